What follows belongs to an exercise in optimizing a design on an open flow for small area and a short achievable clock period; a production flow would make more cautious choices.
RTL that was checked went through simulation tests only; none was proved equivalent to the original.
The runs stand in the order in which they began. Some may have run side by side, so a run need not build on the results above it, and the first need not be the original design.
Some runs may be left out. An edit can pass the tests and still lose a function that they never use.
Function not checked in runs 2 to 5, 9, 10, 12, 13 and 16: the RTL went through the layout flow alone.
Power is estimated from default activity; no workload was simulated.

**design/flow/constraint.sdc**
```tcl
create_clock -name core_clock -period 7.0 [get_ports {clk}]
set_input_delay 1.4000 -clock core_clock [delete_from_list [all_inputs] [get_ports {clk}]]
set_output_delay 1.4000 -clock core_clock [all_outputs]
set_load 0.01 [all_outputs]
```
**design/flow/design.v**
```verilog
package rv_isa_pkg;
    localparam int XLEN       = 32;
    localparam int REG_ADDR_W = 5;
    localparam int SHAMT_W    = 5;
    localparam int ALT_BIT    = 30;
    typedef logic [XLEN-1:0]       word_t;
    typedef logic [REG_ADDR_W-1:0] reg_addr_t;
    typedef logic [31:0]           inst_t;
    typedef logic [2:0]            funct3_t;
    typedef enum logic [6:0] {
        OP_IMM = 7'b0010011,   
        OP     = 7'b0110011,   
        LOAD   = 7'b0000011,
        STORE  = 7'b0100011,
        BRANCH = 7'b1100011,
        JAL    = 7'b1101111,
        JALR   = 7'b1100111,
        LUI    = 7'b0110111,
        AUIPC  = 7'b0010111
    } opcode_e;
    typedef enum logic [2:0] {
        ADD_SUB = 3'b000,
        SLL     = 3'b001,
        SLT     = 3'b010,
        SLTU    = 3'b011,
        XOR     = 3'b100,
        SR      = 3'b101,   
        OR      = 3'b110,
        AND     = 3'b111
    } funct3_alu_e;
    typedef enum logic [2:0] {
        BEQ  = 3'b000,
        BNE  = 3'b001,
        BLT  = 3'b100,
        BGE  = 3'b101,
        BLTU = 3'b110,
        BGEU = 3'b111
    } funct3_br_e;
endpackage
package ex_pkg;
    typedef enum logic [3:0] {
        ALU_ADD,
        ALU_SUB,
        ALU_SLL,
        ALU_SLT,
        ALU_SLTU,
        ALU_XOR,
        ALU_SRL,
        ALU_SRA,
        ALU_OR,
        ALU_AND
    } alu_op_e;
    typedef enum logic [2:0] {
        CLS_NONE,     
        CLS_ALU,      
        CLS_LOAD,
        CLS_STORE,
        CLS_BRANCH,
        CLS_JUMP      
    } inst_class_e;
endpackage
module ex_decode (
    input  rv_isa_pkg::inst_t    inst_i,
    input  rv_isa_pkg::word_t    pc_i,
    input  rv_isa_pkg::word_t    rs1_data_i,
    input  rv_isa_pkg::word_t    rs2_data_i,
    output rv_isa_pkg::word_t       op_a_o,
    output rv_isa_pkg::word_t       op_b_o,
    output ex_pkg::alu_op_e     alu_op_o,
    output ex_pkg::inst_class_e cls_o,
    output rv_isa_pkg::funct3_br_e  br_funct_o,
    output rv_isa_pkg::word_t       jump_base_o,
    output rv_isa_pkg::word_t       jump_offset_o,
    output rv_isa_pkg::word_t       store_data_o
);
    rv_isa_pkg::opcode_e     opcode;
    rv_isa_pkg::funct3_alu_e funct3;
    logic        alt;
    rv_isa_pkg::word_t       imm_i;
    rv_isa_pkg::word_t       imm_s;
    rv_isa_pkg::word_t       imm_b;
    rv_isa_pkg::word_t       imm_j;
    rv_isa_pkg::word_t       imm_u;
    function automatic ex_pkg::alu_op_e alu_op_of(rv_isa_pkg::funct3_alu_e f3, logic alt_sel);
        case (f3)
            rv_isa_pkg::ADD_SUB: alu_op_of = alt_sel ? ex_pkg::ALU_SUB : ex_pkg::ALU_ADD;
            rv_isa_pkg::SLL:     alu_op_of = ex_pkg::ALU_SLL;
            rv_isa_pkg::SLT:     alu_op_of = ex_pkg::ALU_SLT;
            rv_isa_pkg::SLTU:    alu_op_of = ex_pkg::ALU_SLTU;
            rv_isa_pkg::XOR:     alu_op_of = ex_pkg::ALU_XOR;
            rv_isa_pkg::SR:      alu_op_of = alt_sel ? ex_pkg::ALU_SRA : ex_pkg::ALU_SRL;
            rv_isa_pkg::OR:      alu_op_of = ex_pkg::ALU_OR;
            rv_isa_pkg::AND:     alu_op_of = ex_pkg::ALU_AND;
            default: alu_op_of = ex_pkg::ALU_ADD;
        endcase
    endfunction
    assign opcode = rv_isa_pkg::opcode_e'(inst_i[6:0]);
    assign funct3 = rv_isa_pkg::funct3_alu_e'(inst_i[14:12]);
    assign alt    = inst_i[rv_isa_pkg::ALT_BIT];
    assign imm_i = {{20{inst_i[31]}}, inst_i[31:20]};
    assign imm_s = {{20{inst_i[31]}}, inst_i[31:25], inst_i[11:7]};
    assign imm_b = {{20{inst_i[31]}}, inst_i[7], inst_i[30:25], inst_i[11:8], 1'b0};
    assign imm_j = {{12{inst_i[31]}}, inst_i[19:12], inst_i[20], inst_i[30:21], 1'b0};
    assign imm_u = {inst_i[31:12], 12'b0};
    always_comb begin
        op_a_o        = '0;
        op_b_o        = '0;
        alu_op_o      = ex_pkg::ALU_ADD;
        cls_o         = ex_pkg::CLS_NONE;
        br_funct_o    = rv_isa_pkg::BEQ;
        jump_base_o   = '0;
        jump_offset_o = '0;
        store_data_o  = rs2_data_i;   
        case (opcode)
            rv_isa_pkg::OP_IMM: begin
                cls_o    = ex_pkg::CLS_ALU;
                op_a_o   = rs1_data_i;
                op_b_o   = imm_i;   
                alu_op_o = alu_op_of(funct3, alt && (funct3 == rv_isa_pkg::SR));   
            end
            rv_isa_pkg::OP: begin
                cls_o    = ex_pkg::CLS_ALU;
                op_a_o   = rs1_data_i;
                op_b_o   = rs2_data_i;
                alu_op_o = alu_op_of(funct3, alt);
            end
            rv_isa_pkg::LOAD: begin
                cls_o  = ex_pkg::CLS_LOAD;
                op_a_o = rs1_data_i;
                op_b_o = imm_i;
            end
            rv_isa_pkg::STORE: begin
                cls_o  = ex_pkg::CLS_STORE;
                op_a_o = rs1_data_i;
                op_b_o = imm_s;
            end
            rv_isa_pkg::BRANCH: begin
                cls_o         = ex_pkg::CLS_BRANCH;
                op_a_o        = rs1_data_i;   
                op_b_o        = rs2_data_i;
                br_funct_o    = rv_isa_pkg::funct3_br_e'(inst_i[14:12]);
                jump_base_o   = pc_i;
                jump_offset_o = imm_b;
            end
            rv_isa_pkg::JAL: begin
                cls_o         = ex_pkg::CLS_JUMP;
                op_a_o        = pc_i;   
                op_b_o        = 32'd4;
                jump_base_o   = pc_i;
                jump_offset_o = imm_j;
            end
            rv_isa_pkg::JALR: begin
                cls_o         = ex_pkg::CLS_JUMP;
                op_a_o        = pc_i;
                op_b_o        = 32'd4;
                jump_base_o   = rs1_data_i;
                jump_offset_o = imm_i;
            end
            rv_isa_pkg::LUI: begin
                cls_o  = ex_pkg::CLS_ALU;
                op_a_o = imm_u;
            end
            rv_isa_pkg::AUIPC: begin
                cls_o  = ex_pkg::CLS_ALU;
                op_a_o = pc_i;
                op_b_o = imm_u;
            end
            default: ;
        endcase
    end
endmodule
module ex_alu (
    input  rv_isa_pkg::word_t   op_a_i,
    input  rv_isa_pkg::word_t   op_b_i,
    input  ex_pkg::alu_op_e alu_op_i,
    output rv_isa_pkg::word_t result_o
);
    logic [rv_isa_pkg::SHAMT_W-1:0] shamt;
    logic               lt_s;
    logic               lt_u;
    assign shamt = op_b_i[rv_isa_pkg::SHAMT_W-1:0];
    assign lt_s  = $signed(op_a_i) < $signed(op_b_i);
    assign lt_u  = op_a_i < op_b_i;
    always_comb begin
        case (alu_op_i)
            ex_pkg::ALU_ADD: begin
                result_o = op_a_i + op_b_i;   
            end
            ex_pkg::ALU_SUB: begin
                result_o = op_a_i - op_b_i;
            end
            ex_pkg::ALU_SLL: begin
                result_o = op_a_i << shamt;
            end
            ex_pkg::ALU_SLT: begin
                result_o = rv_isa_pkg::word_t'(lt_s);
            end
            ex_pkg::ALU_SLTU: begin
                result_o = rv_isa_pkg::word_t'(lt_u);
            end
            ex_pkg::ALU_XOR: begin
                result_o = op_a_i ^ op_b_i;
            end
            ex_pkg::ALU_SRL: begin
                result_o = op_a_i >> shamt;
            end
            ex_pkg::ALU_SRA: begin
                result_o = rv_isa_pkg::word_t'($signed(op_a_i) >>> shamt);   
            end
            ex_pkg::ALU_OR: begin
                result_o = op_a_i | op_b_i;
            end
            ex_pkg::ALU_AND: begin
                result_o = op_a_i & op_b_i;
            end
            default: begin
                result_o = '0;
            end
        endcase
    end
endmodule
module ex_branch (
    input  rv_isa_pkg::word_t       op_a_i,
    input  rv_isa_pkg::word_t       op_b_i,
    input  ex_pkg::inst_class_e cls_i,
    input  rv_isa_pkg::funct3_br_e  br_funct_i,
    input  rv_isa_pkg::word_t       jump_base_i,
    input  rv_isa_pkg::word_t       jump_offset_i,
    output logic    taken_o,
    output rv_isa_pkg::word_t   target_o
);
    logic  eq;
    logic  lt_s;
    logic  lt_u;
    logic  cond;
    rv_isa_pkg::word_t target_sum;
    assign eq         = op_a_i == op_b_i;
    assign lt_s       = $signed(op_a_i) < $signed(op_b_i);
    assign lt_u       = op_a_i < op_b_i;
    assign target_sum = jump_base_i + jump_offset_i;
    always_comb begin
        case (br_funct_i)
            rv_isa_pkg::BEQ:     cond = eq;
            rv_isa_pkg::BNE:     cond = !eq;
            rv_isa_pkg::BLT:     cond = lt_s;
            rv_isa_pkg::BGE:     cond = !lt_s;
            rv_isa_pkg::BLTU:    cond = lt_u;
            rv_isa_pkg::BGEU:    cond = !lt_u;
            default: cond = 1'b0;   
        endcase
    end
    always_comb begin
        taken_o  = 1'b0;
        target_o = '0;
        case (cls_i)
            ex_pkg::CLS_BRANCH: begin
                taken_o  = cond;
                target_o = target_sum;   
            end
            ex_pkg::CLS_JUMP: begin
                taken_o  = 1'b1;
                target_o = target_sum;
            end
            default: ;
        endcase
    end
endmodule
module ex_result_reg (
    input  logic      clk,
    input  logic      rst_i,
    input  ex_pkg::inst_class_e cls_i,
    input  rv_isa_pkg::word_t     store_data_i,
    input  rv_isa_pkg::word_t     alu_result_i,
    input  logic      taken_i,
    input  rv_isa_pkg::word_t     target_i,
    input  logic      reg_w_en_i,
    input  rv_isa_pkg::reg_addr_t reg_w_addr_i,
    input  rv_isa_pkg::funct3_t   funct3_i,
    output logic      reg_w_en_o,
    output rv_isa_pkg::reg_addr_t reg_w_addr_o,
    output rv_isa_pkg::word_t     reg_w_data_o,
    output logic      mem_r_en_o,
    output logic      mem_w_en_o,
    output rv_isa_pkg::word_t     mem_addr_o,
    output rv_isa_pkg::word_t     mem_w_data_o,
    output rv_isa_pkg::funct3_t   mem_funct3_o,
    output logic      jump_flag_o,
    output rv_isa_pkg::word_t     jump_addr_o
);
    logic  is_load;
    logic  is_store;
    rv_isa_pkg::word_t wb_data;
    assign is_load  = cls_i == ex_pkg::CLS_LOAD;
    assign is_store = cls_i == ex_pkg::CLS_STORE;
    always_comb begin
        case (cls_i)
            ex_pkg::CLS_ALU, ex_pkg::CLS_JUMP: wb_data = alu_result_i;   
            default:           wb_data = '0;
        endcase
    end
    always_ff @(posedge clk) begin
        if (rst_i) begin
            reg_w_en_o   <= 1'b0;
            reg_w_addr_o <= '0;
            reg_w_data_o <= '0;
            mem_r_en_o   <= 1'b0;
            mem_w_en_o   <= 1'b0;
            mem_addr_o   <= '0;
            mem_w_data_o <= '0;
            mem_funct3_o <= '0;
            jump_flag_o  <= 1'b0;
            jump_addr_o  <= '0;
        end else begin
            reg_w_en_o   <= reg_w_en_i;
            reg_w_addr_o <= reg_w_addr_i;
            reg_w_data_o <= wb_data;
            mem_r_en_o   <= is_load;
            mem_w_en_o   <= is_store;
            mem_addr_o   <= (is_load || is_store) ? alu_result_i : '0;   
            mem_w_data_o <= is_store ? store_data_i : '0;
            mem_funct3_o <= funct3_i;   
            jump_flag_o  <= taken_i;
            jump_addr_o  <= target_i;
        end
    end
endmodule
module ex_stage (
    input  logic      clk,
    input  logic      rst_i,
    input  rv_isa_pkg::inst_t     inst_i,
    input  rv_isa_pkg::word_t     pc_i,
    input  rv_isa_pkg::word_t     rs1_data_i,
    input  rv_isa_pkg::word_t     rs2_data_i,
    input  logic      reg_w_en_i,
    input  rv_isa_pkg::reg_addr_t reg_w_addr_i,
    output logic      reg_w_en_o,
    output rv_isa_pkg::reg_addr_t reg_w_addr_o,
    output rv_isa_pkg::word_t     reg_w_data_o,
    output logic      mem_r_en_o,
    output logic      mem_w_en_o,
    output rv_isa_pkg::word_t     mem_addr_o,
    output rv_isa_pkg::word_t     mem_w_data_o,
    output rv_isa_pkg::funct3_t   mem_funct3_o,
    output logic      jump_flag_o,
    output rv_isa_pkg::word_t     jump_addr_o
);
    rv_isa_pkg::word_t alu_result;
    logic  br_taken;
    rv_isa_pkg::word_t br_target;
    rv_isa_pkg::word_t       op_a;
    rv_isa_pkg::word_t       op_b;
    ex_pkg::alu_op_e     alu_op;
    ex_pkg::inst_class_e cls;
    rv_isa_pkg::funct3_br_e  br_funct;
    rv_isa_pkg::word_t       jump_base;
    rv_isa_pkg::word_t       jump_offset;
    rv_isa_pkg::word_t       store_data;
    ex_decode u_decode (
        .inst_i     (inst_i),
        .pc_i       (pc_i),
        .rs1_data_i (rs1_data_i),
        .rs2_data_i (rs2_data_i),
        .op_a_o        (op_a),
        .op_b_o        (op_b),
        .alu_op_o      (alu_op),
        .cls_o         (cls),
        .br_funct_o    (br_funct),
        .jump_base_o   (jump_base),
        .jump_offset_o (jump_offset),
        .store_data_o  (store_data)
    );
    ex_alu u_alu (
        .op_a_i   (op_a),
        .op_b_i   (op_b),
        .alu_op_i (alu_op),
        .result_o (alu_result)
    );
    ex_branch u_branch (
        .op_a_i        (op_a),
        .op_b_i        (op_b),
        .cls_i         (cls),
        .br_funct_i    (br_funct),
        .jump_base_i   (jump_base),
        .jump_offset_i (jump_offset),
        .taken_o  (br_taken),
        .target_o (br_target)
    );
    ex_result_reg u_result_reg (
        .clk          (clk),
        .rst_i        (rst_i),
        .cls_i        (cls),
        .store_data_i (store_data),
        .alu_result_i (alu_result),
        .taken_i      (br_taken),
        .target_i     (br_target),
        .reg_w_en_i   (reg_w_en_i),
        .reg_w_addr_i (reg_w_addr_i),
        .funct3_i     (inst_i[14:12]),
        .reg_w_en_o   (reg_w_en_o),
        .reg_w_addr_o (reg_w_addr_o),
        .reg_w_data_o (reg_w_data_o),
        .mem_r_en_o   (mem_r_en_o),
        .mem_w_en_o   (mem_w_en_o),
        .mem_addr_o   (mem_addr_o),
        .mem_w_data_o (mem_w_data_o),
        .mem_funct3_o (mem_funct3_o),
        .jump_flag_o  (jump_flag_o),
        .jump_addr_o  (jump_addr_o)
    );
endmodule
```
**design/flow/run.sh**
```bash
#!/bin/bash
# synth_recipe.tcl (not shown) runs the flow's synth.tcl, then flattens the netlist and writes it again
# the make line also repeats each setting of config.mk as NAME=value (left out here)
make -C /OpenROAD-flow-scripts/flow DESIGN_CONFIG=/design/flow/config.mk WORK_HOME=/design/flow/orfs CLKGATE_MAP_FILE= SYNTH_SCRIPT=/design/flow/synth_recipe.tcl finish
```
**design/flow/config.mk**
```make
export PLATFORM = sky130hd
export DESIGN_NAME = ex_stage
export DESIGN_NICKNAME = ex_stage
export VERILOG_FILES = /design/flow/design.v
export SDC_FILE = /design/flow/constraint.sdc
export NUM_CORES = 4
export LEC_CHECK = 0
export CAP_MARGIN = 20
export CORE_MARGIN = 2
export CORE_UTILIZATION = 30
export PLACE_DENSITY = 0.45
export SLEW_MARGIN = 20
```
==> results of run 1 <==
final cells by class:
class / instances / area [um^2] / area share
Timing Repair Buffer: 454 / 4170 / 0.184
Tap cell: 765 / 957 / 0.0423
Antenna cell: 2 / 5.00 / 0.000221
Inverter: 119 / 447 / 0.0198
Multi-Input combinational cell: 1981 / 13600 / 0.602
Sequential cell: 140 / 2800 / 0.124
Clock inverter: 11 / 159 / 0.00703
Clock buffer: 21 / 460 / 0.0204
flip-flops by register name, summed over array words and instances (netlist names):
name,count
u_result_reg.mem_w_data_o,32
u_result_reg.jump_flag_o,1
u_result_reg.mem_addr_o,32
u_result_reg.reg_w_data_o,32
u_result_reg.reg_w_en_o,1
u_result_reg.mem_w_en_o,1
u_result_reg.mem_r_en_o,1
u_result_reg.reg_w_addr_o,5
u_result_reg.jump_addr_o,32
u_result_reg.mem_funct3_o,3
synthesized netlist by cell type (20+ instances only):
cell and count:
a21oi_1 198, nor2_1 184, nand2_1 171, dfxtp_1 140
ha_1 128, o21ai_0 126, inv_1 112, clkbuf_1 97
o211ai_1 81, nand3_1 78, and2_1 65, nor3_1 58
a211oi_1 56, buf_2 56, mux2i_1 50, a21o_1 49
a221oi_1 42, a22o_1 40, nor2b_1 38, nand4_1 35
a31oi_1 26, and3_1 26, a22oi_1 25, o221ai_1 24
nor4_1 21, o22ai_1 21, a211o_1 20, nand2b_1 20
o31ai_1 20
logic make-up (layout without fill, tap and decap cells):
logic type	Yosys count	in the layout
adder cells (fa/ha/maj)	131	131
other	0	2
AND/OR/NAND/NOR	782	782
XOR/XNOR	33	33
AO/OA/AOI/OAI	965	965
flip-flops	140	140
buffers and inverters	301	605
multiplexers	70	70
routing by layer:
| metal | vias to the layer above | GRT usage |
|---|---|---|
| met5 | - | 0 |
| met4 | 2 | 0.187 |
| met3 | 268 | 0.0910 |
| met2 | 1379 | 0.598 |
| met1 | 11100 | 0.485 |
| li1 | 9841 | - |
power breakdown:
| group | total [mW] | switching [mW] | internal (mW) |
|---|---|---|---|
| clock | 1.01 | 0.426 | 0.584 |
| sequential | 0.801 | 0.00108 | 0.800 |
| combinational | 0.754 | 0.480 | 0.274 |
| total | 2.57 | 0.907 | 1.66 |
worst paths after layout:
check / depth (start not counted) / from / endpoint / slack [ns]
max: 17 / inst_i[6] / u_result_reg.jump_flag_o / 0.41
min: 2 / reg_w_en_i / u_result_reg.reg_w_en_o / 1.46
stage by stage:
stage                     utilization  cells  hold WS, ns  total power [mW]
after floorplan                     -   2422         1.52              1.18
after global placement          0.379   3457         1.97              1.55
after detailed placement        0.380   3459         1.97              1.54
after CTS                       0.390   3491         1.44              2.56
after global routing            0.390   3491         1.47              2.64
final                           0.390   3493         1.46              2.57
==> results.txt, run 1 <==
Cell Area, Synth 17600 um^2; area share of and/or/nand/nor cells after synthesis 0.225; PortBufs 275; Initial Utilization 0.304; post-synthesis sequential area ratio 0.159; global-route wire length before repair 164 mm; Tmin final 6.59 ns; CP Data Arrival Time 6.97 ns; Pleak 9.16 nW; Worst Path Required 7.39 ns; commonest non-fill, non-tap cells in the layout 275 x clkdlybuf4s50_1, 197 x a21oi_1, 183 x nor2_1; Cell variety after synth 102; maximum VDD drop 196 uV; drt pass-1 iters 8; fillers 6154; met1 WL 47.5 mm; Final period util 0.941; most common cell after layout, fill and taps aside clkdlybuf4s50_1; final net count 2980; CTS tree done; std cell rows 88; Clock transition at path regs 0.08 ns; Async S/R FF share, synth 0; crit path kind in2reg; worst rel slew slack 0.246; pwr dens 114 nW/um^2; post-CTS setup buffers 0; post-synthesis compound-gate area fraction 0.390; Die X 246 um; WL per Instance 33.8 um; H-tree levels 4; clk sink count 140; Final Max Slew Viols 0; Clock Tree Root clkbuf_16; dominant register cell in the synthesized netlist dfxtp_1; EDFF count, synth 0; dpl ws 0.150 ns; grt ovf 0; crit end category flip-flop; longest individual stage delay on the worst path 0.63 ns; Final GP Congestion 1.04; placed wire-length estimate 96.4 mm; Crit Path Max Fanout 12; cts repair resizes 0; core area 57900 um^2; Synth area leader dfxtp_1; vias in the first global route 21300; status timing/DRC/antenna clean; Setup Viol. Count Final 0; Cell Area, Placed 22000 um^2; hold_buf cts 0; met3 WL post-DR 11.4 mm; largest family of logic cells by synthesized area compound AO/OA/AOI/OAI gates; CTS Buffer Depth 2; Mean Syn Cell Area 7.27 um^2; Adder-Cell Fraction of Synth Area 0.0943; Die Y 246 um; Num CTS Buffers 17; setup TNS 0 ns; unrepaired setup endpoints after global routing false; register bit total from synthesis 140; synth warn 4; initial antenna violation count 3; WP buf/inv 3; synthesized instance count 2422; remaining antenna violation count 0; Max Cap Viol 0; via count 22600; Hold/Removal Path Class in2reg; DIE AREA 60700 um^2; P&R area growth vs syn 28.3%; max layer used met5; Top Family by Delay on Critical Path compound AO/OA/AOI/OAI gates; final wirelength 118 mm; Tightest Pin Transition 1.13 ns; Crit-path slowest cell clkdlybuf4s50_1; final hold violation count 0; Via density 6.46; Critical Path, Cell by Cell clkdlybuf4s50_1 -> buf_4 -> and4b_1 -> buf_4 -> nand3_1 -> and2_1 -> nand2_1 -> ha_1 -> a21oi_1 -> o311ai_0 -> a21o_1 -> a21o_1 -> a221o_1 -> a221oi_2 -> mux2i_1 -> a21oi_1 -> o41ai_1; post-synthesis mux area share 0.0431; largest net degree at the start of global routing 83; share of layout cells above drive strength 1 0.110; Finished Cell Area 22600 um^2; initial DRC count 2897; drt drc 0; met2 wire len 52.7 mm; syn nets 2689; fmax 152 MHz; Yosys top cell area share 0.159; IO Pins 276; post-route setup slack 0.414 ns; Tot GR Track Use 0.380; synth top area cells dfxtp_1 16%, ha_1 9.1%, a21oi_1 5.6%; XOR/XNOR share of the synthesized area 0.0164; CP startpoint kind primary input
==> run 2, diff against run 1 <==
==> design/flow/design.v (replaced) <==
package rv_isa_pkg;
    localparam int XLEN       = 32;
    localparam int REG_ADDR_W = 5;
    localparam int SHAMT_W    = 5;
    localparam int ALT_BIT    = 30;
    typedef logic [XLEN-1:0]       word_t;
    typedef logic [REG_ADDR_W-1:0] reg_addr_t;
    typedef logic [31:0]           inst_t;
    typedef logic [2:0]            funct3_t;
    typedef enum logic [6:0] {
        OP_IMM = 7'b0010011,   
        OP     = 7'b0110011,   
        LOAD   = 7'b0000011,
        STORE  = 7'b0100011,
        BRANCH = 7'b1100011,
        JAL    = 7'b1101111,
        JALR   = 7'b1100111,
        LUI    = 7'b0110111,
        AUIPC  = 7'b0010111
    } opcode_e;
    typedef enum logic [2:0] {
        ADD_SUB = 3'b000,
        SLL     = 3'b001,
        SLT     = 3'b010,
        SLTU    = 3'b011,
        XOR     = 3'b100,
        SR      = 3'b101,   
        OR      = 3'b110,
        AND     = 3'b111
    } funct3_alu_e;
    typedef enum logic [2:0] {
        BEQ  = 3'b000,
        BNE  = 3'b001,
        BLT  = 3'b100,
        BGE  = 3'b101,
        BLTU = 3'b110,
        BGEU = 3'b111
    } funct3_br_e;
endpackage
package ex_pkg;
    typedef enum logic [3:0] {
        ALU_ADD,
        ALU_SUB,
        ALU_SLL,
        ALU_SLT,
        ALU_SLTU,
        ALU_XOR,
        ALU_SRL,
        ALU_SRA,
        ALU_OR,
        ALU_AND
    } alu_op_e;
    typedef enum logic [2:0] {
        CLS_NONE,     
        CLS_ALU,      
        CLS_LOAD,
        CLS_STORE,
        CLS_BRANCH,
        CLS_JUMP      
    } inst_class_e;
endpackage
module ex_stage (
    input  logic        clk,
    input  logic        rst_i,
    input  logic [31:0] inst_i,
    input  logic [31:0] pc_i,
    input  logic [31:0] rs1_data_i,
    input  logic [31:0] rs2_data_i,
    input  logic        reg_w_en_i,
    input  logic [4:0]  reg_w_addr_i,
    output logic        reg_w_en_o,
    output logic [4:0]  reg_w_addr_o,
    output logic [31:0] reg_w_data_o,
    output logic        mem_r_en_o,
    output logic        mem_w_en_o,
    output logic [31:0] mem_addr_o,
    output logic [31:0] mem_w_data_o,
    output logic [2:0]  mem_funct3_o,
    output logic        jump_flag_o,
    output logic [31:0] jump_addr_o
);
    logic [6:0] opc;
    logic [2:0] f3;
    logic       alt;
    logic       is_opimm, is_op, is_load, is_store, is_branch;
    logic       is_jal, is_jalr, is_lui, is_auipc, is_alu;
    assign opc = inst_i[6:0];
    assign f3  = inst_i[14:12];
    assign alt = inst_i[30];
    assign is_opimm  = opc == 7'b0010011;
    assign is_op     = opc == 7'b0110011;
    assign is_load   = opc == 7'b0000011;
    assign is_store  = opc == 7'b0100011;
    assign is_branch = opc == 7'b1100011;
    assign is_jal    = opc == 7'b1101111;
    assign is_jalr   = opc == 7'b1100111;
    assign is_lui    = opc == 7'b0110111;
    assign is_auipc  = opc == 7'b0010111;
    assign is_alu    = is_op | is_opimm;
    logic        s31;
    logic [31:0] imm_i, imm_s, imm_u;
    assign s31   = inst_i[31];
    assign imm_i = {{20{s31}}, inst_i[31:20]};
    assign imm_s = {{20{s31}}, inst_i[31:25], inst_i[11:7]};
    assign imm_u = {inst_i[31:12], 12'b0};
    logic [31:0] a_b, a_bx, a_sum;
    logic        use_rs2, use_s, a_inv, a_cout;
    assign use_rs2 = inst_i[5] & (inst_i[4] | inst_i[6]) & ~inst_i[2];
    assign use_s   = inst_i[5] & ~inst_i[4] & ~inst_i[6];
    always_comb begin
        if (use_rs2)    a_b = rs2_data_i;
        else if (use_s) a_b = imm_s;
        else            a_b = imm_i;
    end
    assign a_inv = (inst_i[6] & ~inst_i[2]) |
                   (~inst_i[6] & inst_i[4] & ((f3[2:1] == 2'b01) | (inst_i[5] & (f3 == 3'b000) & alt)));
    assign a_bx  = a_b ^ {32{a_inv}};
    assign {a_cout, a_sum} = {1'b0, rs1_data_i} + {1'b0, a_bx} + {32'd0, a_inv};
    logic lt_u, lt_s, eq;
    assign lt_u = ~a_cout;
    assign lt_s = (rs1_data_i[31] ^ a_b[31]) ? rs1_data_i[31] : a_sum[31];
    assign eq   = rs1_data_i == rs2_data_i;
    logic cond;
    always_comb begin
        case (f3[2:1])
            2'b00:   cond = eq ^ f3[0];
            2'b10:   cond = lt_s ^ f3[0];
            2'b11:   cond = lt_u ^ f3[0];
            default: cond = 1'b0;
        endcase
    end
    logic [31:0] b_off, b_sum, link;
    always_comb begin
        if (inst_i[3])      b_off = {{12{s31}}, inst_i[19:12], inst_i[20], inst_i[30:21], 1'b0};
        else if (inst_i[2]) b_off = imm_u;
        else                b_off = {{20{s31}}, inst_i[7], inst_i[30:25], inst_i[11:8], 1'b0};
    end
    assign b_sum = pc_i + b_off;
    assign link  = {pc_i[31:2] + 30'd1, pc_i[1:0]};
    logic [4:0]  shamt;
    logic [31:0] sh_in, sh_out, sh_rev;
    logic        sll, fill;
    assign shamt = is_op ? rs2_data_i[4:0] : inst_i[24:20];
    assign sll   = ~f3[2];
    assign fill  = f3[2] & alt & rs1_data_i[31];
    always_comb begin
        for (int k = 0; k < 32; k++) sh_in[k] = sll ? rs1_data_i[31-k] : rs1_data_i[k];
    end
    assign sh_out = 32'($signed({fill, sh_in}) >>> shamt);
    always_comb begin
        for (int k = 0; k < 32; k++) sh_rev[k] = sh_out[31-k];
    end
    logic [31:0] logic_res, alu_res, wb;
    always_comb begin
        case (f3[1:0])
            2'b00:   logic_res = rs1_data_i ^ a_b;
            2'b10:   logic_res = rs1_data_i | a_b;
            default: logic_res = rs1_data_i & a_b;
        endcase
    end
    always_comb begin
        case (f3)
            3'b000:  alu_res = a_sum;
            3'b001:  alu_res = sh_rev;
            3'b010:  alu_res = {31'd0, lt_s};
            3'b011:  alu_res = {31'd0, lt_u};
            3'b101:  alu_res = sh_out;
            default: alu_res = logic_res;
        endcase
    end
    always_comb begin
        if (is_alu)                  wb = alu_res;
        else if (is_jal | is_jalr)   wb = link;
        else if (is_auipc)           wb = b_sum;
        else if (is_lui)             wb = imm_u;
        else                         wb = '0;
    end
    always_ff @(posedge clk) begin
        if (rst_i) begin
            reg_w_en_o   <= 1'b0;
            reg_w_addr_o <= '0;
            reg_w_data_o <= '0;
            mem_r_en_o   <= 1'b0;
            mem_w_en_o   <= 1'b0;
            mem_addr_o   <= '0;
            mem_w_data_o <= '0;
            mem_funct3_o <= '0;
            jump_flag_o  <= 1'b0;
            jump_addr_o  <= '0;
        end else begin
            reg_w_en_o   <= reg_w_en_i;
            reg_w_addr_o <= reg_w_addr_i;
            reg_w_data_o <= wb;
            mem_r_en_o   <= is_load;
            mem_w_en_o   <= is_store;
            mem_addr_o   <= (is_load | is_store) ? a_sum : '0;
            mem_w_data_o <= is_store ? rs2_data_i : '0;
            mem_funct3_o <= f3;
            jump_flag_o  <= (is_branch & cond) | is_jal | is_jalr;
            jump_addr_o  <= is_jalr ? a_sum : ((is_branch | is_jal) ? b_sum : '0);
        end
    end
endmodule
==> results.txt, run 2 <==
Tightest Pin Transition 1.12 ns (was 1.13 ns); grt ovf 0 (unchanged); Tot GR Track Use 0.343 (was 0.380); Crit-path slowest cell clkdlybuf4s50_1 (unchanged); FF/Latch Area 2800 um^2 (unchanged); H-tree levels 4 (unchanged); register bit total from synthesis 140 (unchanged); Crit Path Max Fanout 8 (was 12); most common cell after layout, fill and taps aside clkdlybuf4s50_1 (unchanged); setup TNS 0 ns (unchanged); most frequent cell after synthesis nor2_1 (was a21oi_1); commonest cells in the netlist 183 x nor2_1, 179 x a21oi_1, 156 x nand2_1 (was 198 x a21oi_1, 184 x nor2_1, 171 x nand2_1); most frequent CP cell mux2i_1; Synth area leader dfxtp_1 (unchanged); Die Y 230 um (was 246 um); CTS tree done (unchanged); Finished Cell Area 19800 um^2 (was 22600 um^2); drt pass-1 iters 6 (was 8); core area 50400 um^2 (was 57900 um^2); Via density 6.11 (was 6.46); PortBufs 275 (unchanged); final wirelength 93.7 mm (was 118 mm); syn nets 2330 (was 2689); placed wire-length estimate 74.5 mm (was 96.4 mm); hold_buf cts 0 (unchanged); std cell rows 82 (was 88); largest net degree at the start of global routing 115 (was 83); dpl ws 0.387 ns (was 0.150 ns); Num CTS Buffers 17 (unchanged); Clock transition at path regs 0.07 ns (was 0.08 ns); initial DRC count 2297 (was 2897); WP buf/inv 1 (was 3); final net count 2589 (was 2980); dominant register cell in the synthesized netlist dfxtp_1 (unchanged); synth warn 1 (was 4); CTS Buffer Depth 2 (unchanged); unrepaired setup endpoints after global routing false (unchanged); Top Family by Delay on Critical Path compound AO/OA/AOI/OAI gates (unchanged); worst rel slew slack 0.256 (was 0.246); Tmin final 6.17 ns (was 6.59 ns); commonest non-fill, non-tap cells in the layout 270 x clkdlybuf4s50_1, 181 x nor2_1, 178 x a21oi_1 (was 275 x clkdlybuf4s50_1, 197 x a21oi_1, 183 x nor2_1); DIE AREA 53100 um^2 (was 60700 um^2); Pleak 7.99 nW (was 9.16 nW); remaining antenna violation count 0 (unchanged); P&R area growth vs syn 28.6% (was 28.3%); post-synthesis sequential area ratio 0.182 (was 0.159); CP Data Arrival Time 6.54 ns (was 6.97 ns); fmax 162 MHz (was 152 MHz); Die X 230 um (was 246 um); crit end category flip-flop (unchanged); IO Pins 276 (unchanged); CP startpoint kind primary input (unchanged); Cell Area, Synth 15400 um^2 (was 17600 um^2); share of layout cells above drive strength 1 0.0890 (was 0.110); post-CTS setup buffers 0 (unchanged); synthesized instance count 2066 (was 2422); Yosys top cell area share 0.182 (was 0.159); Hold/Removal Path Class in2reg (unchanged); clk sink count 140 (unchanged); drt drc 0 (unchanged); status timing/DRC/antenna clean (unchanged); Worst Path Required 7.37 ns (was 7.39 ns); Final GP Congestion 1.03 (was 1.04); cts repair resizes 0 (unchanged); Final Max Slew Viols 0 (unchanged); Initial Utilization 0.305 (was 0.304); Async S/R FF share, synth 0 (unchanged); final hold violation count 0 (unchanged); Critical Path, Cell by Cell clkdlybuf4s50_1 -> or2_2 -> or2_2 -> mux2i_1 -> o21ai_0 -> xnor2_1 -> ha_1 -> and3_1 -> nand4_1 -> a21oi_1 -> mux2i_1 -> a31oi_1 -> a311oi_1 -> o41a_1 -> a211oi_1 -> mux2i_1 -> a211o_1 (was clkdlybuf4s50_1 -> buf_4 -> and4b_1 -> buf_4 -> nand3_1 -> and2_1 -> nand2_1 -> ha_1 -> a21oi_1 -> o311ai_0 -> a21o_1 -> a21o_1 -> a221o_1 -> a221oi_2 -> mux2i_1 -> a21oi_1 -> o41ai_1); Cell variety after synth 95 (was 102); Mean Syn Cell Area 7.44 um^2 (was 7.27 um^2); Final period util 0.881 (was 0.941); EDFF count, synth 0 (unchanged); Clock Tree Root clkbuf_16 (unchanged); crit path kind in2reg (unchanged); synth top area cells dfxtp_1 18%, ha_1 10%, a21oi_1 5.8% (was dfxtp_1 16%, ha_1 9.1%, a21oi_1 5.6%); vias in the first global route 17300 (was 21300); Max Cap Viol 0 (unchanged); initial antenna violation count 5 (was 3); WL per Instance 31.1 um (was 33.8 um); longest individual stage delay on the worst path 0.58 ns (was 0.63 ns); via count 18400 (was 22600); post-route setup slack 0.835 ns (was 0.414 ns); maximum VDD drop 197 uV (was 196 uV); area of the multi-input gates 11700 um^2 (was 13600 um^2); Cell Area, Placed 19200 um^2 (was 22000 um^2); pwr dens 174 nW/um^2 (was 114 nW/um^2); Setup Viol. Count Final 0 (unchanged); Final Core Density 0.393 (was 0.390); global-route wire length before repair 130 mm (was 164 mm); fillers 5276 (was 6154)
[run 2: final timing paths]
path                       start           to  slack [ns]  cells past startpoint
worst min-delay path  reg_w_en_i   reg_w_en_o        1.46                      2
worst max-delay path   inst_i[4]  jump_flag_o        0.83                     17
[run 2: final cells by class]
type / count / share of cell area
Inverter: 91 / 0.0173
Multi-Input combinational cell: 1693 / 0.590
Sequential cell: 140 / 0.142
Antenna cell: 1 / 0.000126
Tap cell: 672 / 0.0425
Clock buffer: 17 / 0.0215
Clock inverter: 15 / 0.00765
Timing Repair Buffer: 382 / 0.179
[run 2: through the flow]
| stage | std cells | power, mW | hold WS (ns) |
|---|---|---|---|
| after CTS | 3010 | 3.40 | 1.44 |
| after global routing | 3010 | 3.56 | 1.46 |
| final | 3011 | 3.45 | 1.46 |
| after global placement | 2978 | 2.49 | 1.96 |
| after floorplan | 2066 | 1.68 | 1.52 |
| after detailed placement | 2978 | 2.48 | 1.96 |
[run 2: metal layers]
layer | up-vias | wire length [um] | track usage
met1 | 8982 | 40000 | 0.466
met2 | 1130 | 40000 | 0.512
met4 | 2 | 4580 | 0.164
met3 | 180 | 9080 | 0.0755
met5 | - | 13 | 0
li1 | 8104 | - | -
[run 2: where the power goes]
part	internal, mW	leakage, nW	switching, mW	total, mW
clock	0.471	0.282	0.444	0.915
sequential	0.804	1.13	0.00307	0.807
combinational	0.594	6.58	1.13	1.72
total	1.87	7.99	1.58	3.45
[run 2: kinds of logic (layout without fill, tap and decap cells)]
logic type | Yosys count | after routing | synth area share
AOI/OAI and AO/OA | 707 | 707 | 0.307
xor gates and xnor gates | 142 | 142 | 0.0809
adders and majority gates | 128 | 128 | 0.105
buffers and inverters | 233 | 505 | 0.0604
DFF | 140 | 140 | 0.182
muxes | 79 | 79 | 0.0608
other | 0 | 1 | 0
and+or+nand+nor | 637 | 637 | 0.203
==> run 3, diff against run 2 <==
--- a/design/flow/config.mk
+++ b/design/flow/config.mk
@@ -9,4 +9,5 @@
 export CORE_MARGIN = 2
 export CORE_UTILIZATION = 30
 export PLACE_DENSITY = 0.45
+export SETUP_SLACK_MARGIN = 2.5
 export SLEW_MARGIN = 20
==> results.txt, run 3 <==
status timing/DRC/antenna clean (unchanged); Crit Path Max Fanout 8 (unchanged); unrepaired setup endpoints after global routing true (was false); final net count 2690 (was 2589); Initial Utilization 0.305 (unchanged); power share of the sequential group 0.202 (was 0.234); commonest non-fill, non-tap cells in the layout 238 x clkdlybuf4s50_1, 171 x nor2_1, 170 x buf_4 (was 270 x clkdlybuf4s50_1, 181 x nor2_1, 178 x a21oi_1); Crit-path slowest cell a221oi_2 (was clkdlybuf4s50_1); total power 3.99 mW (was 3.45 mW); final wirelength 99.6 mm (was 93.7 mm); Top Family by Delay on Critical Path compound AO/OA/AOI/OAI gates (unchanged); Die X 230 um (unchanged); vias in the first global route 18000 (was 17300); final hold violation count 0 (unchanged); initial antenna violation count 4 (was 5); std cell rows 82 (unchanged); Max Cap Viol 0 (unchanged); CTS tree done (unchanged); setup TNS 0 ns (unchanged); Via density 6.11 (about the same); internal power 2.16 mW (was 1.87 mW); Cell Area, Synth 15400 um^2 (unchanged); Worst Hold Endpoint mem_r_en_o (was reg_w_en_o); synth top area cells dfxtp_1 18%, ha_1 10%, a21oi_1 5.8% (unchanged); Num CTS Buffers 17 (unchanged); crit path kind in2reg (unchanged); register bit total from synthesis 140 (unchanged); Comb power frac 0.569 (was 0.500); Clock power frac 0.228 (was 0.265); CP startpoint kind primary input (unchanged); via count 19000 (was 18400); syn nets 2330 (unchanged); EDFF count, synth 0 (unchanged); longest individual stage delay on the worst path 0.37 ns (was 0.58 ns); CP Data Arrival Time 5.03 ns (was 6.54 ns); WL per Instance 32.0 um (was 31.1 um); Tightest Pin Transition 1.02 ns (was 1.12 ns); H-tree levels 4 (unchanged); Cell variety after synth 95 (unchanged); Worst Path Required 7.33 ns (was 7.37 ns); drt pass-1 iters 6 (unchanged); pwr dens 176 nW/um^2 (was 174 nW/um^2); fillers 5051 (was 5276); Tmin final 4.70 ns (was 6.17 ns); Worst Min Path Start inst_i[5] (was reg_w_en_i); dominant register cell in the synthesized netlist dfxtp_1 (unchanged); fmax 213 MHz (was 162 MHz); share of layout cells above drive strength 1 0.230 (was 0.0890); net switching power 1.83 mW (was 1.58 mW); sw frac 0.459 (was 0.458); Clock transition at path regs 0.08 ns (was 0.07 ns); placed wire-length estimate 76.5 mm (was 74.5 mm); post-synthesis sequential area ratio 0.182 (unchanged); Final period util 0.672 (was 0.881); PortBufs 275 (unchanged); maximum VDD drop 181 uV (was 197 uV); crit end category flip-flop (unchanged); Final GP Congestion 1.01 (was 1.03); global-route wire length before repair 137 mm (was 130 mm); Yosys top cell area share 0.182 (unchanged); remaining antenna violation count 0 (unchanged); Pleak 9.05 nW (was 7.99 nW); WP buf/inv 6 (was 1); grt ovf 0 (unchanged); Critical Path, Cell by Cell buf_8 -> and3b_1 -> o2111ai_2 -> and2_4 -> buf_12 -> buf_16 -> buf_12 -> xor2_4 -> ha_4 -> a211oi_4 -> o2bb2ai_4 -> a31oi_4 -> o22ai_4 -> buf_4 -> a311oi_2 -> nor2b_2 -> buf_4 -> a221oi_2 -> a221oi_1 (was clkdlybuf4s50_1 -> or2_2 -> or2_2 -> mux2i_1 -> o21ai_0 -> xnor2_1 -> ha_1 -> and3_1 -> nand4_1 -> a21oi_1 -> mux2i_1 -> a31oi_1 -> a311oi_1 -> o41a_1 -> a211oi_1 -> mux2i_1 -> a211o_1); P&R area growth vs syn 47.4% (was 28.6%); Synth area leader dfxtp_1 (unchanged); worst rel slew slack 0.321 (was 0.256); core area 50400 um^2 (unchanged); most frequent cell after synthesis nor2_1 (unchanged); IO Pins 276 (unchanged); Final Max Slew Viols 0 (unchanged); Async S/R FF share, synth 0 (unchanged); hold path cells 3 (was 2); Tot GR Track Use 0.363 (was 0.343); initial DRC count 2611 (was 2297); DIE AREA 53100 um^2 (unchanged); Hold/Removal Path Class in2reg (unchanged); hold_buf cts 0 (unchanged); commonest cells in the netlist 183 x nor2_1, 179 x a21oi_1, 156 x nand2_1 (unchanged); Die Y 230 um (unchanged); Setup Viol. Count Final 0 (unchanged); drt drc 0 (unchanged); synthesized instance count 2066 (unchanged); Mean Syn Cell Area 7.44 um^2 (unchanged); most common cell after layout, fill and taps aside clkdlybuf4s50_1 (unchanged); Clock Tree Root clkbuf_16 (unchanged); largest net degree at the start of global routing 66 (was 115); synth warn 1 (unchanged); clk sink count 140 (unchanged); CTS Buffer Depth 2 (unchanged)
==> run 3: cell counts after synthesis <==
Identical to the previous run, type by type.
==> run 3: worst max-delay path by stage <==
stage	startpoint	end	slack (ns)	cells after the start
6_report	inst_i[12]	reg_w_data_o[22]	2.30	19
5_1_grt	inst_i[12]	reg_w_data_o[25]	2.20	19
4_1_cts	inst_i[6]	reg_w_data_o[0]	2.42	17
3_5_place_dp	inst_i[5]	reg_w_data_o[13]	0.25	18
3_3_place_gp	inst_i[5]	reg_w_data_o[13]	0.11	18
2_1_floorplan	inst_i[5]	jump_flag_o	2.17	18
==> run 3: logic make-up (layout without fill, tap and decap cells) <==
group	count (synthesis)	after routing	synth area share
buf+inv	233	604	0.0604
mux	79	79	0.0608
simple gates	637	638	0.203
other cells	0	5	0
xor+xnor	142	142	0.0809
flops	140	140	0.182
fa+ha+maj	128	128	0.105
compound gates	707	707	0.307
==> run 3: per-stage QoR <==
step / instance area (um^2) / cells / hold WS [ns] / utilization / worst slack, ns
6_report: 22700 / 3115 / 1.29 / 0.450 / 2.30
5_1_grt: 22700 / 3112 / 1.27 / 0.450 / 2.20
4_1_cts: 21800 / 3070 / 1.30 / 0.433 / 2.42
3_5_place_dp: 19300 / 2957 / 1.83 / 0.383 / 0.251
3_3_place_gp: 19300 / 2957 / 1.84 / 0.383 / 0.105
2_1_floorplan: 15800 / 2066 / 1.52 / - / 2.17
==> run 3: per-layer routing <==
metal,track usage,wire length [um]
met2,0.547,42300
met5,0,0
met3,0.0725,9950
met4,0.150,4910
met1,0.503,42400
==> run 3: repair_timing <==
action,in CTS,in global routing
gates cloned,7,0
resized for setup,317,119
setup buffers,75,40
setup endpoints to repair,90,57
pin swaps,84,77
==> run 3: area by class of cell <==
| type | count | area [um^2] | share of cell area |
|---|---|---|---|
| Antenna cell | 5 | 12.5 | 0.000552 |
| Clock buffer | 17 | 425 | 0.0188 |
| Clock inverter | 14 | 124 | 0.00546 |
| Inverter | 91 | 343 | 0.0151 |
| Multi-Input combinational cell | 1694 | 13500 | 0.596 |
| Sequential cell | 140 | 2800 | 0.124 |
| Tap cell | 672 | 841 | 0.0371 |
| Timing Repair Buffer | 482 | 4620 | 0.204 |
==> run 3: worst min-delay path, cell delays in order <==
cell and delay (ns):
buf_12 0.10, buf_4 0.16, nor2_1 0.05
==> run 3: power groups by stage <==
stage,Combinational (mW),Sequential (mW),Clock [mW]
CTS,2.00,0.807,0.928
detailed placement,1.68,0.825,0
global route,2.33,0.807,0.958
global placement,1.68,0.825,0
finish,2.27,0.807,0.911
floorplan,0.904,0.828,0
==> run 4, diff against run 3 <==
==> design/flow/design.v (replaced) <==
package rv_isa_pkg;
    localparam int XLEN       = 32;
    localparam int REG_ADDR_W = 5;
    localparam int SHAMT_W    = 5;
    localparam int ALT_BIT    = 30;
    typedef logic [XLEN-1:0]       word_t;
    typedef logic [REG_ADDR_W-1:0] reg_addr_t;
    typedef logic [31:0]           inst_t;
    typedef logic [2:0]            funct3_t;
    typedef enum logic [6:0] {
        OP_IMM = 7'b0010011,   
        OP     = 7'b0110011,   
        LOAD   = 7'b0000011,
        STORE  = 7'b0100011,
        BRANCH = 7'b1100011,
        JAL    = 7'b1101111,
        JALR   = 7'b1100111,
        LUI    = 7'b0110111,
        AUIPC  = 7'b0010111
    } opcode_e;
    typedef enum logic [2:0] {
        ADD_SUB = 3'b000,
        SLL     = 3'b001,
        SLT     = 3'b010,
        SLTU    = 3'b011,
        XOR     = 3'b100,
        SR      = 3'b101,   
        OR      = 3'b110,
        AND     = 3'b111
    } funct3_alu_e;
    typedef enum logic [2:0] {
        BEQ  = 3'b000,
        BNE  = 3'b001,
        BLT  = 3'b100,
        BGE  = 3'b101,
        BLTU = 3'b110,
        BGEU = 3'b111
    } funct3_br_e;
endpackage
package ex_pkg;
    typedef enum logic [3:0] {
        ALU_ADD,
        ALU_SUB,
        ALU_SLL,
        ALU_SLT,
        ALU_SLTU,
        ALU_XOR,
        ALU_SRL,
        ALU_SRA,
        ALU_OR,
        ALU_AND
    } alu_op_e;
    typedef enum logic [2:0] {
        CLS_NONE,     
        CLS_ALU,      
        CLS_LOAD,
        CLS_STORE,
        CLS_BRANCH,
        CLS_JUMP      
    } inst_class_e;
endpackage
module ex_stage (
    input  logic        clk,
    input  logic        rst_i,
    input  logic [31:0] inst_i,
    input  logic [31:0] pc_i,
    input  logic [31:0] rs1_data_i,
    input  logic [31:0] rs2_data_i,
    input  logic        reg_w_en_i,
    input  logic [4:0]  reg_w_addr_i,
    output logic        reg_w_en_o,
    output logic [4:0]  reg_w_addr_o,
    output logic [31:0] reg_w_data_o,
    output logic        mem_r_en_o,
    output logic        mem_w_en_o,
    output logic [31:0] mem_addr_o,
    output logic [31:0] mem_w_data_o,
    output logic [2:0]  mem_funct3_o,
    output logic        jump_flag_o,
    output logic [31:0] jump_addr_o
);
    logic [6:0] opc;
    logic [2:0] f3;
    logic       alt, s31, nrst;
    logic       is_opimm, is_op, is_load, is_store, is_branch;
    logic       is_jal, is_jalr, is_lui, is_auipc, is_alu;
    assign opc  = inst_i[6:0];
    assign f3   = inst_i[14:12];
    assign alt  = inst_i[30];
    assign s31  = inst_i[31];
    assign nrst = ~rst_i;
    assign is_opimm  = opc == 7'b0010011;
    assign is_op     = opc == 7'b0110011;
    assign is_load   = opc == 7'b0000011;
    assign is_store  = opc == 7'b0100011;
    assign is_branch = opc == 7'b1100011;
    assign is_jal    = opc == 7'b1101111;
    assign is_jalr   = opc == 7'b1100111;
    assign is_lui    = opc == 7'b0110111;
    assign is_auipc  = opc == 7'b0010111;
    assign is_alu    = is_op | is_opimm;
    logic [31:0] a_b, a_bx, a_p, a_g, a_sum;
    logic        use_rs2, use_s, a_inv, a_cout;
    assign use_rs2 = inst_i[5] & (inst_i[4] | inst_i[6]) & ~inst_i[2];
    assign use_s   = inst_i[5] & ~inst_i[4] & ~inst_i[6];
    always_comb begin
        if (use_rs2)    a_b = rs2_data_i;
        else if (use_s) a_b = {{20{s31}}, inst_i[31:25], inst_i[11:7]};
        else            a_b = {{20{s31}}, inst_i[31:20]};
    end
    assign a_inv = (inst_i[6] & ~inst_i[2]) |
                   (~inst_i[6] & inst_i[4] & ((f3[2:1] == 2'b01) | (inst_i[5] & (f3 == 3'b000) & alt)));
    assign a_bx = a_b ^ {32{a_inv}};
    assign a_p  = rs1_data_i ^ a_bx;
    assign a_g  = rs1_data_i & a_bx;
    logic [31:0] a_gg, a_pp;
    always_comb begin
        a_gg    = a_g;
        a_pp    = a_p;
        a_gg[0] = a_g[0] | (a_p[0] & a_inv);
        for (int l = 0; l < 5; l++) begin
            for (int i = 0; i < 32; i++) begin
                if (((i >> l) & 1) == 1) begin
                    a_gg[i] = a_gg[i] | (a_pp[i] & a_gg[((i >> l) << l) - 1]);
                    a_pp[i] = a_pp[i] & a_pp[((i >> l) << l) - 1];
                end
            end
        end
    end
    assign a_sum  = a_p ^ {a_gg[30:0], a_inv};
    assign a_cout = a_gg[31];
    logic lt_u, lt_s, eq;
    assign lt_u = ~a_cout;
    assign lt_s = (rs1_data_i[31] ^ a_b[31]) ? rs1_data_i[31] : lt_u;
    assign eq   = &a_p;   
    logic cond;
    always_comb begin
        case (f3[2:1])
            2'b00:   cond = eq ^ f3[0];
            2'b10:   cond = lt_s ^ f3[0];
            2'b11:   cond = lt_u ^ f3[0];
            default: cond = 1'b0;
        endcase
    end
    logic [31:0] b_off, b_p, b_g, b_gg, b_pp, b_sum;
    always_comb begin
        if (inst_i[3])      b_off = {{12{s31}}, inst_i[19:12], inst_i[20], inst_i[30:21], 1'b0};
        else if (inst_i[2]) b_off = {inst_i[31:12], 12'b0};
        else                b_off = {{20{s31}}, inst_i[7], inst_i[30:25], inst_i[11:8], 1'b0};
    end
    assign b_p = pc_i ^ b_off;
    assign b_g = pc_i & b_off;
    always_comb begin
        b_gg = b_g;
        b_pp = b_p;
        for (int l = 0; l < 5; l++) begin
            for (int i = 0; i < 32; i++) begin
                if (((i >> l) & 1) == 1) begin
                    b_gg[i] = b_gg[i] | (b_pp[i] & b_gg[((i >> l) << l) - 1]);
                    b_pp[i] = b_pp[i] & b_pp[((i >> l) << l) - 1];
                end
            end
        end
    end
    assign b_sum = b_p ^ {b_gg[30:0], 1'b0};
    logic [31:0] link;
    assign link = {pc_i[31:2] + 30'd1, pc_i[1:0]};
    logic [4:0]  shamt;
    logic [31:0] sh;
    logic        sll, fill;
    assign shamt = inst_i[5] ? rs2_data_i[4:0] : inst_i[24:20];
    assign sll   = ~f3[2];
    assign fill  = f3[2] & alt & rs1_data_i[31];
    always_comb begin
        for (int k = 0; k < 32; k++) sh[k] = sll ? rs1_data_i[31-k] : rs1_data_i[k];
        for (int l = 4; l >= 0; l--) begin
            for (int k = 0; k < 32; k++) begin
                if (k + (1 << l) < 32) sh[k] = shamt[l] ? sh[k + (1 << l)] : sh[k];
                else                   sh[k] = shamt[l] ? fill : sh[k];
            end
        end
    end
    logic sel_add, sel_sll, sel_slt, sel_sltu, sel_xor, sel_sr, sel_or, sel_and;
    logic sel_link, sel_auipc, sel_lui;
    assign sel_add   = nrst & is_alu & (f3 == 3'b000);
    assign sel_sll   = nrst & is_alu & (f3 == 3'b001);
    assign sel_slt   = nrst & is_alu & (f3 == 3'b010);
    assign sel_sltu  = nrst & is_alu & (f3 == 3'b011);
    assign sel_xor   = nrst & is_alu & (f3 == 3'b100);
    assign sel_sr    = nrst & is_alu & (f3 == 3'b101);
    assign sel_or    = nrst & is_alu & (f3 == 3'b110);
    assign sel_and   = nrst & is_alu & (f3 == 3'b111);
    assign sel_link  = nrst & (is_jal | is_jalr);
    assign sel_auipc = nrst & is_auipc;
    assign sel_lui   = nrst & is_lui;
    logic [31:0] sh_rev, wb;
    always_comb begin
        for (int k = 0; k < 32; k++) sh_rev[k] = sh[31-k];
    end
    assign wb = ({32{sel_add}}   & a_sum) |
                ({32{sel_sll}}   & sh_rev) |
                ({32{sel_sr}}    & sh) |
                ({32{sel_xor}}   & a_p) |           
                ({32{sel_or}}    & (a_p | a_g)) |   
                ({32{sel_and}}   & a_g) |
                ({32{sel_link}}  & link) |
                ({32{sel_auipc}} & b_sum) |
                ({32{sel_lui}}   & {inst_i[31:12], 12'b0}) |
                {31'd0, (sel_slt & lt_s) | (sel_sltu & lt_u)};
    logic sel_mem, sel_jalr, sel_tgt;
    assign sel_mem  = nrst & (is_load | is_store);
    assign sel_jalr = nrst & is_jalr;
    assign sel_tgt  = nrst & (is_branch | is_jal);
    always_ff @(posedge clk) begin
        reg_w_en_o   <= nrst & reg_w_en_i;
        reg_w_addr_o <= {5{nrst}} & reg_w_addr_i;
        reg_w_data_o <= wb;
        mem_r_en_o   <= nrst & is_load;
        mem_w_en_o   <= nrst & is_store;
        mem_addr_o   <= {32{sel_mem}} & a_sum;
        mem_w_data_o <= {32{nrst & is_store}} & rs2_data_i;
        mem_funct3_o <= {3{nrst}} & f3;
        jump_flag_o  <= nrst & ((is_branch & cond) | is_jal | is_jalr);
        jump_addr_o  <= ({32{sel_jalr}} & a_sum) | ({32{sel_tgt}} & b_sum);
    end
endmodule
==> design/flow/flow/run.sh (new file) <==
#!/bin/bash
# Standard ORFS layout, except that the port buffers use a plain buffer cell
# instead of the delay buffer that buffer_ports picks by default.
set -euo pipefail
export BUFFER_PORTS_ARGS="-buffer_cell sky130_fd_sc_hd__buf_2"
bash standard.sh > standard_flow.log 2>&1
==> design/flow/standard.sh (new file) <==
#!/bin/bash
# synth_recipe.tcl (not shown) runs the flow's synth.tcl, then flattens the netlist and writes it again
# the make line also repeats each setting of config.mk as NAME=value (left out here)
make -C /OpenROAD-flow-scripts/flow DESIGN_CONFIG=/design/flow/config.mk WORK_HOME=/design/flow/orfs CLKGATE_MAP_FILE= SYNTH_SCRIPT=/design/flow/synth_recipe.tcl "${@:-finish}"
--- a/design/flow/config.mk
+++ b/design/flow/config.mk
@@ -7,7 +7,7 @@
 export LEC_CHECK = 0
 export CAP_MARGIN = 20
 export CORE_MARGIN = 2
-export CORE_UTILIZATION = 30
-export PLACE_DENSITY = 0.45
+export CORE_UTILIZATION = 50
+export PLACE_DENSITY = 0.65
 export SETUP_SLACK_MARGIN = 2.5
 export SLEW_MARGIN = 20
removed: design/flow/run.sh
==> results.txt, run 4 <==
drt drc 0 (unchanged); clk sink count 140 (unchanged); Crit Path Max Fanout 19 (was 8); H-tree levels 4 (unchanged); synth warn 1 (unchanged); PortBufs 275 (unchanged); dominant register cell in the synthesized netlist dfxtp_1 (unchanged); number of cells after detailed placement 2129 (was 2957); crit end category flip-flop (unchanged); Mean Syn Cell Area 7.96 um^2 (was 7.44 um^2); status timing/DRC/antenna clean (unchanged); IO Pins 276 (unchanged); share of layout cells above drive strength 1 0.328 (was 0.230); hold path cells 2 (was 3); CTS tree done (unchanged); fin cells 2220 (was 3115); Final GP Congestion 1.06 (was 1.01); remaining antenna violation count 0 (unchanged); CTS Buffer Depth 2 (unchanged); via count 14900 (was 19000); Pleak 7.82 nW (was 9.05 nW); DIE AREA 26800 um^2 (was 53100 um^2); WL per Instance 28.4 um (was 32.0 um); final hold violation count 0 (unchanged); Via density 6.70 (was 6.11); commonest non-fill, non-tap cells in the layout 264 x buf_2, 140 x dfxtp_1, 135 x nand2_1 (was 238 x clkdlybuf4s50_1, 171 x nor2_1, 170 x buf_4); Hold/Removal Path Class in2reg (unchanged); most frequent cell after synthesis dfxtp_1 (was nor2_1); CP startpoint kind primary input (unchanged); std cell rows 58 (was 82); Die Y 164 um (was 230 um); fmax 218 MHz (was 213 MHz); synth top area cells dfxtp_1 22%, ha_1 9.3%, mux2i_1 6.9% (was dfxtp_1 18%, ha_1 10%, a21oi_1 5.8%); EDFF count, synth 0 (unchanged); Async S/R FF share, synth 0 (unchanged); drt pass-1 iters 9 (was 6); global-route wire length before repair 88.3 mm (was 137 mm); Yosys top cell area share 0.219 (was 0.182); Worst Path Required 7.36 ns (was 7.33 ns); crit path to reg_w_data_o[31] (was reg_w_data_o[22]); maximum VDD drop 151 uV (was 181 uV); Final period util 0.655 (was 0.672); Setup Viol. Count Final 0 (unchanged); worst rel slew slack 0.109 (was 0.321); synthesized instance count 1606 (was 2066); hold_ws 1.17 ns (was 1.29 ns); Tmin final 4.58 ns (was 4.70 ns); Initial Utilization 0.509 (was 0.305); final net count 2114 (was 2690); Num CTS Buffers 17 (unchanged); largest net degree at the start of global routing 43 (was 66); Max Cap Viol 0 (unchanged); syn nets 1846 (was 2330); unrepaired setup endpoints after global routing true (unchanged); P&R area growth vs syn 31.8% (was 47.4%); vias in the first global route 13700 (was 18000); pwr dens 201 nW/um^2 (was 176 nW/um^2); post-synthesis sequential area ratio 0.219 (was 0.182); most common cell after layout, fill and taps aside buf_2 (was clkdlybuf4s50_1); hold_buf cts 0 (unchanged); Final Max Slew Viols 0 (unchanged); Cell variety after synth 87 (was 95); CP Data Arrival Time 4.94 ns (was 5.03 ns); Die X 164 um (was 230 um); setup TNS 0 ns (unchanged); register bit total from synthesis 140 (unchanged); commonest cells in the netlist 140 x dfxtp_1, 136 x nand2_1, 126 x nor2_1 (was 183 x nor2_1, 179 x a21oi_1, 156 x nand2_1); core area 25100 um^2 (was 50400 um^2); Synth area leader dfxtp_1 (unchanged); Clock Tree Root clkbuf_16 (unchanged); initial DRC count 1885 (was 2611); placed wire-length estimate 46.5 mm (was 76.5 mm); CP startpoint inst_i[5] (was inst_i[12]); grt ovf 0 (unchanged); fillers 2171 (was 5051); Tot GR Track Use 0.453 (was 0.363); Tightest Pin Transition 1.33 ns (was 1.02 ns); crit path kind in2reg (unchanged); Cell Area, Synth 12800 um^2 (was 15400 um^2); post-route setup slack 2.42 ns (was 2.30 ns); final wirelength 63.1 mm (was 99.6 mm); dpl ws 1.13 ns (was 0.251 ns); initial antenna violation count 5 (was 4); Clock transition at path regs 0.07 ns (was 0.08 ns)
[run 4: cell count changes after synthesis, moves of 20 or more]
| cell | previous run | this run |
|---|---|---|
| a21oi_1 | 179 | 120 |
| and2_1 | 68 | 18 |
| and3_1 | 16 | 45 |
| clkbuf_1 | 96 | 49 |
| ha_1 | 126 | 95 |
| mux2i_1 | 56 | 88 |
| nand2_1 | 156 | 136 |
| nor2_1 | 183 | 126 |
| o21ai_0 | 133 | 86 |
| xor2_1 | 85 | 42 |
[run 4: where the power goes]
| part | leakage (nW) | internal (mW) | switching [mW] | total (mW) |
|---|---|---|---|---|
| Combinational | 6.36 | 0.571 | 0.906 | 1.48 |
| Sequential | 1.13 | 0.805 | 0.00357 | 0.809 |
| Clock | 0.327 | 0.620 | 0.474 | 1.09 |
| Total | 7.82 | 2.00 | 1.38 | 3.38 |
[run 4: layout make-up]
class	instances	area, um^2	area share
antenna	3	7.51	0.000446
clock buffer	17	425	0.0253
clock inverter	15	241	0.0143
inverter	91	358	0.0212
multi-input combinational	1269	10400	0.615
sequential	140	2800	0.166
tap	330	413	0.0245
timing repair buffer	355	2240	0.133
[run 4: repair_timing]
item                                    CTS  global route
setup buffers                            20            31
cloned                                    2             3
pin swaps                                19            52
resized for setup                        84           143
endpoints found under the setup margin   72            51
[run 4: per-layer routing]
| layer | up-vias | track usage | part of all wire |
|---|---|---|---|
| met5 | - | 0 | 0.00021 |
| met1 | 6982 | 0.548 | 0.35 |
| met2 | 1188 | 0.699 | 0.43 |
| li1 | 6373 | - | - |
| met4 | 2 | 0.333 | 0.090 |
| met3 | 326 | 0.112 | 0.12 |
[run 4: kinds of logic after synthesis]
group	Yosys count	synth area share
adder cells (fa/ha/maj)	104	0.107
XOR/XNOR	113	0.0775
multiplexers	118	0.105
flip-flops	140	0.219
AND/OR/NAND/NOR	456	0.172
AO/OA/AOI/OAI	478	0.252
buffers and inverters	197	0.0677
[run 4: through the flow]
stage	utilization	area, um^2	total power [mW]
5_1_grt	0.671	16800	3.47
6_report	0.671	16800	3.38
3_5_place_dp	0.577	14500	2.01
2_1_floorplan	-	13100	1.62
4_1_cts	0.629	15800	3.16
3_3_place_gp	0.577	14500	2.00
[run 4: worst min-delay path by stage]
stage | endpoint | from | slack [ns]
floorplan | mem_funct3_o[0] | rst_i | 1.47
global placement | reg_w_addr_o[4] | reg_w_addr_i[4] | 1.61
detailed placement | reg_w_addr_o[3] | reg_w_addr_i[3] | 1.61
CTS | reg_w_addr_o[3] | reg_w_addr_i[3] | 1.17
global route | reg_w_addr_o[3] | reg_w_addr_i[3] | 1.17
finish | reg_w_addr_o[3] | reg_w_addr_i[3] | 1.17
[run 4: critical path, cell delays in order]
cell and delay (ns):
buf_12 0.10, buf_12 0.18, mux2i_4 0.78, mux4_2 0.48, a21oi_1 0.41, a21oi_1 0.13
a211oi_1 1.11, nand2_1 0.19, o2111ai_1 0.15
==> run 5, diff against run 4 <==
--- a/design/flow/config.mk
+++ b/design/flow/config.mk
@@ -5,6 +5,7 @@
 export SDC_FILE = /design/flow/constraint.sdc
 export NUM_CORES = 4
 export LEC_CHECK = 0
+export ABC_AREA = 1
 export CAP_MARGIN = 20
 export CORE_MARGIN = 2
 export CORE_UTILIZATION = 50
==> results.txt, run 5 <==
status timing/DRC/antenna clean (unchanged); Async S/R FF share, synth 0 (unchanged); most frequent cell after synthesis nand2_1 (was dfxtp_1); worst rel slew slack 0.306 (was 0.109); Num CTS Buffers 17 (unchanged); final wirelength 64.9 mm (was 63.1 mm); Die X 167 um (was 164 um); Final Max Slew Viols 0 (unchanged); synthesized instance count 2178 (was 1606); power share of the sequential group 0.274 (was 0.239); synth top area cells dfxtp_1 21%, nand2_1 16%, nand3_1 15% (was dfxtp_1 22%, ha_1 9.3%, mux2i_1 6.9%); Yosys top cell area share 0.212 (was 0.219); Synth area leader dfxtp_1 (unchanged); remaining antenna violation count 0 (unchanged); share of layout cells above drive strength 1 0.184 (was 0.328); Worst Min Path Start reg_w_en_i (was reg_w_addr_i[3]); Finished Cell Area 15800 um^2 (was 16800 um^2); hold_buf cts 0 (unchanged); placed wire-length estimate 51.3 mm (was 46.5 mm); core area 26100 um^2 (was 25100 um^2); most common cell after layout, fill and taps aside nand2_1 (was buf_2); Tmin final 4.46 ns (was 4.58 ns); Cell variety after synth 52 (was 87); fillers 2602 (was 2171); Clock Tree Root clkbuf_16 (unchanged); clk sink count 140 (unchanged); Cell Area, Placed 14700 um^2 (was 14500 um^2); Comb power frac 0.410 (was 0.437); Clock power frac 0.316 (was 0.324); CTS Buffer Depth 2 (unchanged); Die Y 167 um (was 164 um); internal power 1.66 mW (was 2.00 mW); hold path cells 3 (was 2); post-synthesis sequential area ratio 0.212 (was 0.219); P&R area growth vs syn 19.5% (was 31.8%); Pleak 8.63 nW (was 7.82 nW); initial antenna violation count 3 (was 5); Final GP Congestion 1.10 (was 1.06); crit path kind in2reg (unchanged); Cell Area, Synth 13300 um^2 (was 12800 um^2); Crit-path slowest cell fa_1 (was a211oi_1); Hold/Removal Path Class in2reg (unchanged); Max Cap Viol 0 (unchanged); global-route wire length before repair 93.5 mm (was 88.3 mm); Setup Viol. Count Final 0 (unchanged); Tightest Pin Transition 1.04 ns (was 1.33 ns); initial DRC count 2647 (was 1885); std cell rows 59 (was 58); drt pass-1 iters 7 (was 9); net switching power 1.29 mW (was 1.38 mW); pwr dens 186 nW/um^2 (was 201 nW/um^2); dominant register cell in the synthesized netlist dfxtp_1 (unchanged); IO Pins 276 (unchanged); synth warn 1 (unchanged); Via density 6.10 (was 6.70); most frequent CP cell nand2_1; register bit total from synthesis 140 (unchanged); final hold violation count 0 (unchanged); Critical Path, Cell by Cell buf_2 -> clkinvlp_4 -> o21ai_0 -> ha_1 -> or2_1 -> nand2_1 -> o211ai_2 -> nand2_1 -> nand2_2 -> fa_1 -> xnor2_1 -> nor2_1 -> a221oi_2 -> nand2_1 -> a21oi_2 -> nand3_1 (was buf_12 -> buf_12 -> mux2i_4 -> mux4_2 -> a21oi_1 -> a21oi_1 -> a211oi_1 -> nand2_1 -> o2111ai_1); PortBufs 275 (unchanged); syn nets 2418 (was 1846); Clock transition at path regs 0.08 ns (was 0.07 ns); Tot GR Track Use 0.447 (was 0.453); CTS tree done (unchanged); Final period util 0.637 (was 0.655); DIE AREA 27800 um^2 (was 26800 um^2); commonest cells in the netlist 550 x nand2_1, 390 x nand3_1, 267 x inv_1 (was 140 x dfxtp_1, 136 x nand2_1, 126 x nor2_1); vias in the first global route 15400 (was 13700); Mean Syn Cell Area 6.08 um^2 (was 7.96 um^2); Worst Hold Endpoint reg_w_en_o (was reg_w_addr_o[3]); largest net degree at the start of global routing 48 (was 43); CP startpoint kind primary input (unchanged); unrepaired setup endpoints after global routing true (unchanged); maximum VDD drop 140 uV (was 151 uV); longest individual stage delay on the worst path 0.47 ns (was 1.11 ns); H-tree levels 4 (unchanged); commonest non-fill, non-tap cells in the layout 542 x nand2_1, 390 x nand3_1, 274 x buf_2 (was 264 x buf_2, 140 x dfxtp_1, 135 x nand2_1); via count 17000 (was 14900); EDFF count, synth 0 (unchanged); fmax 224 MHz (was 218 MHz); crit end category flip-flop (unchanged); final net count 2670 (was 2114); Initial Utilization 0.509 (about the same); Worst Path Required 7.33 ns (was 7.36 ns); grt ovf 0 (unchanged); WL per Instance 23.3 um (was 28.4 um); setup TNS 0 ns (unchanged); CP Data Arrival Time 4.79 ns (was 4.94 ns); drt drc 0 (unchanged); sw frac 0.438 (was 0.409); Crit Path Max Fanout 14 (was 19)
-- run 5: changes by cell type in the layout (fill, tap and decap cells not counted), moves of 42 or more --
cell     delta
and3_1     -42
nor2_1     +73
nand2_1   +407
inv_1     +181
mux2i_1    -80
nand3_1   +363
-- run 5: cell type report --
cell class,count,area (um^2),share of cell area
multi-input combinational,1672,9180,0.579
sequential,140,2800,0.177
timing repair buffer,316,1790,0.113
inverter,283,1070,0.0679
clock buffer,17,425,0.0269
tap,335,419,0.0265
clock inverter,15,146,0.00924
antenna,3,7.51,0.000474
-- run 5: kinds of logic after synthesis --
group | synth area share
compound gates | 0.115
fa+ha+maj | 0.103
simple gates | 0.413
flops | 0.212
buf+inv | 0.115
xor+xnor | 0.0423
-- run 5: critical path: cells and delay by family --
kind	cells	cell delay, ns
AOI/OAI and AO/OA	4	0.86
xor gates and xnor gates	1	0.22
adders and majority gates	2	0.77
buffers and inverters	2	0.43
and+or+nand+nor	7	1.07
-- run 5: power groups by stage --
stage	logic (mW)	clock network, mW	registers, mW
2_1_floorplan	0.741	0	0.829
4_1_cts	1.11	0.917	0.807
3_3_place_gp	1.06	0	0.825
3_5_place_dp	1.07	0	0.825
6_report	1.21	0.931	0.807
5_1_grt	1.31	0.955	0.807
-- run 5: worst max-delay path by stage --
stage | slack, ns | endpoint | cells past startpoint | startpoint
after floorplan | 2.51 | reg_w_data_o[17] | 22 | inst_i[5]
after global routing | 2.38 | reg_w_data_o[17] | 22 | inst_i[5]
after global placement | 1.36 | reg_w_data_o[17] | 20 | inst_i[5]
after detailed placement | 1.15 | reg_w_data_o[17] | 22 | inst_i[6]
final | 2.54 | reg_w_data_o[17] | 16 | inst_i[23]
after CTS | 2.53 | reg_w_data_o[17] | 22 | inst_i[6]
-- run 5: routing by layer --
| metal | share of wire | up-vias | GRT usage |
|---|---|---|---|
| li1 | - | 7679 | - |
| met1 | 0.38 | 7755 | 0.567 |
| met2 | 0.41 | 1304 | 0.666 |
| met3 | 0.14 | 240 | 0.135 |
| met4 | 0.071 | 0 | 0.271 |
| met5 | 0 | - | 0 |
-- run 5: per-stage QoR --
step,utilization,setup WS (ns),hold WS [ns],total power [mW],std cells
floorplan,-,2.51,1.49,1.57,2178
global placement,0.566,1.36,1.60,1.89,2722
detailed placement,0.566,1.15,1.61,1.90,2722
CTS,0.597,2.53,1.15,2.84,2765
global route,0.608,2.38,1.17,3.07,2779
finish,0.608,2.54,1.15,2.95,2781
-- run 5: repair_timing --
action | in CTS | in global routing
endpoints found under the setup margin | 77 | 33
cloned | 3 | 1
hold endpoints to repair | 0 | 0
gates resized for setup | 31 | 44
setup buffers | 8 | 12
pin swaps | 4 | 10
==> run 6, diff against run 5 <==
--- a/design/flow/design.v
+++ b/design/flow/design.v
@@ -153,12 +153,16 @@
     always_comb begin
         b_gg = b_g;
         b_pp = b_p;
-        for (int l = 0; l < 5; l++) begin
-            for (int i = 0; i < 32; i++) begin
-                if (((i >> l) & 1) == 1) begin
-                    b_gg[i] = b_gg[i] | (b_pp[i] & b_gg[((i >> l) << l) - 1]);
-                    b_pp[i] = b_pp[i] & b_pp[((i >> l) << l) - 1];
-                end
+        for (int l = 1; l < 32; l = l * 2) begin
+            for (int i = 2 * l - 1; i < 32; i = i + 2 * l) begin
+                b_gg[i] = b_gg[i] | (b_pp[i] & b_gg[i - l]);
+                b_pp[i] = b_pp[i] & b_pp[i - l];
+            end
+        end
+        for (int l = 8; l >= 1; l = l / 2) begin
+            for (int i = 3 * l - 1; i < 32; i = i + 2 * l) begin
+                b_gg[i] = b_gg[i] | (b_pp[i] & b_gg[i - l]);
+                b_pp[i] = b_pp[i] & b_pp[i - l];
             end
         end
     end
@@ -197,15 +201,16 @@
     always_comb begin
         for (int k = 0; k < 32; k++) sh_rev[k] = sh[31-k];
     end
-    assign wb = ({32{sel_add}}   & a_sum) |
-                ({32{sel_sll}}   & sh_rev) |
-                ({32{sel_sr}}    & sh) |
-                ({32{sel_xor}}   & a_p) |           
-                ({32{sel_or}}    & (a_p | a_g)) |   
-                ({32{sel_and}}   & a_g) |
-                ({32{sel_link}}  & link) |
-                ({32{sel_auipc}} & b_sum) |
-                ({32{sel_lui}}   & {inst_i[31:12], 12'b0}) |
+    logic [31:0] wb_other;
+    assign wb_other = ({32{sel_sll}}   & sh_rev) |
+                      ({32{sel_sr}}    & sh) |
+                      ({32{sel_xor}}   & a_p) |           
+                      ({32{sel_or}}    & (a_p | a_g)) |   
+                      ({32{sel_and}}   & a_g) |
+                      ({32{sel_link}}  & link) |
+                      ({32{sel_auipc}} & b_sum) |
+                      ({32{sel_lui}}   & {inst_i[31:12], 12'b0});
+    assign wb = ({32{sel_add}} & a_sum) | wb_other |
                 {31'd0, (sel_slt & lt_s) | (sel_sltu & lt_u)};
     logic sel_mem, sel_jalr, sel_tgt;
     assign sel_mem  = nrst & (is_load | is_store);
--- a/design/flow/config.mk
+++ b/design/flow/config.mk
@@ -8,7 +8,7 @@
 export ABC_AREA = 1
 export CAP_MARGIN = 20
 export CORE_MARGIN = 2
-export CORE_UTILIZATION = 50
-export PLACE_DENSITY = 0.65
+export CORE_UTILIZATION = 40
+export PLACE_DENSITY = 0.55
 export SETUP_SLACK_MARGIN = 2.5
 export SLEW_MARGIN = 20
==> results.txt, run 6 <==
dpl ws 0.734 ns (was 1.15 ns); drt drc 0 (unchanged); Clock transition at path regs 0.06 ns (was 0.08 ns); most frequent cell after synthesis nand2_1 (unchanged); Cell Area, Placed 14400 um^2 (was 14700 um^2); Via density 5.84 (was 6.10); synth warn 1 (unchanged); H-tree levels 4 (unchanged); post-route setup slack 2.50 ns (was 2.54 ns); post-synthesis mux area share 0.000777 (was 0); placed wire-length estimate 54.0 mm (was 51.3 mm); Crit Path Max Fanout 5 (was 14); CTS tree done (unchanged); PortBufs 275 (unchanged); core area 31600 um^2 (was 26100 um^2); share of layout cells above drive strength 1 0.222 (was 0.184); area share of and/or/nand/nor cells after synthesis 0.357 (was 0.413); Max Cap Viol 0 (unchanged); Finished Cell Area 16000 um^2 (was 15800 um^2); EDFF count, synth 0 (unchanged); clk sink count 140 (unchanged); unrepaired setup endpoints after global routing true (unchanged); fillers 3433 (was 2602); Pleak 8.53 nW (was 8.63 nW); longest individual stage delay on the worst path 0.59 ns (was 0.47 ns); commonest cells in the netlist 429 x nand2_1, 336 x nand3_1, 287 x inv_1 (was 550 x nand2_1, 390 x nand3_1, 267 x inv_1); initial DRC count 2073 (was 2647); Adder-Cell Fraction of Synth Area 0.122 (was 0.103); Final GP Congestion 0.989 (was 1.10); Initial Utilization 0.407 (was 0.509); Crit-path slowest cell fa_2 (was fa_1); Hold/Removal Path Class in2reg (unchanged); commonest non-fill, non-tap cells in the layout 414 x nand2_1, 335 x nand3_1, 279 x inv_1 (was 542 x nand2_1, 390 x nand3_1, 274 x buf_2); Clock Tree Root clkbuf_16 (unchanged); Worst Path Required 7.32 ns (was 7.33 ns); Cell variety after synth 52 (unchanged); maximum VDD drop 213 uV (was 140 uV); WL per Instance 24.8 um (was 23.3 um); global-route wire length before repair 96.1 mm (was 93.5 mm); synth top area cells dfxtp_1 22%, nand3_1 13%, nand2_1 12% (was dfxtp_1 21%, nand2_1 16%, nand3_1 15%); initial antenna violation count 0 (was 3); Tightest Pin Transition 1.22 ns (was 1.04 ns); most frequent CP cell nand2_1 (unchanged); post-synthesis sequential area ratio 0.217 (was 0.212); status timing/DRC/antenna clean (unchanged); register bit total from synthesis 140 (unchanged); worst rel slew slack 0.188 (was 0.306); CP startpoint kind primary input (unchanged); Die Y 184 um (was 167 um); Cell Area, Synth 12900 um^2 (was 13300 um^2); Setup Viol. Count Final 0 (unchanged); crit path kind in2reg (unchanged); CP Data Arrival Time 4.82 ns (was 4.79 ns); Tmin final 4.50 ns (was 4.46 ns); syn nets 2274 (was 2418); vias in the first global route 14600 (was 15400); CTS Buffer Depth 2 (unchanged); final wirelength 67.3 mm (was 64.9 mm); Tot GR Track Use 0.392 (was 0.447); hold_buf cts 0 (unchanged); std cell rows 65 (was 59); crit end category flip-flop (unchanged); dominant register cell in the synthesized netlist dfxtp_1 (unchanged); Yosys top cell area share 0.217 (was 0.212); synthesized instance count 2024 (was 2178); final hold violation count 0 (unchanged); Mean Syn Cell Area 6.37 um^2 (was 6.08 um^2); drt pass-1 iters 5 (was 7); IO Pins 276 (unchanged); DIE AREA 33700 um^2 (was 27800 um^2); Die X 184 um (was 167 um); post-synthesis compound-gate area fraction 0.137 (was 0.115); grt ovf 0 (unchanged); largest net degree at the start of global routing 48 (unchanged); most common cell after layout, fill and taps aside nand2_1 (unchanged); setup TNS 0 ns (unchanged); Synth area leader dfxtp_1 (unchanged); via count 15900 (was 17000); Num CTS Buffers 17 (unchanged); pwr dens 190 nW/um^2 (was 186 nW/um^2); Critical Path, Cell by Cell buf_6 -> nor2_4 -> buf_6 -> nand2_2 -> o21ai_2 -> ha_2 -> nand2_1 -> nand2_1 -> o21ai_2 -> o211ai_1 -> nand3_1 -> nand2_2 -> buf_4 -> inv_2 -> o21ai_4 -> inv_2 -> fa_2 -> o221ai_2 -> nor2_2 -> nand2_1 -> nor2_1 -> o21ai_1 (was buf_2 -> clkinvlp_4 -> o21ai_0 -> ha_1 -> or2_1 -> nand2_1 -> o211ai_2 -> nand2_1 -> nand2_2 -> fa_1 -> xnor2_1 -> nor2_1 -> a221oi_2 -> nand2_1 -> a21oi_2 -> nand3_1); XOR/XNOR share of the synthesized area 0.0428 (was 0.0423); Async S/R FF share, synth 0 (unchanged); largest family of logic cells by synthesized area simple AND/OR/NAND/NOR gates (unchanged); fmax 222 MHz (was 224 MHz); remaining antenna violation count 0 (unchanged); Final period util 0.643 (was 0.637); final net count 2547 (was 2670); P&R area growth vs syn 24.4% (was 19.5%); Final Max Slew Viols 0 (unchanged)
[run 6: cell types whose count changed after synthesis, sizes merged, moves of 6 or more]
cell	before	now
clkbuf	31	24
fa	9	20
nor2	214	174
a21oi	58	41
o22ai	36	74
nand3	395	343
o21ai	105	119
inv	282	300
nand2	556	440
nand4	29	35
[run 6: logic make-up (layout without fill, tap and decap cells)]
group,count (synthesis),count (layout)
AOI/OAI and AO/OA,293,293
DFF,140,140
buffers and inverters,380,663
and+or+nand+nor,1033,1036
other,0,1
muxes,1,1
adders and majority gates,114,114
xor gates and xnor gates,63,63
[run 6: worst max-delay path: cells and delay by family]
kind	cells	cell delay, ns
compound gates	6	0.94
fa+ha+maj	2	0.79
buf+inv	5	0.52
simple gates	9	1.15
[run 6: layout make-up]
class,count,area [um^2],area share
flip-flops and latches,140,2800,0.175
clock buffers,20,447,0.0279
multi-input cells,1507,9060,0.565
well taps,402,503,0.0314
diodes,1,2.50,0.000156
clock inverters,12,163,0.0101
repair buffers,330,1900,0.119
inverters,301,1150,0.0717
[run 6: final timing paths]
path / start / to / slack [ns] / cells past startpoint
setup / recovery: inst_i[3] / reg_w_data_o[20] / 2.50 / 22
hold / removal: reg_w_addr_i[4] / reg_w_addr_o[4] / 1.14 / 3
[run 6: repair_timing]
item,in CTS,in global routing
resized for setup,51,99
setup buffers,14,26
endpoints found under the setup margin,72,47
cloned,2,3
pin swaps,14,51
[run 6: power breakdown]
| group | switching, mW | internal [mW] |
|---|---|---|
| clock | 0.419 | 0.574 |
| combinational | 0.842 | 0.409 |
| sequential | 0.00224 | 0.804 |
| total | 1.26 | 1.79 |
[run 6: metrics by stage]
step           total power [mW]  instances   util  hold WS, ns
2_1_floorplan              1.54       2024      -         1.51
3_3_place_gp               1.91       2635  0.456         1.60
3_5_place_dp               1.91       2635  0.456         1.61
4_1_cts                    2.94       2683  0.488         1.13
5_1_grt                    3.18       2712  0.507         1.14
6_report                   3.05       2713  0.507         1.14
[run 6: routing by layer]
| layer | GRT usage | wire [um] | up-vias |
|---|---|---|---|
| met3 | 0.0666 | 6460 | 179 |
| li1 | - | - | 7251 |
| met1 | 0.526 | 27600 | 7385 |
| met5 | 0 | 0 | - |
| met2 | 0.597 | 29000 | 1041 |
| met4 | 0.219 | 4180 | 0 |
==> run 7, diff against run 6 <==
==> design/flow/flow/run.sh (replaced) <==
#!/bin/bash
# Standard ORFS layout with two changes:
#  - synthesis does not extract full and half adder cells (ADDER_MAP_FILE
#    empty), so ABC maps the adders' XOR and carry logic itself;
#  - port buffers are plain buf_2 cells on the inputs and buf_1 cells on the
#    outputs instead of the delay buffer that buffer_ports picks by default.
# The make output goes to standard_flow.log; ORFS keeps each step's log under
# orfs/logs.
set -euo pipefail
export ADDER_MAP_FILE=
export PRE_GLOBAL_PLACE_TCL="$PWD/flow/ports.tcl"
bash standard.sh > standard_flow.log 2>&1
==> design/flow/flow/ports.tcl (new file) <==
# global_place.tcl calls buffer_ports once with one cell for every port; buffer
# the inputs and the outputs with their own cells instead.
rename buffer_ports orfs_buffer_ports
proc buffer_ports { args } {
  orfs_buffer_ports -inputs -buffer_cell sky130_fd_sc_hd__buf_2
  orfs_buffer_ports -outputs -buffer_cell sky130_fd_sc_hd__buf_1
}
--- a/design/flow/config.mk
+++ b/design/flow/config.mk
@@ -10,5 +10,5 @@
 export CORE_MARGIN = 2
 export CORE_UTILIZATION = 40
 export PLACE_DENSITY = 0.55
-export SETUP_SLACK_MARGIN = 2.5
+export SETUP_SLACK_MARGIN = 3.0
 export SLEW_MARGIN = 20
==> results.txt, run 7 <==
power share of the sequential group 0.267 (was 0.264); Die Y 179 um (was 184 um); dominant register cell in the synthesized netlist dfxtp_1 (unchanged); Pleak 7.53 nW (was 8.53 nW); clk sink count 140 (unchanged); Max Cap Viol 0 (unchanged); final wirelength 66.0 mm (was 67.3 mm); Cell Area, Synth 12200 um^2 (was 12900 um^2); initial antenna violation count 2 (was 0); IO Pins 276 (unchanged); setup TNS 0 ns (unchanged); most common cell after layout, fill and taps aside nand2_1 (unchanged); CP Data Arrival Time 4.45 ns (was 4.82 ns); Via density 5.85 (was 5.84); P&R area growth vs syn 27.2% (was 24.4%); commonest non-fill, non-tap cells in the layout 582 x nand2_1, 252 x inv_1, 196 x nor2_1 (was 414 x nand2_1, 335 x nand3_1, 279 x inv_1); maximum VDD drop 306 uV (was 213 uV); Worst Path Required 7.34 ns (was 7.32 ns); Hold/Removal Path Class in2reg (unchanged); Clock transition at path regs 0.06 ns (about the same); crit path kind in2reg (unchanged); Critical Path, Cell by Cell buf_6 -> inv_4 -> nand2_1 -> nand2_4 -> nand2_8 -> nand2_4 -> xor2_1 -> nand2_1 -> nand2_1 -> nor2_1 -> nand2_1 -> nor2_1 -> a221oi_1 -> nand3b_1 -> nand2_1 -> o21ai_1 (was buf_6 -> nor2_4 -> buf_6 -> nand2_2 -> o21ai_2 -> ha_2 -> nand2_1 -> nand2_1 -> o21ai_2 -> o211ai_1 -> nand3_1 -> nand2_2 -> buf_4 -> inv_2 -> o21ai_4 -> inv_2 -> fa_2 -> o221ai_2 -> nor2_2 -> nand2_1 -> nor2_1 -> o21ai_1); hold_ws 1.14 ns (about the same); Mean Syn Cell Area 5.83 um^2 (was 6.37 um^2); unrepaired setup endpoints after global routing true (unchanged); share of layout cells above drive strength 1 0.178 (was 0.222); CTS tree done (unchanged); final net count 2512 (was 2547); Synth area leader dfxtp_1 (unchanged); Final period util 0.586 (was 0.643); DIE AREA 32000 um^2 (was 33700 um^2); std cell rows 63 (was 65); Tot GR Track Use 0.403 (was 0.392); Tightest Pin Transition 0.974 ns (was 1.22 ns); largest net degree at the start of global routing 58 (was 48); grt ovf 0 (unchanged); drt pass-1 iters 6 (was 5); syn nets 2231 (was 2274); most frequent CP cell nand2_1 (unchanged); synthesized instance count 2095 (was 2024); crit end category flip-flop (unchanged); Yosys top cell area share 0.229 (was 0.217); Crit Path Max Fanout 12 (was 5); Tmin final 4.11 ns (was 4.50 ns); Setup Viol. Count Final 0 (unchanged); vias in the first global route 14300 (was 14600); WP buf/inv 2 (was 5); post-synthesis sequential area ratio 0.229 (was 0.217); fmax 244 MHz (was 222 MHz); worst rel slew slack 0.345 (was 0.188); CTS Buffer Depth 2 (unchanged); synth top area cells dfxtp_1 23%, nand2_1 19%, inv_1 7.9% (was dfxtp_1 22%, nand3_1 13%, nand2_1 12%); placed wire-length estimate 51.4 mm (was 54.0 mm); commonest cells in the netlist 617 x nand2_1, 257 x inv_1, 214 x nor2_1 (was 429 x nand2_1, 336 x nand3_1, 287 x inv_1); core area 29900 um^2 (was 31600 um^2); status timing/DRC/antenna clean (unchanged); Async S/R FF share, synth 0 (unchanged); Comb power frac 0.390 (was 0.410); CP startpoint kind primary input (unchanged); Num CTS Buffers 17 (unchanged); remaining antenna violation count 0 (unchanged); synth warn 1 (unchanged); global-route wire length before repair 92.9 mm (was 96.1 mm); drt drc 0 (unchanged); register bit total from synthesis 140 (unchanged); Die X 179 um (was 184 um); Clock Tree Root clkbuf_16 (unchanged); internal power 1.75 mW (was 1.79 mW); EDFF count, synth 0 (unchanged); Final GP Congestion 1.05 (was 0.989); Final Max Slew Viols 0 (unchanged); WL per Instance 23.8 um (was 24.8 um); H-tree levels 4 (unchanged); Clock power frac 0.343 (was 0.325); final hold violation count 0 (unchanged); Top Family by Delay on Critical Path simple AND/OR/NAND/NOR gates (unchanged); Crit-path slowest cell a221oi_1 (was fa_2); via count 16300 (was 15900); pwr dens 195 nW/um^2 (was 190 nW/um^2); Initial Utilization 0.409 (was 0.407); PortBufs 275 (unchanged); Cell variety after synth 57 (was 52); net switching power 1.27 mW (was 1.26 mW); longest individual stage delay on the worst path 0.41 ns (was 0.59 ns); sw frac 0.421 (was 0.414); initial DRC count 1892 (was 2073); hold_buf cts 0 (unchanged); Final Core Density 0.520 (was 0.507); most frequent cell after synthesis nand2_1 (unchanged)
-- run 7: cell count changes after synthesis, sizes merged, moves of 24 or more --
cell and change:
mux2i +24, ha -94, o21ai +101, nor2 +49, inv -29, nand2 +188, buf -32, nand3 -216
o22ai -42, clkbuf +37
-- run 7: final timing paths --
kind / startpoint / to / cells after the start
setup / recovery: inst_i[14] / jump_addr_o[29] / 16
hold / removal: reg_w_addr_i[1] / reg_w_addr_o[1] / 3
-- run 7: timing repair --
action / CTS / global route
pin swaps: 11 / 23
setup buffers: 13 / 21
gates cloned: 9 / 3
hold endpoints to repair: 0 / 0
resized for setup: 61 / 131
endpoints found under the setup margin: 90 / 76
-- run 7: worst min-delay path, cell delays in order --
cell and delay [ns]:
buf_2 0.07, inv_1 0.03, nor2_1 0.06
-- run 7: kinds of logic (layout without fill, tap and decap cells) --
family / after synthesis / after routing / synth area share
and+or+nand+nor: 1062 / 1072 / 0.362
AOI/OAI and AO/OA: 435 / 435 / 0.218
buffers and inverters: 358 / 642 / 0.117
DFF: 140 / 140 / 0.229
xor gates and xnor gates: 75 / 75 / 0.0538
muxes: 25 / 25 / 0.0205
other: 0 / 1 / 0
-- run 7: cell type report --
class | instances | area [um^2]
Tap cell | 390 | 488
Timing Repair Buffer | 335 | 1770
Fill cell | 3245 | 14300
Multi-Input combinational cell | 1607 | 8770
Timing Repair inverter | 1 | 7.51
Inverter | 274 | 1060
Clock inverter | 14 | 209
Antenna cell | 1 | 2.50
Sequential cell | 140 | 2800
Clock buffer | 18 | 429
-- run 7: metrics by stage --
stage,instances,setup WS (ns),total power [mW],instance area [um^2]
finish,2780,2.89,3.02,15500
global route,2779,2.87,3.13,15500
CTS,2755,3.00,2.90,14800
detailed placement,2701,1.34,1.83,13700
global placement,2701,1.42,1.83,13700
floorplan,2095,3.42,1.46,12200
-- run 7: power groups by stage --
stage	sequential (mW)	combinational, mW	clock, mW
after global placement	0.824	1.00	0
after global routing	0.807	1.25	1.08
after CTS	0.807	1.05	1.04
after floorplan	0.828	0.634	0
after detailed placement	0.825	1.00	0
final	0.807	1.18	1.04
-- run 7: metal layers --
metal,track usage,vias to the layer above,share of wire
met5,0,-,0.00018
met3,0.0933,205,0.12
met1,0.549,7418,0.41
met4,0.207,2,0.054
li1,-,7419,-
met2,0.590,1209,0.41
==> run 8, diff against run 7 <==
--- a/design/flow/design.v
+++ b/design/flow/design.v
@@ -99,20 +99,22 @@
     assign is_lui    = opc == 7'b0110111;
     assign is_auipc  = opc == 7'b0010111;
     assign is_alu    = is_op | is_opimm;
-    logic [31:0] a_b, a_bx, a_p, a_g, a_sum;
+    logic [31:0] a_a, a_b, a_bx, a_p, a_g, a_sum;
     logic        use_rs2, use_s, a_inv, a_cout;
+    assign a_a     = inst_i[3] ? pc_i : rs1_data_i;   
     assign use_rs2 = inst_i[5] & (inst_i[4] | inst_i[6]) & ~inst_i[2];
     assign use_s   = inst_i[5] & ~inst_i[4] & ~inst_i[6];
     always_comb begin
-        if (use_rs2)    a_b = rs2_data_i;
-        else if (use_s) a_b = {{20{s31}}, inst_i[31:25], inst_i[11:7]};
-        else            a_b = {{20{s31}}, inst_i[31:20]};
+        if (use_rs2)        a_b = rs2_data_i;
+        else if (use_s)     a_b = {{20{s31}}, inst_i[31:25], inst_i[11:7]};
+        else if (inst_i[3]) a_b = {{12{s31}}, inst_i[19:12], inst_i[20], inst_i[30:21], 1'b0};
+        else                a_b = {{20{s31}}, inst_i[31:20]};
     end
     assign a_inv = (inst_i[6] & ~inst_i[2]) |
                    (~inst_i[6] & inst_i[4] & ((f3[2:1] == 2'b01) | (inst_i[5] & (f3 == 3'b000) & alt)));
     assign a_bx = a_b ^ {32{a_inv}};
-    assign a_p  = rs1_data_i ^ a_bx;
-    assign a_g  = rs1_data_i & a_bx;
+    assign a_p  = a_a ^ a_bx;
+    assign a_g  = a_a & a_bx;
     logic [31:0] a_gg, a_pp;
     always_comb begin
         a_gg    = a_g;
@@ -144,9 +146,9 @@
     end
     logic [31:0] b_off, b_p, b_g, b_gg, b_pp, b_sum;
     always_comb begin
-        if (inst_i[3])      b_off = {{12{s31}}, inst_i[19:12], inst_i[20], inst_i[30:21], 1'b0};
-        else if (inst_i[2]) b_off = {inst_i[31:12], 12'b0};
-        else                b_off = {{20{s31}}, inst_i[7], inst_i[30:25], inst_i[11:8], 1'b0};
+        if (~inst_i[2])     b_off = {{20{s31}}, inst_i[7], inst_i[30:25], inst_i[11:8], 1'b0};
+        else if (inst_i[6]) b_off = 32'd4;   
+        else                b_off = {inst_i[31:12], 12'b0};
     end
     assign b_p = pc_i ^ b_off;
     assign b_g = pc_i & b_off;
@@ -167,8 +169,6 @@
         end
     end
     assign b_sum = b_p ^ {b_gg[30:0], 1'b0};
-    logic [31:0] link;
-    assign link = {pc_i[31:2] + 30'd1, pc_i[1:0]};
     logic [4:0]  shamt;
     logic [31:0] sh;
     logic        sll, fill;
@@ -185,7 +185,7 @@
         end
     end
     logic sel_add, sel_sll, sel_slt, sel_sltu, sel_xor, sel_sr, sel_or, sel_and;
-    logic sel_link, sel_auipc, sel_lui;
+    logic sel_b, sel_lui;
     assign sel_add   = nrst & is_alu & (f3 == 3'b000);
     assign sel_sll   = nrst & is_alu & (f3 == 3'b001);
     assign sel_slt   = nrst & is_alu & (f3 == 3'b010);
@@ -194,9 +194,11 @@
     assign sel_sr    = nrst & is_alu & (f3 == 3'b101);
     assign sel_or    = nrst & is_alu & (f3 == 3'b110);
     assign sel_and   = nrst & is_alu & (f3 == 3'b111);
-    assign sel_link  = nrst & (is_jal | is_jalr);
-    assign sel_auipc = nrst & is_auipc;
+    assign sel_b     = nrst & (is_auipc | is_jal | is_jalr);
     assign sel_lui   = nrst & is_lui;
+    logic sel_p, sel_g;
+    assign sel_p = sel_xor | sel_or;
+    assign sel_g = sel_or | sel_and;
     logic [31:0] sh_rev, wb;
     always_comb begin
         for (int k = 0; k < 32; k++) sh_rev[k] = sh[31-k];
@@ -204,18 +206,16 @@
     logic [31:0] wb_other;
     assign wb_other = ({32{sel_sll}}   & sh_rev) |
                       ({32{sel_sr}}    & sh) |
-                      ({32{sel_xor}}   & a_p) |           
-                      ({32{sel_or}}    & (a_p | a_g)) |   
-                      ({32{sel_and}}   & a_g) |
-                      ({32{sel_link}}  & link) |
-                      ({32{sel_auipc}} & b_sum) |
+                      ({32{sel_p}}     & a_p) |   
+                      ({32{sel_g}}     & a_g) |   
+                      ({32{sel_b}}     & b_sum) |
                       ({32{sel_lui}}   & {inst_i[31:12], 12'b0});
     assign wb = ({32{sel_add}} & a_sum) | wb_other |
                 {31'd0, (sel_slt & lt_s) | (sel_sltu & lt_u)};
-    logic sel_mem, sel_jalr, sel_tgt;
+    logic sel_mem, sel_jump, sel_br;
     assign sel_mem  = nrst & (is_load | is_store);
-    assign sel_jalr = nrst & is_jalr;
-    assign sel_tgt  = nrst & (is_branch | is_jal);
+    assign sel_jump = nrst & (is_jal | is_jalr);
+    assign sel_br   = nrst & is_branch;
     always_ff @(posedge clk) begin
         reg_w_en_o   <= nrst & reg_w_en_i;
         reg_w_addr_o <= {5{nrst}} & reg_w_addr_i;
@@ -226,6 +226,6 @@
         mem_w_data_o <= {32{nrst & is_store}} & rs2_data_i;
         mem_funct3_o <= {3{nrst}} & f3;
         jump_flag_o  <= nrst & ((is_branch & cond) | is_jal | is_jalr);
-        jump_addr_o  <= ({32{sel_jalr}} & a_sum) | ({32{sel_tgt}} & b_sum);
+        jump_addr_o  <= ({32{sel_jump}} & a_sum) | ({32{sel_br}} & b_sum);
     end
 endmodule
==> results.txt, run 8 <==
CTS Buffer Depth 2 (unchanged); longest individual stage delay on the worst path 0.58 ns (was 0.41 ns); sw frac 0.438 (was 0.421); Clock Tree Root clkbuf_16 (unchanged); Tmin final 4.00 ns (was 4.11 ns); most common cell after layout, fill and taps aside nand2_1 (unchanged); status timing/DRC/antenna clean (unchanged); Top Family by Delay on Critical Path buffers and inverters (was simple AND/OR/NAND/NOR gates); CTS tree done (unchanged); vias in the first global route 13400 (was 14300); Max Cap Viol 0 (unchanged); most frequent CP cell buf_4 (was nand2_1); fmax 250 MHz (was 244 MHz); diode count 0 (was 1); initial antenna violation count 1 (was 2); DIE AREA 30900 um^2 (was 32000 um^2); Setup Viol. Count Final 0 (unchanged); Async S/R FF share, synth 0 (unchanged); met2 GRT Util 0.545 (was 0.590); Cell variety after synth 47 (was 57); grt met3 use 0.0848 (was 0.0933); commonest cells in the netlist 677 x nand2_1, 259 x inv_1, 199 x o21ai_0 (was 617 x nand2_1, 257 x inv_1, 214 x nor2_1); Cell Area, Synth 11800 um^2 (was 12200 um^2); Tightest Pin Transition 1.10 ns (was 0.974 ns); Final GP Congestion 1.01 (was 1.05); remaining antenna violation count 0 (unchanged); placed wire-length estimate 48.2 mm (was 51.4 mm); global-route wire length before repair 87.0 mm (was 92.9 mm); syn nets 2220 (was 2231); Clock power frac 0.332 (was 0.343); IO Pins 276 (unchanged); net switching power 1.33 mW (was 1.27 mW); Yosys top cell area share 0.237 (was 0.229); Initial Utilization 0.409 (about the same); Die X 176 um (was 179 um); PortBufs 275 (unchanged); synthesized instance count 2084 (was 2095); Synth area leader dfxtp_1 (unchanged); share of layout cells above drive strength 1 0.170 (was 0.178); pwr dens 202 nW/um^2 (was 195 nW/um^2); Num CTS Buffers 17 (unchanged); synth warn 1 (unchanged); register bit total from synthesis 140 (unchanged); post-synthesis sequential area ratio 0.237 (was 0.229); CP Data Arrival Time 4.27 ns (was 4.45 ns); crit path kind in2reg (unchanged); crit end category flip-flop (unchanged); WP buf/inv 8 (was 2); Final Core Density 0.520 (about the same); clk sink count 140 (unchanged); core area 28900 um^2 (was 29900 um^2); Pleak 7.64 nW (was 7.53 nW); EDFF count, synth 0 (unchanged); P&R area growth vs syn 27.0% (was 27.2%); drt drc 0 (unchanged); maximum VDD drop 136 uV (was 306 uV); drt pass-1 iters 6 (unchanged); Crit-path slowest cell a221oi_2 (was a221oi_1); final net count 2494 (was 2512); total power 3.04 mW (was 3.02 mW); initial DRC count 2005 (was 1892); final wirelength 61.9 mm (was 66.0 mm); CP startpoint kind primary input (unchanged); WL per Instance 22.5 um (was 23.8 um); Worst Path Required 7.27 ns (was 7.34 ns); largest net degree at the start of global routing 65 (was 58); Via density 5.55 (was 5.85); Final period util 0.572 (was 0.586); H-tree levels 4 (unchanged); power share of the sequential group 0.265 (was 0.267); hold_buf cts 0 (unchanged); Tot GR Track Use 0.384 (was 0.403); grt ovf 0 (unchanged); met1 GRT Util 0.550 (was 0.549); dominant register cell in the synthesized netlist dfxtp_1 (unchanged); Clock transition at path regs 0.09 ns (was 0.06 ns); worst rel slew slack 0.260 (was 0.345); Final Max Slew Viols 0 (unchanged); Die Y 176 um (was 179 um); Comb power frac 0.403 (was 0.390); internal power 1.71 mW (was 1.75 mW); Crit Path Max Fanout 25 (was 12); std cell rows 62 (was 63); Critical Path, Cell by Cell buf_2 -> buf_12 -> clkinvlp_4 -> buf_4 -> buf_4 -> nor2_1 -> inv_1 -> nor3_1 -> nor2_1 -> buf_4 -> inv_1 -> a221oi_2 -> o21ai_1 -> a31oi_1 -> o21ai_0 (was buf_6 -> inv_4 -> nand2_1 -> nand2_4 -> nand2_8 -> nand2_4 -> xor2_1 -> nand2_1 -> nand2_1 -> nor2_1 -> nand2_1 -> nor2_1 -> a221oi_1 -> nand3b_1 -> nand2_1 -> o21ai_1); Mean Syn Cell Area 5.67 um^2 (was 5.83 um^2); Top Usage Layer GRT met1 (was met2); setup TNS 0 ns (unchanged); Hold/Removal Path Class in2reg (unchanged); synth top area cells dfxtp_1 24%, nand2_1 22%, o21ai_0 8.4% (was dfxtp_1 23%, nand2_1 19%, inv_1 7.9%); final hold violation count 0 (unchanged); commonest non-fill, non-tap cells in the layout 654 x nand2_1, 255 x inv_1, 175 x nor2_1 (was 582 x nand2_1, 252 x inv_1, 196 x nor2_1); via count 15300 (was 16300); unrepaired setup endpoints after global routing true (unchanged); most frequent cell after synthesis nand2_1 (unchanged)
[run 8: cells by family after synthesis]
family,Yosys count,share of synthesized area
multiplexers,18,0.0152
XOR/XNOR,46,0.0341
AND/OR/NAND/NOR,1103,0.386
buffers and inverters,365,0.123
AO/OA/AOI/OAI,412,0.204
flip-flops,140,0.237
[run 8: power groups by stage]
stage | combinational [mW] | clock, mW | sequential [mW]
finish | 1.22 | 1.01 | 0.806
global route | 1.31 | 1.04 | 0.807
CTS | 1.09 | 1.01 | 0.807
detailed placement | 1.05 | 0 | 0.825
global placement | 1.05 | 0 | 0.825
floorplan | 0.696 | 0 | 0.829
[run 8: per-stage QoR]
step	setup WS (ns)	hold slack (ns)	std cells	instance area, um^2
after floorplan	3.38	1.51	2084	11800
after global placement	1.54	1.60	2676	13300
after detailed placement	1.68	1.61	2676	13300
after CTS	2.92	1.16	2722	14200
after global routing	2.95	1.17	2755	15000
final	3.00	1.16	2755	15000
[run 8: layer usage]
| metal | vias up | wire, um | part of all wire |
|---|---|---|---|
| met5 | - | 0 | 0 |
| met4 | 0 | 2990 | 0.048 |
| met3 | 120 | 7420 | 0.12 |
| met2 | 978 | 24800 | 0.40 |
| met1 | 6927 | 26700 | 0.43 |
| li1 | 7266 | - | - |
[run 8: layout make-up]
type / count / area (um^2)
sequential: 140 / 2800
timing repair buffer: 336 / 1750
tap: 384 / 480
fill: 3095 / 13800
multi-input combinational: 1587 / 8290
clock buffer: 18 / 439
timing repair inverter: 2 / 15.0
clock inverter: 14 / 178
inverter: 274 / 1060
[run 8: path summary, 6_finish.rpt]
kind                      startpoint               end  slack [ns]  depth (start not counted)
worst max-delay path       inst_i[2]   reg_w_data_o[3]        3.00                         15
worst min-delay path  rs2_data_i[16]  mem_w_data_o[16]        1.16                          3
[run 8: repair_timing]
item / 4_1_cts / 5_1_grt
endpoints found under the setup margin: 82 / 76
cloned: 4 / 6
gates resized for setup: 65 / 122
pin swaps: 6 / 17
setup buffers: 10 / 27
==> run 9, diff against run 8 <==
--- a/design/flow/design.v
+++ b/design/flow/design.v
@@ -170,18 +170,31 @@
     end
     assign b_sum = b_p ^ {b_gg[30:0], 1'b0};
     logic [4:0]  shamt;
-    logic [31:0] sh;
+    logic [31:0] sh, sh1, sh2;
     logic        sll, fill;
     assign shamt = inst_i[5] ? rs2_data_i[4:0] : inst_i[24:20];
     assign sll   = ~f3[2];
     assign fill  = f3[2] & alt & rs1_data_i[31];
     always_comb begin
         for (int k = 0; k < 32; k++) sh[k] = sll ? rs1_data_i[31-k] : rs1_data_i[k];
-        for (int l = 4; l >= 0; l--) begin
-            for (int k = 0; k < 32; k++) begin
-                if (k + (1 << l) < 32) sh[k] = shamt[l] ? sh[k + (1 << l)] : sh[k];
-                else                   sh[k] = shamt[l] ? fill : sh[k];
-            end
+        for (int k = 0; k < 32; k++) begin
+            case (shamt[4:3])
+                2'd0:    sh1[k] = sh[k];
+                2'd1:    sh1[k] = (k + 8  < 32) ? sh[(k + 8)  % 32] : fill;
+                2'd2:    sh1[k] = (k + 16 < 32) ? sh[(k + 16) % 32] : fill;
+                default: sh1[k] = (k + 24 < 32) ? sh[(k + 24) % 32] : fill;
+            endcase
+        end
+        for (int k = 0; k < 32; k++) begin
+            case (shamt[2:1])
+                2'd0:    sh2[k] = sh1[k];
+                2'd1:    sh2[k] = (k + 2 < 32) ? sh1[(k + 2) % 32] : fill;
+                2'd2:    sh2[k] = (k + 4 < 32) ? sh1[(k + 4) % 32] : fill;
+                default: sh2[k] = (k + 6 < 32) ? sh1[(k + 6) % 32] : fill;
+            endcase
+        end
+        for (int k = 0; k < 32; k++) begin
+            sh[k] = shamt[0] ? ((k + 1 < 32) ? sh2[(k + 1) % 32] : fill) : sh2[k];
         end
     end
     logic sel_add, sel_sll, sel_slt, sel_sltu, sel_xor, sel_sr, sel_or, sel_and;
==> design/flow/flow/run.sh (replaced) <==
#!/bin/bash
# Standard ORFS layout with three changes:
#  - synthesis does not extract full and half adder cells (ADDER_MAP_FILE
#    empty), so ABC maps the adders' XOR and carry logic itself;
#  - ABC's area script (used with ABC_AREA 1) is flow/abc_area.script: a copy
#    of ORFS's scripts folder is made in scripts/ with that one file replaced;
#  - port buffers are plain buf_2 cells on the inputs and buf_1 cells on the
#    outputs instead of the delay buffer that buffer_ports picks by default.
# The make output goes to standard_flow.log; ORFS keeps each step's log under
# orfs/logs.
set -euo pipefail
rm -rf scripts
cp -r "$FLOW_HOME/scripts" scripts
cp flow/abc_area.script scripts/abc_area.script
export SCRIPTS_DIR="$PWD/scripts"
export ADDER_MAP_FILE=
export PRE_GLOBAL_PLACE_TCL="$PWD/flow/ports.tcl"
bash standard.sh > standard_flow.log 2>&1
==> design/flow/flow/abc_area.script (new file) <==
strash
balance; rewrite; refactor; balance; rewrite; rewrite -z; balance; refactor -z; rewrite -z; balance
dch -f
map -B 0.9
topo
stime -c
buffer -c
upsize -c
dnsize -c
==> results.txt, run 9 <==
dpl ws 1.44 ns (was 1.68 ns); via count 14700 (was 15300); initial DRC count 1622 (was 2005); post-route setup slack 3.02 ns (was 3.00 ns); P&R area growth vs syn 29.5% (was 27.0%); final wirelength 57.3 mm (was 61.9 mm); commonest non-fill, non-tap cells in the layout 554 x nand2_1, 250 x inv_1, 143 x o21ai_0 (was 654 x nand2_1, 255 x inv_1, 175 x nor2_1); pwr dens 201 nW/um^2 (was 202 nW/um^2); synth top area cells dfxtp_1 25%, nand2_1 19%, inv_1 8.5% (was dfxtp_1 24%, nand2_1 22%, o21ai_0 8.4%); most common cell after layout, fill and taps aside nand2_1 (unchanged); Comb power frac 0.396 (was 0.403); Hold/Removal Path Class in2reg (unchanged); dominant register cell in the synthesized netlist dfxtp_1 (unchanged); sw frac 0.413 (was 0.438); Async S/R FF share, synth 0 (unchanged); PortBufs 275 (unchanged); placed wire-length estimate 43.6 mm (was 48.2 mm); syn nets 2076 (was 2220); hold_ws 1.15 ns (was 1.16 ns); net switching power 1.22 mW (was 1.33 mW); Tmin final 3.98 ns (was 4.00 ns); initial antenna violation count 0 (was 1); clk sink count 140 (unchanged); Final period util 0.568 (was 0.572); Crit Path Max Fanout 11 (was 25); setup TNS 0 ns (unchanged); power share of the sequential group 0.273 (was 0.265); IO Pins 276 (unchanged); total power 2.95 mW (was 3.04 mW); remaining antenna violation count 0 (unchanged); CTS Buffer Depth 2 (unchanged); drt drc 0 (unchanged); crit path kind in2reg (unchanged); commonest cells in the netlist 583 x nand2_1, 256 x inv_1, 164 x o21ai_0 (was 677 x nand2_1, 259 x inv_1, 199 x o21ai_0); EDFF count, synth 0 (unchanged); Synth area leader dfxtp_1 (unchanged); Yosys top cell area share 0.247 (was 0.237); status timing/DRC/antenna clean (unchanged); Worst Path Required 7.37 ns (was 7.27 ns); H-tree levels 4 (unchanged); crit end category flip-flop (unchanged); register bit total from synthesis 140 (unchanged); WL per Instance 21.9 um (was 22.5 um); Max Cap Viol 0 (unchanged); Via density 5.61 (was 5.55); Die X 172 um (was 176 um); Setup Viol. Count Final 0 (unchanged); maximum VDD drop 125 uV (was 136 uV); CP startpoint kind primary input (unchanged); fmax 251 MHz (was 250 MHz); Cell variety after synth 60 (was 47); synth warn 1 (unchanged); grt ovf 0 (unchanged); Clock power frac 0.331 (was 0.332); Final Max Slew Viols 0 (unchanged); unrepaired setup endpoints after global routing true (unchanged); global-route wire length before repair 81.7 mm (was 87.0 mm); Initial Utilization 0.407 (was 0.409); Final GP Congestion 1.01 (about the same); Cell Area, Synth 11300 um^2 (was 11800 um^2); Mean Syn Cell Area 5.85 um^2 (was 5.67 um^2); vias in the first global route 13300 (was 13400); Tightest Pin Transition 0.978 ns (was 1.10 ns); Num CTS Buffers 17 (unchanged); diode count 0 (unchanged); Clock Tree Root clkbuf_16 (unchanged); hold path cells 3 (unchanged); Die Y 172 um (was 176 um); internal power 1.74 mW (was 1.71 mW); final net count 2367 (was 2494); drt pass-1 iters 8 (was 6); synthesized instance count 1940 (was 2084); most frequent cell after synthesis nand2_1 (unchanged); final hold violation count 0 (unchanged); largest net degree at the start of global routing 53 (was 65); Pleak 7.24 nW (was 7.64 nW); CP Data Arrival Time 4.35 ns (was 4.27 ns); Clock transition at path regs 0.07 ns (was 0.09 ns); DIE AREA 29700 um^2 (was 30900 um^2); CTS tree done (unchanged); post-synthesis sequential area ratio 0.247 (was 0.237); worst rel slew slack 0.347 (was 0.260); share of layout cells above drive strength 1 0.183 (was 0.170); Tot GR Track Use 0.374 (was 0.384); core area 27900 um^2 (was 28900 um^2); std cell rows 61 (was 62)
## run 9: cell count changes after synthesis, sizes merged, moves of 13 or more
cell / delta
nand2: -97
nor2: -31
o21ai: -31
nand3: -13
## run 9: per-layer routing
layer,wire length [um],up-vias,global-route usage
li1,-,6926,-
met1,24100,6827,0.506
met2,25100,835,0.582
met3,5600,129,0.0652
met4,2540,0,0.164
met5,0,-,0
## run 9: power groups by stage
stage	combinational (mW)	clock, mW	sequential [mW]
6_report	1.17	0.978	0.807
5_1_grt	1.26	1.02	0.807
4_1_cts	1.04	0.983	0.807
3_5_place_dp	0.997	0	0.825
3_3_place_gp	0.998	0	0.825
2_1_floorplan	0.670	0	0.829
## run 9: cell type report
class | instances | area (um^2)
clock buffer | 18 | 429
multi-input combinational | 1453 | 7740
timing repair inverter | 3 | 21.3
fill | 2926 | 13200
inverter | 271 | 1060
timing repair buffer | 345 | 1990
tap | 378 | 473
clock inverter | 14 | 184
sequential | 140 | 2800
## run 9: logic make-up after synthesis
family,count (synthesis),share of synthesized area
DFF,140,0.247
and+or+nand+nor,973,0.360
xor gates and xnor gates,48,0.0390
AOI/OAI and AO/OA,420,0.222
muxes,8,0.00717
buffers and inverters,351,0.125
## run 9: stage by stage
stage | std cells | area [um^2] | util
3_3_place_gp | 2541 | 12900 | 0.461
5_1_grt | 2622 | 14700 | 0.528
4_1_cts | 2583 | 13900 | 0.498
6_report | 2622 | 14700 | 0.528
2_1_floorplan | 1940 | 11300 | -
3_5_place_dp | 2541 | 12900 | 0.461
## run 9: critical path, stage by stage
cell and delay (ns):
buf_2 0.23, inv_1 0.25, nand3_1 0.24, nor2_1 0.28, inv_1 0.13, nor2_1 0.10
inv_1 0.11, nor2_1 0.10, buf_4 0.24, clkinvlp_2 0.58, o221ai_1 0.42, a211oi_1 0.13
o211ai_1 0.13
## run 9: worst paths after layout
check                  startpoint               end
setup / recovery            rst_i  reg_w_data_o[17]
hold / removal    reg_w_addr_i[1]   reg_w_addr_o[1]
## run 9: timing repair
action,CTS,global route
hold buffers,0,0
setup buffers,6,31
gates cloned,4,7
resized for setup,68,119
pin swaps,6,20
endpoints found under the setup margin,91,64
==> run 10, diff against run 9 <==
--- a/design/flow/flow/run.sh
+++ b/design/flow/flow/run.sh
@@ -4,7 +4,7 @@
 #    empty), so ABC maps the adders' XOR and carry logic itself;
 #  - ABC's area script (used with ABC_AREA 1) is flow/abc_area.script: a copy
 #    of ORFS's scripts folder is made in scripts/ with that one file replaced;
-#  - port buffers are plain buf_2 cells on the inputs and buf_1 cells on the
+#  - port buffers are plain buf_1 cells on the inputs and buf_1 cells on the
 #    outputs instead of the delay buffer that buffer_ports picks by default.
 # The make output goes to standard_flow.log; ORFS keeps each step's log under
 # orfs/logs.
==> design/flow/flow/ports.tcl (replaced) <==
# global_place.tcl calls buffer_ports once with one cell for every port; buffer
# the inputs and the outputs with their own cells instead.
rename buffer_ports orfs_buffer_ports
proc buffer_ports { args } {
  orfs_buffer_ports -inputs -buffer_cell sky130_fd_sc_hd__buf_1
  orfs_buffer_ports -outputs -buffer_cell sky130_fd_sc_hd__buf_1
}
==> results.txt, run 10 <==
status timing/DRC/antenna clean (unchanged); synth top area cells dfxtp_1 25%, nand2_1 19%, inv_1 8.5% (unchanged); most frequent CP cell buf_4; longest individual stage delay on the worst path 0.44 ns (was 0.58 ns); Via density 5.66 (was 5.61); dpl ws 1.37 ns (was 1.44 ns); Final Max Slew Viols 0 (unchanged); core area 27900 um^2 (unchanged); grt ovf 0 (unchanged); share of layout cells above drive strength 1 0.125 (was 0.183); maximum VDD drop 192 uV (was 125 uV); number of cells after detailed placement 2543 (was 2541); Clock Tree Root clkbuf_16 (unchanged); commonest non-fill, non-tap cells in the layout 549 x nand2_1, 265 x buf_1, 249 x inv_1 (was 554 x nand2_1, 250 x inv_1, 143 x o21ai_0); area of the multi-input gates 7730 um^2 (was 7740 um^2); std cell rows 61 (unchanged); Final GP Congestion 1.02 (was 1.01); EDFF count, synth 0 (unchanged); Initial Utilization 0.407 (unchanged); largest net degree at the start of global routing 45 (was 53); FF/Latch Area 2800 um^2 (unchanged); Cell variety after synth 60 (unchanged); CTS tree done (unchanged); fin cells 2616 (was 2622); Synth area leader dfxtp_1 (unchanged); Yosys top cell area share 0.247 (unchanged); unrepaired setup endpoints after global routing true (unchanged); drt drc 0 (unchanged); Mean Syn Cell Area 5.85 um^2 (unchanged); clk sink count 140 (unchanged); fillers 3028 (was 2926); Cell Area, Synth 11300 um^2 (unchanged); most frequent cell after synthesis nand2_1 (unchanged); final net count 2360 (was 2367); Crit Path Max Fanout 20 (was 11); H-tree levels 4 (unchanged); initial antenna violation count 1 (was 0); synth warn 1 (unchanged); Die X 172 um (unchanged); IO Pins 276 (unchanged); CP startpoint kind primary input (unchanged); Tightest Pin Transition 0.986 ns (was 0.978 ns); Pleak 6.87 nW (was 7.24 nW); CP Data Arrival Time 4.33 ns (was 4.35 ns); Hold/Removal Path Class in2reg (unchanged); Clock transition at path regs 0.07 ns (about the same); DIE AREA 29700 um^2 (unchanged); register bit total from synthesis 140 (unchanged); initial DRC count 1477 (was 1622); CTS Buffer Depth 2 (unchanged); remaining antenna violation count 0 (unchanged); synthesized instance count 1940 (unchanged); WL per Instance 22.2 um (was 21.9 um); Setup Viol. Count Final 0 (unchanged); P&R area growth vs syn 27.3% (was 29.5%); crit end category flip-flop (unchanged); post-synthesis sequential area ratio 0.247 (unchanged); Max Cap Viol 0 (unchanged); commonest cells in the netlist 583 x nand2_1, 256 x inv_1, 164 x o21ai_0 (unchanged); pwr dens 202 nW/um^2 (was 201 nW/um^2); final wirelength 58.2 mm (was 57.3 mm); final hold violation count 0 (unchanged); placed wire-length estimate 44.7 mm (was 43.6 mm); fmax 252 MHz (was 251 MHz); syn nets 2076 (unchanged); post-route setup slack 3.04 ns (was 3.02 ns); dominant register cell in the synthesized netlist dfxtp_1 (unchanged); vias in the first global route 13500 (was 13300); via count 14800 (was 14700); PortBufs 275 (unchanged); setup TNS 0 ns (unchanged); hold_buf cts 0 (unchanged); Die Y 172 um (unchanged); Tot GR Track Use 0.381 (was 0.374); Tmin final 3.96 ns (was 3.98 ns); Worst Path Required 7.36 ns (was 7.37 ns); most common cell after layout, fill and taps aside nand2_1 (unchanged); Critical Path, Cell by Cell buf_4 -> buf_12 -> clkinvlp_4 -> buf_4 -> nand3_1 -> nor2_1 -> inv_1 -> nor2_1 -> inv_1 -> nor2_2 -> inv_1 -> buf_4 -> o211ai_1 -> a221oi_1 -> buf_4 -> o211ai_1 (was buf_2 -> inv_1 -> nand3_1 -> nor2_1 -> inv_1 -> nor2_1 -> inv_1 -> nor2_1 -> buf_4 -> clkinvlp_2 -> o221ai_1 -> a211oi_1 -> o211ai_1); global-route wire length before repair 82.2 mm (was 81.7 mm); drt pass-1 iters 5 (was 8); worst rel slew slack 0.342 (was 0.347); Num CTS Buffers 17 (unchanged); Async S/R FF share, synth 0 (unchanged); crit path kind in2reg (unchanged); Final period util 0.566 (was 0.568); Crit-path slowest cell nor2_2 (was clkinvlp_2); total power 2.91 mW (was 2.95 mW); Final Core Density 0.518 (was 0.528)
run 10: changes by cell type in the layout (fill, tap and decap cells not counted), moves of 4 or more:
cell,before,now
buf_2,130,3
buf_1,140,265
nand2_4,8,17
nand2_1,554,549
o21ai_0,143,148
o21ai_2,13,8
a221oi_1,7,11
a221oi_2,7,3
inv_2,7,11
nand2_2,42,38
run 10: path summary, 6_finish.rpt:
kind	from	to	slack [ns]	depth (start not counted)
hold / removal	reg_w_addr_i[3]	reg_w_addr_o[3]	1.11	3
setup / recovery	inst_i[2]	reg_w_data_o[26]	3.04	16
run 10: what timing repair did:
| item | CTS | global route |
|---|---|---|
| setup buffers | 5 | 27 |
| gates cloned | 5 | 3 |
| gates resized for setup | 68 | 131 |
| endpoints found under the setup margin | 92 | 61 |
| pin swaps | 6 | 38 |
run 10: final cells by class:
type	count	area share
Clock inverter	13	0.0107
Tap cell	378	0.0328
Clock buffer	19	0.0307
Timing Repair Buffer	341	0.122
Antenna cell	1	0.000173
Timing Repair inverter	2	0.00104
Multi-Input combinational cell	1451	0.535
Inverter	271	0.0736
Sequential cell	140	0.194
run 10: stage by stage:
| stage | hold WS, ns | area, um^2 |
|---|---|---|
| 4_1_cts | 1.11 | 13700 |
| 5_1_grt | 1.13 | 14400 |
| 3_5_place_dp | 1.59 | 12700 |
| 2_1_floorplan | 1.51 | 11300 |
| 6_report | 1.11 | 14400 |
| 3_3_place_gp | 1.58 | 12700 |
run 10: where the power goes:
group | switching [mW] | total (mW) | internal, mW
combinational | 0.804 | 1.15 | 0.349
sequential | 0.00252 | 0.807 | 0.805
clock | 0.408 | 0.950 | 0.542
run 10: kinds of logic (layout without fill, tap and decap cells):
logic type             after synthesis  count (layout)  synth area share
AO/OA/AOI/OAI                      420             420             0.222
XOR/XNOR                            48              48            0.0390
buffers and inverters              351             646             0.125
flip-flops                         140             140             0.247
multiplexers                         8               8           0.00717
other                                0               1                 0
AND/OR/NAND/NOR                    973             975             0.360
run 10: worst max-delay path, delay by kind of cell:
family / cells / cell delay (ns)
compound gates: 3 / 0.55
buf+inv: 9 / 1.32
simple gates: 4 / 1.03
run 10: layer usage:
| metal | routed length (um) | GRT usage | vias to the layer above |
|---|---|---|---|
| met5 | 12 | 0 | - |
| met4 | 3530 | 0.218 | 2 |
| met3 | 5870 | 0.0767 | 183 |
| met2 | 24800 | 0.586 | 896 |
| met1 | 24000 | 0.496 | 6817 |
| li1 | - | - | 6914 |
==> run 11, diff against run 10 <==
--- a/design/flow/design.v
+++ b/design/flow/design.v
@@ -170,31 +170,18 @@
     end
     assign b_sum = b_p ^ {b_gg[30:0], 1'b0};
     logic [4:0]  shamt;
-    logic [31:0] sh, sh1, sh2;
+    logic [31:0] sh;
     logic        sll, fill;
     assign shamt = inst_i[5] ? rs2_data_i[4:0] : inst_i[24:20];
     assign sll   = ~f3[2];
     assign fill  = f3[2] & alt & rs1_data_i[31];
     always_comb begin
         for (int k = 0; k < 32; k++) sh[k] = sll ? rs1_data_i[31-k] : rs1_data_i[k];
-        for (int k = 0; k < 32; k++) begin
-            case (shamt[4:3])
-                2'd0:    sh1[k] = sh[k];
-                2'd1:    sh1[k] = (k + 8  < 32) ? sh[(k + 8)  % 32] : fill;
-                2'd2:    sh1[k] = (k + 16 < 32) ? sh[(k + 16) % 32] : fill;
-                default: sh1[k] = (k + 24 < 32) ? sh[(k + 24) % 32] : fill;
-            endcase
-        end
-        for (int k = 0; k < 32; k++) begin
-            case (shamt[2:1])
-                2'd0:    sh2[k] = sh1[k];
-                2'd1:    sh2[k] = (k + 2 < 32) ? sh1[(k + 2) % 32] : fill;
-                2'd2:    sh2[k] = (k + 4 < 32) ? sh1[(k + 4) % 32] : fill;
-                default: sh2[k] = (k + 6 < 32) ? sh1[(k + 6) % 32] : fill;
-            endcase
-        end
-        for (int k = 0; k < 32; k++) begin
-            sh[k] = shamt[0] ? ((k + 1 < 32) ? sh2[(k + 1) % 32] : fill) : sh2[k];
+        for (int l = 4; l >= 0; l--) begin
+            for (int k = 0; k < 32; k++) begin
+                if (k + (1 << l) < 32) sh[k] = shamt[l] ? sh[k + (1 << l)] : sh[k];
+                else                   sh[k] = shamt[l] ? fill : sh[k];
+            end
         end
     end
     logic sel_add, sel_sll, sel_slt, sel_sltu, sel_xor, sel_sr, sel_or, sel_and;
--- a/design/flow/flow/run.sh
+++ b/design/flow/flow/run.sh
@@ -4,7 +4,7 @@
 #    empty), so ABC maps the adders' XOR and carry logic itself;
 #  - ABC's area script (used with ABC_AREA 1) is flow/abc_area.script: a copy
 #    of ORFS's scripts folder is made in scripts/ with that one file replaced;
-#  - port buffers are plain buf_1 cells on the inputs and buf_1 cells on the
+#  - port buffers are plain buf_2 cells on the inputs and buf_1 cells on the
 #    outputs instead of the delay buffer that buffer_ports picks by default.
 # The make output goes to standard_flow.log; ORFS keeps each step's log under
 # orfs/logs.
==> design/flow/flow/ports.tcl (replaced) <==
# global_place.tcl calls buffer_ports once with one cell for every port; buffer
# the inputs and the outputs with their own cells instead.
rename buffer_ports orfs_buffer_ports
proc buffer_ports { args } {
  orfs_buffer_ports -inputs -buffer_cell sky130_fd_sc_hd__buf_2
  orfs_buffer_ports -outputs -buffer_cell sky130_fd_sc_hd__buf_1
}
==> results.txt, run 11 <==
final net count 2387 (was 2360); Clock Tree Root clkbuf_16 (unchanged); Yosys top cell area share 0.243 (was 0.247); most frequent cell after synthesis nand2_1 (unchanged); Initial Utilization 0.405 (was 0.407); drt drc 0 (unchanged); most frequent CP cell buf_4 (unchanged); grt ovf 0 (unchanged); Die Y 174 um (was 172 um); hold path cells 3 (unchanged); clk sink count 140 (unchanged); P&R area growth vs syn 26.5% (was 27.3%); area of the multi-input gates 7780 um^2 (was 7730 um^2); placed wire-length estimate 46.2 mm (was 44.7 mm); CTS Buffer Depth 2 (unchanged); Cell Area, Synth 11500 um^2 (was 11300 um^2); Synth area leader dfxtp_1 (unchanged); Mean Syn Cell Area 5.85 um^2 (about the same); share of layout cells above drive strength 1 0.183 (was 0.125); Critical Path, Cell by Cell buf_2 -> inv_1 -> o21ai_2 -> buf_4 -> clkinvlp_4 -> buf_4 -> mux2i_1 -> o21ai_0 -> mux2i_1 -> buf_4 -> nor2_1 -> a211oi_1 -> o21a_1 -> o221ai_1 (was buf_4 -> buf_12 -> clkinvlp_4 -> buf_4 -> nand3_1 -> nor2_1 -> inv_1 -> nor2_1 -> inv_1 -> nor2_2 -> inv_1 -> buf_4 -> o211ai_1 -> a221oi_1 -> buf_4 -> o211ai_1); hold_buf cts 0 (unchanged); Clock transition at path regs 0.06 ns (was 0.07 ns); most common cell after layout, fill and taps aside nand2_1 (unchanged); total power 2.89 mW (was 2.91 mW); number of cells after detailed placement 2575 (was 2543); initial antenna violation count 4 (was 1); Tot GR Track Use 0.375 (was 0.381); EDFF count, synth 0 (unchanged); Num CTS Buffers 17 (unchanged); DIE AREA 30200 um^2 (was 29700 um^2); Cell variety after synth 60 (unchanged); synth warn 1 (unchanged); maximum VDD drop 163 uV (was 192 uV); largest net degree at the start of global routing 56 (was 45); Max Cap Viol 0 (unchanged); pwr dens 198 nW/um^2 (was 202 nW/um^2); Crit-path slowest cell buf_4 (was nor2_2); vias in the first global route 13600 (was 13500); Pleak 7.32 nW (was 6.87 nW); fmax 258 MHz (was 252 MHz); WL per Instance 22.4 um (was 22.2 um); PortBufs 275 (unchanged); commonest cells in the netlist 604 x nand2_1, 248 x inv_1, 182 x o21ai_0 (was 583 x nand2_1, 256 x inv_1, 164 x o21ai_0); Setup Viol. Count Final 0 (unchanged); CTS tree done (unchanged); setup TNS 0 ns (unchanged); drt pass-1 iters 6 (was 5); Final GP Congestion 1.05 (was 1.02); Tmin final 3.88 ns (was 3.96 ns); CP Data Arrival Time 4.18 ns (was 4.33 ns); longest individual stage delay on the worst path 0.39 ns (was 0.44 ns); Worst Path Required 7.31 ns (was 7.36 ns); dominant register cell in the synthesized netlist dfxtp_1 (unchanged); crit end category flip-flop (unchanged); core area 28500 um^2 (was 27900 um^2); global-route wire length before repair 84.4 mm (was 82.2 mm); synthesized instance count 1975 (was 1940); Die X 174 um (was 172 um); H-tree levels 4 (unchanged); Crit Path Max Fanout 36 (was 20); FF/Latch Area 2800 um^2 (unchanged); Tightest Pin Transition 1.05 ns (was 0.986 ns); Hold/Removal Path Class in2reg (unchanged); final hold violation count 0 (unchanged); synth top area cells dfxtp_1 24%, nand2_1 20%, inv_1 8.1% (was dfxtp_1 25%, nand2_1 19%, inv_1 8.5%); status timing/DRC/antenna clean (unchanged); fillers 3149 (was 3028); IO Pins 276 (unchanged); post-synthesis sequential area ratio 0.243 (was 0.247); remaining antenna violation count 0 (unchanged); final wirelength 59.4 mm (was 58.2 mm); Async S/R FF share, synth 0 (unchanged); Final Max Slew Viols 0 (unchanged); commonest non-fill, non-tap cells in the layout 581 x nand2_1, 239 x inv_1, 172 x nor2_1 (was 549 x nand2_1, 265 x buf_1, 249 x inv_1); CP startpoint kind primary input (unchanged); syn nets 2111 (was 2076); Via density 5.59 (was 5.66); unrepaired setup endpoints after global routing true (unchanged); register bit total from synthesis 140 (unchanged); std cell rows 62 (was 61); crit path kind in2reg (unchanged); worst rel slew slack 0.299 (was 0.342); via count 14800 (about the same); initial DRC count 1579 (was 1477); Final Core Density 0.512 (was 0.518); fin cells 2651 (was 2616); Final period util 0.554 (was 0.566)
run 11: cell type report:
cell class                      instances  share of cell area
Timing Repair Buffer                  340               0.130
Clock inverter                         14              0.0103
Clock buffer                           18              0.0301
Timing Repair inverter                  4             0.00188
Sequential cell                       140               0.192
Multi-Input combinational cell       1489               0.532
Antenna cell                            3            0.000514
Inverter                              259              0.0701
Tap cell                              384              0.0329
run 11: kinds of logic (layout without fill, tap and decap cells):
logic type	after synthesis	after routing	synth area share
compound gates	385	385	0.198
xor+xnor	49	49	0.0391
buf+inv	347	635	0.120
flops	140	140	0.243
mux	24	24	0.0209
other cells	0	3	0
simple gates	1030	1031	0.379
run 11: per-stage QoR:
stage               worst slack, ns  cell area, um^2  hold slack [ns]
floorplan                      3.29            11500             1.51
finish                         3.12            14600             1.16
global placement               1.76            13100             1.60
CTS                            2.96            13900             1.16
global route                   2.98            14600             1.17
detailed placement             1.72            13100             1.61
run 11: report_power, final:
part / internal [mW] / switching [mW] / total, mW
Clock: 0.513 / 0.427 / 0.940
Combinational: 0.350 / 0.799 / 1.15
Sequential: 0.804 / 0.00216 / 0.807
Total: 1.67 / 1.23 / 2.89
run 11: worst paths after layout:
path	start	endpoint	slack, ns
setup / recovery	inst_i[22]	reg_w_data_o[12]	3.12
hold / removal	reg_w_addr_i[0]	reg_w_addr_o[0]	1.16
run 11: what timing repair did:
item,CTS,global route
gates resized for setup,59,111
gates cloned,1,7
pin swaps,7,15
setup endpoints to repair,86,70
setup buffers,8,25
run 11: critical path: cells and delay by family:
kind / cells / cell delay (ns)
buffers and inverters: 6 / 1.33
muxes: 2 / 0.48
and+or+nand+nor: 1 / 0.05
AOI/OAI and AO/OA: 5 / 0.89
run 11: metal layers:
metal | up-vias | track usage | part of all wire
met5 | - | 0 | 0.00042
met1 | 6869 | 0.476 | 0.41
met2 | 859 | 0.596 | 0.44
li1 | 6927 | - | -
met4 | 4 | 0.188 | 0.049
met3 | 161 | 0.0890 | 0.10
==> run 12, diff against run 11 <==
--- a/design/flow/design.v
+++ b/design/flow/design.v
@@ -170,18 +170,31 @@
     end
     assign b_sum = b_p ^ {b_gg[30:0], 1'b0};
     logic [4:0]  shamt;
-    logic [31:0] sh;
+    logic [31:0] sh, sh1, sh2;
     logic        sll, fill;
     assign shamt = inst_i[5] ? rs2_data_i[4:0] : inst_i[24:20];
     assign sll   = ~f3[2];
     assign fill  = f3[2] & alt & rs1_data_i[31];
     always_comb begin
         for (int k = 0; k < 32; k++) sh[k] = sll ? rs1_data_i[31-k] : rs1_data_i[k];
-        for (int l = 4; l >= 0; l--) begin
-            for (int k = 0; k < 32; k++) begin
-                if (k + (1 << l) < 32) sh[k] = shamt[l] ? sh[k + (1 << l)] : sh[k];
-                else                   sh[k] = shamt[l] ? fill : sh[k];
-            end
+        for (int k = 0; k < 32; k++) begin
+            case (shamt[4:3])
+                2'd0:    sh1[k] = sh[k];
+                2'd1:    sh1[k] = (k + 8  < 32) ? sh[(k + 8)  % 32] : fill;
+                2'd2:    sh1[k] = (k + 16 < 32) ? sh[(k + 16) % 32] : fill;
+                default: sh1[k] = (k + 24 < 32) ? sh[(k + 24) % 32] : fill;
+            endcase
+        end
+        for (int k = 0; k < 32; k++) begin
+            case (shamt[2:1])
+                2'd0:    sh2[k] = sh1[k];
+                2'd1:    sh2[k] = (k + 2 < 32) ? sh1[(k + 2) % 32] : fill;
+                2'd2:    sh2[k] = (k + 4 < 32) ? sh1[(k + 4) % 32] : fill;
+                default: sh2[k] = (k + 6 < 32) ? sh1[(k + 6) % 32] : fill;
+            endcase
+        end
+        for (int k = 0; k < 32; k++) begin
+            sh[k] = shamt[0] ? ((k + 1 < 32) ? sh2[(k + 1) % 32] : fill) : sh2[k];
         end
     end
     logic sel_add, sel_sll, sel_slt, sel_sltu, sel_xor, sel_sr, sel_or, sel_and;
--- a/design/flow/flow/run.sh
+++ b/design/flow/flow/run.sh
@@ -4,7 +4,7 @@
 #    empty), so ABC maps the adders' XOR and carry logic itself;
 #  - ABC's area script (used with ABC_AREA 1) is flow/abc_area.script: a copy
 #    of ORFS's scripts folder is made in scripts/ with that one file replaced;
-#  - port buffers are plain buf_2 cells on the inputs and buf_1 cells on the
+#  - port buffers are plain buf_1 cells on the inputs and buf_1 cells on the
 #    outputs instead of the delay buffer that buffer_ports picks by default.
 # The make output goes to standard_flow.log; ORFS keeps each step's log under
 # orfs/logs.
==> design/flow/flow/ports.tcl (replaced) <==
# global_place.tcl calls buffer_ports once with one cell for every port; buffer
# the inputs and the outputs with their own cells instead.
rename buffer_ports orfs_buffer_ports
proc buffer_ports { args } {
  orfs_buffer_ports -inputs -buffer_cell sky130_fd_sc_hd__buf_1
  orfs_buffer_ports -outputs -buffer_cell sky130_fd_sc_hd__buf_1
}
--- a/design/flow/config.mk
+++ b/design/flow/config.mk
@@ -9,6 +9,7 @@
 export CAP_MARGIN = 20
 export CORE_MARGIN = 2
 export CORE_UTILIZATION = 40
+export GPL_TIMING_DRIVEN = 0
 export PLACE_DENSITY = 0.55
 export SETUP_SLACK_MARGIN = 3.0
 export SLEW_MARGIN = 20
==> results.txt, run 12 <==
longest individual stage delay on the worst path 0.53 ns (was 0.39 ns); WL per Instance 22.2 um (was 22.4 um); Async S/R FF share, synth 0 (unchanged); drt pass-1 iters 10 (was 6); total power 2.92 mW (was 2.89 mW); post-synthesis sequential area ratio 0.247 (was 0.243); dominant register cell in the synthesized netlist dfxtp_1 (unchanged); synth warn 1 (unchanged); Top Family by Delay on Critical Path simple AND/OR/NAND/NOR gates (was buffers and inverters); Max Cap Viol 0 (unchanged); worst rel slew slack 0.361 (was 0.299); EDFF count, synth 0 (unchanged); IO Pins 276 (unchanged); synthesized instance count 1940 (was 1975); Initial Utilization 0.407 (was 0.405); syn nets 2076 (was 2111); Worst Min Path Start reg_w_addr_i[4] (was reg_w_addr_i[0]); via count 15200 (was 14800); Final Max Slew Viols 0 (unchanged); WP buf/inv 5 (was 6); initial antenna violation count 2 (was 4); drt drc 0 (unchanged); PortBufs 272 (was 275); vias in the first global route 13700 (was 13600); synth top area cells dfxtp_1 25%, nand2_1 19%, inv_1 8.5% (was dfxtp_1 24%, nand2_1 20%, inv_1 8.1%); Worst Hold Endpoint reg_w_addr_o[4] (was reg_w_addr_o[0]); remaining antenna violation count 0 (unchanged); share of layout cells above drive strength 1 0.144 (was 0.183); Die X 172 um (was 174 um); Setup Viol. Count Final 0 (unchanged); crit path kind in2reg (unchanged); Crit-path slowest cell xor2_1 (was buf_4); Tmin final 4.06 ns (was 3.88 ns); Die Y 172 um (was 174 um); fmax 247 MHz (was 258 MHz); grt ovf 0 (unchanged); Hold/Removal Path Class in2reg (unchanged); CTS tree done (unchanged); maximum VDD drop 143 uV (was 163 uV); commonest non-fill, non-tap cells in the layout 546 x nand2_1, 265 x buf_1, 252 x inv_1 (was 581 x nand2_1, 239 x inv_1, 172 x nor2_1); final net count 2398 (was 2387); Tot GR Track Use 0.390 (was 0.375); global-route wire length before repair 83.8 mm (was 84.4 mm); Pleak 6.95 nW (was 7.32 nW); most frequent cell after synthesis nand2_1 (unchanged); initial DRC count 1880 (was 1579); Final period util 0.580 (was 0.554); P&R area growth vs syn 28.7% (was 26.5%); Via density 5.72 (was 5.59); Worst Path Required 7.26 ns (was 7.31 ns); setup TNS 0 ns (unchanged); Yosys top cell area share 0.247 (was 0.243); unrepaired setup endpoints after global routing true (unchanged); register bit total from synthesis 140 (unchanged); H-tree levels 4 (unchanged); CP Data Arrival Time 4.32 ns (was 4.18 ns); final hold violation count 0 (unchanged); DIE AREA 29700 um^2 (was 30200 um^2); clk sink count 140 (unchanged); std cell rows 61 (was 62); pwr dens 200 nW/um^2 (was 198 nW/um^2); Cell variety after synth 60 (unchanged); most common cell after layout, fill and taps aside nand2_1 (unchanged); commonest cells in the netlist 583 x nand2_1, 256 x inv_1, 164 x o21ai_0 (was 604 x nand2_1, 248 x inv_1, 182 x o21ai_0); Tightest Pin Transition 0.959 ns (was 1.05 ns); CP startpoint kind primary input (unchanged); Mean Syn Cell Area 5.85 um^2 (about the same); Num CTS Buffers 17 (unchanged); Critical Path, Cell by Cell buf_2 -> buf_8 -> nand2_1 -> inv_1 -> nand2_1 -> nand2_2 -> nand2_2 -> buf_6 -> clkbuf_4 -> nand3_1 -> nand3b_1 -> nand2_2 -> nor2_1 -> nand2_2 -> nand2_2 -> nand2_2 -> nand2_4 -> nand3_1 -> nand3_2 -> xor2_1 -> o221ai_1 (was buf_2 -> inv_1 -> o21ai_2 -> buf_4 -> clkinvlp_4 -> buf_4 -> mux2i_1 -> o21ai_0 -> mux2i_1 -> buf_4 -> nor2_1 -> a211oi_1 -> o21a_1 -> o221ai_1); core area 27900 um^2 (was 28500 um^2); crit end category flip-flop (unchanged); Cell Area, Synth 11300 um^2 (was 11500 um^2); Final GP Congestion 1.10 (was 1.05); largest net degree at the start of global routing 17 (was 56); Clock transition at path regs 0.07 ns (was 0.06 ns); Crit Path Max Fanout 6 (was 36); most frequent CP cell nand2_2 (was buf_4); hold path cells 3 (unchanged); Synth area leader dfxtp_1 (unchanged); Clock Tree Root clkbuf_16 (unchanged); status timing/DRC/antenna clean (unchanged); final wirelength 59.0 mm (was 59.4 mm); CTS Buffer Depth 2 (unchanged); placed wire-length estimate 48.1 mm (was 46.2 mm)
## run 12: changes by cell type after synthesis, moves of 13 or more
cell | before | now
o21ai_0 | 182 | 164
nand2_1 | 604 | 583
o21ai_1 | 10 | 31
a21oi_1 | 55 | 68
mux2i_1 | 23 | 7
nor2_1 | 180 | 156
a221oi_1 | 1 | 14
## run 12: how the worst max path moves through the flow
stage,cells after the start,endpoint,startpoint
2_1_floorplan,25,reg_w_data_o[30],inst_i[13]
3_3_place_gp,17,reg_w_data_o[29],inst_i[5]
3_5_place_dp,17,reg_w_data_o[29],inst_i[5]
4_1_cts,21,jump_flag_o,inst_i[5]
5_1_grt,30,reg_w_data_o[31],inst_i[5]
6_report,21,reg_w_data_o[12],inst_i[5]
## run 12: final cells by class
type                       instances  area, um^2
clock buffer                      20         447
inverter                         271        1030
timing repair buffer             303        1300
multi-input combinational       1449        7890
tap                              378         473
clock inverter                    12         115
sequential                       140        2800
fill                            2953       13300
antenna                            2        5.00
buffer                            80         537
## run 12: cells by family (layout without fill, tap and decap cells)
family / after synthesis / in the layout / share of synthesized area
xor gates and xnor gates: 48 / 48 / 0.0390
AOI/OAI and AO/OA: 420 / 420 / 0.222
and+or+nand+nor: 973 / 973 / 0.360
muxes: 8 / 8 / 0.00717
DFF: 140 / 140 / 0.247
other: 0 / 2 / 0
buffers and inverters: 351 / 686 / 0.125
## run 12: what timing repair did
action,CTS,global route
pin swaps,13,28
setup endpoints to repair,81,67
hold buffers,0,0
cloned,1,0
resized for setup,128,157
setup buffers,12,18
## run 12: tightest hold or removal path, stage by stage
cell    delay [ns]
buf_1         0.07
inv_1         0.04
nor2_1        0.03
## run 12: metal layers
layer | track usage | part of all wire | wire [um] | vias up
met3 | 0.104 | 0.12 | 6920 | 205
met2 | 0.588 | 0.42 | 24700 | 1004
li1 | - | - | - | 7000
met1 | 0.500 | 0.40 | 23600 | 6969
met5 | 0 | 0.00020 | 12 | -
met4 | 0.224 | 0.064 | 3760 | 2
## run 12: stage by stage
step	utilization	setup slack [ns]	std cells	hold slack [ns]	cell area, um^2
detailed placement	0.461	1.64	2590	1.60	12800
CTS	0.501	3.00	2635	1.13	14000
global route	0.524	2.92	2653	1.15	14600
floorplan	-	3.28	1940	1.51	11300
global placement	0.461	1.58	2590	1.59	12800
finish	0.524	2.94	2655	1.13	14600
## run 12: report_power, final
group          switching [mW]  internal (mW)
Combinational           0.849          0.364
Clock                   0.396          0.500
Sequential            0.00214          0.805
==> run 13, diff against run 12 <==
==> design/flow/flow/run.sh (replaced) <==
#!/bin/bash
# Standard ORFS layout with four changes:
#  - synthesis does not extract full and half adder cells (ADDER_MAP_FILE
#    empty), so ABC maps the adders' XOR and carry logic itself;
#  - ABC's area script (used with ABC_AREA 1) is flow/abc_area.script: a copy
#    of ORFS's scripts folder is made in scripts/ with that one file replaced;
#  - no timing repair after clock tree synthesis (SKIP_CTS_REPAIR_TIMING 1):
#    the timing repair after global routing does it all;
#  - port buffers are plain buf_1 cells on the inputs and buf_1 cells on the
#    outputs instead of the delay buffer that buffer_ports picks by default.
# The make output goes to standard_flow.log; ORFS keeps each step's log under
# orfs/logs.
set -euo pipefail
rm -rf scripts
cp -r "$FLOW_HOME/scripts" scripts
cp flow/abc_area.script scripts/abc_area.script
export SCRIPTS_DIR="$PWD/scripts"
export ADDER_MAP_FILE=
export SKIP_CTS_REPAIR_TIMING=1
export PRE_GLOBAL_PLACE_TCL="$PWD/flow/ports.tcl"
bash standard.sh > standard_flow.log 2>&1
--- a/design/flow/config.mk
+++ b/design/flow/config.mk
@@ -9,7 +9,6 @@
 export CAP_MARGIN = 20
 export CORE_MARGIN = 2
 export CORE_UTILIZATION = 40
-export GPL_TIMING_DRIVEN = 0
 export PLACE_DENSITY = 0.55
 export SETUP_SLACK_MARGIN = 3.0
 export SLEW_MARGIN = 20
==> results.txt, run 13 <==
placed wire-length estimate 44.7 mm (was 48.1 mm); commonest non-fill, non-tap cells in the layout 543 x nand2_1, 265 x buf_1, 250 x inv_1 (was 546 x nand2_1, 265 x buf_1, 252 x inv_1); most frequent cell after synthesis nand2_1 (unchanged); Cell Area, Synth 11300 um^2 (unchanged); Clock Tree Root clkbuf_16 (unchanged); Mean Syn Cell Area 5.85 um^2 (unchanged); synth warn 1 (unchanged); most common cell after layout, fill and taps aside nand2_1 (unchanged); diode count 0 (was 2); drt pass-1 iters 6 (was 10); synth top area cells dfxtp_1 25%, nand2_1 19%, inv_1 8.5% (unchanged); Yosys top cell area share 0.247 (unchanged); register bit total from synthesis 140 (unchanged); Final Max Slew Viols 0 (unchanged); dominant register cell in the synthesized netlist dfxtp_1 (unchanged); Die X 172 um (unchanged); Final period util 0.566 (was 0.580); Tot GR Track Use 0.372 (was 0.390); status timing/DRC/antenna clean (unchanged); final wirelength 58.1 mm (was 59.0 mm); setup TNS 0 ns (unchanged); P&R area growth vs syn 27.2% (was 28.7%); final net count 2358 (was 2398); largest net degree at the start of global routing 45 (was 17); WL per Instance 22.3 um (was 22.2 um); Final GP Congestion 1.02 (was 1.10); Die Y 172 um (unchanged); crit path to reg_w_data_o[30] (was reg_w_data_o[12]); pwr dens 201 nW/um^2 (was 200 nW/um^2); CP startpoint kind primary input (unchanged); Worst Min Path Start reg_w_addr_i[3] (was reg_w_addr_i[4]); Worst Path Required 7.36 ns (was 7.26 ns); DIE AREA 29700 um^2 (unchanged); via count 14700 (was 15200); Hold/Removal Path Class in2reg (unchanged); crit path kind in2reg (unchanged); fmax 253 MHz (was 247 MHz); post-synthesis sequential area ratio 0.247 (unchanged); CTS tree done (unchanged); final hold violation count 0 (unchanged); Clock transition at path regs 0.07 ns (about the same); Max Cap Viol 0 (unchanged); synthesized instance count 1940 (unchanged); crit end category flip-flop (unchanged); std cell rows 61 (unchanged); vias in the first global route 13300 (was 13700); initial antenna violation count 2 (unchanged); Num CTS Buffers 17 (unchanged); Cell variety after synth 60 (unchanged); CTS Buffer Depth 2 (unchanged); clk sink count 140 (unchanged); grt ovf 0 (unchanged); commonest cells in the netlist 583 x nand2_1, 256 x inv_1, 164 x o21ai_0 (unchanged); H-tree levels 4 (unchanged); maximum VDD drop 191 uV (was 143 uV); dpl ws 1.37 ns (was 1.64 ns); CP startpoint inst_i[23] (was inst_i[5]); share of layout cells above drive strength 1 0.125 (was 0.144); Initial Utilization 0.407 (unchanged); post-route setup slack 3.04 ns (was 2.94 ns); Synth area leader dfxtp_1 (unchanged); worst rel slew slack 0.361 (about the same); Setup Viol. Count Final 0 (unchanged); Async S/R FF share, synth 0 (unchanged); drt drc 0 (unchanged); Tightest Pin Transition 0.958 ns (was 0.959 ns); Via density 5.64 (was 5.72); Crit Path Max Fanout 10 (was 6); CP Data Arrival Time 4.32 ns (about the same); syn nets 2076 (unchanged); PortBufs 275 (was 272); core area 27900 um^2 (unchanged); initial DRC count 1622 (was 1880); IO Pins 276 (unchanged); Pleak 6.83 nW (was 6.95 nW); EDFF count, synth 0 (unchanged); global-route wire length before repair 80.5 mm (was 83.8 mm); unrepaired setup endpoints after global routing true (unchanged); remaining antenna violation count 0 (unchanged); Tmin final 3.96 ns (was 4.06 ns)
## run 13: cell counts after synthesis
Identical to the previous run, type by type.
## run 13: how the worst min path moves through the flow
stage	slack, ns	end	cells after the start
global placement	1.58	reg_w_addr_o[3]	3
global route	1.13	reg_w_addr_o[3]	3
detailed placement	1.59	reg_w_addr_o[0]	3
CTS	1.11	reg_w_addr_o[3]	3
finish	1.12	reg_w_addr_o[3]	3
floorplan	1.51	reg_w_addr_o[0]	2
## run 13: cell families (layout without fill, tap and decap cells)
kind of cell,count (synthesis),after routing,synth area share
AOI/OAI and AO/OA,420,420,0.222
and+or+nand+nor,973,977,0.360
xor gates and xnor gates,48,48,0.0390
buffers and inverters,351,642,0.125
muxes,8,8,0.00717
DFF,140,140,0.247
## run 13: area by class of cell
type	instances	area (um^2)
multi-input combinational	1453	7760
timing repair inverter	1	7.51
sequential	140	2800
tap	378	473
timing repair buffer	338	1730
fill	3040	13400
inverter	271	1060
clock inverter	13	155
clock buffer	19	443
## run 13: critical path: stages
cell and delay (ns):
buf_1 0.09, inv_1 0.25, o21ai_4 0.16, nor2_2 0.38, buf_4 0.23, o21ai_0 0.07, o21ai_0 0.21, o21ai_0 0.22
o221ai_1 0.26, o21ai_0 0.20, mux2i_2 0.45, a21oi_1 0.19, nand2_1 0.10, inv_1 0.04, o21ai_1 0.06
## run 13: stage by stage
stage / cell area, um^2 / power, mW / utilization / instances / hold WS [ns]
final: 14400 / 2.90 / 0.518 / 2613 / 1.12
after global routing: 14400 / 3.03 / 0.518 / 2613 / 1.13
after CTS: 13300 / 2.75 / 0.477 / 2575 / 1.11
after detailed placement: 12700 / 1.81 / 0.456 / 2543 / 1.59
after global placement: 12700 / 1.81 / 0.456 / 2543 / 1.58
after floorplan: 11300 / 1.50 / - / 1940 / 1.51
## run 13: where the power goes
group / switching [mW] / leakage (nW) / internal [mW] / total (mW)
Combinational: 0.802 / 5.42 / 0.344 / 1.15
Sequential: 0.00255 / 1.13 / 0.805 / 0.807
Clock: 0.407 / 0.284 / 0.542 / 0.949
Total: 1.21 / 6.83 / 1.69 / 2.90
## run 13: routing by layer
| metal | vias to the layer above | track usage | part of all wire |
|---|---|---|---|
| met2 | 846 | 0.567 | 0.43 |
| met4 | 4 | 0.218 | 0.060 |
| met5 | - | 0 | 0.00041 |
| li1 | 6906 | - | - |
| met3 | 160 | 0.0716 | 0.10 |
| met1 | 6812 | 0.488 | 0.41 |
==> run 14, diff against run 13 <==
--- a/design/flow/design.v
+++ b/design/flow/design.v
@@ -170,31 +170,18 @@
     end
     assign b_sum = b_p ^ {b_gg[30:0], 1'b0};
     logic [4:0]  shamt;
-    logic [31:0] sh, sh1, sh2;
+    logic [31:0] sh;
     logic        sll, fill;
     assign shamt = inst_i[5] ? rs2_data_i[4:0] : inst_i[24:20];
     assign sll   = ~f3[2];
     assign fill  = f3[2] & alt & rs1_data_i[31];
     always_comb begin
         for (int k = 0; k < 32; k++) sh[k] = sll ? rs1_data_i[31-k] : rs1_data_i[k];
-        for (int k = 0; k < 32; k++) begin
-            case (shamt[4:3])
-                2'd0:    sh1[k] = sh[k];
-                2'd1:    sh1[k] = (k + 8  < 32) ? sh[(k + 8)  % 32] : fill;
-                2'd2:    sh1[k] = (k + 16 < 32) ? sh[(k + 16) % 32] : fill;
-                default: sh1[k] = (k + 24 < 32) ? sh[(k + 24) % 32] : fill;
-            endcase
-        end
-        for (int k = 0; k < 32; k++) begin
-            case (shamt[2:1])
-                2'd0:    sh2[k] = sh1[k];
-                2'd1:    sh2[k] = (k + 2 < 32) ? sh1[(k + 2) % 32] : fill;
-                2'd2:    sh2[k] = (k + 4 < 32) ? sh1[(k + 4) % 32] : fill;
-                default: sh2[k] = (k + 6 < 32) ? sh1[(k + 6) % 32] : fill;
-            endcase
-        end
-        for (int k = 0; k < 32; k++) begin
-            sh[k] = shamt[0] ? ((k + 1 < 32) ? sh2[(k + 1) % 32] : fill) : sh2[k];
+        for (int l = 4; l >= 0; l--) begin
+            for (int k = 0; k < 32; k++) begin
+                if (k + (1 << l) < 32) sh[k] = shamt[l] ? sh[k + (1 << l)] : sh[k];
+                else                   sh[k] = shamt[l] ? fill : sh[k];
+            end
         end
     end
     logic sel_add, sel_sll, sel_slt, sel_sltu, sel_xor, sel_sr, sel_or, sel_and;
==> design/flow/flow/run.sh (replaced) <==
#!/bin/bash
# Standard ORFS layout with three changes:
#  - synthesis does not extract full and half adder cells (ADDER_MAP_FILE
#    empty), so ABC maps the adders' XOR and carry logic itself;
#  - ABC's area script (used with ABC_AREA 1) is flow/abc_area.script: a copy
#    of ORFS's scripts folder is made in scripts/ with that one file replaced;
#  - port buffers are plain buf_1 cells on the inputs and buf_1 cells on the
#    outputs instead of the delay buffer that buffer_ports picks by default.
# The make output goes to standard_flow.log; ORFS keeps each step's log under
# orfs/logs.
set -euo pipefail
rm -rf scripts
cp -r "$FLOW_HOME/scripts" scripts
cp flow/abc_area.script scripts/abc_area.script
export SCRIPTS_DIR="$PWD/scripts"
export ADDER_MAP_FILE=
export PRE_GLOBAL_PLACE_TCL="$PWD/flow/ports.tcl"
bash standard.sh > standard_flow.log 2>&1
==> results.txt, run 14 <==
status timing/DRC/antenna clean (unchanged); pwr dens 197 nW/um^2 (was 201 nW/um^2); initial antenna violation count 3 (was 2); Pleak 7.36 nW (was 6.83 nW); area of the multi-input gates 8250 um^2 (was 7760 um^2); DIE AREA 30200 um^2 (was 29700 um^2); Tot GR Track Use 0.381 (was 0.372); remaining antenna violation count 0 (unchanged); via count 14900 (was 14700); hold path cells 3 (unchanged); hold_buf cts 0; syn nets 2111 (was 2076); fmax 253 MHz (about the same); Async S/R FF share, synth 0 (unchanged); unrepaired setup endpoints after global routing true (unchanged); setup TNS 0 ns (unchanged); global-route wire length before repair 85.4 mm (was 80.5 mm); Die X 174 um (was 172 um); FF/Latch Area 2800 um^2 (unchanged); most common cell after layout, fill and taps aside nand2_1 (unchanged); crit end category flip-flop (unchanged); Final Max Slew Viols 0 (unchanged); Crit Path Max Fanout 26 (was 10); drt pass-1 iters 6 (unchanged); Crit-path slowest cell a2111oi_1 (was mux2i_2); fillers 3050 (was 3040); synth top area cells dfxtp_1 24%, nand2_1 20%, inv_1 8.1% (was dfxtp_1 25%, nand2_1 19%, inv_1 8.5%); P&R area growth vs syn 32.8% (was 27.2%); Worst Path Required 7.29 ns (was 7.36 ns); Die Y 174 um (was 172 um); Critical Path, Cell by Cell buf_1 -> inv_1 -> o21ai_1 -> buf_4 -> clkinvlp_4 -> nor2_1 -> a21oi_1 -> nand2_1 -> o21ai_0 -> a2111oi_1 -> o2111ai_1 (was buf_1 -> inv_1 -> o21ai_4 -> nor2_2 -> buf_4 -> o21ai_0 -> o21ai_0 -> o21ai_0 -> o221ai_1 -> o21ai_0 -> mux2i_2 -> a21oi_1 -> nand2_1 -> inv_1 -> o21ai_1); synthesized instance count 1975 (was 1940); largest net degree at the start of global routing 47 (was 45); Cell Area, Placed 12900 um^2 (was 12700 um^2); Hold/Removal Path Class in2reg (unchanged); synth warn 1 (unchanged); CP Data Arrival Time 4.24 ns (was 4.32 ns); CTS Buffer Depth 2 (unchanged); CTS tree done (unchanged); Tmin final 3.95 ns (was 3.96 ns); PortBufs 275 (unchanged); CP startpoint kind primary input (unchanged); final net count 2424 (was 2358); Stages on worst setup path 11 (was 15); core area 28500 um^2 (was 27900 um^2); total power 3.02 mW (was 2.90 mW); EDFF count, synth 0 (unchanged); worst rel slew slack 0.371 (was 0.361); Num CTS Buffers 17 (unchanged); std cell rows 62 (was 61); H-tree levels 4 (unchanged); WL per Instance 22.6 um (was 22.3 um); Cell Area, Synth 11500 um^2 (was 11300 um^2); crit path kind in2reg (unchanged); Cell variety after synth 60 (unchanged); Mean Syn Cell Area 5.85 um^2 (about the same); clk sink count 140 (unchanged); fin cells 2685 (was 2613); maximum VDD drop 144 uV (was 191 uV); Finished Cell Area 15300 um^2 (was 14400 um^2); longest individual stage delay on the worst path 0.68 ns (was 0.45 ns); share of layout cells above drive strength 1 0.170 (was 0.125); Final period util 0.564 (was 0.566); grt ovf 0 (unchanged); dominant register cell in the synthesized netlist dfxtp_1 (unchanged); final wirelength 60.6 mm (was 58.1 mm); post-synthesis sequential area ratio 0.243 (was 0.247); diode count 0 (unchanged); Max Cap Viol 0 (unchanged); Setup Viol. Count Final 0 (unchanged); final hold violation count 0 (unchanged); IO Pins 276 (unchanged); commonest non-fill, non-tap cells in the layout 545 x nand2_1, 267 x buf_1, 239 x inv_1 (was 543 x nand2_1, 265 x buf_1, 250 x inv_1); Clock transition at path regs 0.07 ns (about the same); most frequent cell after synthesis nand2_1 (unchanged); Initial Utilization 0.405 (was 0.407); initial DRC count 1603 (was 1622); Clock Tree Root clkbuf_16 (unchanged); Yosys top cell area share 0.243 (was 0.247); register bit total from synthesis 140 (unchanged); Synth area leader dfxtp_1 (unchanged); vias in the first global route 13500 (was 13300); commonest cells in the netlist 604 x nand2_1, 248 x inv_1, 182 x o21ai_0 (was 583 x nand2_1, 256 x inv_1, 164 x o21ai_0); WP buf/inv 4 (unchanged); Via density 5.55 (was 5.64); Final Core Density 0.537 (was 0.518); drt drc 0 (unchanged); Top Family by Delay on Critical Path compound AO/OA/AOI/OAI gates (unchanged); Final GP Congestion 1.05 (was 1.02); Tightest Pin Transition 0.942 ns (was 0.958 ns); number of cells after detailed placement 2574 (was 2543); placed wire-length estimate 46.5 mm (was 44.7 mm)
[run 14: cell types whose count changed after synthesis, moves of 16 or more]
cell,delta
o21ai_0,+18
o21ai_1,-21
mux2i_1,+16
nor2_1,+24
nand2_1,+21
[run 14: cells by family after synthesis]
| logic type | count (synthesis) | share of synthesized area |
|---|---|---|
| AO/OA/AOI/OAI | 385 | 0.198 |
| XOR/XNOR | 49 | 0.0391 |
| buffers and inverters | 347 | 0.120 |
| flip-flops | 140 | 0.243 |
| multiplexers | 24 | 0.0209 |
| AND/OR/NAND/NOR | 1030 | 0.379 |
[run 14: layout make-up]
type / instances / share of cell area
Clock buffer: 18 / 0.0280
Clock inverter: 14 / 0.0104
Tap cell: 384 / 0.0313
Multi-Input combinational cell: 1488 / 0.538
Timing Repair inverter: 4 / 0.00196
Timing Repair Buffer: 378 / 0.140
Inverter: 259 / 0.0674
Sequential cell: 140 / 0.183
[run 14: routing by layer]
| metal | global-route usage | vias to the layer above | part of all wire |
|---|---|---|---|
| met5 | 0 | - | 0.00038 |
| met4 | 0.204 | 4 | 0.060 |
| met3 | 0.0702 | 177 | 0.096 |
| met2 | 0.597 | 856 | 0.43 |
| met1 | 0.499 | 6854 | 0.41 |
| li1 | - | 7004 | - |
[run 14: path summary, 6_finish.rpt]
kind	from	end
min	reg_w_addr_i[4]	reg_w_addr_o[4]
max	inst_i[21]	reg_w_data_o[0]
[run 14: what timing repair did]
item | in CTS | in global routing
pin swaps | 7 | 52
cloned | 5 | 9
resized for setup | 92 | 203
setup buffers | 12 | 52
setup endpoints to repair | 87 | 66
[run 14: per-stage QoR]
step | setup WS, ns | hold slack, ns
floorplan | 3.29 | 1.51
global placement | 1.52 | 1.59
detailed placement | 1.47 | 1.59
global route | 2.94 | 1.14
CTS | 2.98 | 1.12
finish | 3.05 | 1.13
[run 14: power breakdown]
part	switching, mW	internal (mW)	leakage (nW)	total, mW
sequential	0.00219	0.804	1.13	0.807
clock	0.419	0.532	0.276	0.950
combinational	0.862	0.404	5.95	1.27
==> run 15, diff against run 14 <==
==> design/flow/flow/run.sh (replaced) <==
#!/bin/bash
# Standard ORFS layout with four changes:
#  - synthesis does not extract full and half adder cells (ADDER_MAP_FILE
#    empty), so ABC maps the adders' XOR and carry logic itself;
#  - ABC's area script (used with ABC_AREA 1) is flow/abc_area.script: a copy
#    of ORFS's scripts folder is made in scripts/ with that one file replaced;
#  - no timing repair after clock tree synthesis (SKIP_CTS_REPAIR_TIMING 1):
#    the timing repair after global routing does it all;
#  - port buffers are plain buf_1 cells on the inputs and buf_1 cells on the
#    outputs instead of the delay buffer that buffer_ports picks by default.
# The make output goes to standard_flow.log; ORFS keeps each step's log under
# orfs/logs.
set -euo pipefail
rm -rf scripts
cp -r "$FLOW_HOME/scripts" scripts
cp flow/abc_area.script scripts/abc_area.script
export SCRIPTS_DIR="$PWD/scripts"
export ADDER_MAP_FILE=
export SKIP_CTS_REPAIR_TIMING=1
export PRE_GLOBAL_PLACE_TCL="$PWD/flow/ports.tcl"
bash standard.sh > standard_flow.log 2>&1
==> results.txt, run 15 <==
H-tree levels 4 (unchanged); post-route setup slack 2.97 ns (was 3.05 ns); P&R area growth vs syn 29.7% (was 32.8%); commonest non-fill, non-tap cells in the layout 565 x nand2_1, 266 x buf_1, 241 x inv_1 (was 545 x nand2_1, 267 x buf_1, 239 x inv_1); Finished Cell Area 15000 um^2 (was 15300 um^2); Clock Tree Root clkbuf_16 (unchanged); remaining antenna violation count 0 (unchanged); CP Data Arrival Time 4.39 ns (was 4.24 ns); drt pass-1 iters 5 (was 6); Crit-path slowest cell o21ai_0 (was a2111oi_1); commonest cells in the netlist 604 x nand2_1, 248 x inv_1, 182 x o21ai_0 (unchanged); most frequent cell after synthesis nand2_1 (unchanged); Critical Path, Cell by Cell buf_12 -> buf_6 -> nand2_1 -> inv_1 -> nand2_1 -> nand2_4 -> o21ai_0 -> o21ai_1 -> mux2i_1 -> o21ai_0 -> mux2i_1 -> o221a_2 -> o221ai_1 (was buf_1 -> inv_1 -> o21ai_1 -> buf_4 -> clkinvlp_4 -> nor2_1 -> a21oi_1 -> nand2_1 -> o21ai_0 -> a2111oi_1 -> o2111ai_1); Tot GR Track Use 0.375 (was 0.381); most common cell after layout, fill and taps aside nand2_1 (unchanged); Cell Area, Placed 12900 um^2 (unchanged); std cell rows 62 (unchanged); met1 WL 24.8 mm (was 24.9 mm); worst rel slew slack 0.373 (was 0.371); unrepaired setup endpoints after global routing true (unchanged); initial DRC count 1708 (was 1603); met3 WL post-DR 6.04 mm (was 5.81 mm); Hold/Removal Path Class in2reg (unchanged); Tightest Pin Transition 0.939 ns (was 0.942 ns); placed wire-length estimate 46.5 mm (unchanged); crit path kind in2reg (unchanged); hold_ws 1.13 ns (about the same); core area 28500 um^2 (unchanged); max layer used met4 (was met5); synth top area cells dfxtp_1 24%, nand2_1 20%, inv_1 8.1% (unchanged); setup TNS 0 ns (unchanged); via count 14900 (about the same); syn nets 2111 (unchanged); pwr dens 199 nW/um^2 (was 197 nW/um^2); initial antenna violation count 3 (unchanged); Async S/R FF share, synth 0 (unchanged); synthesized instance count 1975 (unchanged); Num CTS Buffers 17 (unchanged); final hold violation count 0 (unchanged); Via density 5.59 (was 5.55); Worst Path Required 7.36 ns (was 7.29 ns); crit end category flip-flop (unchanged); Die Y 174 um (unchanged); WL per Instance 22.7 um (was 22.6 um); dominant register cell in the synthesized netlist dfxtp_1 (unchanged); vias in the first global route 13300 (was 13500); Final GP Congestion 1.05 (unchanged); Die X 174 um (unchanged); Final period util 0.576 (was 0.564); Max Cap Viol 0 (unchanged); largest net degree at the start of global routing 47 (unchanged); Cell variety after synth 60 (unchanged); CTS tree done (unchanged); Mean Syn Cell Area 5.85 um^2 (unchanged); CP startpoint kind primary input (unchanged); IO Pins 276 (unchanged); maximum VDD drop 142 uV (was 144 uV); DIE AREA 30200 um^2 (unchanged); Clock transition at path regs 0.07 ns (about the same); fmax 248 MHz (was 253 MHz); number of cells after detailed placement 2574 (unchanged); longest individual stage delay on the worst path 0.56 ns (was 0.68 ns); Yosys top cell area share 0.243 (unchanged); EDFF count, synth 0 (unchanged); Synth area leader dfxtp_1 (unchanged); Setup Viol. Count Final 0 (unchanged); met2 wire len 26.5 mm (was 26.3 mm); Tmin final 4.03 ns (was 3.95 ns); clk sink count 140 (unchanged); Initial Utilization 0.405 (unchanged); PortBufs 275 (unchanged); CTS Buffer Depth 2 (unchanged); drt drc 0 (unchanged); Final Max Slew Viols 0 (unchanged); Pleak 7.20 nW (was 7.36 nW); share of layout cells above drive strength 1 0.148 (was 0.170); post-synthesis sequential area ratio 0.243 (unchanged); Crit Path Max Fanout 46 (was 26); register bit total from synthesis 140 (unchanged); final net count 2410 (was 2424); global-route wire length before repair 84.0 mm (was 85.4 mm); final wirelength 60.6 mm (about the same); status timing/DRC/antenna clean (unchanged); dpl ws 1.47 ns (unchanged); fin cells 2673 (was 2685); synth warn 1 (unchanged); Cell Area, Synth 11500 um^2 (unchanged); grt ovf 0 (unchanged)
-- run 15: cell counts after synthesis --
No cell type changed its count.
-- run 15: path summary, 6_finish.rpt --
path       startpoint          endpoint  slack [ns]  cells after the start
max        inst_i[14]  reg_w_data_o[18]        2.97                     13
min   reg_w_addr_i[4]   reg_w_addr_o[4]        1.13                      3
-- run 15: metal layers --
metal / track usage / vias up
li1: - / 6983
met1: 0.495 / 6856
met2: 0.593 / 926
met3: 0.0645 / 178
met4: 0.180 / 0
met5: 0 / -
-- run 15: stage by stage --
stage	power (mW)	utilization
6_report	2.99	0.525
2_1_floorplan	1.51	-
3_3_place_gp	1.84	0.451
3_5_place_dp	1.84	0.452
4_1_cts	2.78	0.473
5_1_grt	3.11	0.525
-- run 15: cells by family (layout without fill, tap and decap cells) --
kind of cell | count (synthesis) | count (layout) | share of synthesized area
buffers and inverters | 347 | 656 | 0.120
AO/OA/AOI/OAI | 385 | 385 | 0.198
other | 0 | 2 | 0
XOR/XNOR | 49 | 49 | 0.0391
multiplexers | 24 | 24 | 0.0209
flip-flops | 140 | 140 | 0.243
AND/OR/NAND/NOR | 1030 | 1033 | 0.379
-- run 15: area by class of cell --
class,count,area [um^2]
fill,3060,13600
clock inverter,14,159
timing repair inverter,5,37.5
tap,384,480
timing repair buffer,360,1930
clock buffer,18,429
multi-input combinational,1491,8110
inverter,259,1020
antenna,2,5.00
sequential,140,2800
-- run 15: power breakdown --
part | internal, mW | switching (mW)
Clock | 0.532 | 0.418
Combinational | 0.380 | 0.850
Sequential | 0.804 | 0.00217
-- run 15: critical path, delay by kind of cell --
kind                   cells  cell delay [ns]
multiplexers               2             0.45
buffers and inverters      3             0.52
AND/OR/NAND/NOR            3             0.48
AO/OA/AOI/OAI              5             1.51
==> run 16, diff against run 15 <==
--- a/design/flow/design.v
+++ b/design/flow/design.v
@@ -170,18 +170,31 @@
     end
     assign b_sum = b_p ^ {b_gg[30:0], 1'b0};
     logic [4:0]  shamt;
-    logic [31:0] sh;
+    logic [31:0] sh0, sh1, sh2, sh;
     logic        sll, fill;
     assign shamt = inst_i[5] ? rs2_data_i[4:0] : inst_i[24:20];
     assign sll   = ~f3[2];
     assign fill  = f3[2] & alt & rs1_data_i[31];
     always_comb begin
-        for (int k = 0; k < 32; k++) sh[k] = sll ? rs1_data_i[31-k] : rs1_data_i[k];
-        for (int l = 4; l >= 0; l--) begin
-            for (int k = 0; k < 32; k++) begin
-                if (k + (1 << l) < 32) sh[k] = shamt[l] ? sh[k + (1 << l)] : sh[k];
-                else                   sh[k] = shamt[l] ? fill : sh[k];
-            end
+        for (int k = 0; k < 32; k++) sh0[k] = sll ? rs1_data_i[31-k] : rs1_data_i[k];
+        for (int k = 0; k < 32; k++) begin
+            case (shamt[4:3])
+                2'd0:    sh1[k] = sh0[k];
+                2'd1:    sh1[k] = (k + 8  < 32) ? sh0[(k + 8)  % 32] : fill;
+                2'd2:    sh1[k] = (k + 16 < 32) ? sh0[(k + 16) % 32] : fill;
+                default: sh1[k] = (k + 24 < 32) ? sh0[(k + 24) % 32] : fill;
+            endcase
+        end
+        for (int k = 0; k < 32; k++) begin
+            case (shamt[2:1])
+                2'd0:    sh2[k] = sh1[k];
+                2'd1:    sh2[k] = (k + 2 < 32) ? sh1[(k + 2) % 32] : fill;
+                2'd2:    sh2[k] = (k + 4 < 32) ? sh1[(k + 4) % 32] : fill;
+                default: sh2[k] = (k + 6 < 32) ? sh1[(k + 6) % 32] : fill;
+            endcase
+        end
+        for (int k = 0; k < 32; k++) begin
+            sh[k] = shamt[0] ? ((k + 1 < 32) ? sh2[(k + 1) % 32] : fill) : sh2[k];
         end
     end
     logic sel_add, sel_sll, sel_slt, sel_sltu, sel_xor, sel_sr, sel_or, sel_and;
--- a/design/flow/config.mk
+++ b/design/flow/config.mk
@@ -8,7 +8,7 @@
 export ABC_AREA = 1
 export CAP_MARGIN = 20
 export CORE_MARGIN = 2
-export CORE_UTILIZATION = 40
-export PLACE_DENSITY = 0.55
+export CORE_UTILIZATION = 45
+export PLACE_DENSITY = 0.6
 export SETUP_SLACK_MARGIN = 3.0
 export SLEW_MARGIN = 20
==> results.txt, run 16 <==
initial DRC count 1825 (was 1708); DIE AREA 26500 um^2 (was 30200 um^2); XOR/XNOR share of the synthesized area 0.0390 (was 0.0391); Worst Path Required 7.35 ns (was 7.36 ns); vias in the first global route 13200 (was 13300); synth warn 1 (unchanged); Crit-path slowest cell mux2i_2 (was o21ai_0); drt pass-1 iters 6 (was 5); Clock transition at path regs 0.08 ns (was 0.07 ns); P&R area growth vs syn 23.7% (was 29.7%); crit path kind in2reg (unchanged); Initial Utilization 0.454 (was 0.405); CP startpoint kind primary input (unchanged); Crit Path Max Fanout 10 (was 46); most common cell after layout, fill and taps aside nand2_1 (unchanged); status timing/DRC/antenna clean (unchanged); final wirelength 54.7 mm (was 60.6 mm); unrepaired setup endpoints after global routing true (unchanged); post-synthesis compound-gate area fraction 0.222 (was 0.198); Final Max Slew Viols 0 (unchanged); CTS Buffer Depth 2 (unchanged); commonest cells in the netlist 583 x nand2_1, 256 x inv_1, 164 x o21ai_0 (was 604 x nand2_1, 248 x inv_1, 182 x o21ai_0); Tightest Pin Transition 0.932 ns (was 0.939 ns); largest net degree at the start of global routing 52 (was 47); WL per Instance 21.4 um (was 22.7 um); final hold violation count 0 (unchanged); global-route wire length before repair 78.2 mm (was 84.0 mm); most frequent CP cell o21ai_0; Die Y 163 um (was 174 um); Die X 163 um (was 174 um); PortBufs 275 (unchanged); WP buf/inv 5 (was 3); EDFF count, synth 0 (unchanged); Top Family by Delay on Critical Path compound AO/OA/AOI/OAI gates (unchanged); number of cells after detailed placement 2496 (was 2574); pwr dens 207 nW/um^2 (was 199 nW/um^2); FF/Latch Area 2800 um^2 (unchanged); setup TNS 0 ns (unchanged); share of layout cells above drive strength 1 0.109 (was 0.148); largest family of logic cells by synthesized area simple AND/OR/NAND/NOR gates (unchanged); syn nets 2076 (was 2111); Setup Viol. Count Final 0 (unchanged); Adder-Cell Fraction of Synth Area 0 (unchanged); dominant register cell in the synthesized netlist dfxtp_1 (unchanged); maximum VDD drop 140 uV (was 142 uV); most frequent cell after synthesis nand2_1 (unchanged); final net count 2352 (was 2410); commonest non-fill, non-tap cells in the layout 562 x nand2_1, 266 x buf_1, 252 x inv_1 (was 565 x nand2_1, 266 x buf_1, 241 x inv_1); CTS tree done (unchanged); Via density 5.75 (was 5.59); CP Data Arrival Time 4.40 ns (was 4.39 ns); Tmin final 4.05 ns (was 4.03 ns); Async S/R FF share, synth 0 (unchanged); synthesized instance count 1940 (was 1975); longest individual stage delay on the worst path 0.45 ns (was 0.56 ns); Hold/Removal Path Class in2reg (unchanged); initial antenna violation count 1 (was 3); synth top area cells dfxtp_1 25%, nand2_1 19%, inv_1 8.5% (was dfxtp_1 24%, nand2_1 20%, inv_1 8.1%); Num CTS Buffers 17 (unchanged); core area 25000 um^2 (was 28500 um^2); std cell rows 58 (was 62); register bit total from synthesis 140 (unchanged); fillers 2679 (was 3060); Max Cap Viol 0 (unchanged); Mean Syn Cell Area 5.85 um^2 (about the same); crit end category flip-flop (unchanged); worst rel slew slack 0.379 (was 0.373); Pleak 6.76 nW (was 7.20 nW); via count 14700 (was 14900); Final GP Congestion 1.02 (was 1.05); Synth area leader dfxtp_1 (unchanged); post-synthesis mux area share 0.00717 (was 0.0209); Clock Tree Root clkbuf_16 (unchanged); diode count 0 (was 2); Tot GR Track Use 0.393 (was 0.375); total power 2.91 mW (was 2.99 mW); post-synthesis sequential area ratio 0.247 (was 0.243); area of the multi-input gates 7490 um^2 (was 8110 um^2); placed wire-length estimate 42.0 mm (was 46.5 mm); IO Pins 276 (unchanged); Critical Path, Cell by Cell buf_1 -> inv_1 -> o21ai_4 -> buf_4 -> nor2_2 -> buf_4 -> o21ai_0 -> o21ai_0 -> o21ai_0 -> o221ai_1 -> o21ai_0 -> mux2i_2 -> a21oi_1 -> nand2_1 -> inv_1 -> o21ai_1 (was buf_12 -> buf_6 -> nand2_1 -> inv_1 -> nand2_1 -> nand2_4 -> o21ai_0 -> o21ai_1 -> mux2i_1 -> o21ai_0 -> mux2i_1 -> o221a_2 -> o221ai_1); remaining antenna violation count 0 (unchanged); clk sink count 140 (unchanged); Yosys top cell area share 0.247 (was 0.243); grt ovf 0 (unchanged); Cell Area, Synth 11300 um^2 (was 11500 um^2); drt drc 0 (unchanged); fmax 247 MHz (was 248 MHz); H-tree levels 4 (unchanged); area share of and/or/nand/nor cells after synthesis 0.360 (was 0.379); Cell variety after synth 60 (unchanged); fin cells 2559 (was 2673); Final period util 0.578 (was 0.576)
run 16: logic make-up (layout without fill, tap and decap cells):
kind of cell / count (synthesis) / after routing
DFF: 140 / 140
xor gates and xnor gates: 48 / 48
muxes: 8 / 8
AOI/OAI and AO/OA: 420 / 420
and+or+nand+nor: 973 / 974
buffers and inverters: 351 / 639
run 16: tightest hold or removal path, delay by kind of cell:
family | cells | cell delay (ns)
AND/OR/NAND/NOR | 1 | 0.03
buffers and inverters | 2 | 0.11
run 16: power breakdown:
| part | total, mW | leakage (nW) | internal [mW] | switching (mW) |
|---|---|---|---|---|
| registers | 0.807 | 1.13 | 0.804 | 0.00227 |
| logic | 1.11 | 5.34 | 0.330 | 0.775 |
| clock network | 0.994 | 0.293 | 0.554 | 0.441 |
run 16: final timing paths:
check                       start                to  slack, ns  cells after the start
hold / removal    reg_w_addr_i[4]   reg_w_addr_o[4]       1.12                      3
setup / recovery       inst_i[24]  reg_w_data_o[30]       2.95                     16
run 16: final cells by class:
type / instances / area share
multi-input cells: 1450 / 0.534
clock buffers: 19 / 0.0323
clock inverters: 13 / 0.0109
well taps: 330 / 0.0294
inverters: 271 / 0.0744
repair inverters: 2 / 0.00107
flip-flops and latches: 140 / 0.200
repair buffers: 334 / 0.118
run 16: per-layer routing:
layer / routed length (um) / GRT usage / up-vias
met5: 13 / 0 / -
met4: 3230 / 0.203 / 2
met3: 5760 / 0.0698 / 168
met2: 23300 / 0.612 / 933
met1: 22300 / 0.520 / 6717
li1: - / - / 6902
run 16: metrics by stage:
stage | hold WS (ns) | utilization | area [um^2] | setup slack, ns
after floorplan | 1.51 | - | 11300 | 3.28
after global placement | 1.58 | 0.507 | 12700 | 1.63
after detailed placement | 1.59 | 0.507 | 12700 | 1.68
after CTS | 1.12 | 0.531 | 13300 | 2.12
after global routing | 1.16 | 0.562 | 14000 | 2.79
final | 1.12 | 0.562 | 14000 | 2.95
==> run 17, diff against run 16 <==
--- a/design/flow/design.v
+++ b/design/flow/design.v
@@ -170,31 +170,18 @@
     end
     assign b_sum = b_p ^ {b_gg[30:0], 1'b0};
     logic [4:0]  shamt;
-    logic [31:0] sh0, sh1, sh2, sh;
+    logic [31:0] sh;
     logic        sll, fill;
     assign shamt = inst_i[5] ? rs2_data_i[4:0] : inst_i[24:20];
     assign sll   = ~f3[2];
     assign fill  = f3[2] & alt & rs1_data_i[31];
     always_comb begin
-        for (int k = 0; k < 32; k++) sh0[k] = sll ? rs1_data_i[31-k] : rs1_data_i[k];
-        for (int k = 0; k < 32; k++) begin
-            case (shamt[4:3])
-                2'd0:    sh1[k] = sh0[k];
-                2'd1:    sh1[k] = (k + 8  < 32) ? sh0[(k + 8)  % 32] : fill;
-                2'd2:    sh1[k] = (k + 16 < 32) ? sh0[(k + 16) % 32] : fill;
-                default: sh1[k] = (k + 24 < 32) ? sh0[(k + 24) % 32] : fill;
-            endcase
-        end
-        for (int k = 0; k < 32; k++) begin
-            case (shamt[2:1])
-                2'd0:    sh2[k] = sh1[k];
-                2'd1:    sh2[k] = (k + 2 < 32) ? sh1[(k + 2) % 32] : fill;
-                2'd2:    sh2[k] = (k + 4 < 32) ? sh1[(k + 4) % 32] : fill;
-                default: sh2[k] = (k + 6 < 32) ? sh1[(k + 6) % 32] : fill;
-            endcase
-        end
-        for (int k = 0; k < 32; k++) begin
-            sh[k] = shamt[0] ? ((k + 1 < 32) ? sh2[(k + 1) % 32] : fill) : sh2[k];
+        for (int k = 0; k < 32; k++) sh[k] = sll ? rs1_data_i[31-k] : rs1_data_i[k];
+        for (int l = 4; l >= 0; l--) begin
+            for (int k = 0; k < 32; k++) begin
+                if (k + (1 << l) < 32) sh[k] = shamt[l] ? sh[k + (1 << l)] : sh[k];
+                else                   sh[k] = shamt[l] ? fill : sh[k];
+            end
         end
     end
     logic sel_add, sel_sll, sel_slt, sel_sltu, sel_xor, sel_sr, sel_or, sel_and;
==> design/flow/flow/run.sh (replaced) <==
#!/bin/bash
# Standard ORFS layout with three changes:
#  - synthesis does not extract full and half adder cells (ADDER_MAP_FILE
#    empty), so ABC maps the adders' XOR and carry logic itself;
#  - ABC's area script (used with ABC_AREA 1) is flow/abc_area.script: a copy
#    of ORFS's scripts folder is made in scripts/ with that one file replaced;
#  - port buffers are plain buf_2 cells on the inputs and buf_1 cells on the
#    outputs instead of the delay buffer that buffer_ports picks by default.
# The make output goes to standard_flow.log; ORFS keeps each step's log under
# orfs/logs.
set -euo pipefail
rm -rf scripts
cp -r "$FLOW_HOME/scripts" scripts
cp flow/abc_area.script scripts/abc_area.script
export SCRIPTS_DIR="$PWD/scripts"
export ADDER_MAP_FILE=
export PRE_GLOBAL_PLACE_TCL="$PWD/flow/ports.tcl"
bash standard.sh > standard_flow.log 2>&1
==> design/flow/flow/ports.tcl (replaced) <==
# global_place.tcl calls buffer_ports once with one cell for every port; buffer
# the inputs and the outputs with their own cells instead.
rename buffer_ports orfs_buffer_ports
proc buffer_ports { args } {
  orfs_buffer_ports -inputs -buffer_cell sky130_fd_sc_hd__buf_2
  orfs_buffer_ports -outputs -buffer_cell sky130_fd_sc_hd__buf_1
}
==> design/flow/config.mk (replaced) <==
export PLATFORM = sky130hd
export DESIGN_NAME = ex_stage
export DESIGN_NICKNAME = ex_stage
export VERILOG_FILES = /design/flow/design.v
export SDC_FILE = /design/flow/constraint.sdc
export NUM_CORES = 4
export LEC_CHECK = 0
export ABC_AREA = 1
export CAP_MARGIN = 5
export CORE_MARGIN = 2
export CORE_UTILIZATION = 40
export PLACE_DENSITY = 0.55
export SETUP_SLACK_MARGIN = 3.0
export SLEW_MARGIN = 5
==> results.txt, run 17 <==
number of cells after detailed placement 2575 (was 2496); EDFF count, synth 0 (unchanged); synth top area cells dfxtp_1 24%, nand2_1 20%, inv_1 8.1% (was dfxtp_1 25%, nand2_1 19%, inv_1 8.5%); Final period util 0.557 (was 0.578); initial DRC count 1582 (was 1825); Crit-path slowest cell a2111oi_0 (was mux2i_2); H-tree levels 4 (unchanged); core area 28500 um^2 (was 25000 um^2); Via density 5.59 (was 5.75); drt pass-1 iters 6 (unchanged); commonest non-fill, non-tap cells in the layout 581 x nand2_1, 240 x inv_1, 172 x nor2_1 (was 562 x nand2_1, 266 x buf_1, 252 x inv_1); crit end category flip-flop (unchanged); Cell Area, Synth 11500 um^2 (was 11300 um^2); hold_ws 1.16 ns (was 1.12 ns); crit path kind in2reg (unchanged); Comb power frac 0.396 (was 0.380); Top Family by Delay on Critical Path compound AO/OA/AOI/OAI gates (unchanged); Cell variety after synth 60 (unchanged); XOR/XNOR share of the synthesized area 0.0391 (was 0.0390); post-synthesis compound-gate area fraction 0.198 (was 0.222); share of layout cells above drive strength 1 0.183 (was 0.109); final hold violation count 0 (unchanged); CP startpoint kind primary input (unchanged); unrepaired setup endpoints after global routing true (unchanged); Die Y 174 um (was 163 um); maximum VDD drop 164 uV (was 140 uV); Adder-Cell Fraction of Synth Area 0 (unchanged); Synth area leader dfxtp_1 (unchanged); status timing/DRC/antenna clean (unchanged); Tightest Pin Transition 1.06 ns (was 0.932 ns); post-route setup slack 3.10 ns (was 2.95 ns); final net count 2387 (was 2352); Initial Utilization 0.405 (was 0.454); Die X 174 um (was 163 um); fillers 3149 (was 2679); CTS Buffer Depth 2 (unchanged); Num CTS Buffers 17 (unchanged); area share of and/or/nand/nor cells after synthesis 0.379 (was 0.360); Hold/Removal Path Class in2reg (unchanged); initial antenna violation count 4 (was 1); WP buf/inv 5 (unchanged); dpl ws 1.72 ns (was 1.68 ns); Worst Path Required 7.30 ns (was 7.35 ns); Clock power frac 0.325 (was 0.342); grt ovf 0 (unchanged); syn nets 2111 (was 2076); Clock Tree Root clkbuf_16 (unchanged); final wirelength 59.4 mm (was 54.7 mm); sw frac 0.424 (was 0.419); net switching power 1.23 mW (was 1.22 mW); Async S/R FF share, synth 0 (unchanged); global-route wire length before repair 84.4 mm (was 78.2 mm); Final Max Slew Viols 0 (unchanged); Pleak 7.32 nW (was 6.76 nW); Critical Path, Cell by Cell buf_2 -> inv_1 -> o21ai_2 -> buf_4 -> clkinvlp_4 -> nor2_1 -> inv_1 -> o21ai_0 -> a21oi_1 -> nand2_1 -> o21ai_0 -> a2111oi_0 -> o2111ai_1 (was buf_1 -> inv_1 -> o21ai_4 -> buf_4 -> nor2_2 -> buf_4 -> o21ai_0 -> o21ai_0 -> o21ai_0 -> o221ai_1 -> o21ai_0 -> mux2i_2 -> a21oi_1 -> nand2_1 -> inv_1 -> o21ai_1); largest net degree at the start of global routing 56 (was 52); pwr dens 198 nW/um^2 (was 207 nW/um^2); std cell rows 62 (was 58); via count 14800 (was 14700); Finished Cell Area 14600 um^2 (was 14000 um^2); DIE AREA 30200 um^2 (was 26500 um^2); worst rel slew slack 0.292 (was 0.379); IO Pins 276 (unchanged); setup TNS 0 ns (unchanged); Mean Syn Cell Area 5.85 um^2 (about the same); synth warn 1 (unchanged); synthesized instance count 1975 (was 1940); commonest cells in the netlist 604 x nand2_1, 248 x inv_1, 182 x o21ai_0 (was 583 x nand2_1, 256 x inv_1, 164 x o21ai_0); Final GP Congestion 1.05 (was 1.02); PortBufs 275 (unchanged); Setup Viol. Count Final 0 (unchanged); clk sink count 140 (unchanged); Clock transition at path regs 0.08 ns (about the same); CP Data Arrival Time 4.19 ns (was 4.40 ns); internal power 1.67 mW (was 1.69 mW); post-synthesis mux area share 0.0209 (was 0.00717); power share of the sequential group 0.279 (was 0.278); vias in the first global route 13600 (was 13200); placed wire-length estimate 46.2 mm (was 42.0 mm); hold_buf cts 0; Tmin final 3.90 ns (was 4.05 ns); fin cells 2651 (was 2559); remaining antenna violation count 0 (unchanged); WL per Instance 22.4 um (was 21.4 um); most common cell after layout, fill and taps aside nand2_1 (unchanged); register bit total from synthesis 140 (unchanged); P&R area growth vs syn 26.5% (was 23.7%); Cell Area, Placed 13100 um^2 (was 12700 um^2); Crit Path Max Fanout 36 (was 10); Yosys top cell area share 0.243 (was 0.247); Tot GR Track Use 0.375 (was 0.393); post-synthesis sequential area ratio 0.243 (was 0.247); longest individual stage delay on the worst path 0.66 ns (was 0.45 ns); largest family of logic cells by synthesized area simple AND/OR/NAND/NOR gates (unchanged); drt drc 0 (unchanged); Max Cap Viol 0 (unchanged); CTS tree done (unchanged); fmax 257 MHz (was 247 MHz); most frequent cell after synthesis nand2_1 (unchanged); dominant register cell in the synthesized netlist dfxtp_1 (unchanged)
## run 17: timing repair
action,in CTS,in global routing
setup endpoints to repair,86,70
cloned,1,7
setup buffers,8,25
pin swaps,7,15
gates resized for setup,59,111
## run 17: layout make-up
| cell class | count | area [um^2] | share of cell area |
|---|---|---|---|
| Tap cell | 384 | 480 | 0.0329 |
| Sequential cell | 140 | 2800 | 0.192 |
| Multi-Input combinational cell | 1489 | 7780 | 0.532 |
| Timing Repair Buffer | 340 | 1900 | 0.130 |
| Clock inverter | 14 | 150 | 0.0103 |
| Antenna cell | 3 | 7.51 | 0.000514 |
| Clock buffer | 18 | 439 | 0.0301 |
| Timing Repair inverter | 4 | 27.5 | 0.00188 |
| Inverter | 259 | 1020 | 0.0701 |
## run 17: through the flow
step,power (mW),utilization
floorplan,1.51,-
finish,2.89,0.512
global route,3.03,0.511
detailed placement,1.84,0.457
global placement,1.83,0.457
CTS,2.79,0.487
## run 17: logic make-up (layout without fill, tap and decap cells)
| group | count (synthesis) | after routing |
|---|---|---|
| xor gates and xnor gates | 49 | 49 |
| DFF | 140 | 140 |
| and+or+nand+nor | 1030 | 1031 |
| muxes | 24 | 24 |
| other | 0 | 3 |
| AOI/OAI and AO/OA | 385 | 385 |
| buffers and inverters | 347 | 635 |
## run 17: final timing paths
kind	from	to	slack (ns)	cells after the start
max	inst_i[22]	reg_w_data_o[0]	3.10	13
min	reg_w_addr_i[0]	reg_w_addr_o[0]	1.16	3
## run 17: per-layer routing
metal | global-route usage | share of wire | vias to the layer above | routed length (um)
li1 | - | - | 6930 | -
met1 | 0.476 | 0.40 | 6834 | 23900
met2 | 0.596 | 0.44 | 880 | 26400
met3 | 0.0890 | 0.10 | 163 | 6130
met4 | 0.188 | 0.049 | 4 | 2940
met5 | 0 | 0.00042 | - | 25
## run 17: power groups by stage
stage	combinational [mW]	sequential [mW]	clock [mW]
floorplan	0.681	0.829	0
global placement	1.01	0.825	0
detailed placement	1.01	0.825	0
CTS	1.04	0.807	0.943
global route	1.24	0.807	0.985
finish	1.15	0.807	0.941

==> what the ideal ports hide <==
How much do the figures lean on ideal ports? The routed layouts below were timed once more, with nothing changed but the port constraints. Step 1 sets driving cells, clkbuf_16 on the clock port and buf_2 on the other inputs (assumed; they add their load-dependent delay and slew). Step 2, shift: input delay + t, output delay - t, t = (earliest + latest rising clock arrival at the registers) / 2. This alone moves slack from input paths to output paths. a / b / c = no drivers / after step 1 / after step 2; a / b = the first two.
run	shift t [ns]	setup slack, ns	worst setup path at the end	worst register clock-pin slew, ns	pins driven straight from the clock port
run 1	0.543	0.414 / 0.443 / -0.100	input to register	0.08 / 0.08	1
run 2	0.544	0.835 / 0.835 / 0.291	input to register	0.08 / 0.08	1
run 3	0.544	2.298 / 2.311 / 1.767	input to register	0.08 / 0.08	1
run 4	0.491	2.416 / 2.401 / 1.910	input to register	0.09 / 0.09	1
run 5	0.497	2.538 / 2.568 / 2.071	input to register	0.08 / 0.08	1
run 6	0.501	2.500 / 2.504 / 2.003	input to register	0.08 / 0.08	1
run 7	0.518	2.895 / 2.911 / 2.394	input to register	0.09 / 0.09	1
run 8	0.497	2.996 / 3.026 / 2.529	input to register	0.09 / 0.09	1
run 9	0.501	3.021 / 3.016 / 2.515	input to register	0.09 / 0.09	1
run 10	0.514	3.035 / 3.067 / 2.552	input to register	0.08 / 0.08	1
run 11	0.495	3.122 / 3.139 / 2.644	input to register	0.08 / 0.08	1
run 12	0.501	2.943 / 2.972 / 2.471	input to register	0.08 / 0.08	1
run 13	0.512	3.041 / 3.073 / 2.561	input to register	0.08 / 0.08	1
run 14	0.495	3.049 / 3.024 / 2.529	input to register	0.07 / 0.07	1
run 15	0.491	2.970 / 2.957 / 2.466	input to register	0.07 / 0.07	1
run 16	0.494	2.953 / 2.964 / 2.470	input to register	0.08 / 0.08	1
run 17	0.496	3.103 / 3.131 / 2.635	input to register	0.08 / 0.08	1
Met with ideal ports but missed after step 2: setup timing in run 1. The setup slack of run 2, which loses most, moves by 0.000 ns with the drivers and by -0.544 ns with both steps.
